Background: an optimization exercise with open tools, aiming at small area and a short achievable clock period. Do not read the settings as production practice. At most, simulation tests tie the RTL to the original design; equivalence was not proved. The runs stand in the order in which they began. Some may have run side by side, so a run need not build on the results above it, and the first need not be the original design. Not every run is shown, and edits may drop behaviour that the tests do not exercise. For runs 2, 6, 8 and 15, only the layout was checked, not whether the RTL still works. No activity file was given, so power comes from the tool's default toggle rates.

[design/flow/run.sh]
#!/bin/bash
# synth_recipe.tcl (not shown) runs the flow's synth.tcl, then flattens the netlist and writes it again
# the make line also repeats each setting of config.mk as NAME=value (left out here)
make -C /OpenROAD-flow-scripts/flow DESIGN_CONFIG=/design/flow/config.mk WORK_HOME=/design/flow/orfs CLKGATE_MAP_FILE= SYNTH_SCRIPT=/design/flow/synth_recipe.tcl finish
[design/flow/config.mk]
export PLATFORM = sky130hd
export DESIGN_NAME = usb_pkt_fifo
export DESIGN_NICKNAME = usb_pkt_fifo
export VERILOG_FILES = /design/flow/design.v
export SDC_FILE = /design/flow/constraint.sdc
export NUM_CORES = 4
export LEC_CHECK = 0
export CAP_MARGIN = 20
export CORE_MARGIN = 2
export CORE_UTILIZATION = 50
export SLEW_MARGIN = 20
[design/flow/constraint.sdc]
create_clock -name core_clock -period 5.0 [get_ports {clk}]
set_input_delay 1.0000 -clock core_clock [delete_from_list [all_inputs] [get_ports {clk}]]
set_output_delay 1.0000 -clock core_clock [all_outputs]
set_load 0.01 [all_outputs]
[design/flow/design.v]
package usb_fifo_pkg;
  function automatic integer ptr_w(input integer depth);
    ptr_w = $clog2(depth) + 1;
  endfunction
  function automatic integer last_bit(input integer data_w);
    last_bit = data_w;
  endfunction
endpackage
module sdp_ram #(
  parameter int WIDTH = 9,
  parameter int DEPTH = 256
) (
  input  logic                     clk,
  input  logic                     rst,
  input  logic                     we,
  input  logic [$clog2(DEPTH)-1:0] waddr,
  input  logic [WIDTH-1:0]         wdata,
  input  logic                     re,
  input  logic [$clog2(DEPTH)-1:0] raddr,
  output logic [WIDTH-1:0]         rdata
);
  (* ram_style = "block" *) logic [WIDTH-1:0] mem [DEPTH];
  always_ff @(posedge clk) begin
    if (we) begin
      mem[waddr] <= wdata;
    end
  end
  always_ff @(posedge clk) begin
    if (rst) begin
      rdata <= '0;
    end else if (re) begin
      rdata <= mem[raddr];
    end
  end
endmodule
module usb_pkt_fifo #(
  parameter int DATA_W    = 8,
  parameter int DEPTH     = 256,
  parameter int AFULL_LVL = DEPTH - 8,
  parameter int PKT_W     = 8
) (
  input  logic                     clk,
  input  logic                     rst,
  input  logic                     wr_valid,
  input  logic [DATA_W-1:0]        wr_data,
  input  logic                     wr_last,
  input  logic                     wr_discard,
  output logic                     wr_ready,
  output logic                     wr_afull,
  output logic                     wr_overflow,
  output logic                     rd_valid,
  output logic [DATA_W-1:0]        rd_data,
  output logic                     rd_last,
  input  logic                     rd_ready,
  output logic [$clog2(DEPTH):0]   level,
  output logic [PKT_W-1:0]         pkt_count
);
  localparam int PW = usb_fifo_pkg::ptr_w(DEPTH);
  localparam int AW = PW - 1;
  localparam int EW = ((DATA_W) + 1);
  localparam int LB = usb_fifo_pkg::last_bit(DATA_W);
  localparam logic [PW-1:0]    AFULL_V = PW'(AFULL_LVL);
  localparam logic [PKT_W-1:0] PKT_MAX = '1;
  logic [PW-1:0] wr_ptr;
  logic [PW-1:0] commit_ptr;
  logic [PW-1:0] rd_ptr;
  logic [PW-1:0] head_ptr;
  logic          drop;
  logic          full;
  logic          rewind;
  logic          accept;
  logic          commit;
  logic          rd_fire;
  logic          load;
  logic [EW-1:0] ram_q;
  assign head_ptr = rd_ptr - PW'(rd_valid);
  assign full     = (wr_ptr[PW-1] != head_ptr[PW-1]) &&
                    (wr_ptr[AW-1:0] == head_ptr[AW-1:0]);
  assign level    = wr_ptr - head_ptr;
  assign wr_ready = !full && !rst;
  assign wr_afull = level >= AFULL_V;
  assign rewind  = wr_discard || (drop && wr_valid && wr_last);
  assign accept  = wr_valid && wr_ready && !drop && !wr_discard;
  assign commit  = accept && wr_last;
  assign rd_fire = rd_valid && rd_ready;
  assign load    = (rd_ptr != commit_ptr) && (!rd_valid || rd_ready);
  assign rd_data = ram_q[DATA_W-1:0];
  assign rd_last = ram_q[LB];
  sdp_ram #(
    .WIDTH (EW),
    .DEPTH (DEPTH)
  ) u_ram (
    .clk   (clk),
    .rst   (rst),
    .we    (accept),
    .waddr (wr_ptr[AW-1:0]),
    .wdata ({wr_last, wr_data}),
    .re    (load),
    .raddr (rd_ptr[AW-1:0]),
    .rdata (ram_q)
  );
  always_ff @(posedge clk) begin
    if (rst) begin
      wr_ptr      <= '0;
      commit_ptr  <= '0;
      rd_ptr      <= '0;
      drop        <= 1'b0;
      rd_valid    <= 1'b0;
      wr_overflow <= 1'b0;
      pkt_count   <= '0;
    end else begin
      wr_overflow <= wr_valid && !wr_ready;
      if (rewind) begin
        wr_ptr <= commit_ptr;
        drop   <= 1'b0;
      end else begin
        if (wr_valid && !wr_ready) begin
          drop <= 1'b1;
        end
        if (accept) begin
          wr_ptr <= wr_ptr + PW'(1);
        end
        if (commit) begin
          commit_ptr <= wr_ptr + PW'(1);
        end
      end
      if (load) begin
        rd_ptr   <= rd_ptr + PW'(1);
        rd_valid <= 1'b1;
      end else if (rd_fire) begin
        rd_valid <= 1'b0;
      end
      case ({commit, rd_fire && rd_last})
        2'b10: if (pkt_count != PKT_MAX) pkt_count <= pkt_count + PKT_W'(1);
        2'b01: if (pkt_count != '0) pkt_count <= pkt_count - PKT_W'(1);
        default: ;
      endcase
    end
  end
endmodule
==> impl_metrics.ini, run 1 <==
[final_layout]
drive_gt1_share_pct = 27.5
mostFrequentLayoutCells = edfxtp_1, mux4_2, buf_4, nor2_1, clkbuf_16
ff_latch_area_um2 = 70100
fin_nets = 4884
fill_cells = 13500
final_area_um2 = 105000
syn_to_final_growth_pct = 14.3
stdcell_count = 7434
multi_input_area_um2 = 20500
layout_commonest_cell = edfxtp_1

[grt]
antenna_found_initial = 13
grt_usage_pct = 27.9
grt_pass1_vias = 46500
grt_overflow = 0
grt_max_degree = 125
grt_pass1_wl_mm = 362

[routing]
drcViolationCount = 0
routed_via_density = 6.41
ant_nets = 0
post_drt_wl_per_cell_um = 34.9
route.vias.total = 47600
dr.pass1.iters = 6
drt_iter0_drc = 6631
drt-total-wl_mm = 259

[pwr]
swShare_pct = 25.7
p_int_w = 0.0346
p_seq_share_pct = 46.8
p_comb_share_pct = 17.3
powerDensity_nw_per_um2 = 444
p_leak_nw = 32.7
netSwitchingPower_w = 0.0119
vdd_drop_max_v = 0.000355
p_clk_share_pct = 35.9

[sta]
finalCriticalPeriod_ps = 4860
final-max-slew-violation-count = 0
slew_headroom_pct = 19.1
fin_crit_sh_pct = 97.2
worst_slew_pin_slew_ps = 1210
fin_skew_ps = 47.4
hold_violations = 0
rsz0062_at_grt = no
max_freq_ghz = 0.206
setup_violations = 0
fin_setup_tns_ps = 0

[critical_path]
cp-end-kind = primary output
worstPathRequired_ps = 4000
crit_type = reg2out
startpoint_type = register
crit_path_max_incr_delay_ps = 600
ff2ff_path_depth = 15
worst_ep_arrival_time_ps = 3860
critPathMaxFanout = 5
cp_cell_sequence = nor2_2 > nand3_1 > xor2_1 > ha_1 > or2_2 > a21oi_1 > a21oi_1 > xor2_1 > clkdlybuf4s50_1
cp_slowest_cell = clkdlybuf4s50_1

[hold_path]
hold_depth = 2
hold_path_class = reg2reg

[placed_design]
place_area_um2 = 97700
routabilityCongestion = 0.901
dp.cells = 7005
dp_hpwl_mm = 159
port_buffers = 43

[synth]
yosys_most_used_dff = edfxtp_1
ys_seq_area_share_pct = 76.4
synthArstFlopShare_pct = 0
synthCells = 4420
yosysWarnings = 2
avgSynthCellArea_um2 = 20.8
ys_ff_latch = 2351
synth_edf_count = 2304
syn_area_um2 = 91800
netlist-cell-type-count = 72

[die]
start_util_pct = 50.2
rows = 157
dieWidth_um = 432
core_area_um2 = 183000
die_h_um = 432
dieArea_um2 = 187000
io-pin-count = 44

[run]
maxCapViolations = 0

[clocking]
clkTransAtPathRegs_ps = 60
cts_tree = done
cts_max_level = 4
clock_latency_ps = 890
cts_sinks = 2351
numCtsBuffers = 231
clk_path_buf_depth = 3
cts_root_buf = clkbuf_16

[run_status]
status = finished clean
-- cell usage after synthesis, types with 13 or more instances --
master	count	area [µm²]
edfxtp_1	2304	69200
mux4_2	577	13000
nor2_1	341	1280
clkbuf_1	129	484
mux2i_1	105	1050
nand2_1	105	394
a22oi_1	92	691
a21oi_1	72	360
buf_2	67	335
dfxtp_1	47	941
buf_1	44	165
o21ai_0	42	210
nand3_1	41	205
a211oi_1	37	278
nor2b_1	36	225
nor3_1	36	180
xor2_1	24	210
buf_4	23	173
mux2_2	23	259
xnor2_1	23	201
and2_1	18	113
ha_1	16	200
nand4_1	16	100
a221oi_1	14	123
a31oi_1	13	81.3
nand2b_1	13	81.3
o22ai_1	13	81.3
-- power groups by stage --
stage                     combinational [W]  sequential, W  clock (W)
after floorplan                     0.00520         0.0221          0
after global placement              0.00805         0.0222          0
after detailed placement            0.00807         0.0222          0
after CTS                           0.00808         0.0218     0.0169
after global routing                0.00845         0.0218     0.0177
final                               0.00804         0.0218     0.0167
-- per-stage QoR --
| stage | hold WS (ps) | power (W) | util (%) | worst slack (ps) |
|---|---|---|---|---|
| global placement | 468 | 0.0303 | 53.5 | 438 |
| CTS | 484 | 0.0468 | 57.4 | 15.6 |
| global route | 510 | 0.0479 | 57.4 | 6.32 |
| floorplan | 457 | 0.0273 | - | 63.1 |
| detailed placement | 474 | 0.0303 | 53.5 | 416 |
| finish | 484 | 0.0465 | 57.4 | 142 |
-- worst max-delay path: cells and delay by family (launching register included) --
family                     cells  cell delay (ps)
and+or+nand+nor                3              920
buffers and inverters          1              600
xor gates and xnor gates       2              490
adders and majority gates      1              370
DFF                            1              360
AOI/OAI and AO/OA              2              230
-- registers in the layout (all words and copies together), names as in the netlist --
signal,cells
commit_ptr,9
drop,1
pkt_count,8
rd_ptr,9
rd_valid,1
u_ram.mem,2304
u_ram.rdata,9
wr_overflow,1
wr_ptr,9
-- final timing paths --
check | from | to | slack (ps)
max | rd_ptr[1] | level[7] | 140
min | commit_ptr[8] | commit_ptr[8] | 480
max reg2reg | rd_ptr[0] | u_ram.mem[49][7] | 260
min reg2reg | commit_ptr[8] | commit_ptr[8] | 480
-- cell type report --
type | instances | share of cell area, %
clock buffer | 288 | 5.81
clock inverter | 133 | 1.07
antenna | 8 | 0.0191
inverter | 14 | 0.0549
tap | 2385 | 2.84
timing repair buffer | 463 | 3.78
sequential | 2351 | 66.8
multi-input combinational | 1792 | 19.6
-- routing by layer --
layer / global-route usage, % / up-vias / routed length (µm)
met4: 9.97 / 6 / 9740
met1: 40.3 / 25400 / 105000
met5: 0 / - / 44
li1: - / 19200 / -
met3: 6.66 / 423 / 26000
met2: 41.7 / 2598 / 119000
-- cell families after synthesis --
logic type / after synthesis / share of synthesized area [%]
flops: 2351 / 76.4
simple gates: 655 / 3.18
xor+xnor: 47 / 0.449
fa+ha+maj: 17 / 0.240
mux: 706 / 15.6
compound gates: 367 / 2.80
buf+inv: 277 / 1.32
-- what timing repair did --
| item | 4_1_cts | 5_1_grt |
|---|---|---|
| resized for setup | 4 | 5 |
| setup buffers | 0 | 0 |
| hold buffers | 0 | 0 |
| gates cloned | 0 | 0 |
| pin swaps | 1 | 2 |
| setup endpoints to repair | 4 | 5 |
==> run 2: changes to the inputs <==
--- a/design/flow/design.v
+++ b/design/flow/design.v
@@ -8,2 +8,66 @@
 endpackage
+module fifo_aoi222 (
+  input  logic a1, a2, b1, b2, c1, c2,
+  output logic y
+);
+  assign y = ~((a1 & a2) | (b1 & b2) | (c1 & c2));
+endmodule
+module fifo_nand4 (
+  input  logic a, b, c, d,
+  output logic y
+);
+  assign y = ~(a & b & c & d);
+endmodule
+module fifo_nor2 (
+  input  logic a, b,
+  output logic y
+);
+  assign y = ~(a | b);
+endmodule
+module fifo_rd_bit #(
+  parameter int N = 256
+) (
+  input  logic [N-1:0] sel,
+  input  logic [N-1:0] d,
+  output logic         q
+);
+  localparam int NA = (N + 2) / 3;        
+  localparam int NB = (NA + 3) / 4;       
+  localparam int NC = (NB + 1) / 2;       
+  localparam int ND = (NC + 3) / 4;       
+  logic [3*NA-1:0] s_p, d_p;
+  logic [4*NB-1:0] a_y;
+  logic [2*NC-1:0] b_y;
+  logic [4*ND-1:0] c_y;
+  logic [ND-1:0]   e_y;
+  assign s_p = {{(3*NA-N){1'b0}}, sel};
+  assign d_p = {{(3*NA-N){1'b0}}, d};
+  if (4*NB > NA) begin : g_pa
+    assign a_y[4*NB-1:NA] = '1;
+  end
+  if (2*NC > NB) begin : g_pb
+    assign b_y[2*NC-1:NB] = '0;
+  end
+  if (4*ND > NC) begin : g_pc
+    assign c_y[4*ND-1:NC] = '1;
+  end
+  for (genvar i = 0; i < NA; i++) begin : g_a
+    fifo_aoi222 u (
+      .a1 (s_p[3*i]),   .a2 (d_p[3*i]),
+      .b1 (s_p[3*i+1]), .b2 (d_p[3*i+1]),
+      .c1 (s_p[3*i+2]), .c2 (d_p[3*i+2]),
+      .y  (a_y[i])
+    );
+  end
+  for (genvar i = 0; i < NB; i++) begin : g_b
+    fifo_nand4 u (.a(a_y[4*i]), .b(a_y[4*i+1]), .c(a_y[4*i+2]), .d(a_y[4*i+3]), .y(b_y[i]));
+  end
+  for (genvar i = 0; i < NC; i++) begin : g_c
+    fifo_nor2 u (.a(b_y[2*i]), .b(b_y[2*i+1]), .y(c_y[i]));
+  end
+  for (genvar i = 0; i < ND; i++) begin : g_d
+    fifo_nand4 u (.a(c_y[4*i]), .b(c_y[4*i+1]), .c(c_y[4*i+2]), .d(c_y[4*i+3]), .y(e_y[i]));
+  end
+  assign q = |e_y;
+endmodule
 module sdp_ram #(
@@ -13,3 +77,2 @@
   input  logic                     clk,
-  input  logic                     rst,
   input  logic                     we,
@@ -17,3 +80,2 @@
   input  logic [WIDTH-1:0]         wdata,
-  input  logic                     re,
   input  logic [$clog2(DEPTH)-1:0] raddr,
@@ -21,14 +83,30 @@
 );
-  (* ram_style = "block" *) logic [WIDTH-1:0] mem [DEPTH];
+  localparam int AW = $clog2(DEPTH);
+  localparam int LW = AW / 2;
+  localparam int NL = 1 << LW;
+  localparam int NH = DEPTH / NL;
+  logic [WIDTH-1:0] mem [DEPTH];
   always_ff @(posedge clk) begin
-    if (we) begin
-      mem[waddr] <= wdata;
-    end
-  end
-  always_ff @(posedge clk) begin
-    if (rst) begin
-      rdata <= '0;
-    end else if (re) begin
-      rdata <= mem[raddr];
-    end
+    for (int i = 0; i < DEPTH; i++) begin
+      if (we && waddr == i) begin
+        mem[i] <= wdata;
+      end
+    end
+  end
+  logic [NL-1:0]    lo_n;
+  logic [NH-1:0]    hi_n;
+  logic [DEPTH-1:0] sel;
+  always_comb begin
+    for (int l = 0; l < NL; l++) lo_n[l] = !(raddr[LW-1:0] == l);
+    for (int h = 0; h < NH; h++) hi_n[h] = !(raddr[AW-1:LW] == h);
+  end
+  for (genvar i = 0; i < DEPTH; i++) begin : g_sel
+    fifo_nor2 u (.a(lo_n[i % NL]), .b(hi_n[i / NL]), .y(sel[i]));
+  end
+  for (genvar b = 0; b < WIDTH; b++) begin : g_rd
+    logic [DEPTH-1:0] col;
+    for (genvar i = 0; i < DEPTH; i++) begin : g_col
+      assign col[i] = mem[i][b];
+    end
+    fifo_rd_bit #(.N(DEPTH)) u (.sel(sel), .d(col), .q(rdata[b]));
   end
@@ -61,8 +139,7 @@
   localparam int LB = usb_fifo_pkg::last_bit(DATA_W);
-  localparam logic [PW-1:0]    AFULL_V = PW'(AFULL_LVL);
   localparam logic [PKT_W-1:0] PKT_MAX = '1;
-  logic [PW-1:0] wr_ptr;
-  logic [PW-1:0] commit_ptr;
-  logic [PW-1:0] rd_ptr;
-  logic [PW-1:0] head_ptr;
+  logic [AW-1:0] wr_ptr;
+  logic [AW-1:0] commit_ptr;
+  logic [AW-1:0] rd_ptr;
+  logic [PW-1:0] clevel;
   logic          drop;
@@ -73,17 +150,24 @@
   logic          rd_fire;
+  logic          avail;
   logic          load;
   logic [EW-1:0] ram_q;
-  assign head_ptr = rd_ptr - PW'(rd_valid);
-  assign full     = (wr_ptr[PW-1] != head_ptr[PW-1]) &&
-                    (wr_ptr[AW-1:0] == head_ptr[AW-1:0]);
-  assign level    = wr_ptr - head_ptr;
+  logic [EW-1:0] head_q;
+  logic [PW-1:0] level_nx;
+  logic [PW-1:0] clevel_nx;
+  assign full     = level[PW-1];
   assign wr_ready = !full && !rst;
-  assign wr_afull = level >= AFULL_V;
   assign rewind  = wr_discard || (drop && wr_valid && wr_last);
-  assign accept  = wr_valid && wr_ready && !drop && !wr_discard;
+  assign accept  = wr_valid && !full && !drop && !wr_discard;
   assign commit  = accept && wr_last;
   assign rd_fire = rd_valid && rd_ready;
-  assign load    = (rd_ptr != commit_ptr) && (!rd_valid || rd_ready);
-  assign rd_data = ram_q[DATA_W-1:0];
-  assign rd_last = ram_q[LB];
+  assign avail   = rd_valid ? (clevel > PW'(1)) : (clevel != '0);
+  assign load    = avail && (!rd_valid || rd_ready);
+  assign rd_data = head_q[DATA_W-1:0];
+  assign rd_last = head_q[LB];
+  always_comb begin
+    if (rewind)      level_nx = clevel - PW'(rd_fire);
+    else             level_nx = level + PW'(accept) - PW'(rd_fire);
+    if (commit)      clevel_nx = level + PW'(1) - PW'(rd_fire);
+    else             clevel_nx = clevel - PW'(rd_fire);
+  end
   sdp_ram #(
@@ -93,10 +177,13 @@
     .clk   (clk),
-    .rst   (rst),
     .we    (accept),
-    .waddr (wr_ptr[AW-1:0]),
+    .waddr (wr_ptr),
     .wdata ({wr_last, wr_data}),
-    .re    (load),
-    .raddr (rd_ptr[AW-1:0]),
+    .raddr (rd_ptr),
     .rdata (ram_q)
   );
+  always_ff @(posedge clk) begin
+    if (load) begin
+      head_q <= ram_q;
+    end
+  end
   always_ff @(posedge clk) begin
@@ -106,2 +193,5 @@
       rd_ptr      <= '0;
+      level       <= '0;
+      clevel      <= '0;
+      wr_afull    <= 1'b0;
       drop        <= 1'b0;
@@ -111,3 +201,6 @@
     end else begin
-      wr_overflow <= wr_valid && !wr_ready;
+      wr_overflow <= wr_valid && full;
+      level       <= level_nx;
+      clevel      <= clevel_nx;
+      wr_afull    <= level_nx >= PW'(AFULL_LVL);
       if (rewind) begin
@@ -116,3 +209,3 @@
       end else begin
-        if (wr_valid && !wr_ready) begin
+        if (wr_valid && full) begin
           drop <= 1'b1;
@@ -120,6 +213,6 @@
         if (accept) begin
-          wr_ptr <= wr_ptr + PW'(1);
+          wr_ptr <= wr_ptr + AW'(1);
         end
         if (commit) begin
-          commit_ptr <= wr_ptr + PW'(1);
+          commit_ptr <= wr_ptr + AW'(1);
         end
@@ -127,3 +220,3 @@
       if (load) begin
-        rd_ptr   <= rd_ptr + PW'(1);
+        rd_ptr   <= rd_ptr + AW'(1);
         rd_valid <= 1'b1;
--- a/design/flow/config.mk
+++ b/design/flow/config.mk
@@ -10,2 +10,5 @@
 export CORE_UTILIZATION = 50
+export SETUP_SLACK_MARGIN = 2.4
 export SLEW_MARGIN = 20
+export SYNTH_HIERARCHICAL = 1
+export SYNTH_MINIMUM_KEEP_SIZE = 0
==> run 2 against run 1 <==
Still clean. Core utilization increased by 6.5 points. Sequential power about the same. Combinational power decreased by 62%. Worst setup slack improved by 1500 ps. Synthesized area decreased by 6.9%. Clock-buffer cell count decreased by 13. Wire length increased by 0.14%. Cell count increased by 4.2%.
==> impl_metrics.ini, run 2 <==
[clocking]
clock_latency_ps = 880
numCtsBuffers = 231
cts_sinks = 2367
cts_root_buf = clkbuf_16
cts_tree = done
clkTransAtPathRegs_ps = 60
cts_max_level = 4
clk_path_buf_depth = 3

[critical_path]
worst_ep_arrival_time_ps = 4010
crit_start = rd_ptr[0]
r2r-start = rd_ptr[0]
critPathMaxFanout = 6
worstPathRequired_ps = 5620
startpoint_type = register
cp-end-kind = register
crit_type = reg2reg

[die]
dieWidth_um = 417
start_util_pct = 50.4
io-pin-count = 44
dieArea_um2 = 174000
die_h_um = 417
rows = 151
core_area_um2 = 170000

[sta]
worst_slack_ps = 1610
max_freq_ghz = 0.295
final-max-slew-violation-count = 0
fin_crit_sh_pct = 67.8
setup_violations = 0
finalCriticalPeriod_ps = 3390
rsz0062_at_grt = yes
hold_violations = 0
fin_skew_ps = 35.9
worst_slew_pin_slew_ps = 1120
slew_headroom_pct = 25.3
fin_setup_tns_ps = 0

[placed_design]
routabilityCongestion = 0.857
dp.cells = 6813
port_buffers = 43
pre_cts_ws_ps = 730
dp_hpwl_mm = 144

[routing]
routed_via_density = 6.86
dr.pass1.iters = 10
drt-total-wl_mm = 260
drt_iter0_drc = 9780
post_drt_wl_per_cell_um = 33.5
route.vias.total = 53200
drcViolationCount = 0
ant_nets = 0

[final_layout]
stdcell_count = 7744
drive_gt1_share_pct = 27.2
mostFrequentLayoutCells = edfxtp_1, a222oi_1, nor2_1, nor3_4, buf_4
syn_to_final_growth_pct = 26.8
fin_nets = 5382
fin_util_pct = 63.9
top_register = u_ram.mem
largest_reg_flops = 2304
layout_commonest_cell = edfxtp_1

[synth]
synthArstFlopShare_pct = 0
synth_top_area_cell = edfxtp_1
synthTopCellsByCount = edfxtp_1, a222oi_1, nor2_1
yosys_most_used_dff = edfxtp_1
ys_seq_area_share_pct = 82.5
synth_top_area_share_pct = 81.3
synth_edf_count = 2313
avgSynthCellArea_um2 = 19.0
syn_area_um2 = 85500
yosysWarnings = 9
ys_ff_latch = 2367
netlist-cell-type-count = 66
synthCells = 4499
synthTopCellsByArea = edfxtp_1, a222oi_1, nor2_1
synth_most_common_cell = edfxtp_1

[run]
maxCapViolations = 0

[run_status]
status = finished clean

[pwr]
powerDensity_nw_per_um2 = 389
p_seq_share_pct = 52.3
vdd_drop_max_v = 0.000416
p_comb_share_pct = 7.2
p_leak_nw = 36.1
p_clk_share_pct = 40.5
swShare_pct = 22.5
p_int_w = 0.0326
netSwitchingPower_w = 0.00950

[grt]
grt_max_degree = 175
grt_overflow = 0
grt_usage_pct = 28.3
grt_pass1_vias = 49500
antenna_found_initial = 4
grt_pass1_wl_mm = 354

[hold_path]
hold_start = commit_ptr[1]
hold_path_class = reg2reg
[run 2: changes by cell type after synthesis, moves of 59 or more]
cell	change
nand2_1	-65
nor2_1	+71
buf_2	-59
clkbuf_1	-64
mux4_2	-577
nor3_1	+217
a22oi_1	-89
mux2i_1	-99
nand4_1	+217
a222oi_1	+775
[run 2: kinds of logic (layout without fill, tap and decap cells)]
logic type               count (synthesis)  count (layout)  share of synthesized area (%)
adder cells (fa/ha/maj)                 26              26                          0.398
buffers and inverters                  131            1106                          0.659
AO/OA/AOI/OAI                          866             866                           9.79
other                                   18              65                         0.0790
AND/OR/NAND/NOR                       1053            1058                           6.16
flip-flops                            2367            2367                           82.5
multiplexers                             6               6                         0.0703
XOR/XNOR                                32              32                          0.328
[run 2: routing by layer]
layer  track usage (%)  wire length (µm)  vias to the layer above
met5                 0                 0                        -
met4              9.32              9570                        0
met3              5.27             28500                      450
met2              43.5            121000                     3297
met1              41.2            101000                    27500
li1                  -                 -                    21900
[run 2: worst max-delay path: stages (launching register included)]
cell	delay [ps]
dfxtp_4	400
buf_6	150
nor2_4	70
nand2_4	170
buf_6	170
nor2_4	80
a222oi_1	510
nand4_1	470
nor2_4	280
nand4_1	330
or3_1	490
[run 2: power groups by stage]
stage                     clock [W]  combinational (W)  sequential [W]
after floorplan                   0            0.00128          0.0224
after global placement            0            0.00243          0.0224
after detailed placement          0            0.00244          0.0225
after CTS                    0.0172            0.00274          0.0220
after global routing         0.0180            0.00315          0.0220
final                        0.0171            0.00303          0.0220
[run 2: repair_timing]
action / in CTS / in global routing
cloned: 7 / 21
resized for setup: 407 / 212
endpoints found under the hold margin: 0 / 0
hold buffers: 0 / 0
pin swaps: 262 / 297
setup buffers: 298 / 187
endpoints found under the setup margin: 2354 / 1374
[run 2: per-stage QoR]
step	area [µm²]	total power, W	hold slack (ps)
2_1_floorplan	89100	0.0237	436
5_1_grt	108000	0.0432	498
3_3_place_gp	92600	0.0249	445
6_report	108000	0.0421	466
3_5_place_dp	92600	0.0249	456
4_1_cts	105000	0.0420	466
[run 2: modules after synthesis, one instance, submodules excluded, a selection]
module | flops+latches | times used
fifo_aoi222 | 0 | 774
fifo_nor2 | 0 | 355
usb_pkt_fifo | 63 | 1
fifo_nand4 | 0 | 225
[run 2: final cells by class]
cell class,instances,area [µm²]
Timing Repair Buffer,663,8720
Clock buffer,275,5950
Tap cell,2218,2780
Inverter,28,128
Sequential cell,2367,70600
Antenna cell,2,5.00
Clock inverter,140,1420
Fill cell,11500,61300
Multi-Input combinational cell,2051,18800
[run 2: final timing paths]
check                   to  slack (ps)  depth (start not counted)
max              head_q[1]        1610                         10
min reg2reg  commit_ptr[1]         470                          2
min          commit_ptr[1]         470                          2
max reg2reg      head_q[1]        1610                         10
==> run 3: changes to the inputs <==
--- a/design/flow/design.v
+++ b/design/flow/design.v
@@ -19,2 +19,8 @@
   assign y = ~(a & b & c & d);
+endmodule
+module fifo_nand2 (
+  input  logic a, b,
+  output logic y
+);
+  assign y = ~(a & b);
 endmodule
@@ -74,19 +80,29 @@
   parameter int WIDTH = 9,
-  parameter int DEPTH = 256
+  parameter int DEPTH = 256,
+  parameter int NL    = 16,
+  parameter int NH    = DEPTH / NL
 ) (
-  input  logic                     clk,
-  input  logic                     we,
-  input  logic [$clog2(DEPTH)-1:0] waddr,
-  input  logic [WIDTH-1:0]         wdata,
-  input  logic [$clog2(DEPTH)-1:0] raddr,
-  output logic [WIDTH-1:0]         rdata
-);
-  localparam int AW = $clog2(DEPTH);
-  localparam int LW = AW / 2;
-  localparam int NL = 1 << LW;
-  localparam int NH = DEPTH / NL;
+  input  logic             clk,
+  input  logic             we,
+  input  logic [NL-1:0]    wlo,
+  input  logic [NH-1:0]    whi_n,
+  input  logic [WIDTH-1:0] wdata,
+  input  logic [NL-1:0]    rlo_n,
+  input  logic [NH-1:0]    rhi_n,
+  output logic [WIDTH-1:0] rdata
+);
   logic [WIDTH-1:0] mem [DEPTH];
+  logic [NL-1:0]    wlo_n;
+  logic [DEPTH-1:0] wsel;
+  logic [DEPTH-1:0] rsel;
+  for (genvar l = 0; l < NL; l++) begin : g_wlo
+    fifo_nand2 u (.a(we), .b(wlo[l]), .y(wlo_n[l]));
+  end
+  for (genvar i = 0; i < DEPTH; i++) begin : g_sel
+    fifo_nor2 u_w (.a(wlo_n[i % NL]), .b(whi_n[i / NL]), .y(wsel[i]));
+    fifo_nor2 u_r (.a(rlo_n[i % NL]), .b(rhi_n[i / NL]), .y(rsel[i]));
+  end
   always_ff @(posedge clk) begin
     for (int i = 0; i < DEPTH; i++) begin
-      if (we && waddr == i) begin
+      if (wsel[i]) begin
         mem[i] <= wdata;
@@ -94,12 +110,2 @@
     end
-  end
-  logic [NL-1:0]    lo_n;
-  logic [NH-1:0]    hi_n;
-  logic [DEPTH-1:0] sel;
-  always_comb begin
-    for (int l = 0; l < NL; l++) lo_n[l] = !(raddr[LW-1:0] == l);
-    for (int h = 0; h < NH; h++) hi_n[h] = !(raddr[AW-1:LW] == h);
-  end
-  for (genvar i = 0; i < DEPTH; i++) begin : g_sel
-    fifo_nor2 u (.a(lo_n[i % NL]), .b(hi_n[i / NL]), .y(sel[i]));
   end
@@ -110,3 +116,3 @@
     end
-    fifo_rd_bit #(.N(DEPTH)) u (.sel(sel), .d(col), .q(rdata[b]));
+    fifo_rd_bit #(.N(DEPTH)) u (.sel(rsel), .d(col), .q(rdata[b]));
   end
@@ -139,2 +145,5 @@
   localparam int LB = usb_fifo_pkg::last_bit(DATA_W);
+  localparam int LW = AW / 2;
+  localparam int NL = 1 << LW;
+  localparam int NH = DEPTH / NL;
   localparam logic [PKT_W-1:0] PKT_MAX = '1;
@@ -142,5 +151,7 @@
   logic [AW-1:0] commit_ptr;
-  logic [AW-1:0] rd_ptr;
+  logic [NL-1:0] rlo_n;
+  logic [NH-1:0] rhi_n;
   logic [PW-1:0] clevel;
   logic          drop;
+  logic          wr_ok;            
   logic          full;
@@ -152,13 +163,13 @@
   logic          load;
+  logic          ovf;
   logic [EW-1:0] ram_q;
   logic [EW-1:0] head_q;
-  logic [PW-1:0] level_nx;
-  logic [PW-1:0] clevel_nx;
   assign full     = level[PW-1];
   assign wr_ready = !full && !rst;
+  assign ovf     = wr_valid && full;
   assign rewind  = wr_discard || (drop && wr_valid && wr_last);
-  assign accept  = wr_valid && !full && !drop && !wr_discard;
+  assign accept  = wr_valid && wr_ok && !wr_discard;
   assign commit  = accept && wr_last;
   assign rd_fire = rd_valid && rd_ready;
-  assign avail   = rd_valid ? (clevel > PW'(1)) : (clevel != '0);
+  assign avail   = (clevel[PW-1:1] != '0) || (!rd_valid && clevel[0]);
   assign load    = avail && (!rd_valid || rd_ready);
@@ -166,7 +177,37 @@
   assign rd_last = head_q[LB];
+  function automatic logic afull_of(input logic [PW-1:0] v);
+    afull_of = v >= PW'(AFULL_LVL);
+  endfunction
+  logic [PW-1:0] lvl_p1, lvl_m1, clv_m1;
+  logic [AW-1:0] wr_ptr_p1;
+  logic [PKT_W-1:0] pkt_up, pkt_dn;
+  assign lvl_p1    = level + PW'(1);
+  assign lvl_m1    = level - PW'(1);
+  assign clv_m1    = clevel - PW'(1);
+  assign wr_ptr_p1 = wr_ptr + AW'(1);
+  assign pkt_up    = (pkt_count != PKT_MAX) ? pkt_count + PKT_W'(1) : pkt_count;
+  assign pkt_dn    = (pkt_count != '0) ? pkt_count - PKT_W'(1) : pkt_count;
+  logic [PW-1:0] level_nx, clevel_nx;
+  logic          afull_nx;
+  logic          drop_nx;
   always_comb begin
-    if (rewind)      level_nx = clevel - PW'(rd_fire);
-    else             level_nx = level + PW'(accept) - PW'(rd_fire);
-    if (commit)      clevel_nx = level + PW'(1) - PW'(rd_fire);
-    else             clevel_nx = clevel - PW'(rd_fire);
+    if (rewind) begin
+      level_nx = rd_fire ? clv_m1 : clevel;
+      afull_nx = rd_fire ? afull_of(clv_m1) : afull_of(clevel);
+    end else if (accept) begin
+      level_nx = rd_fire ? level : lvl_p1;
+      afull_nx = rd_fire ? afull_of(level) : afull_of(lvl_p1);
+    end else begin
+      level_nx = rd_fire ? lvl_m1 : level;
+      afull_nx = rd_fire ? afull_of(lvl_m1) : afull_of(level);
+    end
+    if (commit) clevel_nx = rd_fire ? level : lvl_p1;
+    else        clevel_nx = rd_fire ? clv_m1 : clevel;
+    drop_nx = rewind ? 1'b0 : (drop || ovf);
+  end
+  logic [NL-1:0] wlo;
+  logic [NH-1:0] whi_n;
+  always_comb begin
+    for (int l = 0; l < NL; l++) wlo[l] = (wr_ptr[LW-1:0] == l);
+    for (int h = 0; h < NH; h++) whi_n[h] = (wr_ptr[AW-1:LW] != h);
   end
@@ -174,3 +215,4 @@
     .WIDTH (EW),
-    .DEPTH (DEPTH)
+    .DEPTH (DEPTH),
+    .NL    (NL)
   ) u_ram (
@@ -178,5 +220,7 @@
     .we    (accept),
-    .waddr (wr_ptr),
+    .wlo   (wlo),
+    .whi_n (whi_n),
     .wdata ({wr_last, wr_data}),
-    .raddr (rd_ptr),
+    .rlo_n (rlo_n),
+    .rhi_n (rhi_n),
     .rdata (ram_q)
@@ -192,3 +236,4 @@
       commit_ptr  <= '0;
-      rd_ptr      <= '0;
+      rlo_n       <= {{(NL-1){1'b1}}, 1'b0};
+      rhi_n       <= {{(NH-1){1'b1}}, 1'b0};
       level       <= '0;
@@ -197,2 +242,3 @@
       drop        <= 1'b0;
+      wr_ok       <= 1'b1;
       rd_valid    <= 1'b0;
@@ -201,22 +247,21 @@
     end else begin
-      wr_overflow <= wr_valid && full;
+      wr_overflow <= ovf;
       level       <= level_nx;
       clevel      <= clevel_nx;
-      wr_afull    <= level_nx >= PW'(AFULL_LVL);
+      wr_afull    <= afull_nx;
+      drop        <= drop_nx;
+      wr_ok       <= !level_nx[PW-1] && !drop_nx;
       if (rewind) begin
         wr_ptr <= commit_ptr;
-        drop   <= 1'b0;
-      end else begin
-        if (wr_valid && full) begin
-          drop <= 1'b1;
+      end else if (accept) begin
+        wr_ptr <= wr_ptr_p1;
+      end
+      if (commit) begin
+        commit_ptr <= wr_ptr_p1;
+      end
+      if (load) begin
+        rlo_n    <= {rlo_n[NL-2:0], rlo_n[NL-1]};
+        if (!rlo_n[NL-1]) begin
+          rhi_n  <= {rhi_n[NH-2:0], rhi_n[NH-1]};
         end
-        if (accept) begin
-          wr_ptr <= wr_ptr + AW'(1);
-        end
-        if (commit) begin
-          commit_ptr <= wr_ptr + AW'(1);
-        end
-      end
-      if (load) begin
-        rd_ptr   <= rd_ptr + AW'(1);
         rd_valid <= 1'b1;
@@ -226,4 +271,4 @@
       case ({commit, rd_fire && rd_last})
-        2'b10: if (pkt_count != PKT_MAX) pkt_count <= pkt_count + PKT_W'(1);
-        2'b01: if (pkt_count != '0) pkt_count <= pkt_count - PKT_W'(1);
+        2'b10:   pkt_count <= pkt_up;
+        2'b01:   pkt_count <= pkt_dn;
         default: ;
==> run 3 against run 2 <==
Critical endpoint is now head_q[4]. Die area is 0.32% higher. Still clean. Hold slack better by 17 ps. Critical path type unchanged. Sequential power is 3% higher. Highest routed layer unchanged.
==> impl_metrics.ini, run 3 <==
[run_status]
status = finished clean

[synth]
yosys_most_used_dff = edfxtp_1
syn_area_um2 = 85800
avgSynthCellArea_um2 = 18.9
yosysWarnings = 9
synth_top_area_cell = edfxtp_1
synthCells = 4546
synth_edf_count = 2313
netlist-cell-type-count = 62
ys_seq_area_share_pct = 82.8
synthArstFlopShare_pct = 0
synthTopCellsByArea = edfxtp_1, a222oi_1, nor2_1
synth_top_area_share_pct = 81.0
synthTopCellsByCount = edfxtp_1, a222oi_1, nor2_1
synth_most_common_cell = edfxtp_1
ys_ff_latch = 2392

[sta]
rsz0062_at_grt = yes
worst_slew_pin_slew_ps = 1000
max_freq_ghz = 0.322
fin_skew_ps = 58.9
final-max-slew-violation-count = 0
setup_violations = 0
hold_violations = 0
slew_headroom_pct = 33.1
fin_crit_sh_pct = 62.1
fin_setup_tns_ps = 0
finalCriticalPeriod_ps = 3100

[critical_path]
cp.buffers_inverters = 3
crit_start = rhi_n[1]
cp_cell_sequence = buf_8 > buf_4 > buf_4 > nor2_1 > a222oi_1 > nand4_1 > nor2_2 > nand4_1 > or3_1
worst_ep_arrival_time_ps = 3700
cp_top_family = simple AND/OR/NAND/NOR gates
cp-end-kind = register
crit_path_max_incr_delay_ps = 530
cp_slowest_cell = a222oi_1
worstPathRequired_ps = 5600
crit_type = reg2reg
startpoint_type = register
r2r_setup_slack_ps = 1900
critPathMaxFanout = 9
r2r-start = rhi_n[1]

[die]
die_h_um = 418
rows = 151
io-pin-count = 44
dieArea_um2 = 175000
dieWidth_um = 418
core_area_um2 = 170000
start_util_pct = 50.5

[grt]
antenna_found_initial = 5
grt_max_degree = 146
grt_pass1_wl_mm = 358
grt_pass1_vias = 48500
grt_usage_pct = 28.6
grt_overflow = 0

[clocking]
cts_root_buf = clkbuf_16
clkTransAtPathRegs_ps = 70
numCtsBuffers = 230
cts_max_level = 4
cts_tree = done
clock_latency_ps = 870
clk_path_buf_depth = 3
cts_sinks = 2392

[placed_design]
dp.cells = 6923
place_area_um2 = 90700
routabilityCongestion = 0.915
dp_hpwl_mm = 154
port_buffers = 43

[final_layout]
final_area_um2 = 101000
fill_cells = 12200
reg.largest.list = u_ram.mem: 2304 flops, rhi_n: 16 flops, rlo_n: 16 flops
mostFrequentLayoutCells = edfxtp_1, a222oi_1, nor2_1, clkbuf_16, nand4_1
largest_reg_flops = 2304
drive_gt1_share_pct = 20.6
syn_to_final_growth_pct = 18.3
top_register = u_ram.mem
stdcell_count = 7475
layout_commonest_cell = edfxtp_1
fin_nets = 5086

[routing]
post_drt_wl_per_cell_um = 34.2
drcViolationCount = 0
drt_iter0_drc = 11300
routed_via_density = 6.94
drt-total-wl_mm = 256
ant_nets = 0
dr.pass1.iters = 10
route.vias.total = 51900

[pwr]
netSwitchingPower_w = 0.0130
p_leak_nw = 30.9
p_total_w = 0.0477
powerDensity_nw_per_um2 = 471
swShare_pct = 27.2
p_int_w = 0.0347
p_comb_share_pct = 15.7
vdd_drop_max_v = 0.000364
p_seq_share_pct = 47.3
p_clk_share_pct = 37.0

[hold_path]
hold_start = commit_ptr[1]
hold_path_class = reg2reg

[run]
maxCapViolations = 0
## run 3: changes by cell type in the layout (fill, tap and decap cells not counted), moves of 33 or more
cell and change:
buf_12 -159, buf_4 -106, buf_6 -86, nor2_1 +37
nor2_2 +111, nor2_4 +111, nor2b_1 +33, nor3_4 -256
## run 3: through the flow
stage	setup slack (ps)	hold slack [ps]	utilization, %
finish	1900	483	59.7
global route	2000	505	59.7
CTS	2100	475	59.1
detailed placement	931	466	53.4
global placement	1020	454	53.4
floorplan	2130	436	-
## run 3: power groups by stage
| stage | Clock (W) | Sequential (W) | Combinational, W |
|---|---|---|---|
| floorplan | 0 | 0.0229 | 0.00247 |
| global placement | 0 | 0.0234 | 0.00542 |
| detailed placement | 0 | 0.0234 | 0.00546 |
| CTS | 0.0179 | 0.0226 | 0.00678 |
| global route | 0.0187 | 0.0226 | 0.00759 |
| finish | 0.0177 | 0.0226 | 0.00747 |
## run 3: path summary, 6_finish.rpt
check	endpoint	depth (start not counted)
worst min register to register	commit_ptr[1]	2
worst max-delay path	head_q[4]	9
worst max register to register	head_q[4]	9
worst min-delay path	commit_ptr[1]	2
## run 3: Yosys stat by module, one instance, submodules excluded, excerpt
| module | cells | cell area (µm²) | flip-flops and latches | copies in the design |
|---|---|---|---|---|
| fifo_nand2 | 1 | 3.75 | 0 | 16 |
| usb_pkt_fifo | 589 | 4930 | 88 | 1 |
| fifo_nand4 | 1 | 6.26 | 0 | 225 |
| fifo_nor2 | 1 | 3.75 | 0 | 611 |
| fifo_aoi222 | 1 | 10.0 | 0 | 774 |
## run 3: tightest hold or removal path, cell delays in order, from the launching register on
cell and delay, ps:
dfxtp_1 320, nand2_1 60, a21oi_1 60
## run 3: kinds of logic (layout without fill, tap and decap cells)
family / after synthesis / after routing / share of synthesized area, %
flops: 2392 / 2392 / 82.8
simple gates: 1092 / 1093 / 5.83
compound gates: 922 / 922 / 10.3
buf+inv: 67 / 727 / 0.312
xor+xnor: 30 / 30 / 0.306
other cells: 18 / 68 / 0.0788
fa+ha+maj: 17 / 17 / 0.257
mux: 8 / 8 / 0.0934
## run 3: what timing repair did
action,in CTS,in global routing
cloned,3,0
gates resized for setup,357,187
endpoints found under the setup margin,1691,1062
setup buffers,75,40
pin swaps,112,140
hold buffers,0,0
## run 3: area by class of cell
type                    count  area [µm²]  area share [%]
flip-flops and latches   2392       71200            70.2
multi-input cells        2133       16600            16.4
clock buffers             271        6040            5.95
repair buffers            280        3040            3.00
well taps                2218        2780            2.74
clock inverters           158        1710            1.68
inverters                  18        80.1          0.0789
diodes                      5        12.5          0.0123
## run 3: routing by layer
layer  vias to the layer above  wire [µm]  part of all wire (%)  global-route usage (%)
li1                      21200          -                     -                       -
met1                     26600     101000                    40                    42.0
met2                      3604     116000                    46                    42.9
met3                       438      29000                    11                    5.67
met4                         0       9200                   3.6                    10.3
met5                         -          0                     0                       0
==> run 4: changes to the inputs <==
--- a/design/flow/design.v
+++ b/design/flow/design.v
@@ -32,47 +32,130 @@
 endmodule
-module fifo_rd_bit #(
-  parameter int N = 256
+module fifo_nand3 (
+  input  logic a, b, c,
+  output logic y
+);
+  assign y = ~(a & b & c);
+endmodule
+module fifo_aoi22 (
+  input  logic a1, a2, b1, b2,
+  output logic y
+);
+  assign y = ~((a1 & a2) | (b1 & b2));
+endmodule
+module fifo_aoi_row #(
+  parameter int N  = 16,
+  parameter int NG = (N + 2) / 3
 ) (
-  input  logic [N-1:0] sel,
-  input  logic [N-1:0] d,
-  output logic         q
-);
-  localparam int NA = (N + 2) / 3;        
-  localparam int NB = (NA + 3) / 4;       
-  localparam int NC = (NB + 1) / 2;       
-  localparam int ND = (NC + 3) / 4;       
-  logic [3*NA-1:0] s_p, d_p;
-  logic [4*NB-1:0] a_y;
-  logic [2*NC-1:0] b_y;
-  logic [4*ND-1:0] c_y;
-  logic [ND-1:0]   e_y;
-  assign s_p = {{(3*NA-N){1'b0}}, sel};
-  assign d_p = {{(3*NA-N){1'b0}}, d};
-  if (4*NB > NA) begin : g_pa
-    assign a_y[4*NB-1:NA] = '1;
+  input  logic [N-1:0]  s,
+  input  logic [N-1:0]  d,
+  output logic [NG-1:0] y
+);
+  for (genvar i = 0; i < N / 3; i++) begin : g_a
+    fifo_aoi222 u (
+      .a1 (s[3*i]),   .a2 (d[3*i]),
+      .b1 (s[3*i+1]), .b2 (d[3*i+1]),
+      .c1 (s[3*i+2]), .c2 (d[3*i+2]),
+      .y  (y[i])
+    );
   end
-  if (2*NC > NB) begin : g_pb
-    assign b_y[2*NC-1:NB] = '0;
+  if (N % 3 == 2) begin : g_r2
+    fifo_aoi22 u (.a1(s[N-2]), .a2(d[N-2]), .b1(s[N-1]), .b2(d[N-1]), .y(y[NG-1]));
   end
-  if (4*ND > NC) begin : g_pc
-    assign c_y[4*ND-1:NC] = '1;
+  if (N % 3 == 1) begin : g_r1
+    fifo_nand2 u (.a(s[N-1]), .b(d[N-1]), .y(y[NG-1]));
   end
-  for (genvar i = 0; i < NA; i++) begin : g_a
-    fifo_aoi222 u (
-      .a1 (s_p[3*i]),   .a2 (d_p[3*i]),
-      .b1 (s_p[3*i+1]), .b2 (d_p[3*i+1]),
-      .c1 (s_p[3*i+2]), .c2 (d_p[3*i+2]),
-      .y  (a_y[i])
-    );
+endmodule
+module fifo_nand_row #(
+  parameter int N  = 6,
+  parameter int NG = (N + 2) / 3
+) (
+  input  logic [N-1:0]  a,
+  output logic [NG-1:0] y
+);
+  for (genvar i = 0; i < N / 3; i++) begin : g_a
+    fifo_nand3 u (.a(a[3*i]), .b(a[3*i+1]), .c(a[3*i+2]), .y(y[i]));
   end
-  for (genvar i = 0; i < NB; i++) begin : g_b
-    fifo_nand4 u (.a(a_y[4*i]), .b(a_y[4*i+1]), .c(a_y[4*i+2]), .d(a_y[4*i+3]), .y(b_y[i]));
+  if (N % 3 == 2) begin : g_r2
+    fifo_nand2 u (.a(a[N-2]), .b(a[N-1]), .y(y[NG-1]));
   end
-  for (genvar i = 0; i < NC; i++) begin : g_c
-    fifo_nor2 u (.a(b_y[2*i]), .b(b_y[2*i+1]), .y(c_y[i]));
+  if (N % 3 == 1) begin : g_r1
+    assign y[NG-1] = ~a[N-1];
   end
-  for (genvar i = 0; i < ND; i++) begin : g_d
-    fifo_nand4 u (.a(c_y[4*i]), .b(c_y[4*i+1]), .c(c_y[4*i+2]), .d(c_y[4*i+3]), .y(e_y[i]));
+endmodule
+module fifo_o21ai (
+  input  logic a1, a2, b1,
+  output logic y
+);
+  assign y = ~((a1 | a2) & b1);
+endmodule
+module fifo_gate_row #(
+  parameter int N   = 16,
+  parameter int K   = 4,
+  parameter bit NOR = 1'b0,
+  parameter int NG  = (N + K - 1) / K
+) (
+  input  logic [N-1:0]  a,
+  output logic [NG-1:0] y
+);
+  for (genvar g = 0; g < NG; g++) begin : g_g
+    localparam int W = (N - K * g < K) ? N - K * g : K;
+    logic [W-1:0] x;
+    assign x = a[K*g +: W];
+    if (W == 1) begin : g_1
+      assign y[g] = ~x[0];
+    end else if (NOR) begin : g_nor
+      if (W == 2) begin : g_2
+        fifo_nor2 u (.a(x[0]), .b(x[1]), .y(y[g]));
+      end else begin : g_w
+        assign y[g] = ~|x;
+      end
+    end else begin : g_nand
+      if (W == 2) begin : g_2
+        fifo_nand2 u (.a(x[0]), .b(x[1]), .y(y[g]));
+      end else if (W == 3) begin : g_3
+        fifo_nand3 u (.a(x[0]), .b(x[1]), .c(x[2]), .y(y[g]));
+      end else begin : g_4
+        fifo_nand4 u (.a(x[0]), .b(x[1]), .c(x[2]), .d(x[3]), .y(y[g]));
+      end
+    end
+  end
+endmodule
+module fifo_rd_bit #(
+  parameter int NL = 16,
+  parameter int NH = 16
+) (
+  input  logic [NL-1:0]    lo,
+  input  logic [NH-1:0]    hi,
+  input  logic [NL*NH-1:0] d,
+  output logic             q
+);
+  localparam int NA = (NL + 2) / 3;       
+  localparam int NB = (NA + 2) / 3;       
+  localparam int N1 = (NH + 3) / 4;       
+  localparam int N2 = (N1 + 1) / 2;       
+  logic [NH-1:0] r_n;                     
+  logic [N1-1:0] t1;
+  logic [N2-1:0] t2;
+  for (genvar h = 0; h < NH; h++) begin : g_row
+    logic [NA-1:0] a_y;
+    logic [NB-1:0] p;
+    fifo_aoi_row #(.N(NL)) u_a (.s(lo), .d(d[NL*h +: NL]), .y(a_y));
+    fifo_gate_row #(.N(NA), .K(3)) u_b (.a(a_y), .y(p));
+    if (NB == 2) begin : g_o
+      fifo_o21ai u_h (.a1(p[0]), .a2(p[1]), .b1(hi[h]), .y(r_n[h]));
+    end else begin : g_n
+      fifo_nand2 u_h (.a(p[0]), .b(hi[h]), .y(r_n[h]));
+    end
+  end
+  fifo_gate_row #(.N(NH), .K(4)) u_t1 (.a(r_n), .y(t1));
+  if (N1 == 1) begin : g_q1
+    assign q = t1[0];
+  end else begin : g_q2
+    fifo_gate_row #(.N(N1), .K(2), .NOR(1'b1)) u_t2 (.a(t1), .y(t2));
+    if (N2 == 1) begin : g_q3
+      assign q = ~t2[0];
+    end else begin : g_q4
+      fifo_gate_row #(.N(N2), .K(4)) u_t3 (.a(t2), .y(q));
+    end
   end
-  assign q = |e_y;
 endmodule
@@ -89,4 +172,4 @@
   input  logic [WIDTH-1:0] wdata,
-  input  logic [NL-1:0]    rlo_n,
-  input  logic [NH-1:0]    rhi_n,
+  input  logic [NL-1:0]    rlo,
+  input  logic [NH-1:0]    rhi,
   output logic [WIDTH-1:0] rdata
@@ -96,3 +179,2 @@
   logic [DEPTH-1:0] wsel;
-  logic [DEPTH-1:0] rsel;
   for (genvar l = 0; l < NL; l++) begin : g_wlo
@@ -102,3 +184,2 @@
     fifo_nor2 u_w (.a(wlo_n[i % NL]), .b(whi_n[i / NL]), .y(wsel[i]));
-    fifo_nor2 u_r (.a(rlo_n[i % NL]), .b(rhi_n[i / NL]), .y(rsel[i]));
   end
@@ -116,3 +197,3 @@
     end
-    fifo_rd_bit #(.N(DEPTH)) u (.sel(rsel), .d(col), .q(rdata[b]));
+    fifo_rd_bit #(.NL(NL), .NH(NH)) u (.lo(rlo), .hi(rhi), .d(col), .q(rdata[b]));
   end
@@ -151,4 +232,4 @@
   logic [AW-1:0] commit_ptr;
-  logic [NL-1:0] rlo_n;
-  logic [NH-1:0] rhi_n;
+  logic [NL-1:0] rlo;
+  logic [NH-1:0] rhi;
   logic [PW-1:0] clevel;
@@ -223,4 +304,4 @@
     .wdata ({wr_last, wr_data}),
-    .rlo_n (rlo_n),
-    .rhi_n (rhi_n),
+    .rlo   (rlo),
+    .rhi   (rhi),
     .rdata (ram_q)
@@ -236,4 +317,4 @@
       commit_ptr  <= '0;
-      rlo_n       <= {{(NL-1){1'b1}}, 1'b0};
-      rhi_n       <= {{(NH-1){1'b1}}, 1'b0};
+      rlo         <= {{(NL-1){1'b0}}, 1'b1};
+      rhi         <= {{(NH-1){1'b0}}, 1'b1};
       level       <= '0;
@@ -262,5 +343,5 @@
       if (load) begin
-        rlo_n    <= {rlo_n[NL-2:0], rlo_n[NL-1]};
-        if (!rlo_n[NL-1]) begin
-          rhi_n  <= {rhi_n[NH-2:0], rhi_n[NH-1]};
+        rlo      <= {rlo[NL-2:0], rlo[NL-1]};
+        if (rlo[NL-1]) begin
+          rhi    <= {rhi[NH-2:0], rhi[NH-1]};
         end
--- a/design/flow/config.mk
+++ b/design/flow/config.mk
@@ -10,2 +10,4 @@
 export CORE_UTILIZATION = 50
+export CTS_CLUSTER_DIAMETER = 100
+export CTS_CLUSTER_SIZE = 30
 export SETUP_SLACK_MARGIN = 2.4
==> run 4 against run 3 <==
Still clean on timing, DRC and antenna. Power decreased by 27%. Clock-buffer cell count decreased by 123. Non-clock buffer count increased by 32. Register-to-register slack improved by 230 ps. Critical path depth decreased by 2. Global-route usage increased by 0.31 points. Clock skew decreased by 3.0 ps. Sequential share of layout area increased by 4.1 points. Clock power decreased by 46%. Cell count decreased by 3.6%.
==> impl_metrics.ini, run 4 <==
[run_status]
status = finished clean

[placed_design]
routabilityCongestion = 0.889
dp_hpwl_mm = 140
port_buffers = 43
place_area_um2 = 90100

[hold_path]
hold_path_class = reg2reg

[synth]
yosysWarnings = 9
synthTopCellsByCount = edfxtp_1, a222oi_1, nor2_1
yosys_most_used_dff = edfxtp_1
synthCells = 4547
synth_edf_count = 2313
syn_area_um2 = 85300
synth_most_common_cell = edfxtp_1
synthTopCellsByArea = edfxtp_1, a222oi_1, dfxtp_1
avgSynthCellArea_um2 = 18.8
ys_ff_latch = 2392
synthArstFlopShare_pct = 0
synth_top_area_cell = edfxtp_1
ys_seq_area_share_pct = 83.2
netlist-cell-type-count = 62
synth_top_area_share_pct = 81.4

[routing]
post_drt_wl_per_cell_um = 35.8
drt_iter0_drc = 11600
drcViolationCount = 0
drt-total-wl_mm = 258
route.vias.total = 50700
dr.pass1.iters = 10
ant_nets = 0
routed_via_density = 7.04

[die]
dieWidth_um = 417
core_area_um2 = 169000
dieArea_um2 = 174000
die_h_um = 417
io-pin-count = 44
start_util_pct = 50.4
rows = 151

[pwr]
p_clk_share_pct = 27.2
vdd_drop_max_v = 0.000422
powerDensity_nw_per_um2 = 364
p_total_w = 0.0349
p_seq_share_pct = 63.7
p_leak_nw = 28.9
p_comb_share_pct = 9.1
swShare_pct = 23.6
netSwitchingPower_w = 0.00822
p_int_w = 0.0266

[critical_path]
crit_type = reg2reg
crit_path_max_incr_delay_ps = 480
startpoint_type = register
cp_cell_sequence = buf_16 > a222oi_1 > nand3_1 > o21ai_2 > nand4_1 > nor2_4 > nand2_1
cp_slowest_cell = dfxtp_4
worstPathRequired_ps = 5520
cp-end-kind = register
critPathMaxFanout = 8
cp_top_family = simple AND/OR/NAND/NOR gates
worst_ep_arrival_time_ps = 3390
cp.buffers_inverters = 1

[clocking]
clk_path_buf_depth = 3
cts_sinks = 2392
hold_buffers = 0
cts_tree = done
clock_latency_ps = 780
numCtsBuffers = 91
cts_max_level = 3
clkTransAtPathRegs_ps = 120
cts_root_buf = clkbuf_16

[sta]
fin_skew_ps = 55.9
final-max-slew-violation-count = 0
worst_slew_pin_slew_ps = 1110
fin_crit_sh_pct = 57.4
fin_setup_tns_ps = 0
setup_violations = 0
fin_hold_ws_ps = 468
finalCriticalPeriod_ps = 2870
max_freq_ghz = 0.348
hold_violations = 0
rsz0062_at_grt = yes
slew_headroom_pct = 25.8

[final_layout]
layout_commonest_cell = edfxtp_1
fin_nets = 4946
final_area_um2 = 95800
top_register = u_ram.mem
syn_to_final_growth_pct = 12.3
drive_gt1_share_pct = 14.7
reg.largest.list = u_ram.mem: 2304 flops, rhi: 16 flops, rlo: 16 flops
fin_util_pct = 56.5
largest_reg_flops = 2304
mostFrequentLayoutCells = edfxtp_1, a222oi_1, nand3_1, nand2_1, buf_4

[grt]
grt_overflow = 0
grt_usage_pct = 28.9
antenna_found_initial = 8
grt_max_degree = 116
grt_pass1_wl_mm = 357
grt_pass1_vias = 46800

[run]
maxCapViolations = 0
[run 4: cell types whose count changed in the layout (fill, tap and decap cells not counted), sizes merged, moves of 31 or more]
cell	previous run	this run
a222oi	775	721
bufinv	31	0
clkbuf	271	151
clkinv	106	3
conb	63	0
nand2	61	272
nand3	19	310
nand4	231	42
nor2	674	353
o21ai	21	159
[run 4: power by group through the flow]
stage	registers (W)	logic (W)	clock network [W]
global placement	0.0228	0.00251	0
CTS	0.0222	0.00306	0.00958
floorplan	0.0228	0.00108	0
global route	0.0222	0.00329	0.0102
finish	0.0222	0.00318	0.00949
detailed placement	0.0228	0.00252	0
[run 4: per-layer routing]
layer	up-vias	global-route usage, %	part of all wire [%]
met4	0	9.74	3.7
li1	20600	-	-
met1	26100	43.6	40
met3	374	5.48	12
met2	3659	42.6	44
met5	-	0	0
[run 4: worst min-delay path: stages, from the launching register on]
cell and delay (ps):
dfxtp_1 330, nand2_1 50, a21oi_1 50
[run 4: kinds of logic after synthesis]
| kind of cell | synth area share (%) |
|---|---|
| AO/OA/AOI/OAI | 10.4 |
| AND/OR/NAND/NOR | 5.39 |
| multiplexers | 0.0850 |
| flip-flops | 83.2 |
| XOR/XNOR | 0.328 |
| buffers and inverters | 0.317 |
| adder cells (fa/ha/maj) | 0.258 |
[run 4: worst paths after layout]
check                     start  cells past startpoint  slack [ps]            end
setup / recovery         rlo[6]                      7        2130      head_q[3]
hold / removal    commit_ptr[1]                      2         470  commit_ptr[1]
setup reg to reg         rlo[6]                      7        2130      head_q[3]
hold reg to reg   commit_ptr[1]                      2         470  commit_ptr[1]
[run 4: metrics by stage]
step | std cells | worst slack, ps
global route | 7197 | 2160
finish | 7204 | 2130
global placement | 6927 | 934
detailed placement | 6927 | 844
CTS | 7178 | 2280
floorplan | 4547 | 2060
[run 4: final cells by class]
type	count	area, µm²
Fill cell	12600	73700
Sequential cell	2392	71200
Multi-Input combinational cell	2102	15400
Timing Repair Buffer	312	3670
Tap cell	2218	2780
Clock buffer	148	2560
Clock inverter	9	136
Inverter	16	80.1
Antenna cell	7	17.5
[run 4: repair_timing]
action,4_1_cts,5_1_grt
pin swaps,98,69
setup buffers,79,17
gates resized for setup,428,52
endpoints found under the setup margin,2230,316
gates cloned,15,2
[run 4: modules after synthesis (local to each module, per instance), a selection]
module / cells inside / copies in the design / flops+latches / area, µm²
usb_pkt_fifo: 612 / 1 / 88 / 4890
fifo_nand3: 1 / 288 / 0 / 5.00
fifo_nand4: 1 / 36 / 0 / 6.26
fifo_nor2: 1 / 274 / 0 / 3.75
fifo_o21ai: 1 / 144 / 0 / 5.00
fifo_nand2: 1 / 169 / 0 / 3.75
fifo_aoi222: 1 / 720 / 0 / 10.0
==> run 5: changes to the inputs <==
--- a/design/flow/design.v
+++ b/design/flow/design.v
@@ -8,8 +8,2 @@
 endpackage
-module fifo_aoi222 (
-  input  logic a1, a2, b1, b2, c1, c2,
-  output logic y
-);
-  assign y = ~((a1 & a2) | (b1 & b2) | (c1 & c2));
-endmodule
 module fifo_nand4 (
@@ -38,47 +32,10 @@
 endmodule
-module fifo_aoi22 (
-  input  logic a1, a2, b1, b2,
-  output logic y
-);
-  assign y = ~((a1 & a2) | (b1 & b2));
-endmodule
-module fifo_aoi_row #(
-  parameter int N  = 16,
-  parameter int NG = (N + 2) / 3
-) (
-  input  logic [N-1:0]  s,
-  input  logic [N-1:0]  d,
-  output logic [NG-1:0] y
-);
-  for (genvar i = 0; i < N / 3; i++) begin : g_a
-    fifo_aoi222 u (
-      .a1 (s[3*i]),   .a2 (d[3*i]),
-      .b1 (s[3*i+1]), .b2 (d[3*i+1]),
-      .c1 (s[3*i+2]), .c2 (d[3*i+2]),
-      .y  (y[i])
-    );
-  end
-  if (N % 3 == 2) begin : g_r2
-    fifo_aoi22 u (.a1(s[N-2]), .a2(d[N-2]), .b1(s[N-1]), .b2(d[N-1]), .y(y[NG-1]));
-  end
-  if (N % 3 == 1) begin : g_r1
-    fifo_nand2 u (.a(s[N-1]), .b(d[N-1]), .y(y[NG-1]));
-  end
-endmodule
-module fifo_nand_row #(
-  parameter int N  = 6,
-  parameter int NG = (N + 2) / 3
+module fifo_and_or #(
+  parameter int N = 8
 ) (
-  input  logic [N-1:0]  a,
-  output logic [NG-1:0] y
+  input  logic [N-1:0] s,
+  input  logic [N-1:0] d,
+  output logic         y
 );
-  for (genvar i = 0; i < N / 3; i++) begin : g_a
-    fifo_nand3 u (.a(a[3*i]), .b(a[3*i+1]), .c(a[3*i+2]), .y(y[i]));
-  end
-  if (N % 3 == 2) begin : g_r2
-    fifo_nand2 u (.a(a[N-2]), .b(a[N-1]), .y(y[NG-1]));
-  end
-  if (N % 3 == 1) begin : g_r1
-    assign y[NG-1] = ~a[N-1];
-  end
+  assign y = |(s & d);
 endmodule
@@ -131,4 +88,2 @@
 );
-  localparam int NA = (NL + 2) / 3;       
-  localparam int NB = (NA + 2) / 3;       
   localparam int N1 = (NH + 3) / 4;       
@@ -139,11 +94,7 @@
   for (genvar h = 0; h < NH; h++) begin : g_row
-    logic [NA-1:0] a_y;
-    logic [NB-1:0] p;
-    fifo_aoi_row #(.N(NL)) u_a (.s(lo), .d(d[NL*h +: NL]), .y(a_y));
-    fifo_gate_row #(.N(NA), .K(3)) u_b (.a(a_y), .y(p));
-    if (NB == 2) begin : g_o
-      fifo_o21ai u_h (.a1(p[0]), .a2(p[1]), .b1(hi[h]), .y(r_n[h]));
-    end else begin : g_n
-      fifo_nand2 u_h (.a(p[0]), .b(hi[h]), .y(r_n[h]));
+    logic [1:0] p;
+    for (genvar j = 0; j < 2; j++) begin : g_p
+      fifo_and_or #(.N(NL / 2)) u_a (.s(lo[NL/2*j +: NL/2]), .d(d[NL*h + NL/2*j +: NL/2]), .y(p[j]));
     end
+    fifo_o21ai u_h (.a1(p[0]), .a2(p[1]), .b1(hi[h]), .y(r_n[h]));
   end
--- a/design/flow/config.mk
+++ b/design/flow/config.mk
@@ -10,3 +10,3 @@
 export CORE_UTILIZATION = 50
-export CTS_CLUSTER_DIAMETER = 100
+export CTS_CLUSTER_DIAMETER = 80
 export CTS_CLUSTER_SIZE = 30
==> run 5 against run 4 <==
Critical path depth rose by 1. Power rose by 5.9%. Via count rose by 0.89%. Core utilization rose by 0.89 points. Hold slack improved by 17 ps. Cell area rose by 3.1%. Clock-buffer cell count fell by 27. Wire length rose by 2.9%. Flip-flop and latch count did not move. Register-to-register slack improved by 110 ps. Largest cell class unchanged. Synthesized area rose by 1.5%. Maximum frequency rose by 3.9%.
==> impl_metrics.ini, run 5 <==
[final_layout]
reg.largest.list = u_ram.mem: 2304 flops, rhi: 16 flops, rlo: 16 flops
fin_util_pct = 57.4
syn_to_final_growth_pct = 14.0
fin_nets = 5190
top_register = u_ram.mem
fill_cells = 13000
layout_commonest_cell = edfxtp_1
mostFrequentLayoutCells = edfxtp_1, a22oi_1, nand4_1, nor2_4, clkbuf_16
largest_reg_flops = 2304
stdcell_count = 7567
drive_gt1_share_pct = 17.0

[routing]
ant_nets = 0
drcViolationCount = 0
post_drt_wl_per_cell_um = 35.1
drt-total-wl_mm = 265
routed_via_density = 6.76
route.vias.total = 51200
drt_iter0_drc = 8838
dr.pass1.iters = 6

[clocking]
clkTransAtPathRegs_ps = 110
clock_latency_ps = 820
clk_path_buf_depth = 3
hold_buffers = 0
cts_sinks = 2392
cts_tree = done
cts_root_buf = clkbuf_16
numCtsBuffers = 115
cts_max_level = 3

[die]
rows = 152
dieWidth_um = 420
io-pin-count = 44
die_h_um = 420
start_util_pct = 50.4
dieArea_um2 = 177000
core_area_um2 = 172000

[placed_design]
pre_cts_ws_ps = 864
dp_hpwl_mm = 152
dp.cells = 7257
port_buffers = 43
routabilityCongestion = 0.931

[sta]
fin_crit_sh_pct = 55.3
worst_slew_pin_slew_ps = 1050
setup_violations = 0
fin_hold_ws_ps = 485
rsz0062_at_grt = yes
worst_slack_ps = 2240
fin_skew_ps = 76.7
fin_setup_tns_ps = 0
final-max-slew-violation-count = 0
slew_headroom_pct = 30.1
finalCriticalPeriod_ps = 2760
hold_violations = 0
max_freq_ghz = 0.362

[critical_path]
cp_cell_sequence = buf_4 > buf_12 > a22oi_1 > nand4_1 > o21ai_1 > nand4_1 > nor2_1 > nand2_1
cp_top_family = simple AND/OR/NAND/NOR gates
worstPathRequired_ps = 5570
crit_type = reg2reg
crit_path_max_incr_delay_ps = 450
critPathMaxFanout = 15
cpMostUsedCell = nand4_1
worst_ep_arrival_time_ps = 3340
cp_slowest_cell = dfxtp_4
cp-end-kind = register
startpoint_type = register
cp.buffers_inverters = 2

[run]
maxCapViolations = 0

[grt]
grt_overflow = 0
grt_usage_pct = 29.6
antenna_found_initial = 1
grt_pass1_wl_mm = 366
grt_max_degree = 120
grt_pass1_vias = 47800

[pwr]
p_seq_share_pct = 60.1
swShare_pct = 24.8
vdd_drop_max_v = 0.000395
p_leak_nw = 28.8
p_clk_share_pct = 31.4
p_int_w = 0.0278
netSwitchingPower_w = 0.00914
p_comb_share_pct = 8.5
powerDensity_nw_per_um2 = 374

[synth]
synth_most_common_cell = edfxtp_1
avgSynthCellArea_um2 = 17.9
yosys_most_used_dff = edfxtp_1
synth-simple-area-share_pct = 5.11
synthTopCellsByArea = edfxtp_1, a22oi_1, nand4_1
yosys-mux-area-fraction_pct = 0.0838
synth_top_area_share_pct = 80.2
yosysWarnings = 9
synthTopCellsByCount = edfxtp_1, a22oi_1, nor2_1
netlist-cell-type-count = 62
ys_seq_area_share_pct = 82.0
synth_edf_count = 2313
syn_area_um2 = 86600
synthAdderAreaFrac_pct = 0.254
synth_comb_area_leader = compound AO/OA/AOI/OAI gates
synth-xor-area-share_pct = 0.324
synth_top_area_cell = edfxtp_1
ys_ff_latch = 2392
synth-compound-area-share_pct = 11.9
synthCells = 4835
synthArstFlopShare_pct = 0

[hold_path]
hold_path_class = reg2reg

[run_status]
status = finished clean
[run 5: cell count changes in the layout (fill, tap and decap cells not counted), moves of 48 or more]
cell	change
nand2_1	-145
nand3_1	-288
a222oi_1	-720
a22oi_1	+1102
nor2_4	+54
a22oi_2	+50
buf_4	-67
nand4_1	+288
clkbuf_1	-48
[run 5: metrics by stage]
step                      area, µm²  power [W]
after floorplan               86800     0.0239
after global placement        91100     0.0253
after detailed placement      91100     0.0253
after CTS                     97900     0.0368
after global routing          98700     0.0378
final                         98700     0.0369
[run 5: final timing paths]
check	from	cells past startpoint	endpoint	slack [ps]
setup / recovery	rlo[6]	8	head_q[3]	2240
hold reg to reg	commit_ptr[6]	2	wr_ptr[6]	490
setup reg to reg	rlo[6]	8	head_q[3]	2240
hold / removal	commit_ptr[6]	2	wr_ptr[6]	490
[run 5: area by class of cell]
type,count,area [µm²],share of cell area [%]
Sequential cell,2392,71200,72.1
Multi-Input combinational cell,2385,17400,17.7
Timing Repair Buffer,249,3120,3.16
Clock buffer,121,2910,2.95
Tap cell,2310,2890,2.93
Clock inverter,92,1140,1.16
Inverter,16,83.8,0.0849
Antenna cell,2,5.00,0.00507
[run 5: per-module statistics from Yosys, one instance, submodules excluded, excerpt]
module / cells inside / flip-flops and latches
fifo_nand4: 1 / 0
fifo_nand2: 1 / 0
fifo_nor2: 1 / 0
fifo_o21ai: 1 / 0
usb_pkt_fifo: 612 / 88
[run 5: cells by family (layout without fill, tap and decap cells)]
group                    after synthesis  after routing
AO/OA/AOI/OAI                       1432           1432
multiplexers                           6              6
buffers and inverters                 59            478
AND/OR/NAND/NOR                      897            898
other                                  0              2
adder cells (fa/ha/maj)               17             17
XOR/XNOR                              32             32
flip-flops                          2392           2392
[run 5: what timing repair did]
item                        CTS  global route
setup buffers                71            18
pin swaps                    55            72
setup endpoints to repair  2350           634
gates cloned                  3             3
resized for setup           557           117
[run 5: power by group through the flow]
stage / logic [W] / registers [W] / clock network, W
6_report: 0.00314 / 0.0222 / 0.0116
5_1_grt: 0.00329 / 0.0222 / 0.0123
4_1_cts: 0.00295 / 0.0222 / 0.0117
3_5_place_dp: 0.00250 / 0.0228 / 0
3_3_place_gp: 0.00250 / 0.0228 / 0
2_1_floorplan: 0.00112 / 0.0228 / 0
[run 5: worst min-delay path, delay by kind of cell, from the launching register on]
| family | cells | cell delay [ps] |
|---|---|---|
| flip-flops | 1 | 350 |
| AO/OA/AOI/OAI | 1 | 80 |
| AND/OR/NAND/NOR | 1 | 80 |
[run 5: routing by layer]
layer,up-vias,GRT usage (%),routed length [µm]
met5,-,0,100
met4,2,9.51,10700
met3,445,5.56,27900
met2,3306,45.4,121000
met1,26300,43.0,105000
li1,21200,-,-
==> run 6: changes to the inputs <==
--- a/design/flow/design.v
+++ b/design/flow/design.v
@@ -81,5 +81,6 @@
   parameter int NL = 16,
-  parameter int NH = 16
+  parameter int NH = 16,
+  parameter int NK = 4                    
 ) (
-  input  logic [NL-1:0]    lo,
+  input  logic [NK*NL-1:0] lo,
   input  logic [NH-1:0]    hi,
@@ -96,3 +97,7 @@
     for (genvar j = 0; j < 2; j++) begin : g_p
-      fifo_and_or #(.N(NL / 2)) u_a (.s(lo[NL/2*j +: NL/2]), .d(d[NL*h + NL/2*j +: NL/2]), .y(p[j]));
+      fifo_and_or #(.N(NL / 2)) u_a (
+        .s (lo[NL * (h / (NH / NK)) + NL/2*j +: NL/2]),
+        .d (d[NL*h + NL/2*j +: NL/2]),
+        .y (p[j])
+      );
     end
@@ -116,3 +121,4 @@
   parameter int NL    = 16,
-  parameter int NH    = DEPTH / NL
+  parameter int NH    = DEPTH / NL,
+  parameter int NK    = 4
 ) (
@@ -123,3 +129,3 @@
   input  logic [WIDTH-1:0] wdata,
-  input  logic [NL-1:0]    rlo,
+  input  logic [NK*NL-1:0] rlo,
   input  logic [NH-1:0]    rhi,
@@ -148,3 +154,3 @@
     end
-    fifo_rd_bit #(.NL(NL), .NH(NH)) u (.lo(rlo), .hi(rhi), .d(col), .q(rdata[b]));
+    fifo_rd_bit #(.NL(NL), .NH(NH), .NK(NK)) u (.lo(rlo), .hi(rhi), .d(col), .q(rdata[b]));
   end
@@ -183,4 +189,9 @@
   logic [AW-1:0] commit_ptr;
-  logic [NL-1:0] rlo;
+  localparam int NK = 4;
+  logic [NL-1:0] rlo [NK];
   logic [NH-1:0] rhi;
+  logic [NK*NL-1:0] rlo_all;
+  for (genvar k = 0; k < NK; k++) begin : g_rlo
+    assign rlo_all[NL*k +: NL] = rlo[k];
+  end
   logic [PW-1:0] clevel;
@@ -241,5 +252,7 @@
   logic [NH-1:0] whi_n;
+  logic [NL-1:0] cp_lo;
+  logic [NH-1:0] cp_hi_n;
   always_comb begin
-    for (int l = 0; l < NL; l++) wlo[l] = (wr_ptr[LW-1:0] == l);
-    for (int h = 0; h < NH; h++) whi_n[h] = (wr_ptr[AW-1:LW] != h);
+    for (int l = 0; l < NL; l++) cp_lo[l] = (commit_ptr[LW-1:0] == l);
+    for (int h = 0; h < NH; h++) cp_hi_n[h] = (commit_ptr[AW-1:LW] != h);
   end
@@ -248,3 +261,4 @@
     .DEPTH (DEPTH),
-    .NL    (NL)
+    .NL    (NL),
+    .NK    (NK)
   ) u_ram (
@@ -255,3 +269,3 @@
     .wdata ({wr_last, wr_data}),
-    .rlo   (rlo),
+    .rlo   (rlo_all),
     .rhi   (rhi),
@@ -268,3 +282,5 @@
       commit_ptr  <= '0;
-      rlo         <= {{(NL-1){1'b0}}, 1'b1};
+      wlo         <= {{(NL-1){1'b0}}, 1'b1};
+      whi_n       <= {{(NH-1){1'b1}}, 1'b0};
+      for (int k = 0; k < NK; k++) rlo[k] <= {{(NL-1){1'b0}}, 1'b1};
       rhi         <= {{(NH-1){1'b0}}, 1'b1};
@@ -287,4 +303,10 @@
         wr_ptr <= commit_ptr;
+        wlo    <= cp_lo;
+        whi_n  <= cp_hi_n;
       end else if (accept) begin
         wr_ptr <= wr_ptr_p1;
+        wlo    <= {wlo[NL-2:0], wlo[NL-1]};
+        if (wlo[NL-1]) begin
+          whi_n <= {whi_n[NH-2:0], whi_n[NH-1]};
+        end
       end
@@ -294,4 +316,4 @@
       if (load) begin
-        rlo      <= {rlo[NL-2:0], rlo[NL-1]};
-        if (rlo[NL-1]) begin
+        for (int k = 0; k < NK; k++) rlo[k] <= {rlo[k][NL-2:0], rlo[k][NL-1]};
+        if (rlo[0][NL-1]) begin
           rhi    <= {rhi[NH-2:0], rhi[NH-1]};
--- a/design/flow/config.mk
+++ b/design/flow/config.mk
@@ -10,5 +10,5 @@
 export CORE_UTILIZATION = 50
-export CTS_CLUSTER_DIAMETER = 80
+export CTS_CLUSTER_DIAMETER = 90
 export CTS_CLUSTER_SIZE = 30
-export SETUP_SLACK_MARGIN = 2.4
+export SETUP_SLACK_MARGIN = 2.5
 export SLEW_MARGIN = 20
==> run 6 against run 5 <==
Sequential share of layout area rose by 1.5 points. Flip-flop and latch count rose by 80. Highest routed layer is now met4. Still clean on timing, DRC and antenna. Maximum frequency rose by 7.3%. Clock-buffer cell count rose by 11. Synthesized cell count rose by 7.1%. Worst setup slack improved by 190 ps. Sequential power rose by 4%.
==> impl_metrics.ini, run 6 <==
[pwr]
netSwitchingPower_w = 0.00848
p_total_w = 0.0359
p_clk_share_pct = 27.7
powerDensity_nw_per_um2 = 364
p_int_w = 0.0275
p_comb_share_pct = 8.5
vdd_drop_max_v = 0.000303
swShare_pct = 23.6
p_leak_nw = 28.6
p_seq_share_pct = 63.9

[final_layout]
largest_reg_flops = 2304
fill_cells = 13800
syn_to_final_growth_pct = 10.7
fin_nets = 5429
top_register = u_ram.mem
layout_commonest_cell = edfxtp_1
reg.largest.list = u_ram.mem: 2304 flops, rlo: 64 flops
drive_gt1_share_pct = 13.4
mostFrequentLayoutCells = edfxtp_1, a22oi_1, nand4_1, nand2_1, nor2_4
stdcell_count = 7812

[critical_path]
ff2ff_path_depth = 7
worstPathRequired_ps = 5490
worst_ep_arrival_time_ps = 3070
cp-end-kind = register
critPathMaxFanout = 27
startpoint_type = register
cp.buffers_inverters = 1
cp.depth = 7
cpMostUsedCell = nand4_1
crit_type = reg2reg
cp_cell_sequence = buf_4 > a22oi_1 > nand4_1 > o21ai_1 > nand4_1 > nor2_1 > nand2_1
cp_top_family = simple AND/OR/NAND/NOR gates
cp_slowest_cell = dfxtp_1
crit_path_max_incr_delay_ps = 460

[synth]
yosys_most_used_dff = edfxtp_1
synthTopCellsByCount = edfxtp_1, a22oi_1, nor2_1
ys_ff_latch = 2472
avgSynthCellArea_um2 = 17.2
synth_edf_count = 2313
yosysWarnings = 10
synth_top_area_share_pct = 77.8
synthTopCellsByArea = edfxtp_1, a22oi_1, dfxtp_1
synthArstFlopShare_pct = 0
synth_top_area_cell = edfxtp_1
netlist-cell-type-count = 61
synthCells = 5178
syn_area_um2 = 89300
ys_seq_area_share_pct = 81.3
synth_most_common_cell = edfxtp_1

[clocking]
hold_buffers = 0
clock_latency_ps = 770
cts_max_level = 3
cts_root_buf = clkbuf_16
cts_tree = done
numCtsBuffers = 97
cts_sinks = 2472
clk_path_buf_depth = 3
clkTransAtPathRegs_ps = 100

[run]
maxCapViolations = 0

[routing]
routed_via_density = 6.51
dr.pass1.iters = 7
drcViolationCount = 0
route.vias.total = 50900
ant_nets = 0
drt-total-wl_mm = 241
drt_iter0_drc = 7006
post_drt_wl_per_cell_um = 30.8

[placed_design]
dp.cells = 7632
routabilityCongestion = 0.910
dp_hpwl_mm = 148
port_buffers = 43

[die]
rows = 155
dieWidth_um = 427
die_h_um = 427
start_util_pct = 50.2
core_area_um2 = 178000
dieArea_um2 = 182000
io-pin-count = 44

[hold_path]
hold_depth = 2
hold_path_class = reg2reg

[grt]
grt_overflow = 0
grt_max_degree = 104
grt_pass1_wl_mm = 343
grt_usage_pct = 26.1
antenna_found_initial = 3
grt_pass1_vias = 48200

[sta]
rsz0062_at_grt = yes
fin_skew_ps = 46.8
max_freq_ghz = 0.388
finalCriticalPeriod_ps = 2580
final-max-slew-violation-count = 0
fin_setup_tns_ps = 0
fin_crit_sh_pct = 51.5
worst_slew_pin_slew_ps = 1120
hold_violations = 0
setup_violations = 0
slew_headroom_pct = 25.1

[run_status]
status = finished clean
## run 6: kinds of logic (layout without fill, tap and decap cells)
kind of cell / Yosys count / after routing / synth area share, %
muxes: 5 / 5 / 0.0574
xor gates and xnor gates: 30 / 30 / 0.294
and+or+nand+nor: 1056 / 1057 / 5.65
buffers and inverters: 91 / 367 / 0.437
other: 0 / 2 / 0
adders and majority gates: 14 / 14 / 0.205
DFF: 2472 / 2472 / 81.3
AOI/OAI and AO/OA: 1510 / 1510 / 12.0
## run 6: worst min-delay path: stages (launching register included)
cell and delay (ps):
dfxtp_1 320, nand2_1 60, a21oi_1 50
## run 6: timing repair
item / 4_1_cts / 5_1_grt
setup buffers: 15 / 8
pin swaps: 30 / 37
cloned: 2 / 0
resized for setup: 245 / 88
hold endpoints to repair: 0 / 0
endpoints found under the setup margin: 2442 / 463
## run 6: per-layer routing
metal / routed length [µm] / track usage [%] / up-vias
li1: - / - / 22000
met1: 103000 / 38.4 / 26300
met2: 111000 / 40.3 / 2283
met3: 18200 / 3.99 / 322
met4: 8460 / 8.02 / 0
met5: 0 / 0 / -
## run 6: modules after synthesis (local to each module, per instance), excerpt
module / flip-flops and latches / area (µm²) / copies in the design / cells
fifo_nand2: 0 / 3.75 / 25 / 1
fifo_nor2: 0 / 3.75 / 274 / 1
fifo_o21ai: 0 / 5.00 / 144 / 1
usb_pkt_fifo: 168 / 7610 / 1 / 955
fifo_nand4: 0 / 6.26 / 36 / 1
## run 6: worst paths after layout
path	to	slack (ps)	startpoint
worst max-delay path	head_q[8]	2420	rlo[1][10]
worst min-delay path	rlo[1][3]	470	rlo[1][3]
worst max register to register	head_q[8]	2420	rlo[1][10]
worst min register to register	rlo[1][3]	470	rlo[1][3]
## run 6: final cells by class
cell class	count	area [µm²]	share of cell area, %
antenna	2	5.00	0.00506
clock buffer	132	2650	2.68
clock inverter	21	244	0.247
inverter	15	71.3	0.0721
multi-input combinational	2616	18200	18.4
sequential	2472	72800	73.6
tap	2355	2950	2.98
timing repair buffer	199	1970	1.99
## run 6: stage by stage
stage	worst slack, ps	hold slack (ps)	area, µm²	util, %
finish	2420	470	98900	55.5
global route	2440	454	98900	55.5
CTS	2500	449	98500	55.3
detailed placement	730	454	94800	53.3
global placement	737	445	94800	53.3
floorplan	2050	445	90500	-
## run 6: power groups by stage
stage          clock (W)  combinational, W  sequential (W)
6_report         0.00994           0.00305          0.0230
3_5_place_dp           0           0.00298          0.0234
3_3_place_gp           0           0.00295          0.0234
2_1_floorplan          0           0.00131          0.0235
5_1_grt           0.0108           0.00325          0.0230
4_1_cts           0.0101           0.00301          0.0230
==> run 7: changes to the inputs <==
==> design/flow/design.v: back to that of run 5 <==
==> run 7 against run 6 <==
Still clean on timing, DRC and antenna. Cell area shrank 1.6%. Clock power shrank 3.1%. Synthesized area shrank 3.0%. Critical endpoint is now head_q[3].
==> impl_metrics.ini, run 7 <==
[run_status]
status = finished clean

[synth]
synthCells = 4835
yosysWarnings = 9
synth_edf_count = 2313
synth-simple-area-share_pct = 5.11
avgSynthCellArea_um2 = 17.9
yosys-mux-area-fraction_pct = 0.0838
synthTopCellsByCount = edfxtp_1, a22oi_1, nor2_1
synth-xor-area-share_pct = 0.324
synth-compound-area-share_pct = 11.9
synthAdderAreaFrac_pct = 0.254
yosys_most_used_dff = edfxtp_1
synth_top_area_share_pct = 80.2
synth_most_common_cell = edfxtp_1
ys_seq_area_share_pct = 82.0
syn_area_um2 = 86600
synth_comb_area_leader = compound AO/OA/AOI/OAI gates
synthArstFlopShare_pct = 0
synth_top_area_cell = edfxtp_1
ys_ff_latch = 2392
netlist-cell-type-count = 62
synthTopCellsByArea = edfxtp_1, a22oi_1, nand4_1

[clocking]
clk_path_buf_depth = 3
cts_max_level = 3
cts_root_buf = clkbuf_16
cts_sinks = 2392
cts_tree = done
hold_buffers = 0
clkTransAtPathRegs_ps = 110
clock_latency_ps = 770
numCtsBuffers = 93

[routing]
route.vias.total = 50700
drt_iter0_drc = 8524
drt-total-wl_mm = 258
ant_nets = 0
drcViolationCount = 0
routed_via_density = 6.74
post_drt_wl_per_cell_um = 34.4
dr.pass1.iters = 8

[grt]
grt_overflow = 0
grt_pass1_wl_mm = 361
antenna_found_initial = 2
grt_max_degree = 123
grt_pass1_vias = 47500
grt_usage_pct = 28.9

[sta]
worst_slack_ps = 2390
fin_skew_ps = 41.5
rsz0062_at_grt = yes
hold_violations = 0
fin_setup_tns_ps = 0
setup_violations = 0
slew_headroom_pct = 30.4
worst_slew_pin_slew_ps = 1040
fin_crit_sh_pct = 52.3
final-max-slew-violation-count = 0
finalCriticalPeriod_ps = 2610
max_freq_ghz = 0.383

[final_layout]
fin_nets = 5180
layout_commonest_cell = edfxtp_1
mostFrequentLayoutCells = edfxtp_1, a22oi_1, nand4_1, nor2_4, buf_4
reg.largest.list = u_ram.mem: 2304 flops, rhi: 16 flops, rlo: 16 flops
syn_to_final_growth_pct = 12.4
top_register = u_ram.mem
largest_reg_flops = 2304
drive_gt1_share_pct = 15.0

[die]
die_h_um = 420
io-pin-count = 44
dieArea_um2 = 177000
start_util_pct = 50.4
dieWidth_um = 420
rows = 152
core_area_um2 = 172000

[critical_path]
crit_type = reg2reg
cpMostUsedCell = nand4_1
worstPathRequired_ps = 5510
startpoint_type = register
critPathMaxFanout = 72
cp-end-kind = register
r2r_setup_slack_ps = 2390
worst_ep_arrival_time_ps = 3120
cp_cell_sequence = buf_12 > a22oi_1 > nand4_1 > o21ai_2 > nand4_1 > nor2_4 > nand2_1
crit_path_max_incr_delay_ps = 410
cp_slowest_cell = dfxtp_4

[placed_design]
pre_cts_ws_ps = 833
port_buffers = 43
dp_hpwl_mm = 147
routabilityCongestion = 0.915

[run]
maxCapViolations = 0

[pwr]
vdd_drop_max_v = 0.000304
p_leak_nw = 28.3
powerDensity_nw_per_um2 = 361

[hold_path]
hold_path_class = reg2reg
-- run 7: what timing repair did --
action / 4_1_cts / 5_1_grt
gates resized for setup: 231 / 97
pin swaps: 44 / 45
setup buffers: 78 / 13
gates cloned: 5 / 0
endpoints found under the setup margin: 2335 / 787
-- run 7: critical path: cells and delay by family (launching register included) --
| kind | cells | cell delay [ps] |
|---|---|---|
| simple gates | 4 | 1040 |
| compound gates | 2 | 580 |
| flops | 1 | 410 |
| buf+inv | 1 | 180 |
-- run 7: kinds of logic after synthesis --
logic type,Yosys count
AO/OA/AOI/OAI,1432
XOR/XNOR,32
adder cells (fa/ha/maj),17
buffers and inverters,59
flip-flops,2392
multiplexers,6
AND/OR/NAND/NOR,897
-- run 7: cell type report --
cell class              instances  area [µm²]
fillers                     13100       74600
flip-flops and latches       2392       71200
multi-input cells            2384       17300
repair buffers                260        3140
well taps                    2310        2890
clock buffers                 132        2530
clock inverters                23         250
inverters                      16        80.1
repair inverters                2        17.5
diodes                          3        7.51
-- run 7: Yosys stat by module (local to each module, per instance), excerpt --
| module | area, µm² | cells inside | flops+latches | times used |
|---|---|---|---|---|
| usb_pkt_fifo | 4890 | 612 | 88 | 1 |
| fifo_nand4 | 6.26 | 1 | 0 | 36 |
| fifo_o21ai | 5.00 | 1 | 0 | 144 |
| fifo_nand2 | 3.75 | 1 | 0 | 25 |
| fifo_nor2 | 3.75 | 1 | 0 | 274 |
-- run 7: metrics by stage --
stage	instance area, µm²	instances	hold slack [ps]	total power [W]	util [%]
finish	97300	7522	463	0.0352	56.6
global route	97300	7519	511	0.0360	56.6
CTS	96800	7506	465	0.0351	56.3
detailed placement	92200	7268	448	0.0255	53.6
global placement	92200	7268	457	0.0254	53.6
floorplan	87800	4835	436	0.0239	-
-- run 7: final timing paths --
| path | start | endpoint | depth (start not counted) |
|---|---|---|---|
| max | rlo[4] | head_q[3] | 7 |
| min | commit_ptr[1] | commit_ptr[1] | 2 |
| max reg2reg | rlo[4] | head_q[3] | 7 |
| min reg2reg | commit_ptr[1] | commit_ptr[1] | 2 |
-- run 7: per-layer routing --
| layer | wire, µm | vias up | global-route usage (%) |
|---|---|---|---|
| met5 | 0 | - | 0 |
| met2 | 118000 | 2969 | 43.9 |
| met4 | 7390 | 0 | 8.18 |
| met3 | 26000 | 318 | 4.90 |
| li1 | - | 21100 | - |
| met1 | 107000 | 26400 | 43.5 |
-- run 7: where the power goes --
group | internal (W) | switching, W | total, W
combinational | 0.00100 | 0.00234 | 0.00334
clock | 0.00374 | 0.00588 | 0.00963
sequential | 0.0220 | 0.000145 | 0.0222
total | 0.0268 | 0.00837 | 0.0352
==> run 8: changes to the inputs <==
==> design/flow/design.v: back to that of run 6 <==
--- a/design/flow/config.mk
+++ b/design/flow/config.mk
@@ -12,3 +12,3 @@
 export CTS_CLUSTER_SIZE = 30
-export SETUP_SLACK_MARGIN = 2.5
+export SETUP_SLACK_MARGIN = 2.7
 export SLEW_MARGIN = 20
==> run 8 against run 7 <==
Core utilization rose by 0.70 points. Clock skew fell by 13 ps. Flip-flop and latch count rose by 80. Cell area rose by 4.8%. Critical endpoint is now head_q[8]. Maximum frequency rose by 3.4%. Global-route usage fell by 1.7 points. Worst setup slack improved by 85 ps. Power rose by 4.5%. Cell count rose by 6.5%.
==> impl_metrics.ini, run 8 <==
[run_status]
status = finished clean

[critical_path]
worstPathRequired_ps = 5510
worst_ep_arrival_time_ps = 3040
r2r-start = rlo[2][5]
ff2ff_path_depth = 8
crit_type = reg2reg
r2r-end = head_q[8]
cp-end-kind = register
critPathMaxFanout = 10
startpoint_type = register
r2r_setup_slack_ps = 2470

[clocking]
numCtsBuffers = 96
cts_tree = done
cts_root_buf = clkbuf_16
clk_path_buf_depth = 3
cts_max_level = 3
clock_latency_ps = 750
cts_sinks = 2472
hold_buffers = 0
clkTransAtPathRegs_ps = 110

[grt]
grt_max_degree = 116
use_met2_pct = 42.6
grt_usage_pct = 27.3
grt_overflow = 0
antenna_found_initial = 3
grt_pass1_wl_mm = 356
grtUsageMet1_pct = 39.6
grt-busiest-layer = met2
use_met3_pct = 4.86
grt_pass1_vias = 49400

[sta]
fin_hold_ws_ps = 486
final-max-slew-violation-count = 0
worst_slew_pin_slew_ps = 1200
fin_skew_ps = 28.2
slew_headroom_pct = 20.3
rsz0062_at_grt = yes
hold_violations = 0
max_freq_ghz = 0.396
finalCriticalPeriod_ps = 2530
fin_crit_sh_pct = 50.6
setup_violations = 0
fin_setup_tns_ps = 0

[die]
dieArea_um2 = 182000
core_area_um2 = 178000
rows = 155
die_h_um = 427
io-pin-count = 44
start_util_pct = 50.2
dieWidth_um = 427

[run]
maxCapViolations = 0

[synth]
ys_seq_area_share_pct = 81.3
yosys_most_used_dff = edfxtp_1
synth_edf_count = 2313
synthTopCellsByCount = edfxtp_1, a22oi_1, nor2_1
synthTopCellsByArea = edfxtp_1, a22oi_1, dfxtp_1
netlist-cell-type-count = 61
synth_top_area_cell = edfxtp_1
synthArstFlopShare_pct = 0
synth_most_common_cell = edfxtp_1
avgSynthCellArea_um2 = 17.2
synth_top_area_share_pct = 77.8
synthCells = 5178
syn_area_um2 = 89300
ys_ff_latch = 2472
yosysWarnings = 10

[routing]
dr.pass1.iters = 8
ant_nets = 0
route.vias.total = 52500
post_drt_wl_per_cell_um = 32.0
routed_via_density = 6.55
drt-total-wl_mm = 256
drcViolationCount = 0
drt_iter0_drc = 7329

[pwr]
vdd_drop_max_v = 0.000282
p_leak_nw = 29.9
p_clk_share_pct = 27.3
p_seq_share_pct = 62.4
p_int_w = 0.0278
netSwitchingPower_w = 0.00889
swShare_pct = 24.2
powerDensity_nw_per_um2 = 360
p_comb_share_pct = 10.3
p_total_w = 0.0367

[hold_path]
min_to = rlo[3][7]
hold_start = rst
hold_path_class = in2reg
hold_depth = 2

[placed_design]
routabilityCongestion = 1.01
port_buffers = 43
dp_hpwl_mm = 155

[final_layout]
top_register = u_ram.mem
fin_nets = 5601
mostFrequentLayoutCells = edfxtp_1, a22oi_1, nand4_1, nand2_1, buf_4
drive_gt1_share_pct = 19.9
syn_to_final_growth_pct = 14.3
reg.largest.list = u_ram.mem: 2304 flops, rlo: 64 flops
fill_cells = 13500
largest_reg_flops = 2304
layout_commonest_cell = edfxtp_1
## run 8: changes by cell type in the layout (fill, tap and decap cells not counted), moves of 42 or more
| cell | delta |
|---|---|
| a21oi_1 | +43 |
| a22oi_2 | +129 |
| a22oi_1 | -128 |
| dfxtp_4 | +42 |
| nand2_1 | +116 |
| buf_4 | +86 |
## run 8: cells by family after synthesis
logic type / share of synthesized area [%]
xor gates and xnor gates: 0.294
buffers and inverters: 0.437
and+or+nand+nor: 5.65
DFF: 81.3
muxes: 0.0574
adders and majority gates: 0.205
AOI/OAI and AO/OA: 12.0
## run 8: worst max-delay path, stage by stage, from the launching register on
cell	delay (ps)
dfxtp_4	370
buf_12	140
buf_6	160
a22oi_1	330
nand4_1	260
o21ai_1	330
nand4_1	300
nor2_4	290
nand2_1	80
## run 8: power by group through the flow
stage          logic (W)  registers, W  clock network, W
3_5_place_dp     0.00308        0.0235                 0
4_1_cts          0.00353        0.0229            0.0101
6_report         0.00378        0.0229            0.0100
2_1_floorplan    0.00132        0.0235                 0
5_1_grt          0.00396        0.0230            0.0108
3_3_place_gp     0.00306        0.0235                 0
## run 8: final cells by class
type	instances	area, µm²	share of cell area (%)
clock inverter	18	190	0.186
tap	2355	2950	2.89
timing repair buffer	369	4020	3.94
inverter	15	90.1	0.0883
sequential	2472	72900	71.5
multi-input combinational	2618	19100	18.7
clock buffer	162	2760	2.70
antenna	3	7.51	0.00736
timing repair inverter	1	16.3	0.0159
## run 8: routing by layer
layer | up-vias | part of all wire [%]
li1 | 22400 | -
met3 | 280 | 9.0
met2 | 2617 | 47
met5 | - | 0
met4 | 0 | 2.8
met1 | 27200 | 41
## run 8: repair_timing
| action | CTS | global route |
|---|---|---|
| resized for setup | 660 | 191 |
| setup buffers | 74 | 51 |
| pin swaps | 141 | 174 |
| setup endpoints to repair | 2504 | 380 |
| gates cloned | 9 | 7 |
## run 8: per-stage QoR
| step | util [%] | std cells | setup slack (ps) | area [µm²] |
|---|---|---|---|---|
| after floorplan | - | 5178 | 2060 | 90500 |
| after global placement | 53.5 | 7689 | 866 | 95300 |
| after detailed placement | 53.5 | 7689 | 774 | 95300 |
| after CTS | 56.5 | 7952 | 2380 | 101000 |
| after global routing | 57.3 | 8010 | 2450 | 102000 |
| final | 57.3 | 8013 | 2470 | 102000 |
## run 8: how the worst max path moves through the flow
stage,start,end,slack [ps],depth (start not counted)
2_1_floorplan,wr_valid,pkt_count[7],2060,13
3_3_place_gp,wr_valid,pkt_count[7],870,12
3_5_place_dp,wr_valid,u_ram.mem[58][6],770,5
4_1_cts,level[8],wr_ready,2380,2
5_1_grt,level[8],wr_ready,2450,2
6_report,rlo[2][5],head_q[8],2470,8
## run 8: per-module statistics from Yosys, one instance, submodules excluded, a selection
module,cells,flops+latches,copies in the design
fifo_nor2,1,0,274
fifo_nand4,1,0,36
fifo_nand2,1,0,25
fifo_o21ai,1,0,144
usb_pkt_fifo,955,168,1
==> run 9: changes to the inputs <==
--- a/design/flow/design.v
+++ b/design/flow/design.v
@@ -81,6 +81,5 @@
   parameter int NL = 16,
-  parameter int NH = 16,
-  parameter int NK = 4                    
+  parameter int NH = 16
 ) (
-  input  logic [NK*NL-1:0] lo,
+  input  logic [NL-1:0]    lo,
   input  logic [NH-1:0]    hi,
@@ -97,7 +96,3 @@
     for (genvar j = 0; j < 2; j++) begin : g_p
-      fifo_and_or #(.N(NL / 2)) u_a (
-        .s (lo[NL * (h / (NH / NK)) + NL/2*j +: NL/2]),
-        .d (d[NL*h + NL/2*j +: NL/2]),
-        .y (p[j])
-      );
+      fifo_and_or #(.N(NL / 2)) u_a (.s(lo[NL/2*j +: NL/2]), .d(d[NL*h + NL/2*j +: NL/2]), .y(p[j]));
     end
@@ -121,4 +116,3 @@
   parameter int NL    = 16,
-  parameter int NH    = DEPTH / NL,
-  parameter int NK    = 4
+  parameter int NH    = DEPTH / NL
 ) (
@@ -129,3 +123,3 @@
   input  logic [WIDTH-1:0] wdata,
-  input  logic [NK*NL-1:0] rlo,
+  input  logic [NL-1:0]    rlo,
   input  logic [NH-1:0]    rhi,
@@ -154,3 +148,3 @@
     end
-    fifo_rd_bit #(.NL(NL), .NH(NH), .NK(NK)) u (.lo(rlo), .hi(rhi), .d(col), .q(rdata[b]));
+    fifo_rd_bit #(.NL(NL), .NH(NH)) u (.lo(rlo), .hi(rhi), .d(col), .q(rdata[b]));
   end
@@ -189,9 +183,4 @@
   logic [AW-1:0] commit_ptr;
-  localparam int NK = 4;
-  logic [NL-1:0] rlo [NK];
+  logic [NL-1:0] rlo;
   logic [NH-1:0] rhi;
-  logic [NK*NL-1:0] rlo_all;
-  for (genvar k = 0; k < NK; k++) begin : g_rlo
-    assign rlo_all[NL*k +: NL] = rlo[k];
-  end
   logic [PW-1:0] clevel;
@@ -252,7 +241,5 @@
   logic [NH-1:0] whi_n;
-  logic [NL-1:0] cp_lo;
-  logic [NH-1:0] cp_hi_n;
   always_comb begin
-    for (int l = 0; l < NL; l++) cp_lo[l] = (commit_ptr[LW-1:0] == l);
-    for (int h = 0; h < NH; h++) cp_hi_n[h] = (commit_ptr[AW-1:LW] != h);
+    for (int l = 0; l < NL; l++) wlo[l] = (wr_ptr[LW-1:0] == l);
+    for (int h = 0; h < NH; h++) whi_n[h] = (wr_ptr[AW-1:LW] != h);
   end
@@ -261,7 +248,6 @@
     .DEPTH (DEPTH),
-    .NL    (NL),
-    .NK    (NK)
+    .NL    (NL)
   ) u_ram (
     .clk   (clk),
-    .we    (accept),
+    .we    (!full),
     .wlo   (wlo),
@@ -269,3 +255,3 @@
     .wdata ({wr_last, wr_data}),
-    .rlo   (rlo_all),
+    .rlo   (rlo),
     .rhi   (rhi),
@@ -282,5 +268,3 @@
       commit_ptr  <= '0;
-      wlo         <= {{(NL-1){1'b0}}, 1'b1};
-      whi_n       <= {{(NH-1){1'b1}}, 1'b0};
-      for (int k = 0; k < NK; k++) rlo[k] <= {{(NL-1){1'b0}}, 1'b1};
+      rlo         <= {{(NL-1){1'b0}}, 1'b1};
       rhi         <= {{(NH-1){1'b0}}, 1'b1};
@@ -303,10 +287,4 @@
         wr_ptr <= commit_ptr;
-        wlo    <= cp_lo;
-        whi_n  <= cp_hi_n;
       end else if (accept) begin
         wr_ptr <= wr_ptr_p1;
-        wlo    <= {wlo[NL-2:0], wlo[NL-1]};
-        if (wlo[NL-1]) begin
-          whi_n <= {whi_n[NH-2:0], whi_n[NH-1]};
-        end
       end
@@ -316,4 +294,4 @@
       if (load) begin
-        for (int k = 0; k < NK; k++) rlo[k] <= {rlo[k][NL-2:0], rlo[k][NL-1]};
-        if (rlo[0][NL-1]) begin
+        rlo      <= {rlo[NL-2:0], rlo[NL-1]};
+        if (rlo[NL-1]) begin
           rhi    <= {rhi[NH-2:0], rhi[NH-1]};
--- a/design/flow/config.mk
+++ b/design/flow/config.mk
@@ -12,3 +12,3 @@
 export CTS_CLUSTER_SIZE = 30
-export SETUP_SLACK_MARGIN = 2.7
+export SETUP_SLACK_MARGIN = 2.5
 export SLEW_MARGIN = 20
==> run 9 against run 8 <==
Still clean on timing, DRC and antenna. Register-to-register slack lost 50 ps. Clock-buffer cell count shrank 12. Sequential power shrank 3%. First-iteration DRC count grew 0.29%. Clock power is essentially flat. Maximum frequency shrank 1.8%. Critical path type unchanged. Critical endpoint is now head_q[0].
==> impl_metrics.ini, run 9 <==
[final_layout]
fin_util_pct = 56.9
largest_reg_flops = 2304
fin_nets = 5194
mostFrequentLayoutCells = edfxtp_1, a22oi_1, nand4_1, buf_4, nor2_4
top_register = u_ram.mem
drive_gt1_share_pct = 15.5
syn_to_final_growth_pct = 12.9
fill_cells = 13100
antenna_cells = 0
stdcell_count = 7555
reg.largest.list = u_ram.mem: 2304 flops, rhi: 16 flops, rlo: 16 flops
layout_commonest_cell = edfxtp_1

[synth]
synth_edf_count = 2313
synthTopCellsByArea = edfxtp_1, a22oi_1, nand4_1
synth_most_common_cell = edfxtp_1
synthTopCellsByCount = edfxtp_1, a22oi_1, nor2_1
netlist-cell-type-count = 62
yosys_most_used_dff = edfxtp_1
synthArstFlopShare_pct = 0
synth_top_area_cell = edfxtp_1
ys_ff_latch = 2392
yosysWarnings = 9
synth_top_area_share_pct = 80.2
synthCells = 4809
ys_seq_area_share_pct = 82.1
syn_area_um2 = 86600
avgSynthCellArea_um2 = 18.0

[clocking]
hold_buffers = 0
cts_max_level = 3
cts_sinks = 2392
cts_tree = done
clock_latency_ps = 780
clkTransAtPathRegs_ps = 110
clk_path_buf_depth = 3
numCtsBuffers = 97
cts_root_buf = clkbuf_16

[routing]
post_drt_wl_per_cell_um = 33.1
route.met3.wl_mm = 21.8
drt-total-wl_mm = 250
drt_iter0_drc = 7350
ant_nets = 0
top_layer_used = met4
dr.pass1.iters = 6
route.met2.wl_mm = 117
drcViolationCount = 0
routed_via_density = 6.63
route.vias.total = 50100
met1_length_mm = 102

[run]
maxCapViolations = 0

[critical_path]
r2r-end = head_q[0]
ff2ff_path_depth = 8
worst_ep_arrival_time_ps = 3110
endpoint = head_q[0]
cp-end-kind = register
startpoint_type = register
r2r_setup_slack_ps = 2430
critPathMaxFanout = 7
worstPathRequired_ps = 5540
r2r-start = rlo[11]
crit_type = reg2reg
crit_start = rlo[11]

[pwr]
netSwitchingPower_w = 0.00892
p_seq_share_pct = 61.8
p_int_w = 0.0271
vdd_drop_max_v = 0.000378
powerDensity_nw_per_um2 = 369
p_clk_share_pct = 27.8
swShare_pct = 24.7
p_leak_nw = 28.7
p_comb_share_pct = 10.3

[sta]
fin_hold_ws_ps = 457
fin_setup_tns_ps = 0
final-max-slew-violation-count = 0
fin_skew_ps = 43.7
finalCriticalPeriod_ps = 2570
worst_slew_pin_slew_ps = 1130
fin_crit_sh_pct = 51.5
hold_violations = 0
worst_slack_ps = 2430
slew_headroom_pct = 24.5
max_freq_ghz = 0.389
rsz0062_at_grt = yes
setup_violations = 0

[grt]
grt_pass1_wl_mm = 350
grt_pass1_vias = 47500
grt_max_degree = 138
antenna_found_initial = 1
grt_overflow = 0
grt_usage_pct = 27.9

[placed_design]
routabilityCongestion = 0.855
port_buffers = 43
pre_cts_ws_ps = 1240
dp.cells = 7270
dp_hpwl_mm = 141

[hold_path]
hold_path_class = reg2reg

[die]
io-pin-count = 44
dieWidth_um = 420
rows = 152
start_util_pct = 50.4
core_area_um2 = 172000
dieArea_um2 = 176000
die_h_um = 420

[run_status]
status = finished clean
[run 9: cells by family (layout without fill, tap and decap cells)]
kind of cell	count (synthesis)	after routing	synth area share (%)
muxes	36	36	0.416
DFF	2392	2392	82.1
adders and majority gates	17	17	0.254
buffers and inverters	59	495	0.325
xor gates and xnor gates	30	30	0.304
AOI/OAI and AO/OA	1400	1400	11.6
and+or+nand+nor	875	875	5.00
[run 9: how the worst min path moves through the flow]
stage / start / endpoint / depth (start not counted)
detailed placement: commit_ptr[1] / commit_ptr[1] / 2
global route: commit_ptr[4] / wr_ptr[4] / 2
finish: commit_ptr[7] / wr_ptr[7] / 2
floorplan: commit_ptr[6] / wr_ptr[6] / 2
global placement: commit_ptr[1] / commit_ptr[1] / 2
CTS: commit_ptr[4] / wr_ptr[4] / 2
[run 9: modules after synthesis, one instance, submodules excluded, a selection]
| module | cells | flip-flops and latches | copies in the design |
|---|---|---|---|
| usb_pkt_fifo | 586 | 88 | 1 |
| fifo_nand4 | 1 | 0 | 36 |
| fifo_nand2 | 1 | 0 | 25 |
| fifo_o21ai | 1 | 0 | 144 |
| fifo_nor2 | 1 | 0 | 274 |
[run 9: area by class of cell]
type | count | area, µm² | area share, %
clock buffer | 150 | 2700 | 2.76
clock inverter | 31 | 367 | 0.375
inverter | 18 | 82.6 | 0.0845
multi-input combinational | 2358 | 17200 | 17.6
sequential | 2392 | 71200 | 72.8
tap | 2310 | 2890 | 2.96
timing repair buffer | 295 | 3320 | 3.40
timing repair inverter | 1 | 7.51 | 0.00768
[run 9: routing by layer]
metal  track usage [%]  vias to the layer above
li1                  -                    21100
met3              3.89                      340
met2              43.5                     2572
met4              9.13                        0
met1              40.7                    26100
met5                 0                        -
[run 9: power groups by stage]
stage	Clock (W)	Sequential, W	Combinational, W
finish	0.0100	0.0223	0.00372
global route	0.0108	0.0223	0.00389
CTS	0.0101	0.0223	0.00362
floorplan	0	0.0229	0.00135
detailed placement	0	0.0229	0.00308
global placement	0	0.0229	0.00303
[run 9: timing repair]
action / CTS / global route
cloned: 2 / 3
endpoints found under the hold margin: 0 / 0
setup buffers: 87 / 12
endpoints found under the setup margin: 2317 / 945
pin swaps: 38 / 71
resized for setup: 511 / 144
[run 9: stage by stage]
stage,cell area [µm²],power [W]
finish,97700,0.0360
global route,97700,0.0370
CTS,96900,0.0361
detailed placement,91200,0.0260
global placement,91200,0.0260
floorplan,86700,0.0243
[run 9: worst max-delay path, stage by stage (launching register included)]
cell and delay (ps):
dfxtp_4 380, buf_4 150, buf_4 180, a22oi_1 210, nand4_1 360, o21ai_2 310, nand4_1 320, nor2_4 330
nand2_1 80
==> run 10: changes to the inputs <==
--- a/design/flow/config.mk
+++ b/design/flow/config.mk
@@ -9,3 +9,3 @@
 export CORE_MARGIN = 2
-export CORE_UTILIZATION = 50
+export CORE_UTILIZATION = 62
 export CTS_CLUSTER_DIAMETER = 90
==> run 10 against run 9 <==
Still clean on timing, DRC and antenna. Sequential share of layout area rose by 0.46 points. Synthesized cell count did not move. Maximum frequency fell by 1.9%. Worst setup slack got worse by 49 ps. Core utilization rose by 13 points. Power fell by 1.5%. Via count rose by 1.4%. Synthesized area did not move. Wire length rose by 0.33%. Flip-flop and latch count did not move. Global-route usage rose by 6.9 points. Clock-buffer cell count fell by 3. Critical endpoint is now head_q[3]. Largest cell class unchanged. Largest power group unchanged.
==> impl_metrics.ini, run 10 <==
[die]
die_h_um = 378
dieArea_um2 = 143000
core_area_um2 = 139000
io-pin-count = 44
start_util_pct = 62.3
rows = 137
dieWidth_um = 378

[final_layout]
antenna_cells = 0
top_register = u_ram.mem
drive_gt1_share_pct = 15.3
largest_reg_flops = 2304
fin_nets = 5194
mostFrequentLayoutCells = edfxtp_1, a22oi_1, nand4_1, buf_4, nor2_4
reg.largest.list = u_ram.mem: 2304 flops, rhi: 16 flops, rlo: 16 flops
layout_commonest_cell = edfxtp_1
syn_to_final_growth_pct = 12.2
fill_cells = 8975

[sta]
max_freq_ghz = 0.381
finalCriticalPeriod_ps = 2620
fin_setup_tns_ps = 0
final-max-slew-violation-count = 0
fin_hold_ws_ps = 461
fin_crit_sh_pct = 52.4
slew_headroom_pct = 28.7
setup_violations = 0
rsz0062_at_grt = yes
worst_slew_pin_slew_ps = 1070
hold_violations = 0
fin_skew_ps = 48.0
worst_slack_ps = 2380

[synth]
synthAdderAreaFrac_pct = 0.254
synth-simple-area-share_pct = 5.00
yosys-mux-area-fraction_pct = 0.416
ys_ff_latch = 2392
synth-compound-area-share_pct = 11.6
avgSynthCellArea_um2 = 18.0
syn_area_um2 = 86600
yosys_most_used_dff = edfxtp_1
synth_top_area_share_pct = 80.2
synth_edf_count = 2313
ys_seq_area_share_pct = 82.1
synthCells = 4809
synth_top_area_cell = edfxtp_1
synth_most_common_cell = edfxtp_1
yosysWarnings = 9
synthTopCellsByCount = edfxtp_1, a22oi_1, nor2_1
netlist-cell-type-count = 62
synth_comb_area_leader = compound AO/OA/AOI/OAI gates
synthTopCellsByArea = edfxtp_1, a22oi_1, nand4_1
synthArstFlopShare_pct = 0
synth-xor-area-share_pct = 0.304

[grt]
grt_pass1_wl_mm = 348
grt_usage_pct = 34.7
grt_overflow = 0
grt_pass1_vias = 47300
antenna_found_initial = 4
grt_max_degree = 126

[critical_path]
worst_ep_arrival_time_ps = 3120
worstPathRequired_ps = 5500
cp-end-kind = register
ff2ff_path_depth = 7
startpoint_type = register
critPathMaxFanout = 6
r2r-start = rlo[8]
r2r_setup_slack_ps = 2380
crit_type = reg2reg
r2r-end = head_q[3]

[run_status]
status = finished clean

[pwr]
p_int_w = 0.0269
p_clk_share_pct = 26.4
p_seq_share_pct = 62.9
swShare_pct = 24.2
p_comb_share_pct = 10.7
powerDensity_nw_per_um2 = 366
vdd_drop_max_v = 0.000356
netSwitchingPower_w = 0.00859
p_leak_nw = 28.7

[placed_design]
routabilityCongestion = 0.862
pre_cts_ws_ps = 1120
port_buffers = 43
dp_hpwl_mm = 141

[clocking]
cts_sinks = 2392
clkTransAtPathRegs_ps = 110
cts_tree = done
clk_path_buf_depth = 3
cts_root_buf = clkbuf_16
cts_max_level = 3
clock_latency_ps = 760
numCtsBuffers = 90

[routing]
route.vias.total = 50800
drt_iter0_drc = 8469
drcViolationCount = 0
routed_via_density = 7.16
dr.pass1.iters = 6
drt-total-wl_mm = 251
post_drt_wl_per_cell_um = 35.3
ant_nets = 0

[run]
maxCapViolations = 0

[hold_path]
min_to = wr_ptr[7]
hold_path_class = reg2reg
hold_start = commit_ptr[7]
hold_depth = 2
[run 10: cell count changes in the layout (fill, tap and decap cells not counted), moves of 9 or more]
cell / before / now
buf_4: 160 / 146
buf_16: 8 / 17
nor2_2: 94 / 108
inv_6: 11 / 2
nor2_1: 138 / 129
[run 10: power by group through the flow]
stage / sequential (W) / combinational [W] / clock (W)
6_report: 0.0223 / 0.00379 / 0.00939
5_1_grt: 0.0223 / 0.00396 / 0.0100
4_1_cts: 0.0223 / 0.00357 / 0.00941
3_5_place_dp: 0.0229 / 0.00303 / 0
3_3_place_gp: 0.0229 / 0.00300 / 0
2_1_floorplan: 0.0229 / 0.00135 / 0
[run 10: kinds of logic (layout without fill, tap and decap cells)]
| logic type | after synthesis | count (layout) |
|---|---|---|
| flops | 2392 | 2392 |
| compound gates | 1400 | 1400 |
| simple gates | 875 | 875 |
| buf+inv | 59 | 472 |
| mux | 36 | 36 |
| xor+xnor | 30 | 30 |
| fa+ha+maj | 17 | 17 |
[run 10: worst max path at each step]
stage	startpoint	end	slack, ps	depth (start not counted)
2_1_floorplan	wr_discard	pkt_count[7]	1970	13
3_3_place_gp	wr_valid	pkt_count[7]	1240	12
3_5_place_dp	wr_valid	pkt_count[7]	1120	12
4_1_cts	wr_ptr[4]	u_ram.mem[94][0]	2340	5
5_1_grt	wr_ptr[5]	u_ram.mem[237][6]	2400	3
6_report	rlo[8]	head_q[3]	2380	7
[run 10: modules after synthesis, one instance, submodules excluded, a selection]
module	flip-flops and latches	cells inside	cell area (µm²)	copies in the design
usb_pkt_fifo	88	586	4850	1
fifo_nand4	0	1	6.26	36
fifo_o21ai	0	1	5.00	144
fifo_nand2	0	1	3.75	25
fifo_nor2	0	1	3.75	274
[run 10: area by class of cell]
type | instances | area, µm² | area share, %
clock buffer | 147 | 2580 | 2.66
timing repair inverter | 1 | 7.51 | 0.00773
sequential | 2392 | 71200 | 73.3
tap | 1876 | 2350 | 2.42
inverter | 18 | 82.6 | 0.0851
multi-input combinational | 2358 | 17200 | 17.7
timing repair buffer | 302 | 3670 | 3.78
clock inverter | 4 | 52.6 | 0.0541
[run 10: critical path, stage by stage (launching register included)]
cell and delay (ps):
dfxtp_4 380, buf_6 170, a22oi_1 290, nand4_1 330, o21ai_2 330, nand4_1 450
nor2_2 350, nand2_1 80
[run 10: stage by stage]
stage | cell area (µm²) | util [%] | power, W | cells
finish | 97100 | 69.8 | 0.0355 | 7098
global route | 97100 | 69.8 | 0.0363 | 7098
CTS | 96300 | 69.2 | 0.0353 | 7070
detailed placement | 90700 | 65.3 | 0.0260 | 6828
global placement | 90700 | 65.3 | 0.0259 | 6828
floorplan | 86700 | - | 0.0243 | 4809
[run 10: repair_timing]
action / 4_1_cts / 5_1_grt
gates resized for setup: 565 / 121
setup buffers: 86 / 22
endpoints found under the setup margin: 2292 / 979
pin swaps: 40 / 52
gates cloned: 5 / 5
hold buffers: 0 / 0
[run 10: metal layers]
layer / part of all wire, % / wire length, µm / GRT usage, %
met1: 40 / 99200 / 52.7
met2: 47 / 117000 / 53.3
met3: 11 / 26500 / 4.88
met4: 3.1 / 7670 / 10.3
met5: 0.0052 / 13 / 0
==> run 11: changes to the inputs <==
--- a/design/flow/config.mk
+++ b/design/flow/config.mk
@@ -9,6 +9,6 @@
 export CORE_MARGIN = 2
-export CORE_UTILIZATION = 62
+export CORE_UTILIZATION = 50
 export CTS_CLUSTER_DIAMETER = 90
 export CTS_CLUSTER_SIZE = 30
-export SETUP_SLACK_MARGIN = 2.5
+export SETUP_SLACK_MARGIN = 2.7
 export SLEW_MARGIN = 20
==> run 11 against run 10 <==
Non-clock buffer count increased by 71. Sequential power about the same. Maximum frequency increased by 1.3%. Cell count increased by 7.5%. Die area increased by 24%. Critical path depth increased by 1. Clock power increased by 6%. Largest cell class unchanged.
==> impl_metrics.ini, run 11 <==
[grt]
grt_overflow = 0
grt_pass1_vias = 47600
antenna_found_initial = 6
grt_usage_pct = 28.5
grt_pass1_wl_mm = 357
grt_max_degree = 172

[final_layout]
antenna_cells = 0
top_register = u_ram.mem
drive_gt1_share_pct = 20.0
largest_reg_flops = 2304
layout_commonest_cell = edfxtp_1
mostFrequentLayoutCells = edfxtp_1, a22oi_1, nand4_1, nor2_4, buf_4
stdcell_count = 7630
syn_to_final_growth_pct = 16.4
fin_nets = 5280
fin_util_pct = 58.7
reg.largest.list = u_ram.mem: 2304 flops, rhi: 16 flops, rlo: 16 flops

[sta]
fin_setup_tns_ps = 0
fin_skew_ps = 47.3
fin_crit_sh_pct = 51.8
slew_headroom_pct = 31.3
rsz0062_at_grt = yes
finalCriticalPeriod_ps = 2590
final-max-slew-violation-count = 0
setup_violations = 0
worst_slack_ps = 2410
worst_slew_pin_slew_ps = 1030
hold_violations = 0
max_freq_ghz = 0.386

[clocking]
cts_tree = done
clock_latency_ps = 760
cts_max_level = 3
hold_buffers = 0
cts_sinks = 2392
cts_root_buf = clkbuf_16
numCtsBuffers = 95
clk_path_buf_depth = 3
clkTransAtPathRegs_ps = 110

[critical_path]
critPathMaxFanout = 6
worst_ep_arrival_time_ps = 3080
r2r_setup_slack_ps = 2410
ff2ff_path_depth = 8
r2r-start = rlo[13]
worstPathRequired_ps = 5490
crit_type = reg2reg
startpoint_type = register
r2r-end = head_q[5]
cp-end-kind = register

[placed_design]
pre_cts_ws_ps = 1290
port_buffers = 43
routabilityCongestion = 0.836
dp_hpwl_mm = 140
dp.cells = 7243

[die]
io-pin-count = 44
die_h_um = 420
core_area_um2 = 172000
rows = 152
dieArea_um2 = 176000
start_util_pct = 50.4
dieWidth_um = 420

[pwr]
p_leak_nw = 29.6
powerDensity_nw_per_um2 = 360
vdd_drop_max_v = 0.000302
p_total_w = 0.0362

[synth]
synthAdderAreaFrac_pct = 0.254
synth_top_area_share_pct = 80.2
synth_most_common_cell = edfxtp_1
synth_top_area_cell = edfxtp_1
synth-xor-area-share_pct = 0.304
syn_area_um2 = 86600
synthTopCellsByArea = edfxtp_1, a22oi_1, nand4_1
synth_comb_area_leader = compound AO/OA/AOI/OAI gates
yosys_most_used_dff = edfxtp_1
yosysWarnings = 9
ys_seq_area_share_pct = 82.1
synth-compound-area-share_pct = 11.6
netlist-cell-type-count = 62
yosys-mux-area-fraction_pct = 0.416
synth-simple-area-share_pct = 5.00
synthTopCellsByCount = edfxtp_1, a22oi_1, nor2_1
ys_ff_latch = 2392
synth_edf_count = 2313
synthArstFlopShare_pct = 0
avgSynthCellArea_um2 = 18.0
synthCells = 4809

[routing]
route.vias.total = 50600
drcViolationCount = 0
route.met3.wl_mm = 23.0
dr.pass1.iters = 6
met1_length_mm = 103
routed_via_density = 6.64
ant_nets = 0
top_layer_used = met5
post_drt_wl_per_cell_um = 33.5
drt_iter0_drc = 7451
route.met2.wl_mm = 121
drt-total-wl_mm = 255

[hold_path]
hold_path_class = reg2reg
min_to = wr_ptr[5]
hold_depth = 2
hold_start = commit_ptr[5]

[run]
maxCapViolations = 0

[run_status]
status = finished clean
[run 11: cell counts after synthesis]
Identical to the previous run, type by type.
[run 11: layout make-up]
cell class	instances	area, µm²
clock inverter	24	300
fill	12600	71000
tap	2310	2890
inverter	18	82.6
multi-input combinational	2369	18600
timing repair buffer	373	4980
sequential	2392	71200
clock buffer	144	2700
[run 11: metal layers]
metal  up-vias  track usage, %
li1      21300               -
met1     26400            41.7
met2      2591            44.7
met3       335            4.03
met4         4            9.03
met5         -               0
[run 11: worst max-delay path, cell delays in order (launching register included)]
cell	delay, ps
dfxtp_4	420
buf_12	160
buf_12	150
a22oi_2	170
nand4_1	280
o21ai_2	350
nand4_1	390
nor2_4	300
nand2_1	80
[run 11: cells by family (layout without fill, tap and decap cells)]
group           Yosys count  count (layout)
flops                  2392            2392
compound gates         1400            1400
simple gates            875             886
buf+inv                  59             559
mux                      36              36
xor+xnor                 30              30
fa+ha+maj                17              17
[run 11: worst max path at each step]
stage	start	to	slack [ps]	cells past startpoint
after floorplan	wr_discard	pkt_count[7]	1970	13
after detailed placement	rd_ready	pkt_count[7]	1290	12
final	rlo[13]	head_q[5]	2410	8
after global placement	rd_ready	pkt_count[7]	1230	12
after CTS	wr_ptr[2]	u_ram.mem[100][1]	2450	4
after global routing	rlo[11]	head_q[4]	2460	8
[run 11: power by group]
group / total, W / internal [W] / switching [W]
Sequential: 0.0223 / 0.0221 / 0.000172
Clock: 0.0100 / 0.00399 / 0.00602
Combinational: 0.00395 / 0.00129 / 0.00267
[run 11: stage by stage]
step,area (µm²),hold WS (ps)
final,101000,443
after CTS,99400,447
after global routing,101000,446
after global placement,91100,440
after floorplan,86700,432
after detailed placement,91100,447
[run 11: Yosys stat by module, one instance, submodules excluded, excerpt]
| module | times used | cells inside |
|---|---|---|
| fifo_nand2 | 25 | 1 |
| fifo_nand4 | 36 | 1 |
| usb_pkt_fifo | 1 | 586 |
| fifo_nor2 | 274 | 1 |
| fifo_o21ai | 144 | 1 |
[run 11: timing repair]
item | 4_1_cts | 5_1_grt
gates resized for setup | 934 | 140
gates cloned | 12 | 15
setup buffers | 161 | 31
pin swaps | 172 | 146
setup endpoints to repair | 2372 | 1637
==> run 12: changes to the inputs <==
--- a/design/flow/config.mk
+++ b/design/flow/config.mk
@@ -10,5 +10,6 @@
 export CORE_UTILIZATION = 50
+export CTS_BUF_LIST = sky130_fd_sc_hd__clkbuf_8 sky130_fd_sc_hd__clkbuf_16
 export CTS_CLUSTER_DIAMETER = 90
 export CTS_CLUSTER_SIZE = 30
-export SETUP_SLACK_MARGIN = 2.7
+export SETUP_SLACK_MARGIN = 2.5
 export SLEW_MARGIN = 20
==> run 12 against run 11 <==
Non-clock buffer count down 78. Combinational power is 6.1% lower. Die area stayed put. Power decreased by 0.78%. Wire length shrank 2.3%. Hold slack improved by 13 ps. Sequential share of layout area is 2.2 points higher. Critical path type unchanged. Largest power group unchanged. Highest routed layer is now met4.
==> impl_metrics.ini, run 12 <==
[die]
dieWidth_um = 420
start_util_pct = 50.4
rows = 152
core_area_um2 = 172000
io-pin-count = 44
dieArea_um2 = 176000
die_h_um = 420

[final_layout]
top_register = u_ram.mem
reg.largest.list = u_ram.mem: 2304 flops, rhi: 16 flops, rlo: 16 flops
final_area_um2 = 97600
layout_commonest_cell = edfxtp_1
syn_to_final_growth_pct = 12.8
drive_gt1_share_pct = 15.4
fin_util_pct = 56.8
antenna_cells = 0
largest_reg_flops = 2304
fill_cells = 13100
mostFrequentLayoutCells = edfxtp_1, a22oi_1, nand4_1, buf_4, nor2_1
fin_nets = 5194

[routing]
route.vias.total = 50200
drt_iter0_drc = 7515
drt-total-wl_mm = 250
ant_nets = 0
routed_via_density = 6.64
post_drt_wl_per_cell_um = 33.0
dr.pass1.iters = 6
drcViolationCount = 0

[critical_path]
r2r-end = u_ram.mem[94][0]
worst_ep_arrival_time_ps = 3190
cp-end-kind = register
crit_start = wr_ptr[4]
startpoint_type = register
critPathMaxFanout = 16
r2r-start = wr_ptr[4]
ff2ff_path_depth = 6
worstPathRequired_ps = 5400
crit_type = reg2reg
r2r_setup_slack_ps = 2210

[hold_path]
hold_path_class = reg2reg
hold_depth = 2
min_to = wr_ptr[7]
hold_start = commit_ptr[7]

[synth]
synth_most_common_cell = edfxtp_1
ys_seq_area_share_pct = 82.1
synth_top_area_cell = edfxtp_1
synthTopCellsByCount = edfxtp_1, a22oi_1, nor2_1
synthCells = 4809
synth_top_area_share_pct = 80.2
synthArstFlopShare_pct = 0
avgSynthCellArea_um2 = 18.0
netlist-cell-type-count = 62
yosys_most_used_dff = edfxtp_1
syn_area_um2 = 86600
synthTopCellsByArea = edfxtp_1, a22oi_1, nand4_1
yosysWarnings = 9
synth_edf_count = 2313
ys_ff_latch = 2392

[sta]
fin_crit_sh_pct = 55.8
hold_violations = 0
max_freq_ghz = 0.359
slew_headroom_pct = 24.9
final-max-slew-violation-count = 0
fin_skew_ps = 44.8
worst_slew_pin_slew_ps = 1130
setup_violations = 0
fin_setup_tns_ps = 0
fin_hold_ws_ps = 456
rsz0062_at_grt = yes
finalCriticalPeriod_ps = 2790

[clocking]
clk_path_buf_depth = 3
cts_root_buf = clkbuf_16
numCtsBuffers = 97
clock_latency_ps = 780
hold_buffers = 0
cts_sinks = 2392
clkTransAtPathRegs_ps = 110
cts_tree = done
cts_max_level = 3

[grt]
grt_pass1_wl_mm = 350
grt_pass1_vias = 47500
grt_max_degree = 138
antenna_found_initial = 1
grt_usage_pct = 27.9
grt_overflow = 0

[run_status]
status = finished clean

[placed_design]
routabilityCongestion = 0.855
port_buffers = 43
dp_hpwl_mm = 141
place_area_um2 = 91200

[pwr]
p_leak_nw = 28.9
powerDensity_nw_per_um2 = 368
vdd_drop_max_v = 0.000378
p_total_w = 0.0359

[run]
maxCapViolations = 0
## run 12: changes by cell type in the layout (fill, tap and decap cells not counted), sizes merged, moves of 5 or more
cell | before | now
inv | 27 | 80
dlygate4sd2 | 0 | 17
clkbuf | 149 | 108
buf | 364 | 268
clkinv | 7 | 12
nor2 | 384 | 373
## run 12: where the power goes
| group | internal [W] | switching (W) | total (W) | leakage (nW) |
|---|---|---|---|---|
| combinational | 0.00111 | 0.00261 | 0.00371 | 5.78 |
| clock | 0.00382 | 0.00611 | 0.00994 | 1.66 |
| sequential | 0.0221 | 0.000197 | 0.0223 | 21.5 |
## run 12: worst max-delay path by stage
| stage | endpoint | slack, ps | cells after the start |
|---|---|---|---|
| floorplan | pkt_count[7] | 1970 | 13 |
| finish | u_ram.mem[94][0] | 2210 | 6 |
| global route | u_ram.mem[94][0] | 2200 | 6 |
| global placement | pkt_count[7] | 1240 | 12 |
| CTS | u_ram.mem[247][4] | 2270 | 3 |
| detailed placement | pkt_count[7] | 1240 | 12 |
## run 12: stage by stage
stage,worst slack [ps],std cells
6_report,2210,7555
5_1_grt,2200,7555
4_1_cts,2270,7540
3_5_place_dp,1240,7270
3_3_place_gp,1240,7270
2_1_floorplan,1970,4809
## run 12: Yosys stat by module, one instance, submodules excluded, excerpt
module	flip-flops and latches	cells	times used
fifo_nand2	0	1	25
fifo_o21ai	0	1	144
fifo_nand4	0	1	36
fifo_nor2	0	1	274
usb_pkt_fifo	88	586	1
## run 12: final cells by class
class	count	area (µm²)	area share, %
flip-flops and latches	2392	71200	72.9
multi-input cells	2358	17100	17.5
repair buffers	295	3320	3.40
well taps	2310	2890	2.96
clock buffers	102	2520	2.58
clock inverters	79	547	0.560
inverters	18	82.6	0.0846
repair inverters	1	7.51	0.00769
## run 12: logic make-up after synthesis
logic type,after synthesis,synth area share (%)
muxes,36,0.416
DFF,2392,82.1
AOI/OAI and AO/OA,1400,11.6
and+or+nand+nor,875,5.00
buffers and inverters,59,0.325
adders and majority gates,17,0.254
xor gates and xnor gates,30,0.304
## run 12: routing by layer
metal / vias to the layer above / part of all wire, % / global-route usage (%)
met5: - / 0 / 0
met4: 0 / 3.7 / 9.13
met3: 341 / 8.7 / 3.89
met2: 2517 / 47 / 43.5
met1: 26300 / 41 / 40.7
li1: 21100 / - / -
## run 12: worst max-delay path, cell delays in order, from the launching register on
cell     delay, ps
dfxtp_1        450
inv_1          120
nor2_1         370
buf_4          220
nand2_1        160
buf_4          350
nor2_1         730
## run 12: repair_timing
action | in CTS | in global routing
gates resized for setup | 508 | 131
setup endpoints to repair | 2317 | 948
pin swaps | 38 | 69
endpoints found under the hold margin | 0 | 0
setup buffers | 87 | 12
gates cloned | 2 | 3
==> run 13: changes to the inputs <==
--- a/design/flow/config.mk
+++ b/design/flow/config.mk
@@ -10,3 +10,2 @@
 export CORE_UTILIZATION = 50
-export CTS_BUF_LIST = sky130_fd_sc_hd__clkbuf_8 sky130_fd_sc_hd__clkbuf_16
 export CTS_CLUSTER_DIAMETER = 90
@@ -17 +16,2 @@
 export SYNTH_MINIMUM_KEEP_SIZE = 0
+export TNS_END_PERCENT = 10
==> run 13 against run 12 <==
Still clean. Clock power fell by 0.7%. Sequential share of layout area rose by 0.85 points. Flip-flop and latch count did not move. Wire length fell by 1.9%. Clock skew rose by 6.8 ps. Synthesized cell count did not move. Synthesized area did not move.
==> impl_metrics.ini, run 13 <==
[synth]
yosys_most_used_dff = edfxtp_1
synth_top_area_cell = edfxtp_1
syn_area_um2 = 86600
synthCells = 4809
ys_ff_latch = 2392
netlist-cell-type-count = 62
synth_most_common_cell = edfxtp_1
synthTopCellsByArea = edfxtp_1, a22oi_1, nand4_1
avgSynthCellArea_um2 = 18.0
yosysWarnings = 9
synthTopCellsByCount = edfxtp_1, a22oi_1, nor2_1
synthArstFlopShare_pct = 0
synth_top_area_share_pct = 80.2
ys_seq_area_share_pct = 82.1
synth_edf_count = 2313

[final_layout]
mostFrequentLayoutCells = edfxtp_1, a22oi_1, nand4_1, nor2_2, nor2_1
fin_nets = 5129
syn_to_final_growth_pct = 11.4
reg.largest.list = u_ram.mem: 2304 flops, rhi: 16 flops, rlo: 16 flops
antenna_cells = 0
layout_commonest_cell = edfxtp_1
top_register = u_ram.mem
fin_util_pct = 56.2
drive_gt1_share_pct = 13.5
largest_reg_flops = 2304

[sta]
slew_headroom_pct = 23.3
fin_setup_tns_ps = 0
fin_hold_ws_ps = 462
hold_violations = 0
final-max-slew-violation-count = 0
worst_slew_pin_slew_ps = 1150
setup_violations = 0
fin_skew_ps = 51.5
worst_slack_ps = 2310
fin_crit_sh_pct = 53.9
max_freq_ghz = 0.371
finalCriticalPeriod_ps = 2690
rsz0062_at_grt = yes

[critical_path]
cp-end-kind = register
startpoint_type = register
worstPathRequired_ps = 5410
crit_type = reg2reg
worst_ep_arrival_time_ps = 3100
critPathMaxFanout = 10

[clocking]
clkTransAtPathRegs_ps = 110
cts_sinks = 2392
numCtsBuffers = 94
clk_path_buf_depth = 3
cts_root_buf = clkbuf_16
cts_max_level = 3
clock_latency_ps = 760
cts_tree = done

[die]
core_area_um2 = 172000
dieArea_um2 = 176000
dieWidth_um = 420
die_h_um = 420
rows = 152
io-pin-count = 44
start_util_pct = 50.4

[grt]
grt_overflow = 0
grt_pass1_wl_mm = 334
antenna_found_initial = 4
grt_usage_pct = 26.3
grt_pass1_vias = 46300
grt_max_degree = 143

[routing]
route.vias.total = 49300
ant_nets = 0
routed_via_density = 6.60
drcViolationCount = 0
post_drt_wl_per_cell_um = 32.8
drt-total-wl_mm = 245
drt_iter0_drc = 6285
dr.pass1.iters = 6

[hold_path]
hold_path_class = reg2reg

[placed_design]
dp_hpwl_mm = 140
pre_cts_ws_ps = 842
routabilityCongestion = 0.839
port_buffers = 43

[run]
maxCapViolations = 0

[pwr]
p_leak_nw = 28.3
vdd_drop_max_v = 0.000275
powerDensity_nw_per_um2 = 370

[run_status]
status = finished clean
==> run 13: cell count changes in the layout (fill, tap and decap cells not counted), moves of 8 or more <==
cell	change
nor2_4	-59
buf_4	-50
nor2_2	+49
inv_1	-47
clkbuf_1	+36
buf_12	-17
a22oi_1	+11
a22oi_2	-11
nor2_1	+10
buf_2	-9
clkdlybuf4s50_1	+9
dfxtp_1	+8
==> run 13: worst max-delay path, cell delays in order (launching register included) <==
cell,delay (ps)
dfxtp_1,480
ha_1,370
and2_1,240
nand2_4,280
buf_4,410
nor2_2,530
==> run 13: worst paths after layout <==
kind | endpoint | depth (start not counted) | slack, ps | from
max reg2reg | u_ram.mem[179][8] | 5 | 2310 | wr_ptr[0]
max | u_ram.mem[179][8] | 5 | 2310 | wr_ptr[0]
min | wr_ptr[5] | 2 | 460 | commit_ptr[5]
min reg2reg | wr_ptr[5] | 2 | 460 | commit_ptr[5]
==> run 13: logic make-up (layout without fill, tap and decap cells) <==
| kind of cell | count (synthesis) | in the layout | share of synthesized area [%] |
|---|---|---|---|
| compound gates | 1400 | 1400 | 11.6 |
| xor+xnor | 30 | 30 | 0.304 |
| fa+ha+maj | 17 | 17 | 0.254 |
| buf+inv | 59 | 410 | 0.325 |
| flops | 2392 | 2392 | 82.1 |
| mux | 36 | 36 | 0.416 |
| simple gates | 875 | 875 | 5.00 |
==> run 13: final cells by class <==
cell class	count	area [µm²]
clock buffers	135	2600
clock inverters	23	300
fillers	13100	75300
inverters	18	73.8
multi-input cells	2358	16700
flip-flops and latches	2392	71100
well taps	2310	2890
repair buffers	233	2730
repair inverters	1	7.51
==> run 13: where the power goes <==
| part | internal (W) | switching [W] | total (W) | leakage, nW |
|---|---|---|---|---|
| clock network | 0.00390 | 0.00597 | 0.00987 | 1.40 |
| logic | 0.00107 | 0.00244 | 0.00351 | 5.42 |
| registers | 0.0221 | 0.000220 | 0.0223 | 21.5 |
| total | 0.0271 | 0.00863 | 0.0357 | 28.3 |
==> run 13: stage by stage <==
stage	total power, W	cells	area (µm²)
2_1_floorplan	0.0242	4809	86600
3_3_place_gp	0.0259	7237	90800
3_5_place_dp	0.0259	7237	90800
4_1_cts	0.0356	7412	94800
5_1_grt	0.0366	7470	96500
6_report	0.0357	7470	96500
==> run 13: Yosys stat by module (local to each module, per instance), a selection <==
| module | area, µm² | copies in the design | cells inside |
|---|---|---|---|
| fifo_nand4 | 6.26 | 36 | 1 |
| usb_pkt_fifo | 4850 | 1 | 586 |
| fifo_nand2 | 3.75 | 25 | 1 |
| fifo_o21ai | 5.00 | 144 | 1 |
| fifo_nor2 | 3.75 | 274 | 1 |
==> run 13: timing repair <==
item | CTS | global route
cloned | 1 | 3
setup buffers | 16 | 55
endpoints found under the setup margin | 2352 | 1617
pin swaps | 12 | 54
resized for setup | 336 | 201
hold buffers | 0 | 0
==> run 13: per-layer routing <==
metal	vias up	part of all wire [%]	track usage (%)
met5	-	0	0
met4	0	2.8	7.10
met3	276	8.1	3.08
met2	2284	48	42.9
met1	25800	41	37.9
li1	20900	-	-
==> run 14: changes to the inputs <==
--- a/design/flow/design.v
+++ b/design/flow/design.v
@@ -241,5 +241,7 @@
   logic [NH-1:0] whi_n;
+  logic [NL-1:0] cp_lo;
+  logic [NH-1:0] cp_hi_n;
   always_comb begin
-    for (int l = 0; l < NL; l++) wlo[l] = (wr_ptr[LW-1:0] == l);
-    for (int h = 0; h < NH; h++) whi_n[h] = (wr_ptr[AW-1:LW] != h);
+    for (int l = 0; l < NL; l++) cp_lo[l] = (commit_ptr[LW-1:0] == l);
+    for (int h = 0; h < NH; h++) cp_hi_n[h] = (commit_ptr[AW-1:LW] != h);
   end
@@ -268,2 +270,4 @@
       commit_ptr  <= '0;
+      wlo         <= {{(NL-1){1'b0}}, 1'b1};
+      whi_n       <= {{(NH-1){1'b1}}, 1'b0};
       rlo         <= {{(NL-1){1'b0}}, 1'b1};
@@ -287,4 +291,10 @@
         wr_ptr <= commit_ptr;
+        wlo    <= cp_lo;
+        whi_n  <= cp_hi_n;
       end else if (accept) begin
         wr_ptr <= wr_ptr_p1;
+        wlo    <= {wlo[NL-2:0], wlo[NL-1]};
+        if (wlo[NL-1]) begin
+          whi_n <= {whi_n[NH-2:0], whi_n[NH-1]};
+        end
       end
--- a/design/flow/config.mk
+++ b/design/flow/config.mk
@@ -12,3 +12,3 @@
 export CTS_CLUSTER_SIZE = 30
-export SETUP_SLACK_MARGIN = 2.5
+export SETUP_SLACK_MARGIN = 2.6
 export SLEW_MARGIN = 20
@@ -16,2 +16 @@
 export SYNTH_MINIMUM_KEEP_SIZE = 0
-export TNS_END_PERCENT = 10
==> run 14 against run 13 <==
Sequential power barely moved. Synthesized area rose by 1.4%. Clock power barely moved. Die area rose by 1.4%. Sequential share of layout area fell by 1.2 points. Maximum frequency rose by 6.1%. Largest power group unchanged. Largest cell class unchanged. Critical path type unchanged. Flip-flop and latch count rose by 32.
==> impl_metrics.ini, run 14 <==
[synth]
synth_top_area_share_pct = 79.1
yosys-mux-area-fraction_pct = 0.229
netlist-cell-type-count = 66
synth-compound-area-share_pct = 12.0
synth_comb_area_leader = compound AO/OA/AOI/OAI gates
synthTopCellsByArea = edfxtp_1, a22oi_1, dfxtp_1
syn_area_um2 = 87800
ys_seq_area_share_pct = 81.6
avgSynthCellArea_um2 = 17.7
synth_top_area_cell = edfxtp_1
synth_most_common_cell = edfxtp_1
synthTopCellsByCount = edfxtp_1, a22oi_1, nor2_1
synth_edf_count = 2313
synthAdderAreaFrac_pct = 0.208
yosys_most_used_dff = edfxtp_1
synthCells = 4965
synth-simple-area-share_pct = 5.24
ys_ff_latch = 2424
synth-xor-area-share_pct = 0.349
yosysWarnings = 9
synthArstFlopShare_pct = 0

[pwr]
p_comb_share_pct = 9.7
powerDensity_nw_per_um2 = 364
p_int_w = 0.0274
p_seq_share_pct = 62.4
vdd_drop_max_v = 0.000319
p_leak_nw = 29.3
swShare_pct = 24.0
p_clk_share_pct = 28.0
netSwitchingPower_w = 0.00863

[clocking]
clock_latency_ps = 780
cts_sinks = 2424
cts_max_level = 3
clk_path_buf_depth = 3
clkTransAtPathRegs_ps = 120
numCtsBuffers = 97
hold_buffers = 0
cts_root_buf = clkbuf_16
cts_tree = done

[sta]
fin_setup_tns_ps = 0
setup_violations = 0
fin_skew_ps = 41.8
max_freq_ghz = 0.394
finalCriticalPeriod_ps = 2540
hold_violations = 0
fin_crit_sh_pct = 50.8
fin_hold_ws_ps = 497
slew_headroom_pct = 20.9
rsz0062_at_grt = yes
final-max-slew-violation-count = 0
worst_slew_pin_slew_ps = 1190

[critical_path]
cp_cell_sequence = buf_16 > buf_6 > buf_16 > a22oi_2 > nand4_1 > o21ai_2 > nand4_1 > nor2_4 > nand2_1
crit_type = reg2reg
ff2ff_path_depth = 9
cp-end-kind = register
startpoint_type = register
crit_path_max_incr_delay_ps = 390
critPathMaxFanout = 8
worstPathRequired_ps = 5530
r2r-start = rlo[3]
worst_ep_arrival_time_ps = 3070
r2r-end = head_q[4]
r2r_setup_slack_ps = 2460
cp_slowest_cell = dfxtp_4

[grt]
use_met2_pct = 43.3
grt_pass1_vias = 48300
grt_pass1_wl_mm = 359
grtUsageMet1_pct = 41.2
grt-busiest-layer = met2
grt_usage_pct = 27.9
antenna_found_initial = 8
grt_max_degree = 157
grt_overflow = 0
use_met3_pct = 4.58

[run_status]
status = finished clean

[final_layout]
layout_commonest_cell = edfxtp_1
largest_reg_flops = 2304
final_area_um2 = 99000
fin_nets = 5382
multi_input_area_um2 = 17100
drive_gt1_share_pct = 15.5
top_register = u_ram.mem
mostFrequentLayoutCells = edfxtp_1, a22oi_1, nand4_1, nor2_1, buf_4
ff_latch_area_um2 = 71800
syn_to_final_growth_pct = 12.7
fill_cells = 13400

[placed_design]
dp_hpwl_mm = 142
port_buffers = 43
routabilityCongestion = 0.842
place_area_um2 = 92700

[die]
io-pin-count = 44
dieArea_um2 = 179000
die_h_um = 423
start_util_pct = 50.4
core_area_um2 = 174000
rows = 153
dieWidth_um = 423

[run]
maxCapViolations = 0

[hold_path]
hold_depth = 2
min_to = wlo[8]
hold_start = wlo[7]
hold_path_class = reg2reg

[routing]
ant_nets = 0
drcViolationCount = 0
routed_via_density = 6.67
drt_iter0_drc = 7727
dr.pass1.iters = 6
route.vias.total = 51600
post_drt_wl_per_cell_um = 33.3
drt-total-wl_mm = 258
run 14: cell types whose count changed in the layout (fill, tap and decap cells not counted), moves of 28 or more:
cell,previous run,this run
nor2_1,149,252
nor2_4,74,10
nand2_1,57,123
buf_4,110,182
nor2_2,150,90
a22oi_1,1143,1085
o21ai_1,92,64
a22oi_2,16,81
run 14: worst max path at each step:
| stage | slack [ps] | cells past startpoint | to | startpoint |
|---|---|---|---|---|
| after global routing | 2450 | 2 | rd_last | head_q[8] |
| after global placement | 1070 | 12 | pkt_count[6] | wr_valid |
| after CTS | 2450 | 2 | rd_last | head_q[8] |
| after floorplan | 2050 | 12 | pkt_count[6] | wr_valid |
| final | 2460 | 9 | head_q[4] | rlo[3] |
| after detailed placement | 1020 | 12 | pkt_count[6] | wr_valid |
run 14: repair_timing:
item                                     CTS  global route
pin swaps                                 86           120
gates resized for setup                  448           124
gates cloned                              14             3
endpoints found under the setup margin  2395            47
setup buffers                             79            28
run 14: cell type report:
| type | instances | share of cell area [%] |
|---|---|---|
| Antenna cell | 2 | 0.00505 |
| Clock buffer | 115 | 2.55 |
| Clock inverter | 33 | 0.426 |
| Inverter | 20 | 0.0859 |
| Multi-Input combinational cell | 2463 | 17.3 |
| Sequential cell | 2424 | 72.5 |
| Tap cell | 2325 | 2.94 |
| Timing Repair Buffer | 348 | 4.17 |
run 14: per-stage QoR:
| stage | power [W] | cells | worst slack, ps | utilization (%) |
|---|---|---|---|---|
| 3_5_place_dp | 0.0257 | 7456 | 1020 | 53.2 |
| 4_1_cts | 0.0359 | 7697 | 2450 | 56.3 |
| 5_1_grt | 0.0369 | 7728 | 2450 | 56.8 |
| 3_3_place_gp | 0.0256 | 7456 | 1070 | 53.2 |
| 6_report | 0.0360 | 7730 | 2460 | 56.8 |
| 2_1_floorplan | 0.0242 | 4965 | 2050 | - |
run 14: critical path, delay by kind of cell, from the launching register on:
kind            cells  cell delay [ps]
simple gates        4              850
flops               1              390
buf+inv             3              500
compound gates      2              500
run 14: power by group through the flow:
stage,combinational (W),clock [W],sequential (W)
3_5_place_dp,0.00256,0,0.0231
3_3_place_gp,0.00253,0,0.0231
6_report,0.00348,0.0101,0.0225
2_1_floorplan,0.00113,0,0.0231
4_1_cts,0.00328,0.0101,0.0225
5_1_grt,0.00365,0.0108,0.0225
run 14: cell families after synthesis:
| group | count (synthesis) |
|---|---|
| multiplexers | 20 |
| flip-flops | 2424 |
| adder cells (fa/ha/maj) | 14 |
| buffers and inverters | 78 |
| AO/OA/AOI/OAI | 1465 |
| AND/OR/NAND/NOR | 929 |
| XOR/XNOR | 35 |
run 14: modules after synthesis, one instance, submodules excluded, a selection:
module        times used  cells inside  cell area [µm²]
usb_pkt_fifo           1           742             6110
fifo_nand4            36             1             6.26
fifo_o21ai           144             1             5.00
fifo_nand2            25             1             3.75
fifo_nor2            274             1             3.75
run 14: metal layers:
layer  part of all wire (%)  up-vias
met5                  0.037        -
met1                     41    26900
li1                       -    21700
met3                    9.5      324
met2                     46     2660
met4                    3.1        9
==> run 15: changes to the inputs <==
--- a/design/flow/design.v
+++ b/design/flow/design.v
@@ -81,5 +81,6 @@
   parameter int NL = 16,
-  parameter int NH = 16
+  parameter int NH = 16,
+  parameter int NK = 4                    
 ) (
-  input  logic [NL-1:0]    lo,
+  input  logic [NK*NL-1:0] lo,
   input  logic [NH-1:0]    hi,
@@ -96,3 +97,7 @@
     for (genvar j = 0; j < 2; j++) begin : g_p
-      fifo_and_or #(.N(NL / 2)) u_a (.s(lo[NL/2*j +: NL/2]), .d(d[NL*h + NL/2*j +: NL/2]), .y(p[j]));
+      fifo_and_or #(.N(NL / 2)) u_a (
+        .s (lo[NL * (h / (NH / NK)) + NL/2*j +: NL/2]),
+        .d (d[NL*h + NL/2*j +: NL/2]),
+        .y (p[j])
+      );
     end
@@ -116,3 +121,4 @@
   parameter int NL    = 16,
-  parameter int NH    = DEPTH / NL
+  parameter int NH    = DEPTH / NL,
+  parameter int NK    = 4
 ) (
@@ -123,3 +129,3 @@
   input  logic [WIDTH-1:0] wdata,
-  input  logic [NL-1:0]    rlo,
+  input  logic [NK*NL-1:0] rlo,
   input  logic [NH-1:0]    rhi,
@@ -148,3 +154,3 @@
     end
-    fifo_rd_bit #(.NL(NL), .NH(NH)) u (.lo(rlo), .hi(rhi), .d(col), .q(rdata[b]));
+    fifo_rd_bit #(.NL(NL), .NH(NH), .NK(NK)) u (.lo(rlo), .hi(rhi), .d(col), .q(rdata[b]));
   end
@@ -183,4 +189,9 @@
   logic [AW-1:0] commit_ptr;
-  logic [NL-1:0] rlo;
+  localparam int NK = 4;
+  logic [NL-1:0] rlo [NK];
   logic [NH-1:0] rhi;
+  logic [NK*NL-1:0] rlo_all;
+  for (genvar k = 0; k < NK; k++) begin : g_rlo
+    assign rlo_all[NL*k +: NL] = rlo[k];
+  end
   logic [PW-1:0] clevel;
@@ -250,3 +261,4 @@
     .DEPTH (DEPTH),
-    .NL    (NL)
+    .NL    (NL),
+    .NK    (NK)
   ) u_ram (
@@ -257,3 +269,3 @@
     .wdata ({wr_last, wr_data}),
-    .rlo   (rlo),
+    .rlo   (rlo_all),
     .rhi   (rhi),
@@ -272,3 +284,3 @@
       whi_n       <= {{(NH-1){1'b1}}, 1'b0};
-      rlo         <= {{(NL-1){1'b0}}, 1'b1};
+      for (int k = 0; k < NK; k++) rlo[k] <= {{(NL-1){1'b0}}, 1'b1};
       rhi         <= {{(NH-1){1'b0}}, 1'b1};
@@ -304,4 +316,4 @@
       if (load) begin
-        rlo      <= {rlo[NL-2:0], rlo[NL-1]};
-        if (rlo[NL-1]) begin
+        for (int k = 0; k < NK; k++) rlo[k] <= {rlo[k][NL-2:0], rlo[k][NL-1]};
+        if (rlo[0][NL-1]) begin
           rhi    <= {rhi[NH-2:0], rhi[NH-1]};
==> run 15 against run 14 <==
Maximum frequency fell by 0.54%. Clock skew fell by 12 ps. Still clean on timing, DRC and antenna. Cell count rose by 3.5%. Wire length fell by 2.8%. Largest cell class unchanged. Highest routed layer unchanged. Critical endpoint is now wr_ready. Combinational power rose by 2%. First-iteration DRC count fell by 2.6%.
==> impl_metrics.ini, run 15 <==
[placed_design]
routabilityCongestion = 0.893
port_buffers = 43
place_area_um2 = 93700
dp_hpwl_mm = 145
pre_cts_ws_ps = 940
dp.cells = 7644

[synth]
syn_area_um2 = 89400
synth_top_area_cell = edfxtp_1
synthCells = 5197
synth_top_area_share_pct = 77.7
synthTopCellsByCount = edfxtp_1, a22oi_1, nor2_1
avgSynthCellArea_um2 = 17.2
synthTopCellsByArea = edfxtp_1, a22oi_1, dfxtp_1
synth_most_common_cell = edfxtp_1
ys_ff_latch = 2472
synthArstFlopShare_pct = 0
netlist-cell-type-count = 67
synth_edf_count = 2313
yosysWarnings = 10
yosys_most_used_dff = edfxtp_1
ys_seq_area_share_pct = 81.2

[hold_path]
hold_path_class = reg2reg

[final_layout]
layout_commonest_cell = edfxtp_1
drive_gt1_share_pct = 16.1
stdcell_count = 7999
fill_cells = 13700
reg.largest.list = u_ram.mem: 2304 flops, rlo: 64 flops
final_area_um2 = 101000
mostFrequentLayoutCells = edfxtp_1, a22oi_1, nand4_1, nand2_1, buf_4
syn_to_final_growth_pct = 12.6
top_register = u_ram.mem
largest_reg_flops = 2304
fin_util_pct = 56.6
fin_nets = 5596

[grt]
grt_usage_pct = 26.5
grt_max_degree = 174
grt_pass1_vias = 49200
grt_overflow = 0
grt_pass1_wl_mm = 350
antenna_found_initial = 9

[sta]
finalCriticalPeriod_ps = 2550
hold_violations = 0
fin_skew_ps = 29.8
worst_slack_ps = 2450
max_freq_ghz = 0.392
setup_violations = 0
fin_setup_tns_ps = 0
rsz0062_at_grt = yes
worst_slew_pin_slew_ps = 1250
fin_crit_sh_pct = 51.1
final-max-slew-violation-count = 0
slew_headroom_pct = 16.4

[critical_path]
worstPathRequired_ps = 4000
worst_ep_arrival_time_ps = 1550
startpoint_type = input pin
crit_type = in2out
critPathMaxFanout = 43
cp-end-kind = primary output

[clocking]
clk_path_buf_depth = 3
cts_max_level = 3
numCtsBuffers = 95
cts_tree = done
clkTransAtPathRegs_ps = 120
cts_sinks = 2472
clock_latency_ps = 760
cts_root_buf = clkbuf_16

[die]
dieArea_um2 = 182000
die_h_um = 427
io-pin-count = 44
rows = 155
core_area_um2 = 178000
dieWidth_um = 427
start_util_pct = 50.2

[run]
maxCapViolations = 0

[pwr]
vdd_drop_max_v = 0.000303
p_leak_nw = 29.7
powerDensity_nw_per_um2 = 361

[routing]
drt_iter0_drc = 7526
drt-total-wl_mm = 250
dr.pass1.iters = 6
drcViolationCount = 0
routed_via_density = 6.57
post_drt_wl_per_cell_um = 31.3
route.vias.total = 52600
ant_nets = 0

[run_status]
status = finished clean
## run 15: cell types whose count changed in the layout (fill, tap and decap cells not counted), moves of 25 or more
cell | previous run | this run
o21ai_2 | 76 | 51
a22oi_1 | 1085 | 1055
nand2_1 | 123 | 238
clkbuf_1 | 16 | 58
nor2_2 | 90 | 129
nor2_1 | 252 | 193
o21ai_1 | 64 | 89
dfxtp_4 | 32 | 71
a21oi_1 | 49 | 106
## run 15: layout make-up
type | count | area, µm² | share of cell area (%)
Sequential cell | 2472 | 72900 | 72.4
Multi-Input combinational cell | 2634 | 18000 | 17.8
Timing Repair Buffer | 350 | 3910 | 3.88
Tap cell | 2355 | 2950 | 2.93
Clock buffer | 157 | 2680 | 2.67
Clock inverter | 14 | 171 | 0.170
Inverter | 13 | 72.6 | 0.0721
Timing Repair inverter | 2 | 17.5 | 0.0174
Antenna cell | 2 | 5.00 | 0.00497
## run 15: per-module statistics from Yosys, one instance, submodules excluded, a selection
module / copies in the design / cells / area (µm²)
fifo_nand2: 25 / 1 / 3.75
fifo_nor2: 274 / 1 / 3.75
usb_pkt_fifo: 1 / 974 / 7730
fifo_nand4: 36 / 1 / 6.26
fifo_o21ai: 144 / 1 / 5.00
## run 15: per-layer routing
metal	track usage [%]	routed length, µm	vias to the layer above
li1	-	-	22400
met1	38.6	103000	27500
met2	41.7	119000	2406
met3	3.67	20900	296
met4	8.05	7560	6
met5	0	43	-
## run 15: logic make-up (layout without fill, tap and decap cells)
family	Yosys count	after routing	synth area share (%)
flops	2472	2472	81.2
compound gates	1517	1517	12.0
simple gates	1061	1063	5.69
buf+inv	93	536	0.441
xor+xnor	31	31	0.304
fa+ha+maj	14	14	0.204
mux	9	9	0.118
other cells	0	2	0
## run 15: critical path: stages
cell and delay (ps):
buf_8 280, nor2_4 90, buf_6 130
## run 15: path summary, 6_finish.rpt
path | from | endpoint | slack [ps] | depth (start not counted)
setup / recovery | rst | wr_ready | 2450 | 3
hold / removal | wlo[7] | wlo[8] | 490 | 2
setup reg to reg | rlo[1][13] | head_q[3] | 2470 | 7
hold reg to reg | wlo[7] | wlo[8] | 490 | 2
## run 15: per-stage QoR
step	hold slack (ps)	power, W
final	493	0.0363
after global routing	524	0.0373
after CTS	473	0.0361
after detailed placement	446	0.0263
after global placement	438	0.0262
after floorplan	445	0.0247
## run 15: timing repair
item                                     CTS  global route
hold buffers                               0             0
cloned                                     9            11
endpoints found under the setup margin  2283          1331
resized for setup                        665           180
pin swaps                                118           136
hold endpoints to repair                   0             0
setup buffers                            104            58
## run 15: power breakdown
group	internal, W	switching [W]	leakage (nW)
Combinational	0.00114	0.00241	6.17
Sequential	0.0227	0.000179	22.1
Clock	0.00380	0.00609	1.36
==> run 16: changes to the inputs <==
--- a/design/flow/design.v
+++ b/design/flow/design.v
@@ -81,6 +81,5 @@
   parameter int NL = 16,
-  parameter int NH = 16,
-  parameter int NK = 4                    
+  parameter int NH = 16
 ) (
-  input  logic [NK*NL-1:0] lo,
+  input  logic [NL-1:0]    lo,
   input  logic [NH-1:0]    hi,
@@ -97,7 +96,3 @@
     for (genvar j = 0; j < 2; j++) begin : g_p
-      fifo_and_or #(.N(NL / 2)) u_a (
-        .s (lo[NL * (h / (NH / NK)) + NL/2*j +: NL/2]),
-        .d (d[NL*h + NL/2*j +: NL/2]),
-        .y (p[j])
-      );
+      fifo_and_or #(.N(NL / 2)) u_a (.s(lo[NL/2*j +: NL/2]), .d(d[NL*h + NL/2*j +: NL/2]), .y(p[j]));
     end
@@ -121,4 +116,3 @@
   parameter int NL    = 16,
-  parameter int NH    = DEPTH / NL,
-  parameter int NK    = 4
+  parameter int NH    = DEPTH / NL
 ) (
@@ -129,3 +123,3 @@
   input  logic [WIDTH-1:0] wdata,
-  input  logic [NK*NL-1:0] rlo,
+  input  logic [NL-1:0]    rlo,
   input  logic [NH-1:0]    rhi,
@@ -154,3 +148,3 @@
     end
-    fifo_rd_bit #(.NL(NL), .NH(NH), .NK(NK)) u (.lo(rlo), .hi(rhi), .d(col), .q(rdata[b]));
+    fifo_rd_bit #(.NL(NL), .NH(NH)) u (.lo(rlo), .hi(rhi), .d(col), .q(rdata[b]));
   end
@@ -189,9 +183,4 @@
   logic [AW-1:0] commit_ptr;
-  localparam int NK = 4;
-  logic [NL-1:0] rlo [NK];
+  logic [NL-1:0] rlo;
   logic [NH-1:0] rhi;
-  logic [NK*NL-1:0] rlo_all;
-  for (genvar k = 0; k < NK; k++) begin : g_rlo
-    assign rlo_all[NL*k +: NL] = rlo[k];
-  end
   logic [PW-1:0] clevel;
@@ -261,4 +250,3 @@
     .DEPTH (DEPTH),
-    .NL    (NL),
-    .NK    (NK)
+    .NL    (NL)
   ) u_ram (
@@ -269,3 +257,3 @@
     .wdata ({wr_last, wr_data}),
-    .rlo   (rlo_all),
+    .rlo   (rlo),
     .rhi   (rhi),
@@ -284,3 +272,3 @@
       whi_n       <= {{(NH-1){1'b1}}, 1'b0};
-      for (int k = 0; k < NK; k++) rlo[k] <= {{(NL-1){1'b0}}, 1'b1};
+      rlo         <= {{(NL-1){1'b0}}, 1'b1};
       rhi         <= {{(NH-1){1'b0}}, 1'b1};
@@ -316,4 +304,4 @@
       if (load) begin
-        for (int k = 0; k < NK; k++) rlo[k] <= {rlo[k][NL-2:0], rlo[k][NL-1]};
-        if (rlo[0][NL-1]) begin
+        rlo      <= {rlo[NL-2:0], rlo[NL-1]};
+        if (rlo[NL-1]) begin
           rhi    <= {rhi[NH-2:0], rhi[NH-1]};
==> design/flow/flow/run.sh (new file) <==
#!/bin/bash
# The standard layout (standard.sh, all steps), except that the port
# buffers are plain sky130_fd_sc_hd__buf_4 cells rather than the delay cells
# buffer_ports picks by default, so that repair can size them on the I/O paths.
set -euo pipefail
export BUFFER_PORTS_ARGS="-buffer_cell sky130_fd_sc_hd__buf_4"
bash standard.sh > standard.log 2>&1
==> design/flow/standard.sh (new file) <==
#!/bin/bash
# synth_recipe.tcl (not shown) runs the flow's synth.tcl, then flattens the netlist and writes it again
# the make line also repeats each setting of config.mk as NAME=value (left out here)
make -C /OpenROAD-flow-scripts/flow DESIGN_CONFIG=/design/flow/config.mk WORK_HOME=/design/flow/orfs CLKGATE_MAP_FILE= SYNTH_SCRIPT=/design/flow/synth_recipe.tcl "${@:-finish}"
removed: design/flow/run.sh
==> run 16 against run 15 <==
Still clean. Critical path depth is 5 higher. Clock power hardly changed. Cell area is 2.0% lower. Sequential power hardly changed. Cell count is 3.9% lower. Hold slack better by 9.3 ps. Largest cell class unchanged. Largest power group unchanged. Highest routed layer unchanged.
==> impl_metrics.ini, run 16 <==
[synth]
synthTopCellsByCount = edfxtp_1, a22oi_1, nor2_1
ys_seq_area_share_pct = 81.6
synthCells = 4965
synth_most_common_cell = edfxtp_1
yosys_most_used_dff = edfxtp_1
synthArstFlopShare_pct = 0
syn_area_um2 = 87800
yosysWarnings = 9
synthTopCellsByArea = edfxtp_1, a22oi_1, dfxtp_1
synth_top_area_cell = edfxtp_1
ys_ff_latch = 2424
synth_edf_count = 2313
avgSynthCellArea_um2 = 17.7
netlist-cell-type-count = 66
synth_top_area_share_pct = 79.1

[run]
maxCapViolations = 0

[clocking]
cts_max_level = 3
cts_tree = done
hold_buffers = 0
cts_sinks = 2424
cts_root_buf = clkbuf_16
clkTransAtPathRegs_ps = 120
numCtsBuffers = 96
clk_path_buf_depth = 3
clock_latency_ps = 770

[routing]
drcViolationCount = 0
dr.pass1.iters = 6
route.vias.total = 52000
post_drt_wl_per_cell_um = 34.6
routed_via_density = 6.77
drt-total-wl_mm = 266
drt_iter0_drc = 8973
ant_nets = 0

[final_layout]
fill_cells = 13300
syn_to_final_growth_pct = 12.4
top_register = u_ram.mem
largest_reg_flops = 2304
fin_util_pct = 56.7
layout_commonest_cell = edfxtp_1
ff_latch_area_um2 = 71800
multi_input_area_um2 = 17100
fin_nets = 5315
drive_gt1_share_pct = 14.0
mostFrequentLayoutCells = edfxtp_1, a22oi_1, nand4_1, nor2_1, buf_4

[critical_path]
crit_start = rlo[10]
worstPathRequired_ps = 5520
cp_slowest_cell = dfxtp_4
cp_cell_sequence = buf_12 > buf_6 > a22oi_1 > nand4_1 > o21ai_2 > nand4_1 > nor2_2 > nand2_1
cp-end-kind = register
critPathMaxFanout = 18
crit_path_max_incr_delay_ps = 410
cpMostUsedCell = nand4_1
startpoint_type = register
worst_ep_arrival_time_ps = 3110
r2r-start = rlo[10]
cp.buffers_inverters = 2
cp_top_family = simple AND/OR/NAND/NOR gates
crit_type = reg2reg

[die]
dieWidth_um = 423
rows = 153
dieArea_um2 = 179000
die_h_um = 423
core_area_um2 = 174000
io-pin-count = 44
start_util_pct = 50.4

[sta]
max_freq_ghz = 0.385
final-max-slew-violation-count = 0
rsz0062_at_grt = yes
finalCriticalPeriod_ps = 2590
fin_skew_ps = 54.9
slew_headroom_pct = 18.0
fin_setup_tns_ps = 0
setup_violations = 0
fin_crit_sh_pct = 51.9
worst_slew_pin_slew_ps = 1230
hold_violations = 0

[placed_design]
routabilityCongestion = 0.886
port_buffers = 43
dp_hpwl_mm = 149

[pwr]
p_int_w = 0.0275
p_clk_share_pct = 28.2
netSwitchingPower_w = 0.00854
p_leak_nw = 29.0
swShare_pct = 23.7
p_comb_share_pct = 9.3
vdd_drop_max_v = 0.000255
powerDensity_nw_per_um2 = 366
p_seq_share_pct = 62.5

[grt]
grt_usage_pct = 28.7
grt_overflow = 0
antenna_found_initial = 9
grt_max_degree = 131
grt_pass1_wl_mm = 366
grt_pass1_vias = 48600

[run_status]
status = finished clean

[hold_path]
hold_path_class = reg2reg
hold_start = wlo[13]
-- run 16: final timing paths --
path         depth (start not counted)  slack [ps]         to
min                                  2         500    wlo[14]
min reg2reg                          2         500    wlo[14]
max                                  8        2410  head_q[6]
max reg2reg                          8        2410  head_q[6]
-- run 16: area by class of cell --
| class | instances | area share [%] |
|---|---|---|
| clock buffer | 142 | 2.70 |
| tap | 2325 | 2.95 |
| inverter | 20 | 0.0913 |
| sequential | 2424 | 72.7 |
| multi-input combinational | 2463 | 17.4 |
| clock inverter | 26 | 0.382 |
| timing repair buffer | 282 | 3.79 |
| antenna | 2 | 0.00507 |
-- run 16: kinds of logic (layout without fill, tap and decap cells) --
kind of cell,Yosys count,count (layout),synth area share (%)
AOI/OAI and AO/OA,1465,1465,12.0
xor gates and xnor gates,35,35,0.349
adders and majority gates,14,14,0.208
buffers and inverters,78,470,0.398
DFF,2424,2424,81.6
muxes,20,20,0.229
other,0,2,0
and+or+nand+nor,929,929,5.24
-- run 16: per-module statistics from Yosys, one instance, submodules excluded, a selection --
| module | times used | flops+latches | cell area [µm²] |
|---|---|---|---|
| usb_pkt_fifo | 1 | 120 | 6110 |
| fifo_nand4 | 36 | 0 | 6.26 |
| fifo_nand2 | 25 | 0 | 3.75 |
| fifo_nor2 | 274 | 0 | 3.75 |
| fifo_o21ai | 144 | 0 | 5.00 |
-- run 16: repair_timing --
item	in CTS	in global routing
hold endpoints to repair	0	0
cloned	5	10
pin swaps	65	141
resized for setup	231	186
setup buffers	75	31
setup endpoints to repair	2358	178
-- run 16: stage by stage --
stage	total power [W]	hold slack (ps)	std cells	cell area (µm²)	setup slack (ps)
floorplan	0.0242	445	4965	87900	2050
global placement	0.0256	472	7391	92100	1570
detailed placement	0.0257	483	7393	92100	1610
CTS	0.0359	466	7641	97300	2390
global route	0.0369	474	7682	98700	2420
finish	0.0361	502	7684	98700	2410
-- run 16: metal layers --
layer | up-vias | GRT usage (%) | part of all wire, %
met5 | - | 0 | 0.0071
met1 | 26900 | 42.8 | 40
met4 | 4 | 9.69 | 3.6
li1 | 21500 | - | -
met3 | 379 | 4.83 | 11
met2 | 3155 | 43.2 | 46
-- run 16: power groups by stage --
| stage | sequential (W) | combinational [W] | clock, W |
|---|---|---|---|
| 3_5_place_dp | 0.0232 | 0.00251 | 0 |
| 2_1_floorplan | 0.0231 | 0.00113 | 0 |
| 4_1_cts | 0.0226 | 0.00308 | 0.0102 |
| 5_1_grt | 0.0226 | 0.00349 | 0.0109 |
| 6_report | 0.0226 | 0.00336 | 0.0102 |
| 3_3_place_gp | 0.0232 | 0.00249 | 0 |
-- run 16: worst min-delay path: cells and delay by family, from the launching register on --
kind               cells  cell delay [ps]
DFF                    1              360
and+or+nand+nor        1               70
AOI/OAI and AO/OA      1               60
==> run 17: changes to the inputs <==
==> design/flow/run.sh (new file) <==
#!/bin/bash
# synth_recipe.tcl (not shown) runs the flow's synth.tcl, then flattens the netlist and writes it again
# the make line also repeats each setting of config.mk as NAME=value (left out here)
make -C /OpenROAD-flow-scripts/flow DESIGN_CONFIG=/design/flow/config.mk WORK_HOME=/design/flow/orfs CLKGATE_MAP_FILE= SYNTH_SCRIPT=/design/flow/synth_recipe.tcl finish
--- a/design/flow/config.mk
+++ b/design/flow/config.mk
@@ -7,3 +7,3 @@
 export LEC_CHECK = 0
-export CAP_MARGIN = 20
+export CAP_MARGIN = 10
 export CORE_MARGIN = 2
@@ -13,3 +13,3 @@
 export SETUP_SLACK_MARGIN = 2.6
-export SLEW_MARGIN = 20
+export SLEW_MARGIN = 10
 export SYNTH_HIERARCHICAL = 1
removed: design/flow/flow/run.sh
removed: design/flow/standard.sh
==> run 17 against run 16 <==
Global-route usage fell by 0.84 points. Sequential share of layout area decreased by 0.21 points. Core utilization increased by 0.17 points. Critical path depth is 1 higher. Hold slack lost 5.2 ps. Non-clock buffer count rose by 66. Highest routed layer unchanged. Combinational power up 4%. Worst setup slack improved by 64 ps. Register-to-register slack improved by 60 ps. Power shrank 0.16%.
==> impl_metrics.ini, run 17 <==
[grt]
antenna_found_initial = 8
grt_pass1_vias = 48300
grt_max_degree = 157
grt_overflow = 0
grt_usage_pct = 27.9
grt_pass1_wl_mm = 359

[clocking]
numCtsBuffers = 97
cts_max_level = 3
cts_tree = done
clock_latency_ps = 780
cts_sinks = 2424
cts_root_buf = clkbuf_16
clkTransAtPathRegs_ps = 120
clk_path_buf_depth = 3

[synth]
synth_most_common_cell = edfxtp_1
synth_top_area_cell = edfxtp_1
yosysWarnings = 9
synthTopCellsByCount = edfxtp_1, a22oi_1, nor2_1
synthTopCellsByArea = edfxtp_1, a22oi_1, dfxtp_1
synth_top_area_share_pct = 79.1
syn_area_um2 = 87800
ys_ff_latch = 2424
synth_edf_count = 2313
synthArstFlopShare_pct = 0
ys_seq_area_share_pct = 81.6
netlist-cell-type-count = 66
yosys_most_used_dff = edfxtp_1
avgSynthCellArea_um2 = 17.7
synthCells = 4965

[run]
maxCapViolations = 0

[critical_path]
crit_path_max_incr_delay_ps = 390
cp.buffers_inverters = 3
cp_cell_sequence = buf_16 > buf_6 > buf_16 > a22oi_2 > nand4_1 > o21ai_2 > nand4_1 > nor2_4 > nand2_1
worst_ep_arrival_time_ps = 3070
startpoint_type = register
crit_type = reg2reg
worstPathRequired_ps = 5540
cp_top_family = simple AND/OR/NAND/NOR gates
cp_slowest_cell = dfxtp_4
critPathMaxFanout = 8
cp-end-kind = register

[routing]
post_drt_wl_per_cell_um = 33.3
dr.pass1.iters = 6
drt-total-wl_mm = 258
drt_iter0_drc = 7723
routed_via_density = 6.67
ant_nets = 0
route.vias.total = 51600
drcViolationCount = 0

[pwr]
vdd_drop_max_v = 0.000320
p_leak_nw = 29.3
powerDensity_nw_per_um2 = 364
p_total_w = 0.0360

[sta]
slew_headroom_pct = 12.5
final-max-slew-violation-count = 0
fin_hold_ws_ps = 497
fin_crit_sh_pct = 50.6
max_freq_ghz = 0.395
rsz0062_at_grt = yes
hold_violations = 0
fin_setup_tns_ps = 0
worst_slew_pin_slew_ps = 1310
fin_skew_ps = 44.3
setup_violations = 0
finalCriticalPeriod_ps = 2530

[final_layout]
fin_nets = 5382
layout_commonest_cell = edfxtp_1
drive_gt1_share_pct = 15.4
largest_reg_flops = 2304
top_register = u_ram.mem
mostFrequentLayoutCells = edfxtp_1, a22oi_1, nand4_1, nor2_1, buf_4
fill_cells = 13400
syn_to_final_growth_pct = 12.7

[run_status]
status = finished clean

[placed_design]
dp_hpwl_mm = 142
routabilityCongestion = 0.842
port_buffers = 43

[hold_path]
hold_path_class = reg2reg

[die]
die_h_um = 423
rows = 153
dieWidth_um = 423
start_util_pct = 50.4
io-pin-count = 44
core_area_um2 = 174000
dieArea_um2 = 179000
## run 17: changes by cell type in the layout (fill, tap and decap cells not counted), sizes merged, moves of 2 or more
cell           delta
buf              +56
inv               +9
bufinv            -2
bufbuf            +3
clkbuf           -28
clkdlybuf4s15     +8
diode             +2
## run 17: repair_timing
item,in CTS,in global routing
hold buffers,0,0
setup endpoints to repair,2395,47
resized for setup,448,124
pin swaps,86,120
setup buffers,79,28
cloned,14,3
## run 17: worst min-delay path: stages, from the launching register on
cell and delay (ps):
dfxtp_1 350, nand2_1 60, a21oi_1 50
## run 17: worst paths after layout
check | startpoint | endpoint | slack (ps) | cells past startpoint
hold reg to reg | wlo[7] | wlo[8] | 500 | 2
setup / recovery | rlo[3] | head_q[4] | 2470 | 9
setup reg to reg | rlo[3] | head_q[4] | 2470 | 9
hold / removal | wlo[7] | wlo[8] | 500 | 2
## run 17: layout make-up
class / count / area [µm²] / area share (%)
Tap cell: 2325 / 2910 / 2.94
Antenna cell: 4 / 10.0 / 0.0101
Clock inverter: 33 / 422 / 0.426
Timing Repair Buffer: 348 / 4130 / 4.17
Sequential cell: 2424 / 71800 / 72.5
Inverter: 20 / 85.1 / 0.0859
Multi-Input combinational cell: 2463 / 17100 / 17.3
Clock buffer: 115 / 2530 / 2.55
## run 17: metal layers
layer	up-vias	part of all wire, %	GRT usage [%]
met4	9	3.1	7.48
met5	-	0.037	0
met2	2680	46	43.3
li1	21700	-	-
met1	26900	41	41.2
met3	328	9.6	4.58
## run 17: cell families after synthesis
group | share of synthesized area, %
buffers and inverters | 0.398
xor gates and xnor gates | 0.349
DFF | 81.6
adders and majority gates | 0.208
muxes | 0.229
and+or+nand+nor | 5.24
AOI/OAI and AO/OA | 12.0
## run 17: stage by stage
| step | area (µm²) | cells | setup slack, ps | util, % |
|---|---|---|---|---|
| after CTS | 98100 | 7697 | 2450 | 56.3 |
| after global routing | 99000 | 7728 | 2450 | 56.8 |
| after detailed placement | 92700 | 7456 | 1020 | 53.2 |
| after floorplan | 87900 | 4965 | 2050 | - |
| final | 99000 | 7732 | 2470 | 56.8 |
| after global placement | 92700 | 7456 | 1070 | 53.2 |
## run 17: modules after synthesis, one instance, submodules excluded, a selection
module / cell area (µm²) / flip-flops and latches / times used
fifo_nor2: 3.75 / 0 / 274
usb_pkt_fifo: 6110 / 120 / 1
fifo_nand2: 3.75 / 0 / 25
fifo_nand4: 6.26 / 0 / 36
fifo_o21ai: 5.00 / 0 / 144
## run 17: power breakdown
group | switching (W) | internal (W) | leakage, nW | total, W
Sequential | 0.000146 | 0.0223 | 21.7 | 0.0225
Clock | 0.00617 | 0.00391 | 1.44 | 0.0101
Combinational | 0.00232 | 0.00117 | 6.16 | 0.00348
==> run 18: changes to the inputs <==
--- a/design/flow/config.mk
+++ b/design/flow/config.mk
@@ -10,3 +10,3 @@
 export CORE_UTILIZATION = 50
-export CTS_CLUSTER_DIAMETER = 90
+export CTS_CLUSTER_DIAMETER = 100
 export CTS_CLUSTER_SIZE = 30
==> run 18 against run 17 <==
Critical path depth unchanged. Worst setup slack better by 9.8 ps. Critical endpoint is now head_q[0]. Die area unchanged. Synthesized area unchanged. Synthesized cell count unchanged. Maximum frequency up 0.39%. Clock power down 7%. Power down 1.9%. Via count down 0.17%. Critical path type unchanged.
==> impl_metrics.ini, run 18 <==
[routing]
post_drt_wl_per_cell_um = 33.3
drt-total-wl_mm = 257
ant_nets = 0
dr.pass1.iters = 5
drt_iter0_drc = 7674
drcViolationCount = 0
route.vias.total = 51500
routed_via_density = 6.67

[critical_path]
startpoint_type = register
r2r_setup_slack_ps = 2480
crit_type = reg2reg
r2r-start = rlo[3]
worstPathRequired_ps = 5520
crit_start = rlo[3]
cp-end-kind = register
worst_ep_arrival_time_ps = 3040
critPathMaxFanout = 8

[die]
start_util_pct = 50.4
dieArea_um2 = 179000
core_area_um2 = 174000
die_h_um = 423
rows = 153
dieWidth_um = 423
io-pin-count = 44

[clocking]
clk_path_buf_depth = 3
clock_latency_ps = 760
cts_sinks = 2424
clkTransAtPathRegs_ps = 110
numCtsBuffers = 91
cts_tree = done
cts_root_buf = clkbuf_16
cts_max_level = 3

[final_layout]
syn_to_final_growth_pct = 12.0
largest_reg_flops = 2304
fin_nets = 5369
fill_cells = 13500
drive_gt1_share_pct = 13.9
final_area_um2 = 98400
fin_util_pct = 56.5
mostFrequentLayoutCells = edfxtp_1, a22oi_1, nand4_1, nor2_1, buf_4
layout_commonest_cell = edfxtp_1
top_register = u_ram.mem

[synth]
avgSynthCellArea_um2 = 17.7
synth-compound-area-share_pct = 12.0
synth_top_area_cell = edfxtp_1
ys_seq_area_share_pct = 81.6
synth-simple-area-share_pct = 5.24
synthTopCellsByArea = edfxtp_1, a22oi_1, dfxtp_1
synth_top_area_share_pct = 79.1
synth_edf_count = 2313
synthTopCellsByCount = edfxtp_1, a22oi_1, nor2_1
syn_area_um2 = 87800
ys_ff_latch = 2424
netlist-cell-type-count = 66
yosys_most_used_dff = edfxtp_1
synthArstFlopShare_pct = 0
yosysWarnings = 9
synthCells = 4965
synth_comb_area_leader = compound AO/OA/AOI/OAI gates
yosys-mux-area-fraction_pct = 0.229
synthAdderAreaFrac_pct = 0.208
synth_most_common_cell = edfxtp_1
synth-xor-area-share_pct = 0.349

[sta]
fin_crit_sh_pct = 50.4
fin_setup_tns_ps = 0
setup_violations = 0
hold_violations = 0
finalCriticalPeriod_ps = 2520
slew_headroom_pct = 17.5
fin_skew_ps = 43.1
final-max-slew-violation-count = 0
max_freq_ghz = 0.397
fin_hold_ws_ps = 496
worst_slew_pin_slew_ps = 1240
rsz0062_at_grt = yes

[hold_path]
hold_path_class = reg2reg
hold_start = wlo[2]

[placed_design]
dp_hpwl_mm = 142
port_buffers = 43
routabilityCongestion = 0.842
place_area_um2 = 92700

[run]
maxCapViolations = 0

[pwr]
p_int_w = 0.0270
p_leak_nw = 29.1
p_clk_share_pct = 26.6
p_comb_share_pct = 9.9
netSwitchingPower_w = 0.00832
powerDensity_nw_per_um2 = 359
vdd_drop_max_v = 0.000237
p_seq_share_pct = 63.6
swShare_pct = 23.5

[grt]
antenna_found_initial = 4
grt_usage_pct = 27.9
grt_max_degree = 157
grt_pass1_wl_mm = 359
grt_pass1_vias = 48300
grt_overflow = 0

[run_status]
status = finished clean
-- run 18: cell types whose count changed in the layout (fill, tap and decap cells not counted), sizes merged --
cell / previous run / this run
inv: 36 / 23
bufbuf: 6 / 7
clkinvlp: 3 / 2
clkdlybuf4s15: 8 / 14
diode: 4 / 3
buf: 326 / 315
clkbuf: 123 / 142
bufinv: 3 / 0
clkinv: 11 / 0
-- run 18: final timing paths --
check / to / cells past startpoint
max reg2reg: head_q[0] / 9
max: head_q[0] / 9
min: wlo[3] / 2
min reg2reg: wlo[3] / 2
-- run 18: stage by stage --
step | power [W] | worst slack, ps | cells
floorplan | 0.0242 | 2050 | 4965
global placement | 0.0256 | 1070 | 7456
CTS | 0.0353 | 2480 | 7695
finish | 0.0353 | 2480 | 7718
global route | 0.0362 | 2470 | 7716
detailed placement | 0.0257 | 1020 | 7456
-- run 18: kinds of logic after synthesis --
family / after synthesis
adder cells (fa/ha/maj): 14
buffers and inverters: 78
AND/OR/NAND/NOR: 929
XOR/XNOR: 35
multiplexers: 20
flip-flops: 2424
AO/OA/AOI/OAI: 1465
-- run 18: power groups by stage --
| stage | Sequential [W] | Clock (W) | Combinational, W |
|---|---|---|---|
| after floorplan | 0.0231 | 0 | 0.00113 |
| after global placement | 0.0231 | 0 | 0.00253 |
| after detailed placement | 0.0231 | 0 | 0.00256 |
| after CTS | 0.0225 | 0.00948 | 0.00330 |
| after global routing | 0.0225 | 0.0101 | 0.00364 |
| final | 0.0225 | 0.00939 | 0.00348 |
-- run 18: final cells by class --
class	count	area (µm²)	area share, %
Antenna cell	3	7.51	0.00763
Clock buffer	137	2490	2.53
Clock inverter	5	57.6	0.0585
Inverter	20	87.6	0.0890
Multi-Input combinational cell	2463	17000	17.2
Sequential cell	2424	71800	73.0
Tap cell	2325	2910	2.96
Timing Repair Buffer	341	4070	4.14
-- run 18: timing repair --
action,4_1_cts,5_1_grt
gates cloned,14,2
setup buffers,83,18
gates resized for setup,410,96
hold buffers,0,0
pin swaps,69,76
hold endpoints to repair,0,0
setup endpoints to repair,2395,42
-- run 18: per-layer routing --
layer  GRT usage (%)  vias up  part of all wire [%]  wire [µm]
li1                -    21600                     -          -
met1            41.7    26800                    41     106000
met2            43.0     2687                    46     119000
met3            3.87      350                   9.4      24300
met4            7.86        2                   3.2       8210
met5               0        -                0.0035          9
-- run 18: Yosys stat by module (local to each module, per instance), excerpt --
module | times used | area (µm²) | flops+latches | cells
fifo_nand4 | 36 | 6.26 | 0 | 1
fifo_nand2 | 25 | 3.75 | 0 | 1
usb_pkt_fifo | 1 | 6110 | 120 | 742
fifo_nor2 | 274 | 3.75 | 0 | 1
fifo_o21ai | 144 | 5.00 | 0 | 1
-- run 18: critical path, cell delays in order (launching register included) --
cell     delay (ps)
dfxtp_4         380
buf_16          180
buf_16          210
buf_6           150
a22oi_2         210
nand4_1         210
o21ai_2         310
nand4_1         290
nor2_1          180
nand2_1          80

afterwards: timing with drivers on the ports:
The flow's constraints put no driver on any port. The routed layouts listed below were extracted and timed again, unchanged, in two steps. Step 1 (the two cells are an assumption about what drives the block):
set clk [get_ports {clk}]
set_driving_cell -lib_cell sky130_fd_sc_hd__clkbuf_16 $clk
set_driving_cell -lib_cell sky130_fd_sc_hd__buf_2 [delete_from_list [all_inputs] $clk]
Step 2 moves the port delays by t, midway between the first and last clock arrival at a register: inputs arrive t later, outputs are due t later. That takes back most of the time a late clock gives input paths. Slacks: no drivers / after step 1 / after step 2; pairs: no drivers / after step 1.
run | shift t [ns] | setup slack, ns | worst hold slack (ns) | worst setup path at the end
run 1 | 0.946 | 0.142 / 0.058 / 0.263 | 0.484 / 0.484 / 0.484 | register to register
run 2 | 0.951 | 1.611 / 1.611 / 1.092 | 0.466 / 0.466 / 0.466 | input to register
run 3 | 0.928 | 1.896 / 1.896 / 1.518 | 0.483 / 0.455 / 0.483 | input to register
run 4 | 0.845 | 2.130 / 2.130 / 1.614 | 0.468 / 0.468 / 0.468 | input to register
run 5 | 0.879 | 2.237 / 2.237 / 1.690 | 0.485 / 0.429 / 0.485 | input to register
run 6 | 0.843 | 2.424 / 2.424 / 1.848 | 0.470 / 0.470 / 0.470 | input to register
run 7 | 0.841 | 2.387 / 2.387 / 1.786 | 0.463 / 0.463 / 0.463 | input to register
run 8 | 0.833 | 2.472 / 2.308 / 1.746 | 0.486 / 0.502 / 0.502 | input to register
run 9 | 0.847 | 2.427 / 2.411 / 1.817 | 0.457 / 0.456 / 0.457 | input to register
run 10 | 0.822 | 2.378 / 2.378 / 1.807 | 0.461 / 0.461 / 0.461 | input to register
run 11 | 0.827 | 2.410 / 2.410 / 1.873 | 0.443 / 0.443 / 0.443 | input to register
run 12 | 0.847 | 2.213 / 2.213 / 1.842 | 0.456 / 0.453 / 0.456 | input to register
run 13 | 0.829 | 2.306 / 2.228 / 1.870 | 0.462 / 0.462 / 0.462 | input to register
run 14 | 0.845 | 2.461 / 2.415 / 1.877 | 0.497 / 0.472 / 0.497 | input to register
run 15 | 0.835 | 2.447 / 2.383 / 1.664 | 0.493 / 0.493 / 0.493 | input to register
run 16 | 0.828 | 2.406 / 2.341 / 1.854 | 0.502 / 0.481 / 0.502 | input to register
run 17 | 0.848 | 2.470 / 2.413 / 1.876 | 0.497 / 0.466 / 0.497 | input to register
run 18 | 0.824 | 2.479 / 2.422 / 1.900 | 0.496 / 0.496 / 0.496 | input to register
After both steps setup and hold are still met in every run listed. For run 15, which loses most, drivers alone change the setup slack by -0.064 ns; drivers and shift together by -0.783 ns.
